What follows belongs to an exercise in optimizing a design on an open flow for small area, a short achievable clock period and few clock cycles; a production flow would make more cautious choices. RTL that was checked went through simulation tests only; none was proved equivalent to the original. Runs are listed by start time; runs that overlapped did not see each other's results, and the first one shown may already differ from the original design. Some runs may be left out. An edit can pass the tests and still lose a function that they never use. Only the layout flow was run in run 7; the RTL was not checked for function there. Power and IR drop assume default switching activity.

**flow/config.mk**
```make
export PLATFORM = sky130hd
export DESIGN_NAME = queen_top
export DESIGN_NICKNAME = queen_top
export VERILOG_FILES = /design/flow/design.v
export SDC_FILE = /design/flow/constraint.sdc
export NUM_CORES = 4
export LEC_CHECK = 0
export CAP_MARGIN = 20
export CORE_MARGIN = 2
export CORE_UTILIZATION = 40
export SLEW_MARGIN = 20
```
**flow/constraint.sdc**
```tcl
create_clock -name core_clock -period 8.0 [get_ports {clk}]
set_input_delay 1.6000 -clock core_clock [delete_from_list [all_inputs] [get_ports {clk}]]
set_output_delay 1.6000 -clock core_clock [all_outputs]
set_load 0.01 [all_outputs]
```
**flow/design.v**
```verilog
package queen_pkg;
    localparam int MAX_BOARD = 16;
    typedef logic [$clog2(MAX_BOARD)-1:0] coord_t;
    typedef logic [MAX_BOARD-1:0] row_mask_t;
    typedef enum logic [2:0] {
        S_IDLE  = 3'd0,
        S_LOAD  = 3'd1,
        S_PLACE = 3'd2,
        S_BACK  = 3'd3,
        S_EMIT  = 3'd4
    } search_state_t;
endpackage
`timescale 1ns/100ps
module queen_input #(
    parameter int BOARD_N = 12
) (
    input  logic                     clk,
    input  logic                     rst_n,
    input  logic                     in_valid,
    input  queen_pkg::coord_t                   row,
    input  queen_pkg::coord_t                   col,
    input  logic                     accepting,
    output queen_pkg::row_mask_t                fixed_mask,
    output logic [BOARD_N-1:0][3:0]     fixed_rows
);
    logic in_valid_q;
    logic wr_en;
    logic first_beat;
    assign wr_en      = in_valid && accepting;
    assign first_beat = wr_en && !in_valid_q;
    always_ff @(posedge clk or negedge rst_n) begin
        if (!rst_n) begin
            in_valid_q <= 1'b0;
            fixed_mask <= '0;
        end else begin
            in_valid_q <= in_valid;
            if (wr_en) begin
                fixed_mask <= (first_beat ? queen_pkg::row_mask_t'('0) : fixed_mask) |
                              (queen_pkg::row_mask_t'(1) << col);
            end
        end
    end
    always_ff @(posedge clk) begin
        if (wr_en) begin
            for (int c = 0; c < BOARD_N; c++) begin
                if (queen_pkg::coord_t'(c) == col) begin
                    fixed_rows[c] <= row;
                end else if (first_beat) begin
                    fixed_rows[c] <= '0;
                end
            end
        end
    end
endmodule
`timescale 1ns/100ps
module queen_attack #(
    parameter int BOARD_N = 12
) (
    input  queen_pkg::coord_t                   col_sel,
    input  logic [BOARD_N-1:0][3:0]     placed_rows,
    input  queen_pkg::row_mask_t                placed_mask,
    output queen_pkg::row_mask_t                free_rows
);
    function automatic logic attacks(
        input queen_pkg::coord_t qr,
        input queen_pkg::coord_t qc,
        input queen_pkg::coord_t r,
        input queen_pkg::coord_t c
    );
        queen_pkg::coord_t dr;
        queen_pkg::coord_t dc;
        dr = (qr > r) ? queen_pkg::coord_t'(qr - r) : queen_pkg::coord_t'(r - qr);
        dc = (qc > c) ? queen_pkg::coord_t'(qc - c) : queen_pkg::coord_t'(c - qc);
        attacks = (qr == r) || (dr == dc);
    endfunction
    always_comb begin
        free_rows = '0;
        for (int r = 0; r < BOARD_N; r++) begin
            free_rows[r] = 1'b1;
            for (int c = 0; c < BOARD_N; c++) begin
                if (placed_mask[c] &&
                    attacks(placed_rows[c], queen_pkg::coord_t'(c), queen_pkg::coord_t'(r), col_sel)) begin
                    free_rows[r] = 1'b0;
                end
            end
        end
    end
endmodule
`timescale 1ns/100ps
module queen_search #(
    parameter int BOARD_N = 12
) (
    input  logic                     clk,
    input  logic                     rst_n,
    input  logic                     in_valid,
    input  queen_pkg::row_mask_t                fixed_mask,
    input  logic [BOARD_N-1:0][3:0]     fixed_rows,
    input  queen_pkg::row_mask_t                free_rows,
    input  logic                     emit_done,
    output logic                     accepting,
    output logic                     busy,
    output queen_pkg::coord_t                   col_sel,
    output logic [BOARD_N-1:0][3:0]     placed_rows,
    output queen_pkg::row_mask_t                placed_mask,
    output logic                     solved,
    output logic                     no_solution
);
    queen_pkg::search_state_t state_q;
    queen_pkg::coord_t        col_q;
    queen_pkg::coord_t        start_q;
    queen_pkg::coord_t        prev_col;
    queen_pkg::row_mask_t     cand_rows;
    queen_pkg::coord_t        pick_row;
    logic          col_fixed;
    logic          last_col;
    logic          place_ok;
    queen_pkg::coord_t        place_row;
    assign col_sel   = col_q;
    assign prev_col  = col_q - queen_pkg::coord_t'(1);
    assign col_fixed = fixed_mask[col_q];
    assign last_col  = (col_q == queen_pkg::coord_t'(BOARD_N - 1));
    assign cand_rows = free_rows & (queen_pkg::row_mask_t'('1) << start_q);
    always_comb begin
        pick_row = '0;
        for (int r = BOARD_N - 1; r >= 0; r--) begin
            if (cand_rows[r]) begin
                pick_row = queen_pkg::coord_t'(r);
            end
        end
    end
    assign place_ok  = col_fixed ? free_rows[fixed_rows[col_q]] : |cand_rows;
    assign place_row = col_fixed ? fixed_rows[col_q] : pick_row;
    assign accepting   = (state_q == queen_pkg::S_IDLE) || (state_q == queen_pkg::S_LOAD);
    assign busy        = (state_q != queen_pkg::S_IDLE);
    assign solved      = (state_q == queen_pkg::S_PLACE) && place_ok && last_col;
    assign no_solution = (state_q == queen_pkg::S_BACK) && (col_q == '0);
    always_ff @(posedge clk or negedge rst_n) begin
        if (!rst_n) begin
            state_q     <= queen_pkg::S_IDLE;
            col_q       <= '0;
            start_q     <= '0;
            placed_mask <= '0;
        end else begin
            case (state_q)
                queen_pkg::S_IDLE: begin
                    if (in_valid) begin
                        state_q <= queen_pkg::S_LOAD;
                    end
                end
                queen_pkg::S_LOAD: begin
                    if (!in_valid) begin
                        state_q     <= queen_pkg::S_PLACE;
                        col_q       <= '0;
                        start_q     <= '0;
                        placed_mask <= '0;
                    end
                end
                queen_pkg::S_PLACE: begin
                    if (place_ok) begin
                        placed_mask[col_q] <= 1'b1;
                        start_q            <= '0;
                        if (last_col) begin
                            state_q <= queen_pkg::S_EMIT;
                        end else begin
                            col_q <= col_q + queen_pkg::coord_t'(1);
                        end
                    end else begin
                        state_q <= queen_pkg::S_BACK;
                    end
                end
                queen_pkg::S_BACK: begin
                    if (col_q == '0) begin
                        state_q <= queen_pkg::S_IDLE;
                    end else begin
                        col_q                 <= prev_col;
                        placed_mask[prev_col] <= 1'b0;
                        if (!fixed_mask[prev_col]) begin
                            start_q <= placed_rows[prev_col] + queen_pkg::coord_t'(1);
                            state_q <= queen_pkg::S_PLACE;
                        end
                    end
                end
                queen_pkg::S_EMIT: begin
                    if (emit_done) begin
                        state_q <= queen_pkg::S_IDLE;
                    end
                end
                default: state_q <= queen_pkg::S_IDLE;
            endcase
        end
    end
    always_ff @(posedge clk) begin
        if (state_q == queen_pkg::S_PLACE && place_ok) begin
            placed_rows[col_q] <= place_row;
        end
    end
endmodule
`timescale 1ns/100ps
module queen_output #(
    parameter int BOARD_N = 12
) (
    input  logic                     clk,
    input  logic                     rst_n,
    input  logic                     solved,
    input  logic [BOARD_N-1:0][3:0]     placed_rows,
    output logic                     out_valid,
    output queen_pkg::coord_t                   out,
    output logic                     emit_done
);
    logic   active_q;
    queen_pkg::coord_t cnt_q;
    always_ff @(posedge clk or negedge rst_n) begin
        if (!rst_n) begin
            active_q <= 1'b0;
            cnt_q    <= '0;
        end else if (solved) begin
            active_q <= 1'b1;
            cnt_q    <= '0;
        end else if (active_q) begin
            if (emit_done) begin
                active_q <= 1'b0;
            end else begin
                cnt_q <= cnt_q + queen_pkg::coord_t'(1);
            end
        end
    end
    assign out_valid = active_q;
    assign out       = active_q ? placed_rows[cnt_q] : '0;
    assign emit_done = active_q && (cnt_q == queen_pkg::coord_t'(BOARD_N - 1));
endmodule
`timescale 1ns/100ps
module queen_top #(
    parameter int BOARD_N = 12
) (
    input  logic   clk,
    input  logic   rst_n,
    input  logic   in_valid,
    input  queen_pkg::coord_t row,
    input  queen_pkg::coord_t col,
    output logic   busy,
    output logic   out_valid,
    output queen_pkg::coord_t out,
    output logic   no_solution
);
    logic                 accepting;
    queen_pkg::row_mask_t            fixed_mask;
    logic [BOARD_N-1:0][3:0] fixed_rows;
    queen_pkg::coord_t               col_sel;
    logic [BOARD_N-1:0][3:0] placed_rows;
    queen_pkg::row_mask_t            placed_mask;
    queen_pkg::row_mask_t            free_rows;
    logic                 solved;
    logic                 emit_done;
    queen_input #(.BOARD_N(BOARD_N)) u_queen_input (
        .clk        (clk),
        .rst_n      (rst_n),
        .in_valid   (in_valid),
        .row        (row),
        .col        (col),
        .accepting  (accepting),
        .fixed_mask (fixed_mask),
        .fixed_rows (fixed_rows)
    );
    queen_attack #(.BOARD_N(BOARD_N)) u_queen_attack (
        .col_sel     (col_sel),
        .placed_rows (placed_rows),
        .placed_mask (placed_mask),
        .free_rows   (free_rows)
    );
    queen_search #(.BOARD_N(BOARD_N)) u_queen_search (
        .clk         (clk),
        .rst_n       (rst_n),
        .in_valid    (in_valid),
        .fixed_mask  (fixed_mask),
        .fixed_rows  (fixed_rows),
        .free_rows   (free_rows),
        .emit_done   (emit_done),
        .accepting   (accepting),
        .busy        (busy),
        .col_sel     (col_sel),
        .placed_rows (placed_rows),
        .placed_mask (placed_mask),
        .solved      (solved),
        .no_solution (no_solution)
    );
    queen_output #(.BOARD_N(BOARD_N)) u_queen_output (
        .clk         (clk),
        .rst_n       (rst_n),
        .solved      (solved),
        .placed_rows (placed_rows),
        .out_valid   (out_valid),
        .out         (out),
        .emit_done   (emit_done)
    );
endmodule
```
**flow/run.sh**
```bash
#!/bin/bash
# synth_recipe.tcl (not shown) runs the flow's synth.tcl, then flattens the netlist and writes it again
# the make line also repeats each setting of config.mk as NAME=value (left out here)
make -C /OpenROAD-flow-scripts/flow DESIGN_CONFIG=/design/flow/config.mk WORK_HOME=/design/flow/orfs CLKGATE_MAP_FILE= SYNTH_SCRIPT=/design/flow/synth_recipe.tcl finish
```
==> notes.md, run 1 <==
- Sum Neg Setup Slack: 0 ns
- Rel. slew slack: 14.8%
- Final HPWL DP: 105 mm
- CTS H-tree lvls: 4
- Core area: a little under 70,000 µm²
- Final Non-Filler Cells: 4,326
- Fmax: 0.145 GHz
- CTS buffer count: 17
- Chip Width: 267 µm
- Via count: 28,800
- HP Class: reg2reg
- Hold Crit Start: u_queen_input.fixed_mask[14]
- Initial antenna violation count: 13
- # placed instances: roughly 4,300
- Skew-Pair Late Insertion Delay: between 0.4 and 0.5 ns
- Synth top area cells: edfxtp_1 10%, xnor2_1 10%, ha_1 8.7%
- Detailed Routing Iterations Pass 1: 8
- Worst Hold End: u_queen_input.fixed_mask[14]
- Total track usage: a little over a third
- Syn-to-layout area delta: 5.25%
- Largest net degree at the start of global routing: 57
- Status: timing/DRC/antenna clean
- Final GP Congestion: 1.17
- CTS tree: built
- First-pass GRT wire length: 188 mm
- Synth cell count leaders: 321 x xnor2_1, 295 x nand2_1, 269 x a21oi_1, 217 x clkbuf_1, 208 x o21ai_0
- Post-Syn Nets: ~3,800
- Post-CTS resize count: 0
- Seq/Total Area, Yosys: 14.5%
- Seq cells post-synth: ~140
- Final period utilization: 86.3%
- Hold buffer count at CTS: 0
- Final nets: 3,630
- Worst-Margin Slew: 1.27 ns
- Synth area leader: edfxtp_1
- Mapped cell area: roughly 28,000 µm²
- Synth warnings: 4
- Vias in the first global route: 25,800
- Hold path depth: 2
- Post-Syn Instances: roughly 3,600
- Root buffer cell: clkbuf_16
- Critical Path Fanout Max: 16
- Main synth FF type: edfxtp_1
- CP Data Arrival Time: ~7 ns
- Final Hold Fails: 0
- Startpoint Class: flip-flop
- CP Capture Type: flip-flop
- Worst R2R End: u_queen_search.placed_rows[35]
- Setup repair bufs after CTS: 0
- Layout cell share with drive strength beyond 1: 7.91%
- Yosys top cell area share: a little over a tenth
- Number of routed nets with antenna violations: 0
- Synth unique cells: between 100 and 150
- Setup Skew: 0.00895 ns
- Post-synth EDFFs: 96
- Critical path type: reg2reg
- CP required: 8.29 ns
- Initial Util: 40.3%
- DRC: 0
- Ys async rst share: 31.9%
- Finish-stage setup viols: 0
- Fillers: 7,065
- DRT iter0 DRCs: 4,325
- Worst Reg2Reg Path Length in Cells: 16
- Min cycle time layout: between 6 and 7 ns
- R2R Path Start: u_queen_search.col_q[2]
- Routed WL per cell: roughly 30 µm
- # IOs: 18
- Clk slew on worst S/H paths: 0.06 ns
- Synth Area per Inst: 7.69 µm²
- Most common cell in the netlist: xnor2_1
- Drt via density: between 6 and 7
- Max-cap violation count: 0
- R2r setup slk: approximately 1.1 ns
- Row count: 96
- Die area: 71,200 µm²
- RSZ-0062 raised after global routing: no
- CTS Buffer Depth: 2
- Num Clock Sinks: 141
- Wirelength, routed: 132 mm
- Max-slew violation count: 0
- Aggregate global routing overflow: 0
- Die height: 267 µm
- IO Port Bufs: 17
[flip-flops by register name, indices dropped and copies added (netlist names)]
name	count
u_queen_search.placed_rows	48
u_queen_input.fixed_mask	16
u_queen_input.in_valid_q	1
u_queen_search.col_q	4
u_queen_search.state_q	3
u_queen_search.placed_mask	12
u_queen_output.active_q	1
u_queen_search.start_q	4
u_queen_output.cnt_q	4
u_queen_input.fixed_rows	48
[worst max-delay path by stage]
stage / start / depth (start not counted) / end
floorplan: u_queen_search.col_q[0] / 22 / u_queen_search.placed_rows[0]
global placement: u_queen_search.col_q[1] / 15 / u_queen_search.placed_rows[7]
detailed placement: u_queen_search.col_q[1] / 14 / u_queen_search.placed_rows[36]
CTS: u_queen_search.col_q[1] / 14 / u_queen_search.placed_rows[36]
global route: u_queen_search.col_q[1] / 14 / u_queen_search.placed_rows[32]
finish: u_queen_search.col_q[2] / 16 / u_queen_search.placed_rows[35]
[per-layer routing]
| layer | track usage, % | vias to the layer above | share of wire (%) |
|---|---|---|---|
| met5 | 0 | - | 0.042 |
| met4 | 22.7 | 8 | 7.5 |
| li1 | - | 12800 | - |
| met2 | 51.8 | 1760 | 41 |
| met3 | 8.64 | 407 | 11 |
| met1 | 48.2 | 13900 | 40 |
[stage by stage]
step | utilization, % | cell area (µm²) | hold WS (ns) | setup WS, ns
floorplan | - | 27600 | 0.460 | 1.23
global placement | 41.5 | 28400 | 0.483 | 1.09
detailed placement | 41.5 | 28400 | 0.495 | 1.44
CTS | 42.4 | 29000 | 0.508 | 1.42
global route | 42.4 | 29100 | 0.526 | 1.01
finish | 42.4 | 29100 | 0.508 | 1.10
[logic make-up (layout without fill, tap and decap cells)]
kind of cell | Yosys count | after routing | synth area share (%)
buf+inv | 425 | 276 | 6.35
mux | 164 | 164 | 8.10
fa+ha+maj | 192 | 192 | 8.70
other cells | 0 | 4 | 0
simple gates | 1265 | 1265 | 23.9
xor+xnor | 454 | 454 | 15.6
compound gates | 948 | 948 | 22.8
flops | 141 | 141 | 14.5
[final cells by class]
class                   count  area [µm²]  area share [%]
diodes                      4        10.0          0.0344
clock buffers              20         437            1.50
clock inverters            12         160           0.551
inverters                 126         473            1.63
multi-input cells        3023       21900            75.4
flip-flops and latches    141        4020            13.8
well taps                 882        1100            3.80
repair buffers            118         936            3.22
[layout by cell type (no fill, tap or decap), types with 16 or more instances in the layout]
master / instances
nor4_1: 37
a22oi_1: 28
clkbuf_16: 17
nor2_1: 202
a211oi_1: 41
clkdlybuf4s50_1: 16
or3_1: 24
nand4_1: 58
and3_1: 33
mux2i_1: 109
edfxtp_1: 96
nor3_1: 85
a211o_1: 16
nor2b_1: 76
o211ai_1: 26
mux4_2: 45
nand2b_1: 65
dfrtp_1: 41
a21oi_1: 269
xor2_1: 102
nand3_1: 179
o21ai_0: 208
o31ai_1: 17
xnor3_1: 16
o2111ai_1: 17
or4_1: 17
nand2_1: 295
a32o_1: 27
o22ai_1: 36
xnor2_1: 321
and2_1: 82
ha_1: 192
a31oi_1: 28
or2_2: 19
a21o_1: 29
inv_1: 112
buf_4: 100
[worst max-delay path, stage by stage, from the launching register on]
cell      delay (ns)
dfrtp_2         0.42
inv_2           0.33
ha_1            0.67
mux2i_1         0.46
mux2i_1         0.40
buf_4           0.31
xnor2_1         0.14
nor4bb_2        0.97
a32oi_1         0.40
o311ai_1        0.28
or4_1           0.28
nor3_1          0.09
a2111o_1        0.46
o21ai_1         0.28
a22oi_1         0.18
nor2_1          0.78
a32o_1          0.30
Testbench counts, summed over its fixed seeds: cycles 1,124,325.
Power of run 1 is left out: the tool's default activity adds up to more than one toggle a clock period on the data nets, which glitch-free logic cannot reach.
==> run 2: changes to the inputs <==
==> flow/design.v (replaced) <==
package queen_pkg;
    localparam int MAX_BOARD = 16;
    typedef logic [$clog2(MAX_BOARD)-1:0] coord_t;
    typedef logic [MAX_BOARD-1:0] row_mask_t;
    typedef enum logic [2:0] {
        S_IDLE  = 3'd0,
        S_LOAD  = 3'd1,
        S_BUILD = 3'd2,
        S_PLACE = 3'd3,
        S_BACK  = 3'd4,
        S_NOSOL = 3'd5,
        S_EMIT  = 3'd6
    } search_state_t;
endpackage
`timescale 1ns/100ps
module queen_input #(
    parameter int BOARD_N = 12
) (
    input  logic                 in_valid,
    input  queen_pkg::coord_t    col,
    input  logic                 idle,
    input  logic                 accepting,
    output logic                 first_beat,
    output logic [BOARD_N-1:0]   col_we
);
    logic wr_en;
    assign wr_en      = in_valid && accepting;
    assign first_beat = in_valid && idle;
    always_comb begin
        for (int c = 0; c < BOARD_N; c++) begin
            col_we[c] = wr_en && (col == queen_pkg::coord_t'(c));
        end
    end
endmodule
`timescale 1ns/100ps
module queen_attack #(
    parameter int BOARD_N = 12,
    parameter int DW      = 2 * BOARD_N - 1
) (
    input  logic [BOARD_N-1:0]   rq,
    input  logic [DW-1:0]        pq,
    input  logic [DW-1:0]        qq,
    input  queen_pkg::coord_t    col_q,
    input  logic [BOARD_N-1:0]   fixed_rel,    
    output logic [BOARD_N-1:0]   free_rows,    
    output logic                 dead          
);
    always_comb begin
        for (int r = 0; r < BOARD_N; r++) begin
            free_rows[r] = !(rq[r] || pq[r] || qq[r]);
        end
    end
    always_comb begin
        logic any_free;
        dead = 1'b0;
        for (int d = 1; d < BOARD_N; d++) begin
            any_free = 1'b0;
            for (int r = 0; r < BOARD_N; r++) begin
                any_free = any_free ||
                           !(rq[r] || pq[(r - d + DW) % DW] || qq[(r + d) % DW]);
            end
            if ((col_q <= queen_pkg::coord_t'(BOARD_N - 1 - d)) && !fixed_rel[d] && !any_free) begin
                dead = 1'b1;
            end
        end
    end
endmodule
`timescale 1ns/100ps
module queen_search #(
    parameter int BOARD_N = 12,
    parameter int DW      = 2 * BOARD_N - 1
) (
    input  logic                     clk,
    input  logic                     rst_n,
    input  logic                     in_valid,
    input  queen_pkg::coord_t        row,
    input  logic                     first_beat,
    input  logic [BOARD_N-1:0]       col_we,
    input  logic [BOARD_N-1:0]       free_rows,
    input  logic                     dead,
    output logic                     idle,
    output logic                     accepting,
    output logic                     busy,
    output logic [BOARD_N-1:0]       rq,
    output logic [DW-1:0]            pq,
    output logic [DW-1:0]            qq,
    output queen_pkg::coord_t        col_q,
    output logic [BOARD_N-1:0]       fixed_rel,
    output logic                     emit,
    output queen_pkg::coord_t        head_row,
    output logic                     no_solution
);
    queen_pkg::search_state_t state_q;
    queen_pkg::coord_t        start_q;
    queen_pkg::coord_t        rw_q [BOARD_N];
    logic [BOARD_N-1:0]       fx_q;
    logic                     searching;
    logic                     cur_fixed;
    logic [BOARD_N-1:0]       cand;
    logic [BOARD_N-1:0]       pick_oh;
    queen_pkg::coord_t        pick_row;
    logic                     fail;
    logic                     fwd;
    logic                     back;
    logic                     place;
    queen_pkg::coord_t        prev_row;
    logic [BOARD_N-1:0]       prev_oh;
    logic                     prev_fixed;
    logic                     conflict;
    logic                     last_col;
    logic                     first_col;
    logic [DW-1:0]            pq_back;
    logic [DW-1:0]            qq_back;
    logic [DW-1:0]            prev_oh_w;
    logic [DW-1:0]            pick_oh_w;
    logic [DW-1:0]            add_w;
    assign idle      = (state_q == queen_pkg::S_IDLE);
    assign accepting = idle || (state_q == queen_pkg::S_LOAD);
    assign busy      = !idle;
    assign emit      = (state_q == queen_pkg::S_EMIT);
    assign no_solution = (state_q == queen_pkg::S_NOSOL);
    assign head_row  = rw_q[0];
    assign fixed_rel = fx_q;
    assign searching = (state_q == queen_pkg::S_PLACE) || (state_q == queen_pkg::S_BACK);
    assign cur_fixed = fx_q[0];
    assign last_col  = (col_q == queen_pkg::coord_t'(BOARD_N - 1));
    assign first_col = (col_q == '0);
    always_comb begin
        for (int r = 0; r < BOARD_N; r++) begin
            cand[r] = free_rows[r] && (queen_pkg::coord_t'(r) >= start_q);
        end
    end
    always_comb begin
        pick_oh  = '0;
        pick_row = '0;
        for (int r = BOARD_N - 1; r >= 0; r--) begin
            if (cand[r]) begin
                pick_oh     = '0;
                pick_oh[r]  = 1'b1;
                pick_row    = queen_pkg::coord_t'(r);
            end
        end
    end
    assign fail  = (state_q == queen_pkg::S_BACK) || dead || (!cur_fixed && !(|cand));
    assign fwd   = (state_q == queen_pkg::S_PLACE) && !fail;
    assign place = fwd && !cur_fixed;
    assign back  = (searching && fail && !first_col) ||
                   (state_q == queen_pkg::S_BUILD);
    assign prev_row   = rw_q[BOARD_N - 1];
    assign prev_fixed = fx_q[BOARD_N - 1];
    always_comb begin
        prev_oh = '0;
        for (int r = 0; r < BOARD_N; r++) begin
            prev_oh[r] = (prev_row == queen_pkg::coord_t'(r));
        end
    end
    assign prev_oh_w = DW'(prev_oh);
    assign pick_oh_w = DW'(pick_oh);
    assign add_w     = place ? pick_oh_w : '0;
    assign pq_back  = {pq[0], pq[DW-1:1]};
    assign qq_back  = {qq[DW-2:0], qq[DW-1]};
    assign conflict = prev_fixed && (|(prev_oh & (rq | pq_back[BOARD_N-1:0] | qq_back[BOARD_N-1:0])));
    always_ff @(posedge clk or negedge rst_n) begin
        if (!rst_n) begin
            state_q <= queen_pkg::S_IDLE;
            col_q   <= '0;
            start_q <= '0;
        end else begin
            case (state_q)
                queen_pkg::S_IDLE: begin
                    if (in_valid) begin
                        state_q <= queen_pkg::S_LOAD;
                    end
                end
                queen_pkg::S_LOAD: begin
                    if (!in_valid) begin
                        state_q <= queen_pkg::S_BUILD;
                        col_q   <= queen_pkg::coord_t'(BOARD_N);
                    end
                end
                queen_pkg::S_BUILD: begin
                    col_q <= col_q - queen_pkg::coord_t'(1);
                    if (conflict) begin
                        state_q <= queen_pkg::S_NOSOL;
                    end else if (col_q == queen_pkg::coord_t'(1)) begin
                        state_q <= queen_pkg::S_PLACE;
                        start_q <= '0;
                    end
                end
                queen_pkg::S_PLACE, queen_pkg::S_BACK: begin
                    if (fwd) begin
                        start_q <= '0;
                        if (last_col) begin
                            state_q <= queen_pkg::S_EMIT;
                            col_q   <= '0;
                        end else begin
                            col_q <= col_q + queen_pkg::coord_t'(1);
                        end
                    end else if (first_col) begin
                        state_q <= queen_pkg::S_NOSOL;
                    end else begin
                        col_q <= col_q - queen_pkg::coord_t'(1);
                        if (prev_fixed) begin
                            state_q <= queen_pkg::S_BACK;
                        end else begin
                            state_q <= queen_pkg::S_PLACE;
                            start_q <= prev_row + queen_pkg::coord_t'(1);
                        end
                    end
                end
                queen_pkg::S_NOSOL: begin
                    state_q <= queen_pkg::S_IDLE;
                end
                queen_pkg::S_EMIT: begin
                    col_q <= col_q + queen_pkg::coord_t'(1);
                    if (last_col) begin
                        state_q <= queen_pkg::S_IDLE;
                    end
                end
                default: state_q <= queen_pkg::S_IDLE;
            endcase
        end
    end
    always_ff @(posedge clk) begin
        if (accepting) begin
            rq <= '0;
            pq <= '0;
            qq <= '0;
        end else if (fwd) begin
            if (place) begin
                rq <= rq | pick_oh;
            end
            pq <= {pq[DW-2:0] | add_w[DW-2:0], pq[DW-1] | add_w[DW-1]};
            qq <= {qq[0] | add_w[0], qq[DW-1:1] | add_w[DW-1:1]};
        end else if (back) begin
            if (state_q == queen_pkg::S_BUILD) begin
                if (prev_fixed) begin
                    rq <= rq | prev_oh;
                    pq <= pq_back | prev_oh_w;
                    qq <= qq_back | prev_oh_w;
                end else begin
                    pq <= pq_back;
                    qq <= qq_back;
                end
            end else begin
                if (!prev_fixed) begin
                    rq <= rq & ~prev_oh;
                    pq <= pq_back & ~prev_oh_w;
                    qq <= qq_back & ~prev_oh_w;
                end else begin
                    pq <= pq_back;
                    qq <= qq_back;
                end
            end
        end
    end
    always_ff @(posedge clk) begin
        if (accepting) begin
            for (int c = 0; c < BOARD_N; c++) begin
                if (col_we[c]) begin
                    rw_q[c] <= row;
                    fx_q[c] <= 1'b1;
                end else if (first_beat) begin
                    fx_q[c] <= 1'b0;
                end
            end
        end else if (fwd || emit) begin
            for (int c = 0; c < BOARD_N - 1; c++) begin
                rw_q[c] <= rw_q[c + 1];
                fx_q[c] <= fx_q[c + 1];
            end
            rw_q[BOARD_N - 1] <= place ? pick_row : rw_q[0];
            fx_q[BOARD_N - 1] <= fx_q[0];
        end else if (back) begin
            for (int c = 1; c < BOARD_N; c++) begin
                rw_q[c] <= rw_q[c - 1];
                fx_q[c] <= fx_q[c - 1];
            end
            rw_q[0] <= rw_q[BOARD_N - 1];
            fx_q[0] <= fx_q[BOARD_N - 1];
        end
    end
endmodule
`timescale 1ns/100ps
module queen_output (
    input  logic                 emit,
    input  queen_pkg::coord_t    head_row,
    output logic                 out_valid,
    output queen_pkg::coord_t    out
);
    assign out_valid = emit;
    assign out       = emit ? head_row : '0;
endmodule
`timescale 1ns/100ps
module queen_top #(
    parameter int BOARD_N = 12
) (
    input  logic   clk,
    input  logic   rst_n,
    input  logic   in_valid,
    input  queen_pkg::coord_t row,
    input  queen_pkg::coord_t col,
    output logic   busy,
    output logic   out_valid,
    output queen_pkg::coord_t out,
    output logic   no_solution
);
    localparam int DW = 2 * BOARD_N - 1;
    logic                 idle;
    logic                 accepting;
    logic                 first_beat;
    logic [BOARD_N-1:0]   col_we;
    logic [BOARD_N-1:0]   free_rows;
    logic                 dead;
    logic [BOARD_N-1:0]   rq;
    logic [DW-1:0]        pq;
    logic [DW-1:0]        qq;
    queen_pkg::coord_t    col_q;
    logic [BOARD_N-1:0]   fixed_rel;
    logic                 emit;
    queen_pkg::coord_t    head_row;
    queen_input #(.BOARD_N(BOARD_N)) u_queen_input (
        .in_valid   (in_valid),
        .col        (col),
        .idle       (idle),
        .accepting  (accepting),
        .first_beat (first_beat),
        .col_we     (col_we)
    );
    queen_attack #(.BOARD_N(BOARD_N), .DW(DW)) u_queen_attack (
        .rq        (rq),
        .pq        (pq),
        .qq        (qq),
        .col_q     (col_q),
        .fixed_rel (fixed_rel),
        .free_rows (free_rows),
        .dead      (dead)
    );
    queen_search #(.BOARD_N(BOARD_N), .DW(DW)) u_queen_search (
        .clk         (clk),
        .rst_n       (rst_n),
        .in_valid    (in_valid),
        .row         (row),
        .first_beat  (first_beat),
        .col_we      (col_we),
        .free_rows   (free_rows),
        .dead        (dead),
        .idle        (idle),
        .accepting   (accepting),
        .busy        (busy),
        .rq          (rq),
        .pq          (pq),
        .qq          (qq),
        .col_q       (col_q),
        .fixed_rel   (fixed_rel),
        .emit        (emit),
        .head_row    (head_row),
        .no_solution (no_solution)
    );
    queen_output u_queen_output (
        .emit      (emit),
        .head_row  (head_row),
        .out_valid (out_valid),
        .out       (out)
    );
endmodule
==> notes.md, run 2 <==
- CP startpoint: u_queen_search.state_q[0]
- Via count: 9,636 (-67%)
- Antenna fix cells: 0 (-4)
- Main synth FF type: edfxtp_1
- HP Class: reg2reg
- CP cell instances: inv_1 -> nand3_1 -> inv_1 -> and2_1 -> clkdlybuf4s50_1
- Yosys top cell area share: 19.5% (+9.1 points)
- Layout cell share with drive strength beyond 1: 7.21% (-0.70 points)
- Register area: 3240 µm² (-19%)
- Synth area leader: edfxtp_1
- Final GP Congestion: 0.911 (-22%)
- Seq/Total Area, Yosys: 35.1% (+21 points)
- Largest net degree at the start of global routing: 77 (+35%)
- Design Area, Final: 9860 µm² (-66%)
- Post-Syn Instances: 1,170 (-67%)
- Mapped cell area: 9220 µm² (-67%)
- Number of routed nets with antenna violations: 0 (unchanged)
- Synth warnings: 4 (unchanged)
- Sum Neg Setup Slack: 0 ns (unchanged)
- DRT iter0 DRCs: 1,180 (-73%)
- First-pass GRT wire length: 52.1 mm (-72%)
- Detailed Routing Iterations Pass 1: 8 (unchanged)
- CTS tree: built
- R2R Path Start: u_queen_search.col_q[0]
- Drt via density: 6.91 (+3.8%)
- Min cycle time layout: 4.66 ns (-2.24 ns)
- Placed Area: 9250 µm² (-67%)
- Final nets: 1,116 (-69%)
- RSZ-0062 raised after global routing: no
- Critical Path Fanout Max: 13 (-3)
- Setup Skew: 0.0145 ns (+0.00557 ns)
- Max reg flops: 48
- Fillers: 2,267 (-68%)
- Hold buffer count at CTS: 0 (unchanged)
- Setup repair bufs after CTS: 0 (unchanged)
- Initial antenna violation count: 1 (-12)
- Largest stage delay on the critical path: 0.54 ns (-0.43 ns)
- Rel. slew slack: 41.7% (+27 points)
- Aggregate global routing overflow: 0 (unchanged)
- Most common cell in the netlist: nor3_1
- Post-synth EDFFs: 60 (-38%)
- Skew-Pair Late Insertion Delay: 0.44 ns (about the same)
- Multi-input logic area: 5350 µm² (-76%)
- Ys async rst share: 8.53% (-23 points)
- Clk slew on worst S/H paths: 0.07 ns (about the same)
- Post-Syn Nets: 1,189 (-69%)
- Top reg by flops: u_queen_search.rw_q
- Crit path to: out[3]
- Num Clock Sinks: 129 (-8.5%)
- Fmax: 0.215 GHz (+48%)
- IO Port Bufs: 17 (unchanged)
- CTS Buffer Depth: 2 (unchanged)
- Vias in the first global route: 8,698 (-66%)
- Synth top area cells: edfxtp_1 20%, dfxtp_1 13%, nor3_1 8.5%
- Status: timing/DRC/antenna clean
- CTS H-tree lvls: 4 (unchanged)
- CP dominant cell by count: inv_1
- Final Hold Fails: 0 (unchanged)
- R2r setup slk: 3.89 ns (+2.79 ns)
- Top flop regs: u_queen_search.rw_q: 48 flops, u_queen_search.pq: 23 flops, u_queen_search.qq: 23 flops
- Commonest non-fill, non-tap cell in the layout: nor3_1
- Critical path type: reg2out
- Total track usage: 27.5% (-8.5 points)
- Wirelength, routed: 33.5 mm (-75%)
- Initial Util: 40.7% (+0.39 points)
- Startpoint Class: flip-flop
- Chip Width: 156 µm (-42%)
- # IOs: 18 (unchanged)
- Post-CTS resize count: 0 (unchanged)
- Routed WL per cell: 24.0 µm (-21%)
- Die height: 156 µm (-42%)
- Die area: 24,300 µm² (-66%)
- Core area: 22,600 µm² (-67%)
- Final HPWL DP: 21.7 mm (-79%)
- Final period utilization: 58.3% (-28 points)
- CP max stage cell: dfrtp_1
- Worst Reg2Reg Path Length in Cells: 12 (-4)
- DRC: 0 (unchanged)
- Seq cells post-synth: 129 (-8.5%)
- Max-slew violation count: 0 (unchanged)
- Worst-Margin Slew: 0.872 ns (-0.395 ns)
- Syn-to-layout area delta: 6.95%
- Synth Area per Inst: 7.88 µm² (+2.4%)
- Hold path depth: 2 (unchanged)
- CTS buffer count: 17 (unchanged)
- Worst R2R End: u_queen_search.rw_q[11][3]
- CP Capture Type: output pin
- Synth unique cells: 80 (-34%)
- Synth cell count leaders: 156 x nor3_1, 138 x nand2_1, 121 x nor2_1, 65 x o21ai_0, 64 x a21oi_1
- Finish-stage setup viols: 0 (unchanged)
- CP required: 6.40 ns (-1.89 ns)
- Row count: 55 (-43%)
- Leading cell types in the layout, fill and taps excluded: 156 x nor3_1, 138 x nand2_1, 119 x nor2_1
- CP Data Arrival Time: 3.06 ns (-4.13 ns)
- Max-cap violation count: 0 (unchanged)
- Root buffer cell: clkbuf_16
-- run 2: cell count changes after synthesis, sizes merged, moves of 99 or more --
cell,change
ha,-184
o21ai,-147
mux2i,-99
nand3,-152
xor2,-102
clkbuf,-157
nand2,-155
a21oi,-207
xnor2,-332
inv,-101
-- run 2: worst min path at each step --
stage | start | end | slack [ns]
floorplan | u_queen_search.qq[22] | u_queen_search.qq[22] | 0.48
global placement | u_queen_search.qq[22] | u_queen_search.qq[22] | 0.54
CTS | u_queen_search.qq[22] | u_queen_search.qq[22] | 0.56
global route | u_queen_search.rw_q[8][3] | u_queen_search.rw_q[9][3] | 0.60
detailed placement | u_queen_search.qq[22] | u_queen_search.qq[22] | 0.55
finish | u_queen_search.qq[22] | u_queen_search.qq[22] | 0.56
-- run 2: through the flow --
stage | setup WS, ns | hold WS (ns) | std cells | util (%)
floorplan | 4.67 | 0.477 | 1170 | -
global placement | 3.77 | 0.539 | 1363 | 40.8
detailed placement | 3.81 | 0.550 | 1363 | 40.8
CTS | 3.32 | 0.559 | 1395 | 43.6
global route | 3.17 | 0.600 | 1395 | 43.6
finish | 3.34 | 0.562 | 1395 | 43.6
-- run 2: cell type report --
class / instances / area share [%]
Multi-Input combinational cell: 906 / 54.2
Tap cell: 285 / 3.62
Clock buffer: 17 / 4.31
Timing Repair Buffer: 27 / 2.49
Inverter: 16 / 0.609
Sequential cell: 129 / 32.8
Clock inverter: 15 / 1.92
-- run 2: layer usage --
| layer | share of wire, % | routed length, µm | GRT usage [%] | vias to the layer above |
|---|---|---|---|---|
| met4 | 3.4 | 1160 | 10.7 | 0 |
| met3 | 11 | 3680 | 5.97 | 128 |
| met2 | 44 | 14700 | 40.9 | 672 |
| li1 | - | - | - | 4286 |
| met1 | 42 | 14000 | 39.0 | 4550 |
| met5 | 0 | 0 | 0 | - |
-- run 2: cells by family (layout without fill, tap and decap cells) --
group | count (synthesis) | count (layout) | synth area share [%]
AOI/OAI and AO/OA | 328 | 328 | 26.0
xor gates and xnor gates | 3 | 3 | 0.285
adders and majority gates | 8 | 8 | 1.09
buffers and inverters | 135 | 75 | 7.18
DFF | 129 | 129 | 35.1
muxes | 17 | 17 | 1.93
and+or+nand+nor | 550 | 550 | 28.4
-- run 2: worst max-delay path: cells and delay by family, from the launching register on --
family,cells,cell delay [ns]
and+or+nand+nor,2,0.66
DFF,1,0.54
buffers and inverters,3,1.41
Testbench counts for the RTL of run 2, summed over its fixed seeds: cycles 43,011.
Power of run 2 is not shown: the default activity estimate is doubtful for this run.
==> run 3: changes to the inputs <==
==> flow/design.v (replaced) <==
package queen_pkg;
    localparam int MAX_BOARD = 16;
    typedef logic [$clog2(MAX_BOARD)-1:0] coord_t;
    typedef logic [MAX_BOARD-1:0] row_mask_t;
    typedef enum logic [2:0] {
        S_IDLE  = 3'd0,
        S_LOAD  = 3'd1,
        S_BUILD = 3'd2,
        S_PLACE = 3'd3,
        S_BACK  = 3'd4,
        S_EMIT  = 3'd5
    } search_state_t;
endpackage
`timescale 1ns/100ps
module queen_input #(
    parameter int BOARD_N = 12
) (
    input  logic                 in_valid,
    input  queen_pkg::coord_t    col,
    input  logic                 idle,
    input  logic                 accepting,
    output logic                 first_beat,
    output logic [BOARD_N-1:0]   col_we
);
    logic wr_en;
    assign wr_en      = in_valid && accepting;
    assign first_beat = in_valid && idle;
    always_comb begin
        for (int c = 0; c < BOARD_N; c++) begin
            col_we[c] = wr_en && (col == queen_pkg::coord_t'(c));
        end
    end
endmodule
`timescale 1ns/100ps
module queen_attack #(
    parameter int BOARD_N = 12,
    parameter int DW      = 2 * BOARD_N - 1,
    parameter int KILL_D  = 2               
) (
    input  logic [BOARD_N-1:0]   rq,
    input  logic [DW-1:0]        pq,
    input  logic [DW-1:0]        qq,
    input  logic [BOARD_N-1:0]   chk,          
    input  queen_pkg::coord_t    start_q,
    output logic [BOARD_N-1:0]   cand,         
    output logic                 dead          
);
    logic [BOARD_N-1:0] fr [BOARD_N];    
    logic [BOARD_N-1:0] kill;            
    always_comb begin
        for (int d = 0; d < BOARD_N; d++) begin
            for (int r = 0; r < BOARD_N; r++) begin
                fr[d][r] = !(rq[r] || pq[(r - d + DW) % DW] || qq[(r + d) % DW]);
            end
        end
    end
    always_comb begin
        dead = 1'b0;
        for (int d = 1; d < BOARD_N; d++) begin
            if (chk[d] && !(|fr[d])) begin
                dead = 1'b1;
            end
        end
    end
    always_comb begin
        logic [BOARD_N-1:0] left;
        kill = '0;
        for (int r = 0; r < BOARD_N; r++) begin
            for (int d = 1; d <= KILL_D; d++) begin
                left = fr[d];
                left[r] = 1'b0;
                if (r - d >= 0)      left[r - d] = 1'b0;
                if (r + d < BOARD_N) left[r + d] = 1'b0;
                if (chk[d] && !(|left)) begin
                    kill[r] = 1'b1;
                end
            end
        end
    end
    always_comb begin
        for (int r = 0; r < BOARD_N; r++) begin
            cand[r] = fr[0][r] && !kill[r] && (queen_pkg::coord_t'(r) >= start_q);
        end
    end
endmodule
`timescale 1ns/100ps
module queen_search #(
    parameter int BOARD_N = 12,
    parameter int DW      = 2 * BOARD_N - 1
) (
    input  logic                     clk,
    input  logic                     rst_n,
    input  logic                     in_valid,
    input  queen_pkg::coord_t        row,
    input  logic                     first_beat,
    input  logic [BOARD_N-1:0]       col_we,
    input  logic [BOARD_N-1:0]       cand,
    input  logic                     dead,
    output logic                     idle,
    output logic                     accepting,
    output logic [BOARD_N-1:0]       rq,
    output logic [DW-1:0]            pq,
    output logic [DW-1:0]            qq,
    output logic [BOARD_N-1:0]       chk,
    output queen_pkg::coord_t        start_q,
    output logic                     busy_d,
    output logic                     emit_d,
    output logic                     nosol_d,
    output queen_pkg::coord_t        next_row
);
    queen_pkg::search_state_t state_q;
    queen_pkg::search_state_t state_d;
    queen_pkg::coord_t        rw_q [BOARD_N];
    logic [BOARD_N-1:0]       fx_q;
    logic [BOARD_N-1:0]       vr_q;
    logic                     searching;
    logic                     emit;
    logic                     cur_fixed;
    logic [BOARD_N-1:0]       pick_oh;
    queen_pkg::coord_t        pick_row;
    logic                     fail;
    logic                     fwd;
    logic                     back;
    logic                     build_step;
    logic                     place;
    queen_pkg::coord_t        prev_row;
    logic [BOARD_N-1:0]       prev_oh;
    logic                     prev_fixed;
    logic                     conflict;
    logic                     last_col;
    logic                     first_col;
    logic [DW-1:0]            pq_back;
    logic [DW-1:0]            qq_back;
    logic [DW-1:0]            prev_oh_w;
    logic [DW-1:0]            add_w;
    assign idle      = (state_q == queen_pkg::S_IDLE);
    assign accepting = idle || (state_q == queen_pkg::S_LOAD);
    assign emit      = (state_q == queen_pkg::S_EMIT);
    assign searching = (state_q == queen_pkg::S_PLACE) || (state_q == queen_pkg::S_BACK);
    assign cur_fixed = fx_q[0];
    assign last_col  = !vr_q[1];
    assign first_col = vr_q[BOARD_N - 1];
    assign chk       = vr_q & ~fx_q;
    always_comb begin
        pick_oh  = '0;
        pick_row = '0;
        for (int r = BOARD_N - 1; r >= 0; r--) begin
            if (cand[r]) begin
                pick_oh     = '0;
                pick_oh[r]  = 1'b1;
                pick_row    = queen_pkg::coord_t'(r);
            end
        end
    end
    assign fail       = (state_q == queen_pkg::S_BACK) || dead || (!cur_fixed && !(|cand));
    assign fwd        = (state_q == queen_pkg::S_PLACE) && !fail;
    assign place      = fwd && !cur_fixed;
    assign build_step = (state_q == queen_pkg::S_BUILD) ||
                        ((state_q == queen_pkg::S_LOAD) && !in_valid);
    assign back       = (searching && fail && !first_col) || build_step;
    assign prev_row   = rw_q[BOARD_N - 1];
    assign prev_fixed = fx_q[BOARD_N - 1];
    always_comb begin
        prev_oh = '0;
        for (int r = 0; r < BOARD_N; r++) begin
            prev_oh[r] = (prev_row == queen_pkg::coord_t'(r));
        end
    end
    assign prev_oh_w = DW'(prev_oh);
    assign add_w     = place ? DW'(pick_oh) : '0;
    assign pq_back  = {pq[0], pq[DW-1:1]};
    assign qq_back  = {qq[DW-2:0], qq[DW-1]};
    assign conflict = prev_fixed && (|(prev_oh & (rq | pq_back[BOARD_N-1:0] | qq_back[BOARD_N-1:0])));
    always_comb begin
        state_d = state_q;
        nosol_d = 1'b0;
        case (state_q)
            queen_pkg::S_IDLE: begin
                if (in_valid) begin
                    state_d = queen_pkg::S_LOAD;
                end
            end
            queen_pkg::S_LOAD: begin
                if (!in_valid) begin
                    state_d = queen_pkg::S_BUILD;
                end
            end
            queen_pkg::S_BUILD: begin
                if (conflict) begin
                    state_d = queen_pkg::S_IDLE;
                    nosol_d = 1'b1;
                end else if (vr_q[BOARD_N - 2]) begin
                    state_d = queen_pkg::S_PLACE;
                end
            end
            queen_pkg::S_PLACE, queen_pkg::S_BACK: begin
                if (fwd) begin
                    state_d = last_col ? queen_pkg::S_EMIT : queen_pkg::S_PLACE;
                end else if (first_col) begin
                    state_d = queen_pkg::S_IDLE;
                    nosol_d = 1'b1;
                end else begin
                    state_d = prev_fixed ? queen_pkg::S_BACK : queen_pkg::S_PLACE;
                end
            end
            queen_pkg::S_EMIT: begin
                if (vr_q[BOARD_N - 2]) begin
                    state_d = queen_pkg::S_IDLE;
                end
            end
            default: state_d = queen_pkg::S_IDLE;
        endcase
    end
    assign busy_d   = (state_d != queen_pkg::S_IDLE) || nosol_d;
    assign emit_d   = (state_d == queen_pkg::S_EMIT);
    assign next_row = rw_q[1];
    always_ff @(posedge clk or negedge rst_n) begin
        if (!rst_n) begin
            state_q <= queen_pkg::S_IDLE;
        end else begin
            state_q <= state_d;
        end
    end
    always_ff @(posedge clk) begin
        if (fwd) begin
            start_q <= '0;
        end else if (searching && !prev_fixed) begin
            start_q <= prev_row + queen_pkg::coord_t'(1);
        end else if (build_step) begin
            start_q <= '0;
        end
    end
    always_ff @(posedge clk) begin
        if (idle) begin
            vr_q <= '0;
        end else if (fwd) begin
            vr_q <= {1'b0, vr_q[BOARD_N-1:1]};
        end else if (back || emit) begin
            vr_q <= {vr_q[BOARD_N-2:0], 1'b1};
        end
    end
    always_ff @(posedge clk) begin
        if (idle) begin
            rq <= '0;
            pq <= '0;
            qq <= '0;
        end else if (fwd) begin
            rq <= rq | add_w[BOARD_N-1:0];
            pq <= {pq[DW-2:0] | add_w[DW-2:0], pq[DW-1] | add_w[DW-1]};
            qq <= {qq[0] | add_w[0], qq[DW-1:1] | add_w[DW-1:1]};
        end else if (back) begin
            if (build_step) begin
                if (prev_fixed) begin
                    rq <= rq | prev_oh;
                    pq <= pq_back | prev_oh_w;
                    qq <= qq_back | prev_oh_w;
                end else begin
                    pq <= pq_back;
                    qq <= qq_back;
                end
            end else begin
                if (!prev_fixed) begin
                    rq <= rq & ~prev_oh;
                    pq <= pq_back & ~prev_oh_w;
                    qq <= qq_back & ~prev_oh_w;
                end else begin
                    pq <= pq_back;
                    qq <= qq_back;
                end
            end
        end
    end
    always_ff @(posedge clk) begin
        if (accepting && in_valid) begin
            for (int c = 0; c < BOARD_N; c++) begin
                if (col_we[c]) begin
                    rw_q[c] <= row;
                    fx_q[c] <= 1'b1;
                end else if (first_beat) begin
                    fx_q[c] <= 1'b0;
                end
            end
        end else if (fwd || emit) begin
            for (int c = 0; c < BOARD_N - 1; c++) begin
                rw_q[c] <= rw_q[c + 1];
                fx_q[c] <= fx_q[c + 1];
            end
            rw_q[BOARD_N - 1] <= place ? pick_row : rw_q[0];
            fx_q[BOARD_N - 1] <= fx_q[0];
        end else if (back) begin
            for (int c = 1; c < BOARD_N; c++) begin
                rw_q[c] <= rw_q[c - 1];
                fx_q[c] <= fx_q[c - 1];
            end
            rw_q[0] <= rw_q[BOARD_N - 1];
            fx_q[0] <= fx_q[BOARD_N - 1];
        end
    end
endmodule
`timescale 1ns/100ps
module queen_output (
    input  logic                 clk,
    input  logic                 rst_n,
    input  logic                 busy_d,
    input  logic                 emit_d,
    input  logic                 nosol_d,
    input  queen_pkg::coord_t    next_row,
    output logic                 busy,
    output logic                 out_valid,
    output queen_pkg::coord_t    out,
    output logic                 no_solution
);
    always_ff @(posedge clk or negedge rst_n) begin
        if (!rst_n) begin
            busy        <= 1'b0;
            out_valid   <= 1'b0;
            out         <= '0;
            no_solution <= 1'b0;
        end else begin
            busy        <= busy_d;
            out_valid   <= emit_d;
            out         <= emit_d ? next_row : '0;
            no_solution <= nosol_d;
        end
    end
endmodule
`timescale 1ns/100ps
module queen_top #(
    parameter int BOARD_N = 12
) (
    input  logic   clk,
    input  logic   rst_n,
    input  logic   in_valid,
    input  queen_pkg::coord_t row,
    input  queen_pkg::coord_t col,
    output logic   busy,
    output logic   out_valid,
    output queen_pkg::coord_t out,
    output logic   no_solution
);
    localparam int DW = 2 * BOARD_N - 1;
    logic                 idle;
    logic                 accepting;
    logic                 first_beat;
    logic [BOARD_N-1:0]   col_we;
    logic [BOARD_N-1:0]   cand;
    logic                 dead;
    logic [BOARD_N-1:0]   rq;
    logic [DW-1:0]        pq;
    logic [DW-1:0]        qq;
    logic [BOARD_N-1:0]   chk;
    queen_pkg::coord_t    start_q;
    logic                 busy_d;
    logic                 emit_d;
    logic                 nosol_d;
    queen_pkg::coord_t    next_row;
    queen_input #(.BOARD_N(BOARD_N)) u_queen_input (
        .in_valid   (in_valid),
        .col        (col),
        .idle       (idle),
        .accepting  (accepting),
        .first_beat (first_beat),
        .col_we     (col_we)
    );
    queen_attack #(.BOARD_N(BOARD_N), .DW(DW)) u_queen_attack (
        .rq      (rq),
        .pq      (pq),
        .qq      (qq),
        .chk     (chk),
        .start_q (start_q),
        .cand    (cand),
        .dead    (dead)
    );
    queen_search #(.BOARD_N(BOARD_N), .DW(DW)) u_queen_search (
        .clk        (clk),
        .rst_n      (rst_n),
        .in_valid   (in_valid),
        .row        (row),
        .first_beat (first_beat),
        .col_we     (col_we),
        .cand       (cand),
        .dead       (dead),
        .idle       (idle),
        .accepting  (accepting),
        .rq         (rq),
        .pq         (pq),
        .qq         (qq),
        .chk        (chk),
        .start_q    (start_q),
        .busy_d     (busy_d),
        .emit_d     (emit_d),
        .nosol_d    (nosol_d),
        .next_row   (next_row)
    );
    queen_output u_queen_output (
        .clk         (clk),
        .rst_n       (rst_n),
        .busy_d      (busy_d),
        .emit_d      (emit_d),
        .nosol_d     (nosol_d),
        .next_row    (next_row),
        .busy        (busy),
        .out_valid   (out_valid),
        .out         (out),
        .no_solution (no_solution)
    );
endmodule
==> notes.md, run 3 <==
- Status: timing/DRC/antenna clean
- Clk slew on worst S/H paths: 0.07 ns (about the same)
- CP required: 8.11 ns (+1.71 ns)
- Largest family of logic cells by synthesized area: simple AND/OR/NAND/NOR gates
- Synth Area per Inst: 7.72 µm² (-2.1%)
- DRC: 0 (unchanged)
- Utilization after layout: 44.0% (+0.49 points)
- Post-synthesis compound-gate area fraction: 22.7% (-3.3 points)
- Adder-cell area share of the yosys netlist: 0.531% (-0.55 points)
- Number of routed nets with antenna violations: 0 (unchanged)
- Seq cells post-synth: 144 (+12%)
- Detailed Routing Iterations Pass 1: 8 (unchanged)
- Routed met2 length: 15.6 mm (+6.4%)
- Num Clock Sinks: 144 (+12%)
- Critical path type: reg2reg
- Setup Skew: 0.0218 ns (+0.00729 ns)
- Total track usage: 28.8% (+1.2 points)
- Final nets: 1,169 (+4.7%)
- R2r setup slk: 2.64 ns (-1.25 ns)
- Wirelength, routed: 35.0 mm (+4.5%)
- Final HPWL DP: 24.0 mm (+11%)
- Simple-gate area share of the yosys netlist: 29.1% (+0.72 points)
- Post-Syn Nets: 1,237 (+4.0%)
- Largest stage delay on the critical path: 0.85 ns (+0.31 ns)
- Synth top area cells: edfxtp_1 19%, dfxtp_1 16%, nor3_1 8.9%
- Most common cell in the netlist: nor3_1
- Setup repair bufs after CTS: 0 (unchanged)
- Startpoint Class: flip-flop
- CP cell instances: nor3_1 -> or2_1 -> or4_4 -> nor4_1 -> o31ai_1 -> nor4_2 -> nand3_1 -> and2_2 -> buf_4 -> nor2_1 -> nand2_1
- Commonest non-fill, non-tap cell in the layout: nor3_1
- CTS H-tree lvls: 4 (unchanged)
- Post-synth EDFFs: 60 (unchanged)
- Synth warnings: 6 (+2)
- Max reg flops: 48 (unchanged)
- Synth area leader: edfxtp_1
- Critical Path Fanout Max: 62 (+49)
- Min cycle time layout: 5.36 ns (+0.704 ns)
- Final Hold Fails: 0 (unchanged)
- Via count: 9,651 (+0.16%)
- Skew-Pair Late Insertion Delay: 0.44 ns (about the same)
- Syn-to-layout area delta: 9.00%
- DRT iter0 DRCs: 1,141 (-3.3%)
- Post-CTS resize count: 0 (unchanged)
- # IOs: 18 (unchanged)
- Largest net degree at the start of global routing: 63 (-18%)
- Synth unique cells: 74 (-7.5%)
- Core area: 23,300 µm² (+3.1%)
- Met1 Wirelength: 14.7 mm (+5.0%)
- Worst R2R End: u_queen_search.rw_q[0][0]
- Xor/xnor share of the synthesized area: 0.186% (-0.099 points)
- Hold Crit Start: u_queen_search.vr_q[4]
- Fillers: 2,338 (+3.1%)
- Ys async rst share: 6.94% (-1.6 points)
- Vias in the first global route: 8,835 (+1.6%)
- HP Class: reg2reg
- IO Port Bufs: 17 (unchanged)
- Worst Reg2Reg Path Length in Cells: 11 (-1)
- Routed WL per cell: 23.6 µm (-1.9%)
- Finish-stage setup viols: 0 (unchanged)
- Top flop regs: u_queen_search.rw_q: 48 flops, u_queen_search.pq: 23 flops, u_queen_search.qq: 23 flops
- Seq/Total Area, Yosys: 37.5% (+2.4 points)
- Leading cell types in the layout, fill and taps excluded: 167 x nor3_1, 163 x nand2_1, 83 x nor2_1
- Hold buffer count at CTS: 0 (unchanged)
- Final GP Congestion: 0.987 (+8.4%)
- Yosys top cell area share: 19.1% (-0.43 points)
- CP max stage cell: nor2_1
- Multiplexer share of the synthesized area: 4.46% (+2.5 points)
- Drt via density: 6.49 (-6.0%)
- Antenna fix cells: 0 (unchanged)
- Fmax: 0.186 GHz (-13%)
- CP Data Arrival Time: 5.47 ns (+2.41 ns)
- Worst-Margin Slew: 1.11 ns (+0.238 ns)
- Sum Neg Setup Slack: 0 ns (unchanged)
- Die height: 158 µm (+1.1%)
- Highest metal used: met4
- Aggregate global routing overflow: 0 (unchanged)
- CTS Buffer Depth: 2 (unchanged)
- CTS tree: built
- Top reg by flops: u_queen_search.rw_q
- CTS buffer count: 17 (unchanged)
- Root buffer cell: clkbuf_16
- WL met3: 3.39 mm (-7.9%)
- Row count: 56 (+1.8%)
- Mapped cell area: 9430 µm² (+2.3%)
- Chip Width: 158 µm (+1.1%)
- Post-Syn Instances: 1,222 (+4.4%)
- Worst Hold End: u_queen_search.vr_q[4]
- Initial antenna violation count: 0 (-1)
- Max-cap violation count: 0 (unchanged)
- Layout cell share with drive strength beyond 1: 6.26% (-0.95 points)
- Die area: 24,800 µm² (+2.2%)
- Hold path depth: 1 (-1)
- Max-slew violation count: 0 (unchanged)
- Synth cell count leaders: 168 x nor3_1, 164 x nand2_1, 104 x clkbuf_1, 83 x nor2_1, 81 x o21ai_0
- RSZ-0062 raised after global routing: no
- Rel. slew slack: 25.7% (-16 points)
- Final period utilization: 67.1% (+8.8 points)
- Initial Util: 40.4% (-0.31 points)
- Main synth FF type: dfxtp_1
- CP Capture Type: flip-flop
- First-pass GRT wire length: 54.2 mm (+3.9%)
[run 3: final cells by class]
| type | instances | area (µm²) | share of cell area, % |
|---|---|---|---|
| repair buffers | 33 | 290 | 2.82 |
| inverters | 14 | 52.6 | 0.511 |
| clock buffers | 17 | 425 | 4.14 |
| multi-input cells | 944 | 5400 | 52.6 |
| flip-flops and latches | 144 | 3530 | 34.4 |
| clock inverters | 15 | 175 | 1.70 |
| well taps | 319 | 399 | 3.88 |
[run 3: worst max-delay path by stage]
| stage | to | cells past startpoint | from |
|---|---|---|---|
| after floorplan | u_queen_search.rw_q[0][0] | 13 | u_queen_search.fx_q[2] |
| after global placement | u_queen_search.rw_q[4][0] | 11 | flip-flop |
| after detailed placement | u_queen_search.rw_q[0][1] | 11 | flip-flop |
| after CTS | u_queen_search.rw_q[0][0] | 11 | flip-flop |
| after global routing | u_queen_search.rw_q[0][0] | 11 | flip-flop |
| final | u_queen_search.rw_q[0][0] | 11 | flip-flop |
[run 3: per-layer routing]
layer,global-route usage [%],vias up
li1,-,4420
met1,39.7,4564
met5,0,-
met4,10.8,0
met3,5.70,91
met2,44.4,576
[run 3: worst max-delay path: cells and delay by family (launching register included)]
family / cells / cell delay (ns)
AOI/OAI and AO/OA: 1 / 0.26
buffers and inverters: 1 / 0.32
DFF: 1 / 0.83
and+or+nand+nor: 9 / 3.60
[run 3: cells by family (layout without fill, tap and decap cells)]
group	Yosys count	count (layout)
AOI/OAI and AO/OA	331	331
buffers and inverters	134	79
adders and majority gates	4	4
DFF	144	144
muxes	42	42
xor gates and xnor gates	2	2
and+or+nand+nor	565	565
[run 3: through the flow]
stage / hold WS, ns / cell area (µm²) / worst slack (ns) / cells
floorplan: 0.464 / 9430 / 4.27 / 1222
global route: 0.533 / 10300 / 2.36 / 1486
global placement: 0.502 / 9670 / 2.77 / 1453
CTS: 0.515 / 10300 / 2.77 / 1486
detailed placement: 0.496 / 9680 / 2.79 / 1454
finish: 0.512 / 10300 / 2.64 / 1486
Testbench counts for the RTL of run 3, summed over its fixed seeds: cycles 31,777.
Power of run 3 is not shown: the default activity estimate is doubtful for this run.
==> run 4: changes to the inputs <==
--- a/flow/config.mk
+++ b/flow/config.mk
@@ -5,7 +5,9 @@
 export SDC_FILE = /design/flow/constraint.sdc
 export NUM_CORES = 4
 export LEC_CHECK = 0
+export ABC_AREA = 1
 export CAP_MARGIN = 20
 export CORE_MARGIN = 2
 export CORE_UTILIZATION = 40
+export SETUP_SLACK_MARGIN = 4.5
 export SLEW_MARGIN = 20
==> notes.md, run 4 <==
- Ys async rst share: 6.94% (unchanged)
- Via count: 12,000 (+25%)
- Largest net degree at the start of global routing: 73 (+16%)
- Synth cell count leaders: 412 x nand2_1, 275 x nor2_1, 189 x nand3_1, 158 x inv_1, 121 x o21ai_0
- DRT iter0 DRCs: 1,691 (+48%)
- Max-cap violation count: 0 (unchanged)
- Seq/Total Area, Yosys: 33.4% (-4.0 points)
- Initial antenna violation count: 0 (unchanged)
- Die area: 27,700 µm² (+12%)
- Hold Crit Start: u_queen_search.vr_q[0]
- CP Data Arrival Time: 3.58 ns (-1.89 ns)
- Finish-stage setup viols: 0 (unchanged)
- Die height: 167 µm (+5.7%)
- Routed WL per cell: 21.4 µm (-9.4%)
- Worst R2R End: u_queen_search.fx_q[7]
- Critical path type: reg2reg
- Post-synth EDFFs: 60 (unchanged)
- Post-Syn Instances: 1,709 (+40%)
- Final Hold Fails: 0 (unchanged)
- Worst Hold End: u_queen_search.vr_q[0]
- CP required: 8.19 ns (+0.08 ns)
- Fillers: 2,758 (+18%)
- Worst Reg2Reg Path Length in Cells: 16 (+5)
- Worst-Margin Slew: 0.706 ns (-0.404 ns)
- DRC: 0 (unchanged)
- Rel. slew slack: 52.6% (+27 points)
- CTS H-tree lvls: 4 (unchanged)
- Chip Width: 167 µm (+5.7%)
- CTS buffer count: 17 (unchanged)
- Final HPWL DP: 28.3 mm (+18%)
- CTS tree: built
- Max-slew violation count: 0 (unchanged)
- Synth top area cells: edfxtp_1 17%, nand2_1 15%, dfxtp_1 14%
- Fmax: 0.295 GHz (+58%)
- Synth Area per Inst: 6.18 µm² (-20%)
- Initial Util: 40.7% (+0.26 points)
- Num Clock Sinks: 144 (unchanged)
- Sum Neg Setup Slack: 0 ns (unchanged)
- Final nets: 1,713 (+47%)
- IO Port Bufs: 17 (unchanged)
- Most common cell in the netlist: nand2_1
- Max reg flops: 48 (unchanged)
- Setup Skew: 0.0153 ns (-0.00645 ns)
- Hold path depth: 2 (+1)
- Synth area leader: edfxtp_1
- Syn-to-layout area delta: 14.0%
- Final period utilization: 42.4% (-25 points)
- Min cycle time layout: 3.39 ns (-1.97 ns)
- Top flop regs: u_queen_search.rw_q: 48 flops, u_queen_search.pq: 23 flops, u_queen_search.qq: 23 flops
- Antenna fix cells: 0 (unchanged)
- Post-Syn Nets: 1,724 (+39%)
- Layout cell share with drive strength beyond 1: 10.9% (+4.7 points)
- Yosys top cell area share: 17.0% (-2.1 points)
- Seq cells post-synth: 144 (unchanged)
- Top reg by flops: u_queen_search.rw_q
- Leading cell types in the layout, fill and taps excluded: 411 x nand2_1, 259 x nor2_1, 186 x nand3_1
- Detailed Routing Iterations Pass 1: 9 (+1)
- Wirelength, routed: 43.7 mm (+25%)
- Final GP Congestion: 0.986 (-0.12%)
- Aggregate global routing overflow: 0 (unchanged)
- RSZ-0062 raised after global routing: yes
- Row count: 59 (+5.4%)
- Commonest non-fill, non-tap cell in the layout: nand2_1
- Vias in the first global route: 11,200 (+27%)
- Number of routed nets with antenna violations: 0 (unchanged)
- Skew-Pair Late Insertion Delay: 0.45 ns (about the same)
- Mapped cell area: 10,600 µm² (+12%)
- # IOs: 18 (unchanged)
- Synth warnings: 6 (unchanged)
- Clk slew on worst S/H paths: 0.08 ns (about the same)
- HP Class: reg2reg
- Total track usage: 30.3% (+1.6 points)
- Critical Path Fanout Max: 12 (-81%)
- Startpoint Class: flip-flop
- Drt via density: 5.88 (-9.4%)
- Main synth FF type: dfxtp_1
- Status: timing/DRC/antenna clean
- CP Capture Type: flip-flop
- First-pass GRT wire length: 66.2 mm (+22%)
- CTS Buffer Depth: 2 (unchanged)
- Synth unique cells: 40 (-46%)
- R2r setup slk: 4.61 ns (+1.97 ns)
- Core area: 26,000 µm² (+11%)
- Root buffer cell: clkbuf_16
## run 4: changes by cell type after synthesis, moves of 30 or more
cell / before / now
nand3_1: 25 / 189
a31oi_1: 53 / 17
o21ai_0: 81 / 121
mux2i_1: 42 / 0
nor2_1: 83 / 275
clkbuf_1: 104 / 34
inv_1: 14 / 158
nor4_1: 37 / 7
o21ai_1: 0 / 66
nand2_1: 164 / 412
nor3_1: 168 / 41
## run 4: worst max-delay path, cell delays in order, from the launching register on
cell and delay, ns:
dfxtp_2 0.45, inv_2 0.20, nand3_1 0.21, nand2_1 0.14, nor2_4 0.22, nand3_1 0.12, nand3_2 0.12, nand2_1 0.13
nor2_4 0.14, nand2_2 0.10, inv_2 0.14, nand2_8 0.14, nand3_4 0.20, nand2_8 0.17, nor3_4 0.31, buf_12 0.23
a21oi_1 0.08
## run 4: repair_timing
action | in CTS | in global routing
resized for setup | 46 | 46
pin swaps | 3 | 6
setup buffers | 12 | 14
cloned | 4 | 4
hold buffers | 0 | 0
endpoints found under the hold margin | 0 | 0
setup endpoints to repair | 204 | 196
## run 4: metrics by stage
| step | std cells | instance area, µm² | setup WS, ns | hold slack (ns) | utilization, % |
|---|---|---|---|---|---|
| after global placement | 1980 | 10800 | 3.26 | 0.441 | 41.5 |
| after CTS | 2028 | 11700 | 4.46 | 0.485 | 44.9 |
| after global routing | 2046 | 12000 | 4.46 | 0.494 | 46.4 |
| after detailed placement | 1980 | 10800 | 3.28 | 0.474 | 41.5 |
| final | 2046 | 12000 | 4.61 | 0.478 | 46.4 |
| after floorplan | 1709 | 10600 | 4.65 | 0.428 | - |
## run 4: worst max path at each step
stage	depth (start not counted)	slack, ns	endpoint	start
after floorplan	12	4.65	u_queen_search.qq[9]	in_valid
after global placement	18	3.26	u_queen_search.rw_q[4][2]	flip-flop
after detailed placement	12	3.28	u_queen_search.qq[5]	in_valid
final	16	4.61	u_queen_search.fx_q[7]	flip-flop
after global routing	17	4.46	u_queen_search.fx_q[8]	u_queen_search.pq[1]
after CTS	17	4.46	u_queen_search.rw_q[4][1]	u_queen_search.pq[4]
## run 4: cell families (layout without fill, tap and decap cells)
| logic type | Yosys count | in the layout | synth area share, % |
|---|---|---|---|
| AO/OA/AOI/OAI | 292 | 292 | 14.2 |
| XOR/XNOR | 1 | 1 | 0.0829 |
| adder cells (fa/ha/maj) | 4 | 4 | 0.474 |
| buffers and inverters | 276 | 272 | 11.1 |
| flip-flops | 144 | 144 | 33.4 |
| AND/OR/NAND/NOR | 992 | 998 | 40.7 |
## run 4: area by class of cell
cell class	count	area, µm²	share of cell area, %
repair buffers	57	562	4.66
flip-flops and latches	144	3550	29.5
clock buffers	17	425	3.53
well taps	335	419	3.48
clock inverters	15	181	1.51
inverters	183	747	6.20
multi-input cells	1295	6160	51.1
## run 4: per-layer routing
layer	up-vias	global-route usage (%)	wire length, µm
met5	-	0	0
met4	0	14.0	2360
met3	175	6.75	4730
met2	757	46.7	18900
met1	5510	40.6	17700
li1	5593	-	-
Power of run 4 is not shown: the default activity estimate is doubtful for this run.
==> run 5: changes to the inputs <==
--- a/flow/config.mk
+++ b/flow/config.mk
@@ -5,7 +5,7 @@
 export SDC_FILE = /design/flow/constraint.sdc
 export NUM_CORES = 4
 export LEC_CHECK = 0
-export ABC_AREA = 1
+export ABC_CLOCK_PERIOD_IN_PS = 3500
 export CAP_MARGIN = 20
 export CORE_MARGIN = 2
 export CORE_UTILIZATION = 40
==> notes.md, run 5 <==
- Top flop regs: u_queen_search.rw_q: 48 flops, u_queen_search.pq: 23 flops, u_queen_search.qq: 23 flops
- Detailed Routing Iterations Pass 1: 9 (unchanged)
- DRC: 0 (unchanged)
- Post-Syn Instances: 1,222 (-28%)
- Ys async rst share: 6.94% (unchanged)
- Antenna fix cells: 0 (unchanged)
- Vias in the first global route: 9,593 (-14%)
- Main synth FF type: dfxtp_1
- Leading cell types in the layout, fill and taps excluded: 149 x nand2_1, 147 x nor3_1, 78 x o21ai_0
- DRT iter0 DRCs: 1,641 (-3.0%)
- Initial Util: 40.4% (-0.26 points)
- Startpoint Class: flip-flop
- Worst Hold End: u_queen_search.vr_q[4]
- Final GP Congestion: 1.04 (+5.2%)
- Setup Skew: 0.0140 ns (-0.00132 ns)
- Yosys top cell area share: 19.1% (+2.1 points)
- CP Capture Type: flip-flop
- Worst Reg2Reg Path Length in Cells: 12 (-4)
- HP Class: reg2reg
- Synth area leader: edfxtp_1
- Seq/Total Area, Yosys: 37.5% (+4.0 points)
- Post-synth EDFFs: 60 (unchanged)
- Die height: 158 µm (-5.4%)
- Num Clock Sinks: 144 (unchanged)
- Skew-Pair Late Insertion Delay: 0.44 ns (about the same)
- CTS H-tree lvls: 4 (unchanged)
- Total track usage: 30.5% (+0.19 points)
- Final nets: 1,257 (-27%)
- Chip Width: 158 µm (-5.4%)
- RSZ-0062 raised after global routing: yes
- Row count: 56 (-5.1%)
- # IOs: 18 (unchanged)
- Core area: 23,300 µm² (-10%)
- Most common cell in the netlist: nor3_1
- First-pass GRT wire length: 57.5 mm (-13%)
- Max-slew violation count: 0 (unchanged)
- Top reg by flops: u_queen_search.rw_q
- Placed Area: 9720 µm² (-9.9%)
- Largest net degree at the start of global routing: 63 (-14%)
- Aggregate global routing overflow: 0 (unchanged)
- Routed met2 length: 16.7 mm (-12%)
- Synth warnings: 6 (unchanged)
- Hold buffer count at CTS: 0 (unchanged)
- Critical path type: reg2reg
- Commonest non-fill, non-tap cell in the layout: nand2_1
- IO Port Bufs: 17 (unchanged)
- Sum Neg Setup Slack: 0 ns (unchanged)
- Min cycle time layout: 3.67 ns (+0.278 ns)
- CTS Buffer Depth: 2 (unchanged)
- WL met3: 4.95 mm (+4.8%)
- Via count: 10,700 (-11%)
- Die area: 24,800 µm² (-11%)
- Synth Area per Inst: 7.72 µm² (+25%)
- Final HPWL DP: 23.7 mm (-16%)
- Design Area, Final: 12,000 µm² (-0.58%)
- Initial antenna violation count: 0 (unchanged)
- R2r setup slk: 4.33 ns (-0.28 ns)
- Mapped cell area: 9430 µm² (-11%)
- Worst R2R End: u_queen_output.busy
- Finish-stage setup viols: 0 (unchanged)
- Worst-Margin Slew: 1.10 ns (+0.393 ns)
- Layout cell share with drive strength beyond 1: 22.2% (+11 points)
- R2R Path Start: u_queen_search.qq[2]
- CTS tree: built
- Met1 Wirelength: 14.9 mm (-16%)
- Synth top area cells: edfxtp_1 19%, dfxtp_1 16%, nor3_1 8.9%
- Post-Syn Nets: 1,237 (-28%)
- Root buffer cell: clkbuf_16
- Syn-to-layout area delta: 27.0%
- CTS buffer count: 17 (unchanged)
- Number of routed nets with antenna violations: 0 (unchanged)
- Synth cell count leaders: 168 x nor3_1, 164 x nand2_1, 104 x clkbuf_1, 83 x nor2_1, 81 x o21ai_0
- Hold path depth: 1 (-1)
- Highest metal used: met4
- Clk slew on worst S/H paths: 0.08 ns (about the same)
- Wirelength, routed: 39.7 mm (-9.1%)
- Max-cap violation count: 0 (unchanged)
- Routed WL per cell: 25.2 µm (+18%)
- Rel. slew slack: 26.4% (-26 points)
- Seq cells post-synth: 144 (unchanged)
- Hold Crit Start: u_queen_search.vr_q[4]
- Status: timing/DRC/antenna clean
- Drt via density: 6.77 (+15%)
- Final period utilization: 45.9% (+3.5 points)
- Max reg flops: 48 (unchanged)
- Synth unique cells: 74 (+85%)
- CP required: 8.32 ns (+0.13 ns)
- Final Hold Fails: 0 (unchanged)
- Fmax: 0.273 GHz (-7.6%)
- Critical Path Fanout Max: 7 (-5)
- CP Data Arrival Time: 3.99 ns (+0.41 ns)
## run 5: changes by cell type in the layout (fill, tap and decap cells not counted), moves of 28 or more
cell	delta
o21ai_0	-39
o21ai_1	-67
inv_1	-133
nor3_1	+109
nand3_1	-162
buf_4	+37
dfxtp_4	+28
mux2i_1	+42
a31oi_1	+36
nor2_1	-186
nand2_1	-262
## run 5: area by class of cell
class	instances	area (µm²)
fill	2196	11400
multi-input combinational	947	6110
sequential	144	3650
timing repair buffer	118	1160
clock buffer	17	425
tap	319	399
clock inverter	15	173
inverter	14	52.6
## run 5: worst max-delay path by stage
stage / slack [ns] / to / depth (start not counted) / start
2_1_floorplan: 4.50 / u_queen_output.busy / 12 / u_queen_search.pq[7]
5_1_grt: 4.27 / u_queen_output.busy / 12 / u_queen_search.qq[2]
3_3_place_gp: 3.11 / flip-flop / 11 / u_queen_search.qq[8]
3_5_place_dp: 3.13 / flip-flop / 11 / u_queen_search.qq[8]
6_report: 4.33 / u_queen_output.busy / 12 / u_queen_search.qq[2]
4_1_cts: 4.39 / u_queen_output.busy / 11 / u_queen_search.fx_q[2]
## run 5: kinds of logic (layout without fill, tap and decap cells)
group	count (synthesis)	count (layout)	share of synthesized area [%]
flip-flops	144	144	37.5
AND/OR/NAND/NOR	565	565	29.1
AO/OA/AOI/OAI	331	334	22.7
XOR/XNOR	2	2	0.186
buffers and inverters	134	164	5.52
adder cells (fa/ha/maj)	4	4	0.531
multiplexers	42	42	4.46
## run 5: metal layers
metal,GRT usage (%),vias up
li1,-,4616
met1,39.4,4912
met5,0,-
met2,45.6,835
met4,18.4,0
met3,8.09,294
## run 5: repair_timing
item                       4_1_cts  5_1_grt
gates resized for setup        124       96
cloned                           3        9
pin swaps                       20       27
setup buffers                   58       20
setup endpoints to repair      204      197
## run 5: metrics by stage
step | hold slack [ns] | cells | util, % | setup WS, ns
3_3_place_gp | 0.489 | 1452 | 41.7 | 3.11
6_report | 0.509 | 1574 | 51.3 | 4.33
4_1_cts | 0.514 | 1545 | 48.1 | 4.39
3_5_place_dp | 0.499 | 1452 | 41.7 | 3.13
2_1_floorplan | 0.464 | 1222 | - | 4.50
5_1_grt | 0.539 | 1574 | 51.3 | 4.27
## run 5: worst max-delay path, cell delays in order, from the launching register on
cell and delay [ns]:
dfxtp_1 0.52, nor3_1 0.12, nor2_2 0.24, nand4_1 0.11
buf_4 0.18, o311a_4 0.34, a21o_1 0.22, nor4_4 0.44
buf_4 0.20, a211oi_4 0.06, or4_4 0.52, a221o_1 0.27
or3_1 0.31
Power of run 5 is not shown: the default activity estimate is doubtful for this run.
==> run 6: changes to the inputs <==
==> flow/config.mk (replaced) <==
export PLATFORM = sky130hd
export DESIGN_NAME = queen_top
export DESIGN_NICKNAME = queen_top
export VERILOG_FILES = /design/flow/design.v
export SDC_FILE = /design/flow/constraint.sdc
export NUM_CORES = 4
export LEC_CHECK = 0
export ABC_AREA = 1
export CAP_MARGIN = 20
export CORE_MARGIN = 2
export CORE_UTILIZATION = 40
export SETUP_SLACK_MARGIN = 5
export SLEW_MARGIN = 20
==> notes.md, run 6 <==
- Critical path type: reg2reg
- R2r setup slk: 4.93 ns (+0.60 ns)
- Status: timing/DRC/antenna clean
- Design Area, Final: 13,500 µm² (+13%)
- Root buffer cell: clkbuf_16
- WP buf/inv: 6 (+4)
- Final Non-Filler Cells: 2,103 (+34%)
- Hold path depth: 2 (+1)
- Worst R2R End: u_queen_search.qq[10]
- Largest net degree at the start of global routing: 43 (-32%)
- # IOs: 18 (unchanged)
- Final period utilization: 38.4% (-7.4 points)
- Worst Reg2Reg Path Length in Cells: 18 (+6)
- Top reg by flops: u_queen_search.rw_q
- CP Data Arrival Time: 3.42 ns (-0.57 ns)
- Seq/Total Area, Yosys: 33.4% (-4.0 points)
- Max-cap violation count: 0 (unchanged)
- Min cycle time layout: 3.07 ns (-0.595 ns)
- HP Class: reg2reg
- Skew-Pair Late Insertion Delay: 0.46 ns (+0.02 ns)
- CP Capture Type: flip-flop
- R2R Path Start: u_queen_search.qq[12]
- Rel. slew slack: 28.2% (+1.8 points)
- CTS tree: built
- Final Hold Fails: 0 (unchanged)
- Row count: 59 (+5.4%)
- Synth Area per Inst: 6.18 µm² (-20%)
- Yosys top cell area share: 17.0% (-2.1 points)
- Final GP Congestion: 1.01 (-2.4%)
- Main synth FF type: dfxtp_1
- Multi-input logic area: 6900 µm² (+13%)
- Setup Skew: 0.0240 ns (+0.00999 ns)
- Vias in the first global route: 11,800 (+23%)
- DRC: 0 (unchanged)
- First-pass GRT wire length: 70.2 mm (+22%)
- Die height: 167 µm (+5.7%)
- # placed instances: 1,978 (+36%)
- Mapped cell area: 10,600 µm² (+12%)
- Chip Width: 167 µm (+5.7%)
- Antenna fix cells: 0 (unchanged)
- Post-Syn Instances: 1,709 (+40%)
- Synth cell count leaders: 412 x nand2_1, 275 x nor2_1, 189 x nand3_1, 158 x inv_1, 121 x o21ai_0
- Worst-Margin Slew: 1.08 ns (-0.0245 ns)
- Via count: 12,900 (+21%)
- Synth warnings: 6 (unchanged)
- Max-slew violation count: 0 (unchanged)
- Max reg flops: 48 (unchanged)
- Layout cell share with drive strength beyond 1: 22.2% (about the same)
- Seq cells post-synth: 144 (unchanged)
- CTS Buffer Depth: 2 (unchanged)
- Final HPWL DP: 28.2 mm (+19%)
- Placed Area: 10,800 µm² (+11%)
- Worst Hold End: u_queen_search.vr_q[0]
- CP startpoint: u_queen_search.qq[12]
- Finish-stage setup viols: 0 (unchanged)
- Startpoint Class: flip-flop
- Drt via density: 6.15 (-9.2%)
- RSZ-0062 raised after global routing: yes
- CTS buffer count: 17 (unchanged)
- Initial antenna violation count: 0 (unchanged)
- DRT iter0 DRCs: 1,858 (+13%)
- Clk slew on worst S/H paths: 0.08 ns (about the same)
- CP dominant cell by count: nand3_1
- Initial Util: 40.7% (+0.26 points)
- CTS H-tree lvls: 4 (unchanged)
- Critical Path Fanout Max: 15 (+8)
- Hold buffer count at CTS: 0 (unchanged)
- Wirelength, routed: 47.2 mm (+19%)
- Final nets: 1,770 (+41%)
- Top flop regs: u_queen_search.rw_q: 48 flops, u_queen_search.pq: 23 flops, u_queen_search.qq: 23 flops
- Total track usage: 32.4% (+1.9 points)
- Hold Crit Start: u_queen_search.vr_q[0]
- Sum Neg Setup Slack: 0 ns (unchanged)
- Post-synth EDFFs: 60 (unchanged)
- Detailed Routing Iterations Pass 1: 13 (+4)
- CP cell instances: inv_2 -> nand3_2 -> nand2_2 -> nor2_4 -> buf_4 -> nand3_1 -> nand3_1 -> inv_1 -> nand2_1 -> nor2_2 -> buf_6 -> nand4_1 -> clkinvlp_4 -> buf_4 -> nand2_1 -> nand3_1 -> nor2_1 -> nor2_1
- Synth unique cells: 40 (-46%)
- Synth top area cells: edfxtp_1 17%, nand2_1 15%, dfxtp_1 14%
- Ys async rst share: 6.94% (unchanged)
- Number of routed nets with antenna violations: 0 (unchanged)
- Utilization after layout: 51.9% (+0.56 points)
- Most common cell in the netlist: nand2_1
- Critical path's top delay family: simple AND/OR/NAND/NOR gates
- Syn-to-layout area delta: 27.6%
- Fmax: 0.325 GHz (+19%)
- Core area: 26,000 µm² (+11%)
- IO Port Bufs: 17 (unchanged)
- Fillers: 2,587 (+18%)
- Post-Syn Nets: 1,724 (+39%)
- Routed WL per cell: 22.5 µm (-11%)
- Commonest non-fill, non-tap cell in the layout: nand2_1
- CP max stage cell: dfxtp_4
- Die area: 27,700 µm² (+12%)
- Leading cell types in the layout, fill and taps excluded: 381 x nand2_1, 241 x nor2_1, 159 x nand3_1
- CP required: 8.34 ns (+0.02 ns)
- Synth area leader: edfxtp_1
- Register area: 3610 µm² (-1.1%)
- Aggregate global routing overflow: 0 (unchanged)
- Largest stage delay on the critical path: 0.43 ns (-0.09 ns)
- Num Clock Sinks: 144 (unchanged)
==> run 6: worst reg2reg max path: stages, from the launching register on <==
cell,delay (ns)
dfxtp_4,0.43
inv_2,0.15
nand3_2,0.13
nand2_2,0.09
nor2_4,0.25
buf_4,0.16
nand3_1,0.15
nand3_1,0.17
inv_1,0.05
nand2_1,0.07
nor2_2,0.05
buf_6,0.13
nand4_1,0.20
clkinvlp_4,0.12
buf_4,0.20
nand2_1,0.26
nand3_1,0.14
nor2_1,0.16
nor2_1,0.06
==> run 6: layout make-up <==
class | instances | area share [%]
Tap cell | 335 | 3.11
Inverter | 183 | 5.90
Clock buffer | 17 | 3.16
Timing Repair inverter | 1 | 0.0557
Multi-Input combinational cell | 1305 | 51.2
Timing Repair Buffer | 103 | 8.40
Sequential cell | 144 | 26.8
Clock inverter | 15 | 1.39
==> run 6: what timing repair did <==
| item | CTS | global route |
|---|---|---|
| setup buffers | 36 | 32 |
| resized for setup | 188 | 152 |
| setup endpoints to repair | 204 | 200 |
| pin swaps | 19 | 38 |
| gates cloned | 19 | 6 |
==> run 6: per-stage QoR <==
stage	hold WS, ns	worst slack, ns
2_1_floorplan	0.428	5.00
3_3_place_gp	0.437	2.81
3_5_place_dp	0.444	2.76
4_1_cts	0.457	4.93
5_1_grt	0.477	4.92
6_report	0.455	4.93
==> run 6: worst max-delay path by stage <==
stage	end	slack, ns	depth (start not counted)
floorplan	u_queen_search.qq[9]	5.00	12
global placement	u_queen_search.qq[4]	2.81	16
detailed placement	u_queen_search.pq[11]	2.76	16
CTS	u_queen_search.rw_q[11][3]	4.93	19
global route	u_queen_search.fx_q[9]	4.92	20
finish	u_queen_search.qq[10]	4.93	18
==> run 6: kinds of logic (layout without fill, tap and decap cells) <==
kind of cell	Yosys count	after routing	share of synthesized area (%)
AOI/OAI and AO/OA	292	292	14.2
buffers and inverters	276	319	11.1
DFF	144	144	33.4
adders and majority gates	4	4	0.474
and+or+nand+nor	992	1008	40.7
xor gates and xnor gates	1	1	0.0829
==> run 6: per-layer routing <==
metal / wire length, µm / track usage, %
met5: 58 / 0
met1: 17800 / 41.7
met3: 5920 / 9.05
met2: 19900 / 48.8
met4: 3470 / 19.1
Power of run 6 is not shown: the default activity estimate is doubtful for this run.
==> run 7: changes to the inputs <==
--- a/flow/design.v
+++ b/flow/design.v
@@ -35,7 +35,7 @@
 module queen_attack #(
     parameter int BOARD_N = 12,
     parameter int DW      = 2 * BOARD_N - 1,
-    parameter int KILL_D  = 2               
+    parameter int KILL_D  = 3               
 ) (
     input  logic [BOARD_N-1:0]   rq,
     input  logic [DW-1:0]        pq,
@@ -55,12 +55,20 @@
         end
     end
     always_comb begin
+        logic [BOARD_N-1:0] cov;
         dead = 1'b0;
+        cov  = fr[0];
         for (int d = 1; d < BOARD_N; d++) begin
-            if (chk[d] && !(|fr[d])) begin
-                dead = 1'b1;
+            if (chk[d]) begin
+                cov = cov | fr[d];
+                if (!(|fr[d])) begin
+                    dead = 1'b1;
+                end
             end
         end
+        if (|(~rq & ~cov)) begin
+            dead = 1'b1;
+        end
     end
     always_comb begin
         logic [BOARD_N-1:0] left;
==> notes.md, run 7 <==
- HP Class: reg2reg
- Register area: 3630 µm² (+0.42%)
- Number of routed nets with antenna violations: 0 (unchanged)
- CTS H-tree lvls: 4 (unchanged)
- Ys async rst share: 6.94% (unchanged)
- Post-synth EDFFs: 60 (unchanged)
- CTS tree: built
- Drt via density: 6.55 (+6.5%)
- DRC: 0 (unchanged)
- Mapped cell area: 11,800 µm² (+11%)
- Die area: 30,800 µm² (+11%)
- Wirelength, routed: 58.8 mm (+25%)
- Root buffer cell: clkbuf_16
- Leading cell types in the layout, fill and taps excluded: 373 x nand2_1, 220 x nor2_1, 179 x nand3_1
- Row count: 62 (+5.1%)
- CTS Buffer Depth: 2 (unchanged)
- Max-cap violation count: 0 (unchanged)
- Post-Syn Instances: 1,868 (+9.3%)
- Multi-input logic area: 8170 µm² (+18%)
- Critical path type: reg2reg
- Aggregate global routing overflow: 0 (unchanged)
- Hold Crit Start: u_queen_search.vr_q[7]
- Vias in the first global route: 13,700 (+15%)
- Synth cell count leaders: 423 x nand2_1, 265 x nor2_1, 200 x nand3_1, 136 x o21ai_0, 124 x inv_1
- CP startpoint: u_queen_search.start_q[3]
- DRT iter0 DRCs: 3,025 (+63%)
- Post-Syn Nets: 1,883 (+9.2%)
- # IOs: 18 (unchanged)
- Internal power: 0.00326 W
- Seq pwr share: 23.2%
- Setup Skew: 0.0148 ns (-0.00925 ns)
- First-pass GRT wire length: 83.7 mm (+19%)
- Final GP Congestion: 1.03 (+2.1%)
- Power per cell area: roughly 440 nW/µm²
- Largest net degree at the start of global routing: 62 (+44%)
- CP required: 8.36 ns (+0.02 ns)
- Min cycle time layout: 3.21 ns (+0.131 ns)
- Final period utilization: 40.1% (+1.6 points)
- CP dominant cell by count: nor2_1
- Fmax: 0.312 GHz (-4.1%)
- Detailed Routing Iterations Pass 1: 9 (-4)
- Layout cell share with drive strength beyond 1: 29.1% (+6.8 points)
- Synth area leader: edfxtp_1
- Switch share: 52.6%
- Rel. slew slack: 29.0% (+0.74 points)
- Chip Width: 175 µm (+5.4%)
- Skew-Pair Late Insertion Delay: 0.44 ns (-0.02 ns)
- Initial Util: 40.8% (+0.092 points)
- IO Port Bufs: 17 (unchanged)
- Max-slew violation count: 0 (unchanged)
- CTS buffer count: 17 (unchanged)
- Final HPWL DP: 36.1 mm (+28%)
- CP cell instances: nor2_1 -> inv_1 -> nor4_1 -> nand4_1 -> nand2_2 -> nor2_8 -> buf_4 -> nand3_1 -> nand4_4 -> inv_6 -> nand2_1 -> nor2_1 -> nor2_1 -> nor2_1
- CP max stage cell: nor4_1
- Lkg Pwr: 6.71 nW
- CP Data Arrival Time: 3.57 ns (+0.15 ns)
- Final nets: 1,988 (+12%)
- Num Clock Sinks: 144 (unchanged)
- Via count: 15,500 (+20%)
- Fillers: 2,775 (+7.3%)
- Final Hold Fails: 0 (unchanged)
- RSZ-0062 raised after global routing: yes
- Hold WS: 0.483 ns (+0.0285 ns)
- Synth warnings: 6 (unchanged)
- Core area: 28,900 µm² (+11%)
- Most common cell in the netlist: nand2_1
- Main synth FF type: dfxtp_1
- Combinational Power Share: 63.8%
- Syn-to-layout area delta: 33.8%
- Utilization after layout: 54.6% (+2.7 points)
- Worst-Margin Slew: 1.06 ns (-0.0111 ns)
- Die height: 175 µm (+5.4%)
- CP Capture Type: flip-flop
- Clk slew on worst S/H paths: 0.07 ns (about the same)
- Clock power share: about an eighth
- Synth unique cells: 46 (+15%)
- Routed WL per cell: 24.8 µm (+10%)
- Initial antenna violation count: 0 (unchanged)
- Seq/Total Area, Yosys: 30.0% (-3.4 points)
- Synth top area cells: edfxtp_1 15%, nand2_1 13%, dfxtp_1 13%
- Max reg flops: 48 (unchanged)
- Startpoint Class: flip-flop
- Antenna fix cells: 0 (unchanged)
- Max rail drop VDD: between 0.2 and 0.25 mV
- Commonest non-fill, non-tap cell in the layout: nand2_1
- Top flop regs: u_queen_search.rw_q: 48 flops, u_queen_search.pq: 23 flops, u_queen_search.qq: 23 flops
- Top reg by flops: u_queen_search.rw_q
- Sum Neg Setup Slack: 0 ns (unchanged)
- Critical Path Fanout Max: 6 (-9)
- Yosys top cell area share: 15.3% (-1.7 points)
- Status: timing/DRC/antenna clean
- Seq cells post-synth: 144 (unchanged)
- P_sw: between 0.003 and 0.004 W
- Total track usage: 35.8% (+3.4 points)
- Synth Area per Inst: 6.30 µm² (+1.8%)
- Largest stage delay on the critical path: 0.49 ns (+0.06 ns)
- Finish-stage setup viols: 0 (unchanged)
- Hold buffer count at CTS: 0 (unchanged)
- R2R Path Start: u_queen_search.start_q[3]
[run 7: cell types whose count changed in the layout (fill, tap and decap cells not counted), moves of 22 or more]
cell,before,now
nand4_1,31,67
o21ai_2,17,39
inv_1,137,100
buf_4,60,95
[run 7: final timing paths]
kind                       cells after the start                          to  slack, ns
min in group asynchronous                      1       u_queen_output.out[3]       1.48
setup / recovery                              14        u_queen_search.pq[5]       4.79
hold reg to reg                                2      u_queen_search.vr_q[7]       0.48
max in group asynchronous                      1  u_queen_output.no_solution       6.21
hold / removal                                 2      u_queen_search.vr_q[7]       0.48
setup reg to reg                              14        u_queen_search.pq[5]       4.79
[run 7: metrics by stage]
step / instance area (µm²) / setup slack [ns] / cells / power (W)
floorplan: 11800 / 4.95 / 1868 / 0.00351
global placement: 11900 / 2.95 / 2172 / 0.00435
detailed placement: 11900 / 2.92 / 2172 / 0.00436
CTS: 14000 / 4.97 / 2292 / 0.00585
global route: 15700 / 4.77 / 2370 / 0.00711
finish: 15700 / 4.79 / 2370 / 0.00686
[run 7: repair_timing]
item                       in CTS  in global routing
resized for setup             218                295
gates cloned                   12                 13
setup buffers                  76                 65
pin swaps                      36                 60
setup endpoints to repair     204                200
[run 7: kinds of logic (layout without fill, tap and decap cells)]
family | after synthesis | after routing | share of synthesized area (%)
AO/OA/AOI/OAI | 375 | 375 | 17.1
AND/OR/NAND/NOR | 1066 | 1075 | 41.9
XOR/XNOR | 1 | 1 | 0.0745
adder cells (fa/ha/maj) | 4 | 4 | 0.425
flip-flops | 144 | 144 | 30.0
buffers and inverters | 278 | 387 | 10.5
[run 7: final cells by class]
| cell class | instances | area share (%) |
|---|---|---|
| Clock buffer | 21 | 3.00 |
| Multi-Input combinational cell | 1455 | 51.9 |
| Clock inverter | 11 | 1.12 |
| Sequential cell | 144 | 23.0 |
| Inverter | 176 | 5.47 |
| Tap cell | 384 | 3.05 |
| Timing Repair Buffer | 172 | 11.9 |
| Timing Repair inverter | 7 | 0.540 |
[run 7: power by group through the flow]
| stage | clock network, W | logic (W) | registers [W] |
|---|---|---|---|
| 2_1_floorplan | 0 | 0.00218 | 0.00133 |
| 3_3_place_gp | 0 | 0.00285 | 0.00150 |
| 3_5_place_dp | 0 | 0.00286 | 0.00151 |
| 4_1_cts | 0.000890 | 0.00344 | 0.00151 |
| 5_1_grt | 0.000922 | 0.00459 | 0.00160 |
| 6_report | 0.000890 | 0.00438 | 0.00159 |
[run 7: critical path: cells and delay by family, from the launching register on]
family        cells  cell delay (ns)
simple gates     11             2.34
buf+inv           3             0.41
flops             1             0.35
[run 7: layer usage]
metal | GRT usage (%) | wire, µm | up-vias
met3 | 13.7 | 8900 | 376
met4 | 17.6 | 4150 | 0
met2 | 51.3 | 24000 | 1425
met5 | 0 | 0 | -
li1 | - | - | 6595
met1 | 47.0 | 21800 | 7118
==> run 8: changes to the inputs <==
--- a/flow/design.v
+++ b/flow/design.v
@@ -55,20 +55,12 @@
         end
     end
     always_comb begin
-        logic [BOARD_N-1:0] cov;
         dead = 1'b0;
-        cov  = fr[0];
         for (int d = 1; d < BOARD_N; d++) begin
-            if (chk[d]) begin
-                cov = cov | fr[d];
-                if (!(|fr[d])) begin
-                    dead = 1'b1;
-                end
+            if (chk[d] && !(|fr[d])) begin
+                dead = 1'b1;
             end
         end
-        if (|(~rq & ~cov)) begin
-            dead = 1'b1;
-        end
     end
     always_comb begin
         logic [BOARD_N-1:0] left;
==> notes.md, run 8 <==
- Startpoint Class: flip-flop
- Total track usage: 34.4% (-1.4 points)
- CP Data Arrival Time: 3.26 ns (-0.31 ns)
- Worst-Margin Slew: 1.37 ns (+0.311 ns)
- Vias in the first global route: 12,800 (-6.4%)
- # IOs: 18 (unchanged)
- Syn-to-layout area delta: 28.4%
- Row count: 61 (-1.6%)
- Wirelength, routed: 53.7 mm (-8.7%)
- Final Hold Fails: 0 (unchanged)
- Sum Neg Setup Slack: 0 ns (unchanged)
- Yosys top cell area share: 15.8% (+0.50 points)
- Status: timing/DRC/antenna clean
- Final GP Congestion: 1.02 (-0.87%)
- Min cycle time layout: 3.06 ns (-0.145 ns)
- CP Capture Type: flip-flop
- CP required: 8.20 ns (-0.16 ns)
- Via count: 14,200 (-8.6%)
- DRC: 0 (unchanged)
- Fmax: 0.327 GHz (+4.7%)
- Synth cell count leaders: 479 x nand2_1, 238 x nor2_1, 211 x nand3_1, 155 x inv_1, 114 x o21ai_1
- CTS H-tree lvls: 4 (unchanged)
- Post-Syn Instances: 1,855 (-0.70%)
- Top reg by flops: u_queen_search.rw_q
- RSZ-0062 raised after global routing: yes
- Seq cells post-synth: 144 (unchanged)
- Seq/Total Area, Yosys: 31.0% (+0.99 points)
- Post-synth EDFFs: 60 (unchanged)
- Die height: 173 µm (-1.6%)
- Layout cell share with drive strength beyond 1: 24.3% (-4.7 points)
- DRT iter0 DRCs: 2,125 (-30%)
- Synth top area cells: edfxtp_1 16%, nand2_1 16%, dfxtp_1 13%
- Largest stage delay on the critical path: 0.36 ns (-0.13 ns)
- Setup Skew: 0.0143 ns (-0.000484 ns)
- Mapped cell area: 11,400 µm² (-3.2%)
- CTS tree: built
- First-pass GRT wire length: 79.0 mm (-5.6%)
- Chip Width: 173 µm (-1.6%)
- Critical path type: reg2reg
- Final period utilization: 38.3% (-1.8 points)
- Most common cell in the netlist: nand2_1
- Die area: 29,800 µm² (-3.1%)
- IO Port Bufs: 17 (unchanged)
- Final HPWL DP: 34.5 mm (-4.5%)
- Antenna fix cells: 0 (unchanged)
- Number of routed nets with antenna violations: 0 (unchanged)
- Synth Area per Inst: 6.14 µm² (-2.5%)
- Finish-stage setup viols: 0 (unchanged)
- Ys async rst share: 6.94% (unchanged)
- Final nets: 1,931 (-2.9%)
- Hold buffer count at CTS: 0 (unchanged)
- CP max stage cell: dfxtp_4
- Synth area leader: edfxtp_1
- Max reg flops: 48 (unchanged)
- Max-slew violation count: 0 (unchanged)
- Synth unique cells: 40 (-13%)
- HP Class: reg2reg
- CTS buffer count: 17 (unchanged)
- Largest net degree at the start of global routing: 56 (-9.7%)
- Num Clock Sinks: 144 (unchanged)
- Core area: 27,900 µm² (-3.2%)
- Main synth FF type: dfxtp_1
- Utilization after layout: 52.4% (-2.2 points)
- Initial antenna violation count: 2 (+2)
- Routed WL per cell: 23.3 µm (-6.2%)
- CTS Buffer Depth: 2 (unchanged)
- Commonest non-fill, non-tap cell in the layout: nand2_1
- Rel. slew slack: 8.25% (-21 points)
- Aggregate global routing overflow: 0 (unchanged)
- Initial Util: 40.8% (about the same)
- Detailed Routing Iterations Pass 1: 7 (-2)
- Top flop regs: u_queen_search.rw_q: 48 flops, u_queen_search.pq: 23 flops, u_queen_search.qq: 23 flops
- CP cell instances: clkinvlp_4 -> nand3_2 -> nand2_4 -> nor2_4 -> nand3b_1 -> nand2_2 -> nor2_2 -> nor2_4 -> nand2_4 -> nor2_8 -> nand2_8 -> nand3_4 -> nand2_8 -> nor3_4 -> buf_6 -> buf_16 -> nor2_4
- CP dominant cell by count: nor2_4
- Synth warnings: 6 (unchanged)
- Post-Syn Nets: 1,870 (-0.69%)
- Clk slew on worst S/H paths: 0.07 ns (about the same)
- Leading cell types in the layout, fill and taps excluded: 425 x nand2_1, 196 x nor2_1, 182 x nand3_1
- Root buffer cell: clkbuf_16
- Critical Path Fanout Max: 7 (+1)
- Skew-Pair Late Insertion Delay: 0.45 ns (about the same)
- Drt via density: 6.15 (-6.1%)
- Max-cap violation count: 0 (unchanged)
run 8: cell types whose count changed after synthesis, sizes merged, moves of 5 or more:
cell    delta
o21ai     -52
inv       +20
nor3      +38
a21oi     +16
nand2     +45
o22ai     -24
o211ai     -9
nand4     +14
clkbuf    +17
nor2      -32
nand3     +10
a22oi      -5
a31oi     -23
buf       -13
run 8: path summary, 6_finish.rpt:
kind	startpoint	to	slack, ns	cells past startpoint
hold reg to reg	u_queen_search.vr_q[0]	u_queen_search.vr_q[0]	0.49	2
setup / recovery	flip-flop	u_queen_search.rw_q[5][3]	4.94	17
hold / removal	u_queen_search.vr_q[0]	u_queen_search.vr_q[0]	0.49	2
min in group asynchronous	rst_n	u_queen_output.busy	1.55	1
setup reg to reg	flip-flop	u_queen_search.rw_q[5][3]	4.94	17
max in group asynchronous	rst_n	u_queen_search.state_q[0]	5.99	1
run 8: routing by layer:
layer	track usage (%)	up-vias	part of all wire (%)
met3	8.31	259	12
met1	43.0	6529	37
met5	0	-	0.054
li1	-	6329	-
met2	53.6	1061	44
met4	21.4	4	7.2
run 8: cell families after synthesis:
group | synth area share [%]
AO/OA/AOI/OAI | 12.5
buffers and inverters | 11.8
adder cells (fa/ha/maj) | 0.439
AND/OR/NAND/NOR | 44.2
XOR/XNOR | 0.0769
flip-flops | 31.0
run 8: what timing repair did:
| action | CTS | global route |
|---|---|---|
| setup buffers | 54 | 45 |
| setup endpoints to repair | 204 | 203 |
| cloned | 15 | 5 |
| gates resized for setup | 203 | 195 |
| pin swaps | 23 | 54 |
run 8: layout make-up:
type                            instances  area (µm²)
Clock buffer                           17         425
Clock inverter                         15         143
Fill cell                            2844       13300
Inverter                              197         858
Multi-Input combinational cell       1423        7740
Sequential cell                       144        3650
Tap cell                              378         473
Timing Repair Buffer                  133        1340
run 8: worst max-delay path, delay by kind of cell, from the launching register on:
family | cells | cell delay (ns)
flip-flops | 1 | 0.36
buffers and inverters | 3 | 0.48
AND/OR/NAND/NOR | 14 | 1.94
run 8: metrics by stage:
| step | setup WS, ns | hold WS [ns] | area, µm² | cells |
|---|---|---|---|---|
| 2_1_floorplan | 4.91 | 0.428 | 11400 | 1855 |
| 3_3_place_gp | 2.60 | 0.472 | 11600 | 2156 |
| 3_5_place_dp | 2.61 | 0.472 | 11600 | 2156 |
| 4_1_cts | 4.99 | 0.481 | 13500 | 2257 |
| 5_1_grt | 4.86 | 0.500 | 14600 | 2307 |
| 6_report | 4.94 | 0.490 | 14600 | 2307 |
Testbench counts for the RTL of run 8, summed over its fixed seeds: cycles 29,213.
Power of run 8 is not shown: the default activity estimate is doubtful for this run.
==> run 9: changes to the inputs <==
--- a/flow/design.v
+++ b/flow/design.v
@@ -92,6 +92,7 @@
     input  logic                     rst_n,
     input  logic                     in_valid,
     input  queen_pkg::coord_t        row,
+    input  queen_pkg::coord_t        col,
     input  logic                     first_beat,
     input  logic [BOARD_N-1:0]       col_we,
     input  logic [BOARD_N-1:0]       cand,
@@ -133,10 +134,27 @@
     logic [DW-1:0]            qq_back;
     logic [DW-1:0]            prev_oh_w;
     logic [DW-1:0]            add_w;
+    logic                     beat;
+    logic                     burst_end;
+    logic                     placing;
+    logic                     dirty_q;
+    logic                     conf_q;
+    logic [BOARD_N-1:0]       in_oh;
+    logic [DW-1:0]            in_p_oh;
+    logic [DW-1:0]            in_q_oh;
+    logic [4:0]               in_p_idx;
+    logic [4:0]               in_q_idx;
+    logic                     in_hit;
+    logic                     in_dup;
+    logic                     set_b;
+    logic                     clr_b;
     assign idle      = (state_q == queen_pkg::S_IDLE);
     assign accepting = idle || (state_q == queen_pkg::S_LOAD);
     assign emit      = (state_q == queen_pkg::S_EMIT);
-    assign searching = (state_q == queen_pkg::S_PLACE) || (state_q == queen_pkg::S_BACK);
+    assign beat      = accepting && in_valid;
+    assign burst_end = (state_q == queen_pkg::S_LOAD) && !in_valid;
+    assign placing   = (state_q == queen_pkg::S_PLACE) || (burst_end && !dirty_q && !conf_q);
+    assign searching = placing || (state_q == queen_pkg::S_BACK);
     assign cur_fixed = fx_q[0];
     assign last_col  = !vr_q[1];
     assign first_col = vr_q[BOARD_N - 1];
@@ -153,10 +171,9 @@
         end
     end
     assign fail       = (state_q == queen_pkg::S_BACK) || dead || (!cur_fixed && !(|cand));
-    assign fwd        = (state_q == queen_pkg::S_PLACE) && !fail;
+    assign fwd        = placing && !fail;
     assign place      = fwd && !cur_fixed;
-    assign build_step = (state_q == queen_pkg::S_BUILD) ||
-                        ((state_q == queen_pkg::S_LOAD) && !in_valid);
+    assign build_step = (state_q == queen_pkg::S_BUILD);
     assign back       = (searching && fail && !first_col) || build_step;
     assign prev_row   = rw_q[BOARD_N - 1];
     assign prev_fixed = fx_q[BOARD_N - 1];
@@ -172,6 +189,27 @@
     assign qq_back  = {qq[DW-2:0], qq[DW-1]};
     assign conflict = prev_fixed && (|(prev_oh & (rq | pq_back[BOARD_N-1:0] | qq_back[BOARD_N-1:0])));
     always_comb begin
+        for (int r = 0; r < BOARD_N; r++) begin
+            in_oh[r] = (row == queen_pkg::coord_t'(r));
+        end
+    end
+    assign in_p_idx = (row >= col) ? 5'(row - col) : 5'(5'(row) + 5'(DW) - 5'(col));
+    assign in_q_idx = 5'(row) + 5'(col);
+    always_comb begin
+        for (int m = 0; m < DW; m++) begin
+            in_p_oh[m] = (in_p_idx == 5'(m));
+            in_q_oh[m] = (in_q_idx == 5'(m));
+        end
+    end
+    assign in_hit = !first_beat && (|(in_oh & rq) || |(in_p_oh & pq) || |(in_q_oh & qq));
+    assign in_dup = !first_beat && (|(col_we & fx_q));
+    always_ff @(posedge clk) begin
+        if (beat) begin
+            conf_q  <= (conf_q && !first_beat) || in_hit;
+            dirty_q <= (dirty_q && !first_beat) || in_dup;
+        end
+    end
+    always_comb begin
         state_d = state_q;
         nosol_d = 1'b0;
         case (state_q)
@@ -182,7 +220,17 @@
             end
             queen_pkg::S_LOAD: begin
                 if (!in_valid) begin
-                    state_d = queen_pkg::S_BUILD;
+                    if (dirty_q) begin
+                        state_d = queen_pkg::S_BUILD;
+                    end else if (conf_q) begin
+                        state_d = queen_pkg::S_IDLE;
+                        nosol_d = 1'b1;
+                    end else if (fwd) begin
+                        state_d = queen_pkg::S_PLACE;
+                    end else begin
+                        state_d = queen_pkg::S_IDLE;
+                        nosol_d = 1'b1;
+                    end
                 end
             end
             queen_pkg::S_BUILD: begin
@@ -226,21 +274,29 @@
             start_q <= '0;
         end else if (searching && !prev_fixed) begin
             start_q <= prev_row + queen_pkg::coord_t'(1);
-        end else if (build_step) begin
+        end else if (build_step || beat) begin
             start_q <= '0;
         end
     end
     always_ff @(posedge clk) begin
-        if (idle) begin
+        if (beat) begin
+            vr_q <= '1;
+        end else if (burst_end && dirty_q) begin
             vr_q <= '0;
         end else if (fwd) begin
             vr_q <= {1'b0, vr_q[BOARD_N-1:1]};
-        end else if (back || emit) begin
+        end else begin
             vr_q <= {vr_q[BOARD_N-2:0], 1'b1};
         end
     end
+    assign set_b = build_step && prev_fixed;
+    assign clr_b = !build_step && !prev_fixed;
     always_ff @(posedge clk) begin
-        if (idle) begin
+        if (beat) begin
+            rq <= (first_beat ? '0 : rq) | in_oh;
+            pq <= (first_beat ? '0 : pq) | in_p_oh;
+            qq <= (first_beat ? '0 : qq) | in_q_oh;
+        end else if (burst_end && dirty_q) begin
             rq <= '0;
             pq <= '0;
             qq <= '0;
@@ -248,30 +304,14 @@
             rq <= rq | add_w[BOARD_N-1:0];
             pq <= {pq[DW-2:0] | add_w[DW-2:0], pq[DW-1] | add_w[DW-1]};
             qq <= {qq[0] | add_w[0], qq[DW-1:1] | add_w[DW-1:1]};
-        end else if (back) begin
-            if (build_step) begin
-                if (prev_fixed) begin
-                    rq <= rq | prev_oh;
-                    pq <= pq_back | prev_oh_w;
-                    qq <= qq_back | prev_oh_w;
-                end else begin
-                    pq <= pq_back;
-                    qq <= qq_back;
-                end
-            end else begin
-                if (!prev_fixed) begin
-                    rq <= rq & ~prev_oh;
-                    pq <= pq_back & ~prev_oh_w;
-                    qq <= qq_back & ~prev_oh_w;
-                end else begin
-                    pq <= pq_back;
-                    qq <= qq_back;
-                end
-            end
+        end else begin
+            rq <= (rq & ~(clr_b ? prev_oh : '0)) | (set_b ? prev_oh : '0);
+            pq <= (pq_back & ~(clr_b ? prev_oh_w : '0)) | (set_b ? prev_oh_w : '0);
+            qq <= (qq_back & ~(clr_b ? prev_oh_w : '0)) | (set_b ? prev_oh_w : '0);
         end
     end
     always_ff @(posedge clk) begin
-        if (accepting && in_valid) begin
+        if (beat) begin
             for (int c = 0; c < BOARD_N; c++) begin
                 if (col_we[c]) begin
                     rw_q[c] <= row;
@@ -376,6 +416,7 @@
         .rst_n      (rst_n),
         .in_valid   (in_valid),
         .row        (row),
+        .col        (col),
         .first_beat (first_beat),
         .col_we     (col_we),
         .cand       (cand),
==> notes.md, run 9 <==
- Setup Skew: 0.00931 ns (-0.00497 ns)
- Fillers: 2,783 (-2.1%)
- # IOs: 18 (unchanged)
- Critical path type: in2reg
- Sum Neg Setup Slack: 0 ns (unchanged)
- Yosys top cell area share: 15.9% (+0.092 points)
- Ys async rst share: 6.85% (-0.095 points)
- Number of routed nets with antenna violations: 0 (unchanged)
- CP required: 8.31 ns (+0.11 ns)
- Most Used Layer, Global Route: met2
- Post-Syn Instances: 1,865 (+0.54%)
- Skew-Pair Late Insertion Delay: 0.45 ns (about the same)
- Lkg Pwr: around 6.7 nW
- Final GP Congestion: 1.06 (+3.0%)
- Max-slew violation count: 0 (unchanged)
- Wirelength, routed: 56.9 mm (+5.9%)
- Detailed Routing Iterations Pass 1: 11 (+4)
- Drt via density: 6.27 (+2.0%)
- CP Capture Type: flip-flop
- Seq/Total Area, Yosys: 30.7% (-0.31 points)
- Synth warnings: 6 (unchanged)
- Core area: 28,800 µm² (+3.0%)
- Met3 Use GR: 9.88% (+1.6 points)
- Critical Path Fanout Max: 5 (-2)
- P_sw: between 0.003 and 0.004 W
- Status: timing/DRC/antenna clean
- Clock power share: 13.5%
- Via count: 14,700 (+4.0%)
- Post-Place Worst Slack: 2.66 ns (+0.0482 ns)
- Power per cell area: 420 nW/µm²
- Hold Crit Start: u_queen_search.qq[19]
- Fin worst setup slack: 4.28 ns (-0.662 ns)
- Top reg by flops: u_queen_search.rw_q
- Antenna fix cells: 0 (unchanged)
- Startpoint Class: input pin
- Max-cap violation count: 0 (unchanged)
- Die area: 30,600 µm² (+2.7%)
- Synth area leader: edfxtp_1
- Internal power: 0.00306 W
- RSZ-0062 raised after global routing: yes
- Synth unique cells: 43 (+7.5%)
- Seq cells post-synth: 146 (+1.4%)
- Aggregate global routing overflow: 0 (unchanged)
- Max reg flops: 48 (unchanged)
- DRT iter0 DRCs: 2,206 (+3.8%)
- Final HPWL DP: 37.1 mm (+7.6%)
- Rel. slew slack: 53.9% (+46 points)
- HP Class: reg2reg
- CTS tree: built
- Root buffer cell: clkbuf_16
- Mapped cell area: 11,700 µm² (+2.7%)
- CTS Buffer Depth: 2 (unchanged)
- CTS buffer count: 17 (unchanged)
- Leading cell types in the layout, fill and taps excluded: 379 x nand2_1, 212 x nand3_1, 142 x inv_1
- Min cycle time layout: 3.72 ns (+0.662 ns)
- DRC: 0 (unchanged)
- Syn-to-layout area delta: 33.6%
- Initial Util: 40.7% (-0.12 points)
- Final period utilization: 46.5% (+8.3 points)
- Met1 usage: 46.5% (+3.5 points)
- Placed Area: 12,200 µm² (+5.9%)
- CP startpoint: col[1]
- Max rail drop VDD: 0.202 mV
- Num Clock Sinks: 146 (+1.4%)
- Combinational Power Share: 62.3%
- Final nets: 1,989 (+3.0%)
- Fmax: 0.269 GHz (-18%)
- Design Area, Final: 15,600 µm² (+6.8%)
- Post-Syn Nets: 1,898 (+1.5%)
- Row count: 62 (+1.6%)
- Main synth FF type: dfxtp_1
- Die height: 175 µm (+1.3%)
- Worst-Margin Slew: 0.690 ns (-0.684 ns)
- Total track usage: 35.6% (+1.2 points)
- IO Port Bufs: 17 (unchanged)
- CTS H-tree lvls: 4 (unchanged)
- Synth top area cells: edfxtp_1 16%, nand2_1 14%, dfxtp_1 13%
- Seq pwr share: 24.2%
- Hold buffer count at CTS: 0 (unchanged)
- Total power: around 0.0066 W
- Routed WL per cell: 24.2 µm (+3.9%)
- Vias in the first global route: 13,200 (+3.6%)
- First-pass GRT wire length: 81.9 mm (+3.7%)
- Top flop regs: u_queen_search.rw_q: 48 flops, u_queen_search.pq: 23 flops, u_queen_search.qq: 23 flops
- CP Data Arrival Time: 4.03 ns (+0.77 ns)
- Largest net degree at the start of global routing: 60 (+7.1%)
- Finish-stage setup viols: 0 (unchanged)
- Met2 Track Usage GR: 54.1% (+0.49 points)
- Chip Width: 175 µm (+1.3%)
- R2R Path Start: u_queen_search.qq[15]
- Synth cell count leaders: 436 x nand2_1, 245 x nand3_1, 213 x nor2_1, 184 x inv_1, 132 x o21ai_0
- Most common cell in the netlist: nand2_1
- Clk slew on worst S/H paths: 0.07 ns (about the same)
- Layout cell share with drive strength beyond 1: 27.4% (+3.1 points)
- Synth Area per Inst: 6.27 µm² (+2.2%)
- Switch share: between 50% and 60%
- Initial antenna violation count: 0 (-2)
- Final Hold Fails: 0 (unchanged)
- Commonest non-fill, non-tap cell in the layout: nand2_1
- Post-synth EDFFs: 62 (+3.3%)
==> run 9: critical path, stage by stage <==
cell	delay (ns)
buf_12	0.11
inv_12	0.05
ha_4	0.13
inv_4	0.03
fa_1	0.44
nor2_1	0.10
nor2_1	0.05
o21bai_1	0.17
xor2_1	0.15
nand2_1	0.10
nand2_4	0.15
inv_6	0.06
nor2_4	0.19
inv_2	0.08
nor2_4	0.09
nand2_1	0.06
nand2_1	0.08
nor2_1	0.05
nand2_1	0.13
nor2_1	0.06
a21oi_1	0.13
==> run 9: worst paths after layout <==
kind	endpoint	slack (ns)	depth (start not counted)
min	u_queen_search.qq[18]	0.53	2
max reg2reg	u_queen_search.rw_q[10][1]	4.88	13
min in group asynchronous	u_queen_output.out_valid	1.45	1
max in group asynchronous	u_queen_search.state_q[2]	6.25	1
max	u_queen_search.conf_q	4.28	21
min reg2reg	u_queen_search.qq[18]	0.53	2
==> run 9: timing repair <==
item / CTS / global route
gates cloned: 10 / 7
resized for setup: 236 / 260
pin swaps: 48 / 65
endpoints found under the setup margin: 207 / 203
setup buffers: 66 / 53
==> run 9: cell type report <==
class / instances / area (µm²) / share of cell area (%)
inverters: 214 / 997 / 6.38
clock buffers: 17 / 425 / 2.72
repair inverters: 2 / 15.0 / 0.0961
repair buffers: 151 / 1520 / 9.71
well taps: 384 / 480 / 3.07
flip-flops and latches: 146 / 3680 / 23.6
multi-input cells: 1424 / 8300 / 53.1
clock inverters: 15 / 209 / 1.34
==> run 9: logic make-up after synthesis <==
family,synth area share (%)
AOI/OAI and AO/OA,17.1
xor gates and xnor gates,0.599
adders and majority gates,2.67
buffers and inverters,10.7
DFF,30.7
and+or+nand+nor,38.3
==> run 9: stage by stage <==
| stage | hold WS (ns) | instances | util [%] |
|---|---|---|---|
| 2_1_floorplan | 0.450 | 1865 | - |
| 3_3_place_gp | 0.475 | 2185 | 42.5 |
| 5_1_grt | 0.537 | 2353 | 54.3 |
| 6_report | 0.525 | 2353 | 54.3 |
| 3_5_place_dp | 0.490 | 2185 | 42.5 |
| 4_1_cts | 0.521 | 2293 | 49.3 |
==> run 9: per-layer routing <==
layer	vias up	part of all wire, %
met5	-	0
li1	6499	-
met4	0	6.1
met2	1133	43
met1	6828	38
met3	287	12
==> run 9: power by group through the flow <==
stage	Sequential [W]	Combinational [W]	Clock, W
floorplan	0.00135	0.00220	0
global placement	0.00151	0.00295	0
detailed placement	0.00152	0.00296	0
CTS	0.00153	0.00340	0.000882
global route	0.00160	0.00432	0.000911
finish	0.00159	0.00409	0.000884
Testbench counts for the RTL of run 9, summed over its fixed seeds: cycles 26,812.
==> run 10: changes to the inputs <==
==> flow/design.v: back to that of run 8 <==
--- a/flow/config.mk
+++ b/flow/config.mk
@@ -8,6 +8,6 @@
 export ABC_AREA = 1
 export CAP_MARGIN = 20
 export CORE_MARGIN = 2
-export CORE_UTILIZATION = 40
+export CORE_UTILIZATION = 60
 export SETUP_SLACK_MARGIN = 5
 export SLEW_MARGIN = 20
==> notes.md, run 10 <==
- CTS buffer count: 17 (unchanged)
- Synth warnings: 6 (unchanged)
- Status: did not finish
- Largest net degree at the start of global routing: 52
- Num Clock Sinks: 144 (-1.4%)
- Yosys top cell area share: 15.8% (-0.092 points)
- Mapped cell area: 11,400 µm² (-2.7%)
- Aggregate global routing overflow: 12
- Root buffer cell: clkbuf_16
- Post-GRT worst EP: u_queen_search.rw_q[9][2]$_DFFE_PP_/D
- Ys async rst share: 6.94% (+0.095 points)
- Seq cells post-synth: 144 (-1.4%)
- CTS H-tree lvls: 4 (unchanged)
- Main synth FF type: dfxtp_1
- Final HPWL DP: 31.9 mm (-14%)
- Synth area leader: edfxtp_1
- CTS Buffer Depth: 2 (unchanged)
- Post-Syn Instances: 1,855 (-0.54%)
- Synth top area cells: edfxtp_1 16%, nand2_1 16%, dfxtp_1 13%
- Initial Util: 61.1% (+20 points)
- Chip Width: 142 µm (-19%)
- WEP type: sequential cell input
- Error: [ERROR GRT-0232] Routing congestion too high. Check the congestion heatmap in the GUI.
- Synth cell count leaders: 479 x nand2_1, 238 x nor2_1, 211 x nand3_1, 155 x inv_1, 114 x o21ai_1
- # placed instances: 2,010 (-8.0%)
- Hold buffer count at CTS: 0 (unchanged)
- Synth Area per Inst: 6.14 µm² (-2.1%)
- Total track usage: 72.7%
- Die height: 142 µm (-19%)
- Seq/Total Area, Yosys: 31.0% (+0.31 points)
- Post-synth EDFFs: 60 (-3.2%)
- Row count: 50 (-19%)
- Synth unique cells: 40 (-7.0%)
- Final GP Congestion: 1.07 (+1.0%)
- Stopped at: 5_1_grt
- Placed Area: 11,400 µm² (-7.2%)
- IO Port Bufs: 17 (unchanged)
- Post-Syn Nets: 1,870 (-1.5%)
- # IOs: 18 (unchanged)
- Most common cell in the netlist: nand2_1
run 10: cell types whose count changed after synthesis, sizes merged, moves of 31 or more:
cell and delta:
nand4 +46, o22ai -36, o21ai -49, nor2 +31, nand3 -33, nand2 +46
run 10: per-layer routing:
metal | GRT usage (%) | overflow
met1 | 75.1 | 0
met2 | 87.2 | 8
met3 | 57.4 | 0
met4 | 68.4 | 4
met5 | 35.1 | 0
run 10: worst max path at each step:
stage / from / to / slack, ns / depth (start not counted)
CTS: in_valid / u_queen_search.rw_q[7][2] / 4.98 / 10
detailed placement: u_queen_search.qq[10] / u_queen_search.rw_q[8][3] / 2.81 / 15
global placement: u_queen_search.qq[10] / u_queen_search.rw_q[7][3] / 2.73 / 15
floorplan: in_valid / u_queen_search.pq[13] / 4.91 / 9
run 10: cell families after synthesis:
family | after synthesis | share of synthesized area [%]
simple gates | 1127 | 44.2
buf+inv | 303 | 11.8
compound gates | 276 | 12.5
flops | 144 | 31.0
fa+ha+maj | 4 | 0.439
xor+xnor | 1 | 0.0769
run 10: what timing repair did:
item,4_1_cts
gates cloned,20
setup endpoints to repair,204
setup buffers,53
gates resized for setup,226
pin swaps,20
run 10: metrics by stage:
stage / setup slack (ns) / hold WS, ns
after floorplan: 4.91 / 0.428
after global placement: 2.73 / 0.441
after detailed placement: 2.81 / 0.456
after CTS: 4.98 / 0.466
Testbench counts for the RTL of run 10, summed over its fixed seeds: cycles 29,213.
==> run 11: changes to the inputs <==
--- a/flow/config.mk
+++ b/flow/config.mk
@@ -8,6 +8,6 @@
 export ABC_AREA = 1
 export CAP_MARGIN = 20
 export CORE_MARGIN = 2
-export CORE_UTILIZATION = 60
-export SETUP_SLACK_MARGIN = 5
+export CORE_UTILIZATION = 40
+export SETUP_SLACK_MARGIN = 4
 export SLEW_MARGIN = 20
==> notes.md, run 11 <==
- IO Port Bufs: 17 (unchanged)
- Layout cell share with drive strength beyond 1: 9.90%
- Die area: ~30,000 µm²
- Via count: 13,200
- CP required: 8.35 ns
- Core area: 27,900 µm²
- R2r setup slk: 4.12 ns
- CTS Buffer Depth: 2 (unchanged)
- Num Clock Sinks: 144 (unchanged)
- Initial Util: 40.8% (-20 points)
- Wirelength, routed: 49.3 mm
- Fillers: 3,048
- Max-slew violation count: 0
- Crit. path cell count: 13
- Skew-Pair Late Insertion Delay: 0.45 ns
- Root buffer cell: clkbuf_16
- Post-Syn Instances: 1,855 (unchanged)
- CTS H-tree lvls: 4 (unchanged)
- Vias in the first global route: 11,900
- Initial antenna violation count: 0
- CP Data Arrival Time: 4.24 ns
- Number of routed nets with antenna violations: 0
- Setup Skew: 0.0147 ns
- CP cell instances: clkdlybuf4s50_1 -> inv_1 -> nand4_1 -> inv_1 -> nor2_2 -> buf_4 -> clkinv_1 -> nand2_1 -> nand3_2 -> nand2_1 -> nand2_1 -> nand2_1 -> nor2_1
- Register area: 3540 µm²
- CP startpoint: in_valid
- Synth area leader: edfxtp_1
- Top reg by flops: u_queen_search.rw_q
- Worst Reg2Reg Path Length in Cells: 14
- HP Class: reg2reg
- Sum Neg Setup Slack: 0 ns
- Status: timing/DRC/antenna clean
- First-pass GRT wire length: 74.5 mm
- Synth Area per Inst: 6.14 µm² (unchanged)
- DRC: 0
- Largest stage delay on the critical path: approximately 0.46 ns
- CP Capture Type: flip-flop
- CTS buffer count: 17 (unchanged)
- Detailed Routing Iterations Pass 1: 6
- Max reg flops: 48
- WP buf/inv: 5
- Synth warnings: 6 (unchanged)
- Syn-to-layout area delta: 10.1%
- Main synth FF type: dfxtp_1
- Aggregate global routing overflow: 0
- Chip Width: 173 µm (+22%)
- Final Hold Fails: 0
- Startpoint Class: input pin
- Seq cells post-synth: 144 (unchanged)
- Yosys top cell area share: 15.8% (unchanged)
- Post-synth EDFFs: 60 (unchanged)
- Mapped cell area: 11,400 µm² (unchanged)
- Largest net degree at the start of global routing: 83
- Final GP Congestion: 0.987 (-7.4%)
- # IOs: 18 (unchanged)
- RSZ-0062 raised after global routing: yes
- Synth top area cells: edfxtp_1 16%, nand2_1 16%, dfxtp_1 13%
- CTS tree: built
- Clk slew on worst S/H paths: 0.07 ns
- Seq/Total Area, Yosys: 31.0% (unchanged)
- Critical Path Fanout Max: 37
- Total track usage: 32.4%
- Hold WS: between 0.4 and 0.5 ns
- Synth cell count leaders: 479 x nand2_1, 238 x nor2_1, 211 x nand3_1, 155 x inv_1, 114 x o21ai_1
- Row count: 61 (+22%)
- Synth unique cells: 40 (unchanged)
- CP max stage cell: clkdlybuf4s50_1
- Leading cell types in the layout, fill and taps excluded: 479 x nand2_1, 230 x nor2_1, 208 x nand3_1
- Worst-Margin Slew: 0.672 ns
- Drt via density: 5.94
- Antenna fix cells: 0
- Max-cap violation count: 0
- Rel. slew slack: between 50% and 60%
- Die height: 173 µm (+22%)
- Worst R2R End: u_queen_search.rw_q[8][0]
- Min cycle time layout: 3.89 ns
- Critical path's top delay family: buffers and inverters
- Multi-input logic area: 6690 µm²
- Final period utilization: 48.6%
- Most common cell in the netlist: nand2_1
- CP dominant cell by count: nand2_1
- Commonest non-fill, non-tap cell in the layout: nand2_1
- Critical path type: in2reg
- Ys async rst share: 6.94% (unchanged)
- DRT iter0 DRCs: 1,928
- Final nets: around 1,800
- Finish-stage setup viols: 0
- Fmax: around 0.26 GHz
- Top flop regs: u_queen_search.rw_q: 48 flops, u_queen_search.pq: 23 flops, u_queen_search.qq: 23 flops
- Routed WL per cell: 22.2 µm
- Final HPWL DP: 34.4 mm (+7.8%)
- Post-Syn Nets: 1,870 (unchanged)
## run 11: timing repair
| action | CTS | global route |
|---|---|---|
| gates resized for setup | 13 | 26 |
| hold buffers | 0 | 0 |
| hold endpoints to repair | 0 | 0 |
| setup buffers | 7 | 16 |
| gates cloned | 5 | 0 |
| pin swaps | 4 | 2 |
| endpoints found under the setup margin | 198 | 191 |
## run 11: per-layer routing
metal,vias to the layer above,wire length (µm),GRT usage (%),share of wire (%)
met1,6128,20300,43.7,41
li1,6120,-,-,-
met5,-,0,0,0
met2,778,22000,50.4,45
met4,0,2350,14.8,4.8
met3,145,4660,6.31,9.5
## run 11: worst min path at each step
stage / start / end / slack [ns] / cells past startpoint
after CTS: u_queen_search.vr_q[0] / u_queen_search.vr_q[0] / 0.46 / 2
after floorplan: u_queen_search.vr_q[0] / u_queen_search.vr_q[0] / 0.43 / 2
after detailed placement: u_queen_search.vr_q[0] / u_queen_search.vr_q[0] / 0.46 / 2
final: u_queen_search.vr_q[0] / u_queen_search.vr_q[0] / 0.46 / 2
after global placement: u_queen_search.vr_q[0] / u_queen_search.vr_q[0] / 0.45 / 2
after global routing: u_queen_search.vr_q[0] / u_queen_search.vr_q[0] / 0.51 / 2
## run 11: final cells by class
| cell class | instances | area share (%) |
|---|---|---|
| clock buffer | 17 | 3.39 |
| clock inverter | 15 | 1.34 |
| inverter | 197 | 6.16 |
| multi-input combinational | 1413 | 53.3 |
| sequential | 144 | 28.2 |
| tap | 378 | 3.77 |
| timing repair buffer | 52 | 3.77 |
## run 11: cells by family (layout without fill, tap and decap cells)
kind of cell | after synthesis | count (layout) | synth area share [%]
AND/OR/NAND/NOR | 1127 | 1132 | 44.2
buffers and inverters | 303 | 281 | 11.8
XOR/XNOR | 1 | 1 | 0.0769
flip-flops | 144 | 144 | 31.0
adder cells (fa/ha/maj) | 4 | 4 | 0.439
AO/OA/AOI/OAI | 276 | 276 | 12.5
## run 11: per-stage QoR
stage	worst slack [ns]	util [%]	instance area [µm²]	cells
after CTS	4.00	44.1	12300	2200
after global placement	2.28	41.3	11500	2156
after global routing	3.96	44.9	12500	2216
after floorplan	4.73	-	11400	1855
after detailed placement	2.29	41.3	11500	2156
final	4.11	44.9	12500	2216
## run 11: worst reg2reg max path, cell delays in order, from the launching register on
cell        delay [ns]
dfxtp_1           0.52
clkinvlp_4        0.30
nand3_2           0.18
nand2_1           0.11
nor2_4            0.19
nand2_2           0.11
nor3_1            0.54
nor2_1            0.13
nand3_1           0.23
o21bai_4          0.24
nand2_8           0.21
nand2_4           0.27
nor3_4            0.08
buf_12            0.17
nor2_1            0.28
Power of run 11 is not shown: the default activity estimate is doubtful for this run.
==> run 12: changes to the inputs <==
--- a/flow/design.v
+++ b/flow/design.v
@@ -133,6 +133,9 @@
     logic [DW-1:0]            qq_back;
     logic [DW-1:0]            prev_oh_w;
     logic [DW-1:0]            add_w;
+    logic                     beat;
+    logic                     set_b;
+    logic                     clr_b;
     assign idle      = (state_q == queen_pkg::S_IDLE);
     assign accepting = idle || (state_q == queen_pkg::S_LOAD);
     assign emit      = (state_q == queen_pkg::S_EMIT);
@@ -230,17 +233,20 @@
             start_q <= '0;
         end
     end
+    assign beat  = accepting && in_valid;
+    assign set_b = build_step && prev_fixed;
+    assign clr_b = !build_step && !prev_fixed;
     always_ff @(posedge clk) begin
-        if (idle) begin
+        if (idle || beat) begin
             vr_q <= '0;
         end else if (fwd) begin
             vr_q <= {1'b0, vr_q[BOARD_N-1:1]};
-        end else if (back || emit) begin
+        end else begin
             vr_q <= {vr_q[BOARD_N-2:0], 1'b1};
         end
     end
     always_ff @(posedge clk) begin
-        if (idle) begin
+        if (idle || beat) begin
             rq <= '0;
             pq <= '0;
             qq <= '0;
@@ -248,30 +254,14 @@
             rq <= rq | add_w[BOARD_N-1:0];
             pq <= {pq[DW-2:0] | add_w[DW-2:0], pq[DW-1] | add_w[DW-1]};
             qq <= {qq[0] | add_w[0], qq[DW-1:1] | add_w[DW-1:1]};
-        end else if (back) begin
-            if (build_step) begin
-                if (prev_fixed) begin
-                    rq <= rq | prev_oh;
-                    pq <= pq_back | prev_oh_w;
-                    qq <= qq_back | prev_oh_w;
-                end else begin
-                    pq <= pq_back;
-                    qq <= qq_back;
-                end
-            end else begin
-                if (!prev_fixed) begin
-                    rq <= rq & ~prev_oh;
-                    pq <= pq_back & ~prev_oh_w;
-                    qq <= qq_back & ~prev_oh_w;
-                end else begin
-                    pq <= pq_back;
-                    qq <= qq_back;
-                end
-            end
+        end else begin
+            rq <= (rq & ~(clr_b ? prev_oh : '0)) | (set_b ? prev_oh : '0);
+            pq <= (pq_back & ~(clr_b ? prev_oh_w : '0)) | (set_b ? prev_oh_w : '0);
+            qq <= (qq_back & ~(clr_b ? prev_oh_w : '0)) | (set_b ? prev_oh_w : '0);
         end
     end
     always_ff @(posedge clk) begin
-        if (accepting && in_valid) begin
+        if (beat) begin
             for (int c = 0; c < BOARD_N; c++) begin
                 if (col_we[c]) begin
                     rw_q[c] <= row;
@@ -287,7 +277,7 @@
             end
             rw_q[BOARD_N - 1] <= place ? pick_row : rw_q[0];
             fx_q[BOARD_N - 1] <= fx_q[0];
-        end else if (back) begin
+        end else begin
             for (int c = 1; c < BOARD_N; c++) begin
                 rw_q[c] <= rw_q[c - 1];
                 fx_q[c] <= fx_q[c - 1];
--- a/flow/config.mk
+++ b/flow/config.mk
@@ -5,9 +5,8 @@
 export SDC_FILE = /design/flow/constraint.sdc
 export NUM_CORES = 4
 export LEC_CHECK = 0
-export ABC_AREA = 1
 export CAP_MARGIN = 20
 export CORE_MARGIN = 2
 export CORE_UTILIZATION = 40
-export SETUP_SLACK_MARGIN = 4
+export SETUP_SLACK_MARGIN = 5
 export SLEW_MARGIN = 20
==> notes.md, run 12 <==
- Final Hold Fails: 0 (unchanged)
- Setup Skew: 0.0194 ns (+0.00465 ns)
- Post-synth EDFFs: 60 (unchanged)
- Lkg Pwr: roughly 4.3 nW
- Post-Syn Instances: 1,150 (-38%)
- Num Clock Sinks: 144 (unchanged)
- Seq cells post-synth: 144 (unchanged)
- Synth cell count leaders: 251 x nor3_1, 189 x nor2_1, 74 x dfxtp_1, 62 x clkbuf_1, 60 x edfxtp_1
- Rel. slew slack: 40.2% (-15 points)
- Skew-Pair Late Insertion Delay: 0.44 ns (about the same)
- CTS buffer count: 17 (unchanged)
- Worst-Margin Slew: 0.894 ns (+0.222 ns)
- Initial Util: 40.3% (-0.44 points)
- CP cell instances: nor3_4 -> nor4_4 -> buf_4 -> nand4_1 -> o21ai_2 -> a2111oi_4 -> nand3_2 -> a31oi_4 -> buf_12 -> a21oi_4 -> buf_6 -> clkbuf_16 -> nor2_1 -> nor3_2
- Layout cell share with drive strength beyond 1: 31.0% (+21 points)
- Syn-to-layout area delta: 35.0%
- Die height: 154 µm (-11%)
- Fmax: 0.303 GHz (+18%)
- Final period utilization: 41.2% (-7.3 points)
- CTS tree: built
- HP Class: reg2reg
- Synth warnings: 6 (unchanged)
- Ys async rst share: 6.94% (unchanged)
- Synth area leader: edfxtp_1
- Mapped cell area: 9050 µm² (-21%)
- Routed WL per cell: 27.1 µm (+22%)
- # IOs: 18 (unchanged)
- Largest stage delay on the critical path: 0.46 ns (about the same)
- Most common cell in the netlist: nor3_1
- Status: timing/DRC/antenna clean
- Internal power: 0.00286 W
- DRT iter0 DRCs: 1,802 (-6.5%)
- Largest net degree at the start of global routing: 61 (-27%)
- Total track usage: 32.5% (about the same)
- Max-cap violation count: 0 (unchanged)
- Synth Area per Inst: 7.87 µm² (+28%)
- Main synth FF type: dfxtp_1
- Vias in the first global route: 9,428 (-21%)
- CTS H-tree lvls: 4 (unchanged)
- Switch share: 49.4%
- Max reg flops: 48 (unchanged)
- Core area: 22,400 µm² (-20%)
- Synth top area cells: edfxtp_1 20%, dfxtp_1 16%, nor3_1 14%
- Hold buffer count at CTS: 0 (unchanged)
- Number of routed nets with antenna violations: 0 (unchanged)
- Synth unique cells: 65 (+63%)
- Antenna fix cells: 0 (unchanged)
- P_sw: 0.00279 W
- IO Port Bufs: 17 (unchanged)
- Wirelength, routed: 41.4 mm (-16%)
- Row count: 55 (-9.8%)
- CP max stage cell: a2111oi_4
- Final HPWL DP: 22.9 mm (-33%)
- Die area: 23,800 µm² (-20%)
- RSZ-0062 raised after global routing: yes
- Max rail drop VDD: 0.361 mV
- First-pass GRT wire length: 58.6 mm (-21%)
- Yosys top cell area share: 19.9% (+4.1 points)
- Chip Width: 154 µm (-11%)
- Clk slew on worst S/H paths: 0.08 ns (about the same)
- Power per cell area: between 400 and 500 nW/µm²
- Initial antenna violation count: 1 (+1)
- Min cycle time layout: 3.30 ns (-0.588 ns)
- Critical path type: reg2reg
- Detailed Routing Iterations Pass 1: 14 (+8)
- Critical Path Fanout Max: 8 (-78%)
- Seq pwr share: 28.8%
- Root buffer cell: clkbuf_16
- CP Capture Type: flip-flop
- Final nets: 1,243 (-32%)
- Hold WS: 0.469 ns (+0.0112 ns)
- Finish-stage setup viols: 0 (unchanged)
- Sum Neg Setup Slack: 0 ns (unchanged)
- Max-slew violation count: 0 (unchanged)
- Final GP Congestion: 1.03 (+4.9%)
- Post-Syn Nets: 1,165 (-38%)
- Via count: 10,500 (-21%)
- Clock power share: 15.0%
- CP required: 8.18 ns (-0.17 ns)
- Aggregate global routing overflow: 0 (unchanged)
- Leading cell types in the layout, fill and taps excluded: 192 x nor3_1, 158 x nor2_1, 110 x buf_4
- Top flop regs: u_queen_search.rw_q: 48 flops, u_queen_search.pq: 23 flops, u_queen_search.qq: 23 flops
- DRC: 0 (unchanged)
- Combinational Power Share: between 50% and 60%
- Seq/Total Area, Yosys: 39.1% (+8.0 points)
- CP Data Arrival Time: 3.48 ns (-0.76 ns)
- Top reg by flops: u_queen_search.rw_q
- Total power: 0.00565 W
- Commonest non-fill, non-tap cell in the layout: nor3_1
- Drt via density: 6.86 (+15%)
- Startpoint Class: flip-flop
- CTS Buffer Depth: 2 (unchanged)
-- run 12: cell count changes after synthesis, moves of 71 or more --
cell / change
o21ai_1: -111
nor3_1: +193
inv_1: -125
nand4_1: -71
nand3_1: -181
nand2_1: -424
-- run 12: cells by family (layout without fill, tap and decap cells) --
kind of cell	Yosys count	in the layout	synth area share [%]
buffers and inverters	131	219	6.43
AOI/OAI and AO/OA	193	196	15.2
DFF	144	144	39.1
xor gates and xnor gates	2	2	0.194
and+or+nand+nor	643	643	34.9
adders and majority gates	4	4	0.553
muxes	33	33	3.65
-- run 12: per-layer routing --
layer / share of wire, % / vias to the layer above / track usage (%)
met5: 0 / - / 0
met4: 7.2 / 0 / 18.4
met3: 14 / 254 / 11.4
met2: 41 / 856 / 47.6
met1: 37 / 4936 / 41.6
li1: - / 4416 / -
-- run 12: final timing paths --
kind,startpoint,endpoint,slack (ns),depth (start not counted)
setup / recovery,u_queen_search.rq[2],u_queen_search.fx_q[10],4.70,14
hold / removal,u_queen_search.vr_q[0],u_queen_search.vr_q[1],0.47,2
setup reg to reg,u_queen_search.rq[2],u_queen_search.fx_q[10],4.70,14
hold reg to reg,u_queen_search.vr_q[0],u_queen_search.vr_q[1],0.47,2
max in group asynchronous,rst_n,u_queen_search.state_q[0],6.18,1
min in group asynchronous,rst_n,u_queen_output.out[1],1.47,1
-- run 12: power by group through the flow --
stage | clock, W | combinational (W) | sequential, W
2_1_floorplan | 0 | 0.00169 | 0.00128
3_3_place_gp | 0 | 0.00202 | 0.00160
3_5_place_dp | 0 | 0.00200 | 0.00160
4_1_cts | 0.000841 | 0.00263 | 0.00157
5_1_grt | 0.000872 | 0.00335 | 0.00163
6_report | 0.000845 | 0.00318 | 0.00163
-- run 12: cell type report --
cell class / instances / area, µm²
clock buffer: 17 / 425
clock inverter: 15 / 183
fill: 2004 / 10200
inverter: 31 / 124
multi-input combinational: 878 / 5860
sequential: 144 / 3660
tap: 285 / 357
timing repair buffer: 156 / 1600
-- run 12: critical path: cells and delay by family, from the launching register on --
family          cells  cell delay (ns)
compound gates      4             0.86
buf+inv             4             0.70
flops               1             0.39
simple gates        6             1.08
-- run 12: stage by stage --
| step | utilization, % | area, µm² | setup slack (ns) | instances |
|---|---|---|---|---|
| after floorplan | - | 9050 | 5.05 | 1150 |
| after global placement | 40.8 | 9160 | 3.03 | 1358 |
| after detailed placement | 40.8 | 9160 | 2.93 | 1358 |
| after CTS | 50.5 | 11300 | 4.99 | 1482 |
| after global routing | 54.4 | 12200 | 4.46 | 1526 |
| final | 54.4 | 12200 | 4.70 | 1526 |
-- run 12: what timing repair did --
item,CTS,global route
endpoints found under the setup margin,148,138
gates cloned,6,10
gates resized for setup,194,106
pin swaps,27,29
setup buffers,86,34
hold endpoints to repair,0,0
Testbench counts for the RTL of run 12, summed over its fixed seeds: cycles 29,213.
==> run 13: changes to the inputs <==
--- a/flow/config.mk
+++ b/flow/config.mk
@@ -5,6 +5,7 @@
 export SDC_FILE = /design/flow/constraint.sdc
 export NUM_CORES = 4
 export LEC_CHECK = 0
+export ABC_AREA = 1
 export CAP_MARGIN = 20
 export CORE_MARGIN = 2
 export CORE_UTILIZATION = 40
==> notes.md, run 13 <==
- Status: timing/DRC/antenna clean
- Final period utilization: 36.8% (-4.5 points)
- Top flop regs: u_queen_search.rw_q: 48 flops, u_queen_search.pq: 23 flops, u_queen_search.qq: 23 flops
- P_sw: 0.00262 W (-6.2%)
- Most common cell in the netlist: nand2_1
- Row count: 56 (+1.8%)
- Synth cell count leaders: 219 x nand2_1, 200 x nand3_1, 171 x nor2_1, 140 x inv_1, 122 x o21ai_0
- Synth top area cells: edfxtp_1 19%, dfxtp_1 15%, nand3_1 10%
- Leading cell types in the layout, fill and taps excluded: 213 x nand2_1, 193 x nand3_1, 155 x nor2_1
- Wirelength, routed: 36.4 mm (-12%)
- Chip Width: 159 µm (+3.0%)
- CP startpoint: u_queen_output.busy
- Max-slew violation count: 0 (unchanged)
- Aggregate global routing overflow: 0 (unchanged)
- Switch share: 50.8% (+1.4 points)
- Seq cells post-synth: 144 (unchanged)
- Max-cap violation count: 0 (unchanged)
- DRT iter0 DRCs: 1,382 (-23%)
- CP required: 6.40 ns (-1.78 ns)
- Seq/Total Area, Yosys: 36.8% (-2.3 points)
- CP Capture Type: output pin
- Lkg Pwr: 4.84 nW (+14%)
- Routed WL per cell: 20.8 µm (-24%)
- Combinational Power Share: 54.8% (-1.5 points)
- Max reg flops: 48 (unchanged)
- Initial antenna violation count: 0 (-1)
- Post-Syn Instances: 1,419 (+23%)
- Worst R2R End: u_queen_search.rw_q[10][1]
- Min cycle time layout: 2.94 ns (-0.359 ns)
- Finish-stage setup viols: 0 (unchanged)
- Post-Syn Nets: 1,434 (+23%)
- Number of routed nets with antenna violations: 0 (unchanged)
- Synth warnings: 6 (unchanged)
- Post-synth EDFFs: 60 (unchanged)
- Detailed Routing Iterations Pass 1: 7 (-7)
- CTS tree: built
- Largest net degree at the start of global routing: 74 (+21%)
- Worst Reg2Reg Path Length in Cells: 16 (+2)
- Clock power share: 15.9% (+0.9 points)
- Max rail drop VDD: 0.197 mV (-45%)
- Seq pwr share: 29.3% (+0.5 points)
- Skew-Pair Late Insertion Delay: 0.45 ns (about the same)
- R2r setup slk: 5.06 ns (+0.36 ns)
- Layout cell share with drive strength beyond 1: 14.8% (-16 points)
- Initial Util: 40.8% (+0.51 points)
- Final nets: 1,437 (+16%)
- Internal power: 0.00253 W (-11%)
- Vias in the first global route: 9,741 (+3.3%)
- Power per cell area: 464 nW/µm² (+0.31%)
- Main synth FF type: dfxtp_1
- Critical Path Fanout Max: 1 (-7)
- Post-Place Worst Slack: 3.64 ns (+0.708 ns)
- Total track usage: 27.5% (-5.0 points)
- Worst Hold End: u_queen_search.vr_q[6]
- Fin worst setup slack: 5.06 ns (+0.359 ns)
- CP max stage cell: clkdlybuf4s50_1
- CTS H-tree lvls: 4 (unchanged)
- Synth Area per Inst: 6.78 µm² (-14%)
- Synth unique cells: 36 (-45%)
- Final Hold Fails: 0 (unchanged)
- Drt via density: 6.01 (-12%)
- Die height: 159 µm (+3.0%)
- Final GP Congestion: 1.01 (-2.4%)
- Hold buffer count at CTS: 0 (unchanged)
- Final HPWL DP: 24.4 mm (+6.4%)
- Hold Crit Start: u_queen_search.vr_q[7]
- CP cell instances: clkdlybuf4s50_1
- Worst-Margin Slew: 0.698 ns (-0.196 ns)
- Synth area leader: edfxtp_1
- Largest stage delay on the critical path: 0.54 ns (+0.08 ns)
- Top reg by flops: u_queen_search.rw_q
- IO Port Bufs: 17 (unchanged)
- R2R Path Start: u_queen_search.rq[7]
- Syn-to-layout area delta: 15.4%
- Fmax: 0.340 GHz (+12%)
- Num Clock Sinks: 144 (unchanged)
- Startpoint Class: flip-flop
- Via count: 10,500 (+0.78%)
- Mapped cell area: 9610 µm² (+6.3%)
- Sum Neg Setup Slack: 0 ns (unchanged)
- Yosys top cell area share: 18.7% (-1.2 points)
- Die area: 25,300 µm² (+6.1%)
- Antenna fix cells: 0 (unchanged)
- # IOs: 18 (unchanged)
- Critical path type: reg2out
- Hold path depth: 2 (unchanged)
- Root buffer cell: clkbuf_16
- HP Class: reg2reg
- Critical path's top delay family: buffers and inverters
- Ys async rst share: 6.94% (unchanged)
- DRC: 0 (unchanged)
- CP Data Arrival Time: 1.34 ns (-2.14 ns)
- First-pass GRT wire length: 55.2 mm (-5.7%)
- Clk slew on worst S/H paths: 0.07 ns (about the same)
- Core area: 23,500 µm² (+4.9%)
- RSZ-0062 raised after global routing: yes
- Rel. slew slack: 53.1% (+13 points)
- Setup Skew: 0.0189 ns (-0.000453 ns)
- CTS buffer count: 17 (unchanged)
- WP buf/inv: 1 (-3)
- Commonest non-fill, non-tap cell in the layout: nand2_1
- CTS Buffer Depth: 2 (unchanged)
[run 13: cell types whose count changed in the layout (fill, tap and decap cells not counted), moves of 22 or more]
cell | previous run | this run
a21oi_1 | 52 | 102
buf_4 | 110 | 25
dfxtp_1 | 32 | 54
dfxtp_4 | 31 | 2
inv_1 | 30 | 131
inv_2 | 0 | 28
mux2i_1 | 32 | 0
nand2_1 | 54 | 213
nand3_1 | 24 | 193
nor3_1 | 192 | 36
nor3_2 | 47 | 3
o21ai_0 | 20 | 108
o21ai_1 | 6 | 49
[run 13: cells by family after synthesis]
logic type               count (synthesis)  synth area share, %
AO/OA/AOI/OAI                          305                 16.8
AND/OR/NAND/NOR                        719                 34.7
XOR/XNOR                                 1               0.0911
adder cells (fa/ha/maj)                  4                0.521
buffers and inverters                  246                 11.1
flip-flops                             144                 36.8
[run 13: worst max-delay path by stage]
| stage | to | slack, ns | depth (start not counted) |
|---|---|---|---|
| finish | busy | 5.06 | 1 |
| global route | u_queen_search.rq[2] | 4.96 | 18 |
| detailed placement | u_queen_search.rw_q[5][0] | 3.64 | 6 |
| CTS | u_queen_search.rq[5] | 5.01 | 8 |
| global placement | u_queen_search.rw_q[3][0] | 3.73 | 6 |
| floorplan | u_queen_search.rq[11] | 5.25 | 8 |
[run 13: power by group through the flow]
stage	registers [W]	clock network, W	logic [W]
after floorplan	0.00135	0	0.00193
after global placement	0.00149	0	0.00242
after detailed placement	0.00148	0	0.00245
after CTS	0.00148	0.000818	0.00261
after global routing	0.00154	0.000850	0.00309
final	0.00151	0.000817	0.00282
[run 13: layout make-up]
cell class	instances	area (µm²)
well taps	319	399
flip-flops and latches	144	3560
multi-input cells	1031	5250
clock inverters	15	183
inverters	176	716
repair buffers	52	566
fillers	2425	12400
clock buffers	17	425
[run 13: stage by stage]
stage	utilization (%)	std cells	instance area [µm²]	hold WS, ns	total power [W]
detailed placement	41.8	1690	9830	0.479	0.00393
CTS	45.8	1740	10800	0.491	0.00490
finish	47.1	1754	11100	0.494	0.00515
global route	47.1	1754	11100	0.528	0.00548
global placement	41.8	1690	9830	0.479	0.00391
floorplan	-	1419	9610	0.442	0.00328
[run 13: routing by layer]
metal  part of all wire [%]  global-route usage, %
met3                    9.0                   4.95
met2                     45                   43.2
met5                      0                      0
met1                     41                   36.7
met4                    5.5                   13.1
[run 13: repair_timing]
action / in CTS / in global routing
resized for setup: 52 / 66
gates cloned: 2 / 4
setup endpoints to repair: 175 / 112
pin swaps: 3 / 4
setup buffers: 16 / 10
==> run 14: changes to the inputs <==
--- a/flow/design.v
+++ b/flow/design.v
@@ -35,43 +35,50 @@
 module queen_attack #(
     parameter int BOARD_N = 12,
     parameter int DW      = 2 * BOARD_N - 1,
-    parameter int KILL_D  = 3               
+    parameter int KILL_D  = 5               
 ) (
     input  logic [BOARD_N-1:0]   rq,
     input  logic [DW-1:0]        pq,
     input  logic [DW-1:0]        qq,
     input  logic [BOARD_N-1:0]   chk,          
     input  queen_pkg::coord_t    start_q,
-    output logic [BOARD_N-1:0]   cand,         
-    output logic                 dead          
+    output logic [BOARD_N-1:0]   cand          
 );
-    logic [BOARD_N-1:0] fr [BOARD_N];    
+    logic [BOARD_N-1:0] fr [KILL_D+1];   
     logic [BOARD_N-1:0] kill;            
     always_comb begin
-        for (int d = 0; d < BOARD_N; d++) begin
+        for (int d = 0; d <= KILL_D; d++) begin
             for (int r = 0; r < BOARD_N; r++) begin
                 fr[d][r] = !(rq[r] || pq[(r - d + DW) % DW] || qq[(r + d) % DW]);
             end
         end
     end
+    logic [BOARD_N-1:0] pre [1:KILL_D];    
+    logic [BOARD_N-1:0] suf [1:KILL_D];    
     always_comb begin
-        dead = 1'b0;
-        for (int d = 1; d < BOARD_N; d++) begin
-            if (chk[d] && !(|fr[d])) begin
-                dead = 1'b1;
+        for (int d = 1; d <= KILL_D; d++) begin
+            pre[d][0] = fr[d][0];
+            for (int i = 1; i < BOARD_N; i++) begin
+                pre[d][i] = pre[d][i-1] || fr[d][i];
+            end
+            suf[d][BOARD_N-1] = fr[d][BOARD_N-1];
+            for (int i = BOARD_N - 2; i >= 0; i--) begin
+                suf[d][i] = suf[d][i+1] || fr[d][i];
             end
         end
     end
     always_comb begin
-        logic [BOARD_N-1:0] left;
+        logic left;
         kill = '0;
         for (int r = 0; r < BOARD_N; r++) begin
             for (int d = 1; d <= KILL_D; d++) begin
-                left = fr[d];
-                left[r] = 1'b0;
-                if (r - d >= 0)      left[r - d] = 1'b0;
-                if (r + d < BOARD_N) left[r + d] = 1'b0;
-                if (chk[d] && !(|left)) begin
+                left = 1'b0;
+                if (r - d - 1 >= 0)      left = left || pre[d][r - d - 1];
+                if (r + d + 1 < BOARD_N) left = left || suf[d][r + d + 1];
+                for (int i = r - d + 1; i < r + d; i++) begin
+                    if (i >= 0 && i < BOARD_N && i != r) left = left || fr[d][i];
+                end
+                if (chk[d] && !left) begin
                     kill[r] = 1'b1;
                 end
             end
@@ -95,7 +102,6 @@
     input  logic                     first_beat,
     input  logic [BOARD_N-1:0]       col_we,
     input  logic [BOARD_N-1:0]       cand,
-    input  logic                     dead,
     output logic                     idle,
     output logic                     accepting,
     output logic [BOARD_N-1:0]       rq,
@@ -155,7 +161,7 @@
             end
         end
     end
-    assign fail       = (state_q == queen_pkg::S_BACK) || dead || (!cur_fixed && !(|cand));
+    assign fail       = (state_q == queen_pkg::S_BACK) || (!cur_fixed && !(|cand));
     assign fwd        = (state_q == queen_pkg::S_PLACE) && !fail;
     assign place      = fwd && !cur_fixed;
     assign build_step = (state_q == queen_pkg::S_BUILD) ||
@@ -334,7 +340,6 @@
     logic                 first_beat;
     logic [BOARD_N-1:0]   col_we;
     logic [BOARD_N-1:0]   cand;
-    logic                 dead;
     logic [BOARD_N-1:0]   rq;
     logic [DW-1:0]        pq;
     logic [DW-1:0]        qq;
@@ -358,8 +363,7 @@
         .qq      (qq),
         .chk     (chk),
         .start_q (start_q),
-        .cand    (cand),
-        .dead    (dead)
+        .cand    (cand)
     );
     queen_search #(.BOARD_N(BOARD_N), .DW(DW)) u_queen_search (
         .clk        (clk),
@@ -369,7 +373,6 @@
         .first_beat (first_beat),
         .col_we     (col_we),
         .cand       (cand),
-        .dead       (dead),
         .idle       (idle),
         .accepting  (accepting),
         .rq         (rq),
==> notes.md, run 14 <==
- Worst Hold End: u_queen_search.pq[15]
- Highest metal used: met4
- Rel. slew slack: 50.2% (-2.9 points)
- Post-Syn Instances: 1,334 (-6.0%)
- Initial Util: 40.4% (-0.46 points)
- Hold WS: 0.462 ns (-0.0323 ns)
- Max-slew violation count: 0 (unchanged)
- Worst R2R End: u_queen_search.rw_q[0][3]
- Synth cell count leaders: 223 x nand2_1, 195 x nor2_1, 151 x nand3_1, 144 x inv_1, 113 x a21oi_1
- Startpoint Class: flip-flop
- Hold Crit Start: u_queen_search.pq[14]
- Root buffer cell: clkbuf_16
- Synth warnings: 8 (+2)
- Power per cell area: 453 nW/µm² (-2.3%)
- HP Class: reg2reg
- Final GP Congestion: 1.00 (-0.91%)
- Sum Neg Setup Slack: 0 ns (unchanged)
- Final nets: 1,354 (-5.8%)
- Synth unique cells: 40 (+11%)
- Seq/Total Area, Yosys: 39.0% (+2.3 points)
- Final period utilization: 36.5% (-0.26 points)
- WP buf/inv: 1 (unchanged)
- Num Clock Sinks: 144 (unchanged)
- Max-cap violation count: 0 (unchanged)
- IO Port Bufs: 17 (unchanged)
- CP cell instances: clkdlybuf4s50_1
- Layout cell share with drive strength beyond 1: 18.4% (+3.6 points)
- Commonest non-fill, non-tap cell in the layout: nand2_1
- # IOs: 18 (unchanged)
- Post-Syn Nets: 1,349 (-5.9%)
- CTS tree: built
- CTS buffer count: 17 (unchanged)
- Ys async rst share: 6.94% (unchanged)
- Min cycle time layout: 2.92 ns (-0.0210 ns)
- Status: timing/DRC/antenna clean
- Hold path depth: 2 (unchanged)
- R2R Path Start: u_queen_search.fx_q[3]
- Max rail drop VDD: 0.176 mV (-11%)
- Routed met2 length: 14.1 mm (-13%)
- Final HPWL DP: 22.6 mm (-7.3%)
- Met1 Wirelength: 14.4 mm (-3.2%)
- Via count: 9,727 (-7.7%)
- CP Capture Type: output pin
- Critical Path Fanout Max: 1 (unchanged)
- Initial antenna violation count: 0 (unchanged)
- Row count: 55 (-1.8%)
- Vias in the first global route: 8,948 (-8.1%)
- Wirelength, routed: 33.0 mm (-9.5%)
- Clk slew on worst S/H paths: 0.07 ns (about the same)
- DRT iter0 DRCs: 1,334 (-3.5%)
- Critical path's top delay family: buffers and inverters
- Worst-Margin Slew: 0.747 ns (+0.0493 ns)
- Top flop regs: u_queen_search.rw_q: 48 flops, u_queen_search.pq: 23 flops, u_queen_search.qq: 23 flops
- Yosys top cell area share: 19.9% (+1.2 points)
- CP max stage cell: clkdlybuf4s50_1
- Number of routed nets with antenna violations: 0 (unchanged)
- Synth Area per Inst: 6.79 µm² (+0.21%)
- Max reg flops: 48 (unchanged)
- Most common cell in the netlist: nand2_1
- Total track usage: 26.8% (-0.69 points)
- Mapped cell area: 9060 µm² (-5.8%)
- Largest net degree at the start of global routing: 87 (+18%)
- CTS Buffer Depth: 2 (unchanged)
- Die area: 23,900 µm² (-5.7%)
- Leading cell types in the layout, fill and taps excluded: 215 x nand2_1, 161 x nor2_1, 123 x nand3_1
- Top reg by flops: u_queen_search.rw_q
- Drt via density: 5.94 (-1.2%)
- Fmax: 0.342 GHz (+0.72%)
- Synth top area cells: edfxtp_1 20%, dfxtp_1 16%, nand2_1 9.2%
- Seq cells post-synth: 144 (unchanged)
- Main synth FF type: dfxtp_1
- WL met3: 3.42 mm (+4.8%)
- Post-synth EDFFs: 60 (unchanged)
- First-pass GRT wire length: 49.9 mm (-9.7%)
- DRC: 0 (unchanged)
- Final Hold Fails: 0 (unchanged)
- CP Data Arrival Time: 1.32 ns (-0.02 ns)
- Die height: 154 µm (-2.9%)
- Chip Width: 154 µm (-2.9%)
- Core area: 22,400 µm² (-4.7%)
- Synth area leader: edfxtp_1
- Detailed Routing Iterations Pass 1: 6 (-1)
- R2r setup slk: 5.08 ns (+0.02 ns)
- Routed WL per cell: 20.1 µm (-3.0%)
- Setup Skew: 0.00970 ns (-0.00922 ns)
- Skew-Pair Late Insertion Delay: 0.44 ns (about the same)
- Aggregate global routing overflow: 0 (unchanged)
- Worst Reg2Reg Path Length in Cells: 14 (-2)
- CP required: 6.40 ns (about the same)
- CTS H-tree lvls: 4 (unchanged)
- Critical path type: reg2out
- Largest stage delay on the critical path: 0.56 ns (+0.02 ns)
- RSZ-0062 raised after global routing: yes
- Antenna fix cells: 0 (unchanged)
- Syn-to-layout area delta: 19.2%
- Hold buffer count at CTS: 0 (unchanged)
- Lkg Pwr: 4.58 nW (-5.5%)
- Finish-stage setup viols: 0 (unchanged)
==> run 14: cell types whose count changed after synthesis, moves of 7 or more <==
cell,change
inv_2,-9
nand3_2,-9
o21ai_1,+12
a21oi_1,+11
or2_2,+8
nand2_2,-9
nand4_1,-13
nor3_1,-25
a211oi_2,+7
nor2_4,-8
nand3_1,-49
o21ai_0,-10
nor2_1,+24
==> run 14: through the flow <==
stage                     worst slack (ns)  utilization (%)  instances  power [W]  instance area (µm²)
after floorplan                       5.08                -       1334    0.00299                 9060
after global placement                3.39             41.5       1582    0.00359                 9320
after detailed placement              3.49             41.6       1582    0.00360                 9320
after CTS                             4.99             45.5       1624    0.00456                10200
after global routing                  4.95             48.1       1637    0.00521                10800
final                                 5.08             48.1       1637    0.00490                10800
==> run 14: routing by layer <==
layer / vias up / track usage, %
met2: 536 / 39.3
met4: 0 / 10.8
li1: 4506 / -
met5: - / 0
met3: 83 / 6.05
met1: 4602 / 38.2
==> run 14: cell type report <==
class                           instances  area (µm²)
Inverter                              169         691
Sequential cell                       144        3560
Multi-Input combinational cell        968        5150
Tap cell                              285         357
Timing Repair inverter                  1        6.26
Clock inverter                         15         151
Clock buffer                           17         425
Timing Repair Buffer                   38         454
Fill cell                            2241       11600
==> run 14: logic make-up after synthesis <==
logic type      count (synthesis)  share of synthesized area [%]
simple gates                  640                           30.9
compound gates                318                           18.9
buf+inv                       227                           10.5
flops                         144                           39.0
fa+ha+maj                       4                          0.553
xor+xnor                        1                         0.0967
==> run 14: repair_timing <==
| action | in CTS | in global routing |
|---|---|---|
| gates resized for setup | 48 | 165 |
| endpoints found under the setup margin | 191 | 180 |
| pin swaps | 3 | 16 |
| gates cloned | 5 | 4 |
| setup buffers | 5 | 9 |
==> run 14: power by group <==
group	switching, W	internal, W	total [W]
combinational	0.00179	0.000846	0.00264
clock	0.000350	0.000438	0.000787
sequential	0.000290	0.00118	0.00147
total	0.00243	0.00246	0.00490
==> run 14: how the worst max path moves through the flow <==
stage                            from                         to  cells past startpoint
2_1_floorplan                in_valid  u_queen_search.rw_q[3][0]                      7
3_3_place_gp                 in_valid  u_queen_search.rw_q[3][0]                      7
3_5_place_dp   u_queen_search.fx_q[4]  u_queen_search.rw_q[5][0]                     17
4_1_cts                      in_valid       u_queen_search.pq[0]                     12
5_1_grt          u_queen_search.pq[9]  u_queen_search.rw_q[8][2]                     18
6_report          u_queen_output.busy                       busy                      1
Testbench counts for the RTL of run 14, summed over its fixed seeds: cycles 28,073.
==> run 15: changes to the inputs <==
--- a/flow/design.v
+++ b/flow/design.v
@@ -112,7 +112,7 @@
     output logic                     busy_d,
     output logic                     emit_d,
     output logic                     nosol_d,
-    output queen_pkg::coord_t        next_row
+    output queen_pkg::coord_t        head_row
 );
     queen_pkg::search_state_t state_q;
     queen_pkg::search_state_t state_d;
@@ -222,7 +222,7 @@
     end
     assign busy_d   = (state_d != queen_pkg::S_IDLE) || nosol_d;
     assign emit_d   = (state_d == queen_pkg::S_EMIT);
-    assign next_row = rw_q[1];
+    assign head_row = rw_q[0];
     always_ff @(posedge clk or negedge rst_n) begin
         if (!rst_n) begin
             state_q <= queen_pkg::S_IDLE;
@@ -300,7 +300,7 @@
     input  logic                 busy_d,
     input  logic                 emit_d,
     input  logic                 nosol_d,
-    input  queen_pkg::coord_t    next_row,
+    input  queen_pkg::coord_t    head_row,
     output logic                 busy,
     output logic                 out_valid,
     output queen_pkg::coord_t    out,
@@ -310,15 +310,14 @@
         if (!rst_n) begin
             busy        <= 1'b0;
             out_valid   <= 1'b0;
-            out         <= '0;
             no_solution <= 1'b0;
         end else begin
             busy        <= busy_d;
             out_valid   <= emit_d;
-            out         <= emit_d ? next_row : '0;
             no_solution <= nosol_d;
         end
     end
+    assign out = out_valid ? head_row : '0;
 endmodule
 `timescale 1ns/100ps
 module queen_top #(
@@ -348,7 +347,7 @@
     logic                 busy_d;
     logic                 emit_d;
     logic                 nosol_d;
-    queen_pkg::coord_t    next_row;
+    queen_pkg::coord_t    head_row;
     queen_input #(.BOARD_N(BOARD_N)) u_queen_input (
         .in_valid   (in_valid),
         .col        (col),
@@ -383,7 +382,7 @@
         .busy_d     (busy_d),
         .emit_d     (emit_d),
         .nosol_d    (nosol_d),
-        .next_row   (next_row)
+        .head_row   (head_row)
     );
     queen_output u_queen_output (
         .clk         (clk),
@@ -391,7 +390,7 @@
         .busy_d      (busy_d),
         .emit_d      (emit_d),
         .nosol_d     (nosol_d),
-        .next_row    (next_row),
+        .head_row    (head_row),
         .busy        (busy),
         .out_valid   (out_valid),
         .out         (out),
--- a/flow/config.mk
+++ b/flow/config.mk
@@ -9,5 +9,6 @@
 export CAP_MARGIN = 20
 export CORE_MARGIN = 2
 export CORE_UTILIZATION = 40
+export CTS_BUF_LIST = sky130_fd_sc_hd__clkbuf_8
 export SETUP_SLACK_MARGIN = 5
 export SLEW_MARGIN = 20
==> notes.md, run 15 <==
- Status: timing/DRC/antenna clean
- Post-synth EDFFs: 60 (unchanged)
- CP Capture Type: flip-flop
- Die height: 155 µm (+0.36%)
- Drt via density: 5.82 (-2.1%)
- HP Class: reg2reg
- Lkg Pwr: 4.63 nW (+1.1%)
- Seq/Total Area, Yosys: 37.6% (-1.4 points)
- Setup Skew: 0.0200 ns (+0.0103 ns)
- Critical path type: reg2reg
- Yosys top cell area share: 19.7% (-0.14 points)
- DRT iter0 DRCs: 1,144 (-14%)
- Aggregate global routing overflow: 0 (unchanged)
- Rel. slew slack: 45.1% (-5.1 points)
- Row count: 55 (unchanged)
- Antenna fix cells: 0 (unchanged)
- Syn-to-layout area delta: 16.9%
- Clk slew on worst S/H paths: 0.09 ns (+0.02 ns)
- Total power: 0.00465 W (-4.9%)
- # IOs: 18 (unchanged)
- Post-Syn Instances: 1,351 (+1.3%)
- Clock power share: 13.1% (-3.0 points)
- RSZ-0062 raised after global routing: yes
- CTS buffer count: 17 (unchanged)
- Initial Util: 40.5% (+0.17 points)
- Sum Neg Setup Slack: 0 ns (unchanged)
- Placed Area: 9340 µm² (+0.17%)
- Total track usage: 27.6% (+0.76 points)
- Final Non-Filler Cells: 1,671 (+2.1%)
- CP Data Arrival Time: 3.15 ns (+1.83 ns)
- Mapped cell area: 9120 µm² (+0.73%)
- Seq pwr share: 30.6% (+0.6 points)
- Synth top area cells: edfxtp_1 20%, dfxtp_1 16%, nand2_1 11%
- Synth cell count leaders: 263 x nand2_1, 175 x nor2_1, 147 x inv_1, 138 x nand3_1, 103 x a21oi_1
- Vias in the first global route: 9,031 (+0.93%)
- Hold buffer count at CTS: 0 (unchanged)
- Combinational Power Share: 56.3% (+2.4 points)
- # placed instances: 1,599 (+1.1%)
- Layout cell share with drive strength beyond 1: 19.4% (+0.99 points)
- Main synth FF type: dfxtp_1
- Max-slew violation count: 0 (unchanged)
- Post-Syn Nets: 1,366 (+1.3%)
- Synth Area per Inst: 6.75 µm² (-0.54%)
- Final nets: 1,388 (+2.5%)
- Design Area, Final: 10,700 µm² (-1.2%)
- Skew-Pair Late Insertion Delay: 0.47 ns (+0.03 ns)
- Max-cap violation count: 0 (unchanged)
- Number of routed nets with antenna violations: 0 (unchanged)
- Final period utilization: 36.9% (+0.42 points)
- Finish-stage setup viols: 0 (unchanged)
- Utilization after layout: 47.4% (-0.74 points)
- Top flop regs: u_queen_search.rw_q: 48 flops, u_queen_search.pq: 23 flops, u_queen_search.qq: 23 flops
- Leading cell types in the layout, fill and taps excluded: 240 x nand2_1, 145 x nor2_1, 134 x inv_1
- P_sw: 0.00238 W (-2.2%)
- Max rail drop VDD: 0.208 mV (+18%)
- Most common cell in the netlist: nand2_1
- CTS H-tree lvls: 4 (unchanged)
- Internal power: 0.00227 W (-7.7%)
- Power per cell area: 436 nW/µm² (-3.8%)
- CP required: 8.20 ns (+1.80 ns)
- Min cycle time layout: 2.95 ns (+0.0332 ns)
- CTS tree: built
- Startpoint Class: flip-flop
- Worst-Margin Slew: 0.818 ns (+0.0709 ns)
- Detailed Routing Iterations Pass 1: 7 (+1)
- Wirelength, routed: 33.3 mm (+0.89%)
- Via count: 9,722 (-0.051%)
- Synth warnings: 8 (unchanged)
- Root buffer cell: clkbuf_8
- Fmax: 0.339 GHz (-1.1%)
- Initial antenna violation count: 0 (unchanged)
- Ys async rst share: 4.29% (-2.7 points)
- First-pass GRT wire length: 51.0 mm (+2.2%)
- Top reg by flops: u_queen_search.rw_q
- CTS Buffer Depth: 2 (unchanged)
- Seq cells post-synth: 140 (-2.8%)
- Final HPWL DP: 22.5 mm (-0.60%)
- Commonest non-fill, non-tap cell in the layout: nand2_1
- Chip Width: 155 µm (+0.36%)
- Synth area leader: edfxtp_1
- Routed WL per cell: 19.9 µm (-1.2%)
- DRC: 0 (unchanged)
- Die area: 24,000 µm² (+0.71%)
- Synth unique cells: 43 (+7.5%)
- Switch share: 51.1% (+1.4 points)
- Critical Path Fanout Max: 10 (+9)
- Max reg flops: 48 (unchanged)
- IO Port Bufs: 17 (unchanged)
- Core area: 22,500 µm² (+0.31%)
- Num Clock Sinks: 140 (-2.8%)
- Final GP Congestion: 0.991 (-0.93%)
- Largest net degree at the start of global routing: 76 (-13%)
- Final Hold Fails: 0 (unchanged)
[run 15: cell count changes after synthesis, sizes merged, moves of 4 or more]
cell    before  now
nand2      228  271
nand3b       6   10
o21ai      160  144
dfrtp       10    6
nand3      157  148
o211ai      13   18
nor3        13   20
a21oi      113  103
nor2       199  184
inv        169  182
nand4       17   25
or2         11    4
[run 15: power groups by stage]
stage | Clock, W | Sequential (W) | Combinational, W
after floorplan | 0 | 0.00128 | 0.00172
after global placement | 0 | 0.00140 | 0.00216
after detailed placement | 0 | 0.00140 | 0.00217
after CTS | 0.000615 | 0.00140 | 0.00235
after global routing | 0.000642 | 0.00145 | 0.00288
final | 0.000607 | 0.00142 | 0.00262
[run 15: worst paths after layout]
check | from | endpoint | slack, ns | depth (start not counted)
worst max-delay path | u_queen_search.fx_q[5] | u_queen_search.rw_q[5][0] | 5.05 | 15
worst min-delay path | u_queen_search.pq[14] | u_queen_search.pq[15] | 0.46 | 2
worst max register to register | u_queen_search.fx_q[5] | u_queen_search.rw_q[5][0] | 5.05 | 15
worst min register to register | u_queen_search.pq[14] | u_queen_search.pq[15] | 0.46 | 2
max in group asynchronous | rst_n | u_queen_output.out_valid | 6.40 | 1
min in group asynchronous | rst_n | u_queen_output.busy | 1.37 | 1
[run 15: per-stage QoR]
step / hold slack, ns / worst slack [ns]
global placement: 0.451 / 3.70
detailed placement: 0.454 / 3.68
CTS: 0.467 / 4.93
floorplan: 0.430 / 5.08
finish: 0.465 / 5.05
global route: 0.495 / 4.93
[run 15: area by class of cell]
cell class	instances	area, µm²
Timing Repair inverter	1	7.51
Inverter	185	732
Multi-Input combinational cell	978	5250
Fill cell	2281	11800
Tap cell	285	357
Clock buffer	17	234
Sequential cell	140	3450
Clock inverter	15	173
Timing Repair Buffer	50	462
[run 15: logic make-up (layout without fill, tap and decap cells)]
family	count (synthesis)	in the layout	synth area share, %
AND/OR/NAND/NOR	672	681	33.1
AO/OA/AOI/OAI	292	292	17.2
buffers and inverters	242	268	11.4
flip-flops	140	140	37.6
adder cells (fa/ha/maj)	4	4	0.549
XOR/XNOR	1	1	0.0960
[run 15: repair_timing]
| action | CTS | global route |
|---|---|---|
| gates resized for setup | 61 | 122 |
| setup buffers | 18 | 12 |
| cloned | 8 | 2 |
| pin swaps | 11 | 24 |
| endpoints found under the setup margin | 205 | 136 |
[run 15: worst max-delay path, stage by stage (launching register included)]
cell,delay (ns)
edfxtp_1,0.49
nor2_4,0.27
nand3_2,0.13
nor2_4,0.11
nand3b_1,0.14
nand2_1,0.13
nor2_1,0.05
nand3b_1,0.17
nand2_2,0.12
nor3_4,0.22
nand2_8,0.12
nand2_8,0.16
buf_12,0.16
nand2_4,0.10
o21ai_1,0.22
o21ai_1,0.07
[run 15: routing by layer]
layer	global-route usage [%]	part of all wire, %
met1	36.8	42
met2	43.1	45
met3	4.23	7.9
met4	14.8	4.9
met5	0	0
Testbench counts for the RTL of run 15, summed over its fixed seeds: cycles 28,073.
==> run 16: changes to the inputs <==
--- a/flow/config.mk
+++ b/flow/config.mk
@@ -9,6 +9,5 @@
 export CAP_MARGIN = 20
 export CORE_MARGIN = 2
 export CORE_UTILIZATION = 40
-export CTS_BUF_LIST = sky130_fd_sc_hd__clkbuf_8
 export SETUP_SLACK_MARGIN = 5
 export SLEW_MARGIN = 20
==> notes.md, run 16 <==
- Root buffer cell: clkbuf_16
- Clk slew on worst S/H paths: 0.06 ns (-0.03 ns)
- Aggregate global routing overflow: 0 (unchanged)
- Final HPWL DP: 22.5 mm (unchanged)
- Min cycle time layout: 2.96 ns (+0.0102 ns)
- Seq cells post-synth: 140 (unchanged)
- Yosys top cell area share: 19.7% (unchanged)
- Final period utilization: 37.0% (+0.13 points)
- Post-Syn Instances: 1,351 (unchanged)
- CP Capture Type: flip-flop
- Wirelength, routed: 33.2 mm (-0.26%)
- Largest net degree at the start of global routing: 76 (unchanged)
- Syn-to-layout area delta: 16.4%
- Vias in the first global route: 8,982 (-0.54%)
- Routed WL per cell: 19.9 µm (about the same)
- Post-synth EDFFs: 60 (unchanged)
- Main synth FF type: dfxtp_1
- Design Area, Final: 10,600 µm² (-0.39%)
- Final GP Congestion: 0.991 (unchanged)
- Rel. slew slack: 45.8% (+0.71 points)
- Seq/Total Area, Yosys: 37.6% (unchanged)
- Leading cell types in the layout, fill and taps excluded: 252 x nand2_1, 149 x nor2_1, 137 x inv_1
- Synth warnings: 8 (unchanged)
- Commonest non-fill, non-tap cell in the layout: nand2_1
- IO Port Bufs: 17 (unchanged)
- Max-slew violation count: 0 (unchanged)
- Finish-stage setup viols: 0 (unchanged)
- Met3 Use GR: 4.18% (-0.056 points)
- Synth cell count leaders: 263 x nand2_1, 175 x nor2_1, 147 x inv_1, 138 x nand3_1, 103 x a21oi_1
- Chip Width: 155 µm (unchanged)
- Drt via density: 5.78 (-0.68%)
- RSZ-0062 raised after global routing: yes
- Critical Path Fanout Max: 20 (+10)
- Final Hold Fails: 0 (unchanged)
- Post-Place Worst Slack: 3.68 ns (unchanged)
- Mapped cell area: 9120 µm² (unchanged)
- Most common cell in the netlist: nand2_1
- # IOs: 18 (unchanged)
- Synth top area cells: edfxtp_1 20%, dfxtp_1 16%, nand2_1 11%
- Antenna fix cells: 0 (unchanged)
- Skew-Pair Late Insertion Delay: 0.43 ns (-0.04 ns)
- Initial antenna violation count: 0 (unchanged)
- CTS tree: built
- Final nets: 1,383 (-0.36%)
- Synth area leader: edfxtp_1
- # placed instances: 1,599 (unchanged)
- HP Class: reg2reg
- Met2 Track Usage GR: 43.4% (+0.30 points)
- Max rail drop VDD: 0.227 mV (+9.0%)
- CTS buffer count: 17 (unchanged)
- Setup Skew: 0.0136 ns (-0.00641 ns)
- Detailed Routing Iterations Pass 1: 6 (-1)
- Via count: 9,627 (-0.98%)
- Synth Area per Inst: 6.75 µm² (unchanged)
- Total track usage: 27.6% (+0.058 points)
- Synth unique cells: 43 (unchanged)
- Top flop regs: u_queen_search.rw_q: 48 flops, u_queen_search.pq: 23 flops, u_queen_search.qq: 23 flops
- Placed Area: 9340 µm² (unchanged)
- Final Non-Filler Cells: 1,666 (-0.30%)
- Max reg flops: 48 (unchanged)
- Die area: 24,000 µm² (unchanged)
- Num Clock Sinks: 140 (unchanged)
- CTS H-tree lvls: 4 (unchanged)
- DRC: 0 (unchanged)
- Ys async rst share: 4.29% (unchanged)
- Fin worst setup slack: 5.04 ns (-0.0102 ns)
- Worst-Margin Slew: 0.808 ns (-0.0105 ns)
- Layout cell share with drive strength beyond 1: 16.1% (-3.3 points)
- Number of routed nets with antenna violations: 0 (unchanged)
- Max-cap violation count: 0 (unchanged)
- Row count: 55 (unchanged)
- Fmax: 0.337 GHz (-0.34%)
- Post-Syn Nets: 1,366 (unchanged)
- Status: timing/DRC/antenna clean
- Critical path type: reg2reg
- Lkg Pwr: 4.57 nW (-1.4%)
- Met1 usage: 36.8% (about the same)
- CP required: 8.15 ns (-0.05 ns)
- Die height: 155 µm (unchanged)
- Most Used Layer, Global Route: met2
- Initial Util: 40.5% (unchanged)
- Top reg by flops: u_queen_search.rw_q
- Power per cell area: 449 nW/µm² (+2.8%)
- First-pass GRT wire length: 51.1 mm (+0.15%)
- CP Data Arrival Time: 3.12 ns (-0.03 ns)
- Startpoint Class: flip-flop
- DRT iter0 DRCs: 1,290 (+13%)
- Hold buffer count at CTS: 0 (unchanged)
- Sum Neg Setup Slack: 0 ns (unchanged)
- CTS Buffer Depth: 2 (unchanged)
- Core area: 22,500 µm² (unchanged)
## run 16: cell counts after synthesis
No cell type changed its count.
## run 16: path summary, 6_finish.rpt
kind | from | to | slack, ns | cells after the start
setup reg to reg | u_queen_search.fx_q[5] | u_queen_search.rw_q[3][3] | 5.04 | 16
max in group asynchronous | rst_n | u_queen_output.out_valid | 6.37 | 1
setup / recovery | u_queen_search.fx_q[5] | u_queen_search.rw_q[3][3] | 5.04 | 16
hold reg to reg | u_queen_search.pq[14] | u_queen_search.pq[15] | 0.46 | 2
hold / removal | u_queen_search.pq[14] | u_queen_search.pq[15] | 0.46 | 2
min in group asynchronous | rst_n | u_queen_output.busy | 1.41 | 1
## run 16: cell type report
type / count / area [µm²]
timing repair buffer: 46 / 414
sequential: 140 / 3450
fill: 2261 / 11900
inverter: 185 / 717
timing repair inverter: 2 / 15.0
clock buffer: 20 / 437
multi-input combinational: 976 / 5070
tap: 285 / 357
clock inverter: 12 / 161
## run 16: cells by family after synthesis
| family | after synthesis | synth area share, % |
|---|---|---|
| XOR/XNOR | 1 | 0.0960 |
| buffers and inverters | 242 | 11.4 |
| adder cells (fa/ha/maj) | 4 | 0.549 |
| AND/OR/NAND/NOR | 672 | 33.1 |
| AO/OA/AOI/OAI | 292 | 17.2 |
| flip-flops | 140 | 37.6 |
## run 16: worst max-delay path: stages, from the launching register on
cell and delay (ns):
edfxtp_1 0.48, nor2_4 0.25, nand2_2 0.12, nor2_2 0.16, nand3b_1 0.16, nand2_1 0.15, nor2_1 0.07, nand2_1 0.08
nand2_2 0.08, inv_2 0.07, nand3_2 0.10, nor2_4 0.17, nand2_8 0.10, nand2_8 0.20, nand2_8 0.15, o21ai_0 0.25
o21ai_1 0.08
## run 16: report_power, final
| group | leakage, nW | total (W) | switching (W) | internal (W) |
|---|---|---|---|---|
| registers | 1.31 | 0.00142 | 0.000272 | 0.00115 |
| logic | 2.97 | 0.00253 | 0.00176 | 0.000767 |
| clock network | 0.282 | 0.000819 | 0.000325 | 0.000494 |
| total | 4.57 | 0.00477 | 0.00236 | 0.00241 |
## run 16: metal layers
layer | up-vias | wire [µm]
met3 | 90 | 2390
met2 | 477 | 15000
li1 | 4545 | -
met1 | 4515 | 14200
met5 | - | 0
met4 | 0 | 1580
## run 16: repair_timing
item	CTS	global route
resized for setup	53	75
pin swaps	8	17
setup buffers	11	15
setup endpoints to repair	205	146
cloned	8	1
## run 16: metrics by stage
| stage | util (%) | hold slack (ns) | total power, W |
|---|---|---|---|
| 6_report | 47.2 | 0.462 | 0.00477 |
| 5_1_grt | 47.2 | 0.491 | 0.00508 |
| 4_1_cts | 45.5 | 0.464 | 0.00456 |
| 3_5_place_dp | 41.5 | 0.454 | 0.00357 |
| 3_3_place_gp | 41.5 | 0.451 | 0.00356 |
| 2_1_floorplan | - | 0.430 | 0.00300 |
==> run 17: changes to the inputs <==
--- a/flow/design.v
+++ b/flow/design.v
@@ -35,7 +35,7 @@
 module queen_attack #(
     parameter int BOARD_N = 12,
     parameter int DW      = 2 * BOARD_N - 1,
-    parameter int KILL_D  = 5               
+    parameter int KILL_D  = 4               
 ) (
     input  logic [BOARD_N-1:0]   rq,
     input  logic [DW-1:0]        pq,
==> notes.md, run 17 <==
- Min cycle time layout: 2.98 ns (+0.0141 ns)
- Commonest non-fill, non-tap cell in the layout: nand2_1
- Die height: 151 µm (-2.5%)
- Seq/Total Area, Yosys: 39.6% (+2.0 points)
- Seq cells post-synth: 140 (unchanged)
- Critical path's top delay family: simple AND/OR/NAND/NOR gates
- CP Capture Type: flip-flop
- Sum Neg Setup Slack: 0 ns (unchanged)
- Critical Path Fanout Max: 10 (-50%)
- Syn-to-layout area delta: 17.5%
- Initial antenna violation count: 0 (unchanged)
- Max rail drop VDD: 0.196 mV (-14%)
- RSZ-0062 raised after global routing: yes
- Max-cap violation count: 0 (unchanged)
- Via count: 9,019 (-6.3%)
- Internal power: 0.00236 W (-1.7%)
- CP cell instances: nor2_4 -> nand2_2 -> nor2_2 -> inv_1 -> nor2_2 -> nor2_1 -> nand3_2 -> nand2_2 -> nor2_4 -> nand2_2 -> nor2_8 -> nand2_2 -> nand2_4 -> buf_12 -> nand2_8 -> or2_0 -> o211ai_1 -> nand2_1
- Ys async rst share: 4.29% (unchanged)
- Final Hold Fails: 0 (unchanged)
- Setup Skew: 0.00781 ns (-0.00575 ns)
- Lkg Pwr: 4.35 nW (-4.8%)
- Hold path depth: 2 (unchanged)
- Register area: 3440 µm² (-0.18%)
- IO Port Bufs: 17 (unchanged)
- CP required: 8.15 ns (about the same)
- Max-slew violation count: 0 (unchanged)
- Startpoint Class: flip-flop
- Top flop regs: u_queen_search.rw_q: 48 flops, u_queen_search.pq: 23 flops, u_queen_search.qq: 23 flops
- Final Non-Filler Cells: 1,549 (-7.0%)
- Design Area, Final: 10,200 µm² (-4.1%)
- Critical path type: reg2reg
- Total track usage: 27.4% (-0.19 points)
- Fillers: 2,140 (-5.4%)
- Worst Hold End: u_queen_search.pq[17]
- Worst Reg2Reg Path Length in Cells: 18 (+2)
- Hold WS: 0.456 ns (-0.00552 ns)
- WP buf/inv: 2 (+1)
- Synth area leader: edfxtp_1
- Initial Util: 41.0% (+0.43 points)
- First-pass GRT wire length: 47.3 mm (-7.4%)
- Mapped cell area: 8670 µm² (-5.0%)
- Seq pwr share: 30.2% (+0.4 points)
- Multi-input logic area: 4630 µm² (-8.8%)
- CTS tree: built
- Final nets: 1,276 (-7.7%)
- Row count: 53 (-3.6%)
- CP Data Arrival Time: 3.13 ns (about the same)
- Post-Syn Nets: 1,265 (-7.4%)
- Hold buffer count at CTS: 0 (unchanged)
- Final HPWL DP: 21.2 mm (-5.7%)
- Switch share: 49.2% (-0.29 points)
- Main synth FF type: dfxtp_1
- Clock power share: 16.7% (-0.5 points)
- Leading cell types in the layout, fill and taps excluded: 216 x nand2_1, 137 x nor2_1, 123 x inv_1
- Most common cell in the netlist: nand2_1
- Power per cell area: 457 nW/µm² (+1.9%)
- Synth cell count leaders: 222 x nand2_1, 164 x nor2_1, 131 x inv_1, 124 x o21ai_0, 95 x nand3_1
- DRC: 0 (unchanged)
- Aggregate global routing overflow: 0 (unchanged)
- Total power: 0.00466 W (-2.3%)
- R2r setup slk: 5.02 ns (about the same)
- Num Clock Sinks: 140 (unchanged)
- # placed instances: 1,497 (-6.4%)
- P_sw: 0.00229 W (-2.9%)
- Yosys top cell area share: 20.8% (+1.0 points)
- Synth warnings: 8 (unchanged)
- Post-synth EDFFs: 60 (unchanged)
- Placed Area: 8970 µm² (-3.9%)
- R2R Path Start: u_queen_search.fx_q[4]
- Root buffer cell: clkbuf_16
- Chip Width: 151 µm (-2.5%)
- Clk slew on worst S/H paths: 0.06 ns (about the same)
- Combinational Power Share: 53.1% (about the same)
- CP startpoint: u_queen_search.fx_q[4]
- Rel. slew slack: 56.0% (+10 points)
- Routed WL per cell: 19.9 µm (about the same)
- Max reg flops: 48 (unchanged)
- Die area: 22,900 µm² (-4.9%)
- Layout cell share with drive strength beyond 1: 17.9% (+1.8 points)
- CTS buffer count: 17 (unchanged)
- Fmax: 0.336 GHz (-0.47%)
- Final GP Congestion: 1.01 (+2.1%)
- Worst-Margin Slew: 0.659 ns (-0.149 ns)
- Core area: 21,200 µm² (-6.0%)
- Skew-Pair Late Insertion Delay: 0.42 ns (about the same)
- Final period utilization: 37.2% (+0.18 points)
- Finish-stage setup viols: 0 (unchanged)
- Detailed Routing Iterations Pass 1: 6 (unchanged)
- Synth unique cells: 44 (+2.3%)
- Wirelength, routed: 30.8 mm (-7.1%)
- CTS H-tree lvls: 4 (unchanged)
- Worst R2R End: u_queen_search.rw_q[1][1]
- CTS Buffer Depth: 2 (unchanged)
- CP dominant cell by count: nand2_2
- Status: timing/DRC/antenna clean
- Vias in the first global route: 8,210 (-8.6%)
- Largest net degree at the start of global routing: 90 (+18%)
- Antenna fix cells: 0 (unchanged)
- Drt via density: 5.82 (+0.76%)
- Largest stage delay on the critical path: 0.45 ns (-0.03 ns)
- Post-Syn Instances: 1,250 (-7.5%)
- Synth top area cells: edfxtp_1 21%, dfxtp_1 17%, nand2_1 9.6%
- HP Class: reg2reg
- DRT iter0 DRCs: 1,046 (-19%)
- Hold Crit Start: u_queen_search.pq[16]
- Top reg by flops: u_queen_search.rw_q
- Synth Area per Inst: 6.93 µm² (+2.7%)
- # IOs: 18 (unchanged)
- CP max stage cell: edfxtp_1
- Number of routed nets with antenna violations: 0 (unchanged)
## run 17: cell count changes after synthesis, moves of 8 or more
cell | previous run | this run
nand3_1 | 138 | 95
nand2_1 | 263 | 222
o21ai_0 | 90 | 124
a21oi_1 | 103 | 71
a31oi_1 | 18 | 36
inv_1 | 147 | 131
o211ai_1 | 18 | 3
nor2_1 | 175 | 164
o21ai_1 | 54 | 43
inv_2 | 35 | 45
nand3_2 | 10 | 19
buf_6 | 13 | 5
nor2_2 | 6 | 14
## run 17: logic make-up (layout without fill, tap and decap cells)
group | after synthesis | count (layout) | synth area share, %
fa+ha+maj | 4 | 4 | 0.577
compound gates | 295 | 295 | 18.3
xor+xnor | 1 | 1 | 0.101
flops | 140 | 140 | 39.6
buf+inv | 229 | 250 | 10.8
simple gates | 581 | 584 | 30.6
## run 17: worst max-delay path by stage
stage | slack, ns | depth (start not counted) | to
6_report | 5.02 | 18 | u_queen_search.rw_q[1][1]
5_1_grt | 4.92 | 18 | u_queen_search.fx_q[10]
4_1_cts | 4.96 | 4 | out[3]
3_5_place_dp | 3.55 | 19 | u_queen_search.rw_q[2][1]
3_3_place_gp | 3.57 | 19 | u_queen_search.rw_q[2][1]
2_1_floorplan | 5.09 | 6 | u_queen_search.rw_q[10][0]
## run 17: timing repair
action,CTS,global route
cloned,9,1
setup buffers,4,6
endpoints found under the setup margin,163,150
pin swaps,3,13
resized for setup,63,80
hold endpoints to repair,0,0
## run 17: final cells by class
class	instances	share of cell area [%]
clock buffers	18	4.21
repair buffers	35	4.32
well taps	275	3.38
multi-input cells	884	45.5
repair inverters	4	0.418
inverters	179	6.98
flip-flops and latches	140	33.8
clock inverters	14	1.43
## run 17: per-layer routing
layer / track usage, % / routed length (µm) / part of all wire [%]
met1: 39.8 / 13600 / 44
met2: 40.1 / 13200 / 43
met3: 4.82 / 2880 / 9.4
met4: 11.3 / 1060 / 3.4
met5: 0 / 0 / 0
## run 17: per-stage QoR
stage                     utilization, %  worst slack (ns)
after floorplan                        -              5.09
after global placement              42.4              3.57
after detailed placement            42.4              3.55
after CTS                           47.0              4.96
after global routing                48.1              4.92
final                               48.1              5.02
## run 17: tightest hold or removal path: cells and delay by family, from the launching register on
| family | cells | cell delay, ns |
|---|---|---|
| and+or+nand+nor | 1 | 0.06 |
| DFF | 1 | 0.31 |
| AOI/OAI and AO/OA | 1 | 0.05 |
## run 17: power groups by stage
| stage | clock (W) | combinational (W) | sequential [W] |
|---|---|---|---|
| floorplan | 0 | 0.00158 | 0.00127 |
| global placement | 0 | 0.00206 | 0.00139 |
| detailed placement | 0 | 0.00206 | 0.00139 |
| CTS | 0.000783 | 0.00230 | 0.00138 |
| global route | 0.000812 | 0.00269 | 0.00143 |
| finish | 0.000776 | 0.00247 | 0.00141 |
Testbench counts for the RTL of run 17, summed over its fixed seeds: cycles 28,695.
==> run 18: changes to the inputs <==
--- a/flow/config.mk
+++ b/flow/config.mk
@@ -9,5 +9,6 @@
 export CAP_MARGIN = 20
 export CORE_MARGIN = 2
 export CORE_UTILIZATION = 40
+export CTS_BUF_LIST = sky130_fd_sc_hd__clkbuf_8
 export SETUP_SLACK_MARGIN = 5
 export SLEW_MARGIN = 20
==> notes.md, run 18 <==
- R2R Path Start: u_queen_search.fx_q[4]
- CP startpoint: u_queen_output.out_valid
- Max-slew violation count: 0 (unchanged)
- Commonest non-fill, non-tap cell in the layout: nand2_1
- Synth unique cells: 44 (unchanged)
- Mapped cell area: 8670 µm² (unchanged)
- CTS tree: built
- Aggregate global routing overflow: 0 (unchanged)
- # placed instances: 1,497 (unchanged)
- Power per cell area: 442 nW/µm² (-3.4%)
- Top flop regs: u_queen_search.rw_q: 48 flops, u_queen_search.pq: 23 flops, u_queen_search.qq: 23 flops
- Setup Skew: 0.0129 ns (+0.00513 ns)
- Row count: 53 (unchanged)
- # IOs: 18 (unchanged)
- First-pass GRT wire length: 46.9 mm (-0.88%)
- Final GP Congestion: 1.01 (unchanged)
- Total power: 0.00443 W (-4.8%)
- Critical Path Fanout Max: 4 (-6)
- Number of routed nets with antenna violations: 0 (unchanged)
- Sum Neg Setup Slack: 0 ns (unchanged)
- Post-Syn Instances: 1,250 (unchanged)
- HP Class: reg2reg
- Max rail drop VDD: 0.180 mV (-8.1%)
- Top reg by flops: u_queen_search.rw_q
- Core area: 21,200 µm² (unchanged)
- Routed WL per cell: 19.6 µm (-1.3%)
- Worst-Margin Slew: 0.743 ns (+0.0837 ns)
- Via count: 8,995 (-0.27%)
- Design Area, Final: 10,000 µm² (-1.4%)
- DRC: 0 (unchanged)
- Critical path's top delay family: flip-flops
- Total track usage: 27.0% (-0.40 points)
- Largest net degree at the start of global routing: 90 (unchanged)
- IO Port Bufs: 17 (unchanged)
- CTS H-tree lvls: 4 (unchanged)
- Final Non-Filler Cells: 1,554 (+0.32%)
- Status: timing/DRC/antenna clean
- Chip Width: 151 µm (unchanged)
- Startpoint Class: flip-flop
- Die area: 22,900 µm² (unchanged)
- Seq cells post-synth: 140 (unchanged)
- Placed Area: 8970 µm² (unchanged)
- Rel. slew slack: 50.4% (-5.6 points)
- Final nets: 1,281 (+0.39%)
- Syn-to-layout area delta: 15.8%
- Hold buffer count at CTS: 0 (unchanged)
- Most common cell in the netlist: nand2_1
- DRT iter0 DRCs: 922 (-12%)
- Main synth FF type: dfxtp_1
- CP max stage cell: dfrtp_2
- Root buffer cell: clkbuf_8
- Vias in the first global route: 8,176 (-0.41%)
- CP required: 6.40 ns (-1.75 ns)
- Max reg flops: 48 (unchanged)
- Post-Syn Nets: 1,265 (unchanged)
- Drt via density: 5.79 (-0.59%)
- Die height: 151 µm (unchanged)
- Ys async rst share: 4.29% (unchanged)
- Synth cell count leaders: 222 x nand2_1, 164 x nor2_1, 131 x inv_1, 124 x o21ai_0, 95 x nand3_1
- WP buf/inv: 2 (unchanged)
- Final Hold Fails: 0 (unchanged)
- Largest stage delay on the critical path: 0.45 ns (about the same)
- RSZ-0062 raised after global routing: no
- Synth Area per Inst: 6.93 µm² (unchanged)
- Clk slew on worst S/H paths: 0.08 ns (+0.02 ns)
- Layout cell share with drive strength beyond 1: 18.3% (+0.40 points)
- Hold WS: 0.460 ns (+0.00336 ns)
- CTS Buffer Depth: 2 (unchanged)
- Synth top area cells: edfxtp_1 21%, dfxtp_1 17%, nand2_1 9.6%
- Yosys top cell area share: 20.8% (unchanged)
- Num Clock Sinks: 140 (unchanged)
- Lkg Pwr: 4.32 nW (-0.56%)
- Synth area leader: edfxtp_1
- Synth warnings: 8 (unchanged)
- Hold Crit Start: u_queen_search.pq[16]
- Final HPWL DP: 21.2 mm (unchanged)
- Finish-stage setup viols: 0 (unchanged)
- Final period utilization: 36.5% (-0.71 points)
- Skew-Pair Late Insertion Delay: 0.45 ns (+0.03 ns)
- Leading cell types in the layout, fill and taps excluded: 215 x nand2_1, 145 x nor2_1, 126 x inv_1
- Post-synth EDFFs: 60 (unchanged)
- CP Data Arrival Time: 1.32 ns (-1.81 ns)
- CTS buffer count: 17 (unchanged)
- CP cell instances: nand2_1 -> inv_1 -> dlygate4sd2_1
- Seq/Total Area, Yosys: 39.6% (unchanged)
- Initial Util: 41.0% (unchanged)
- Min cycle time layout: 2.92 ns (-0.0564 ns)
- Wirelength, routed: 30.5 mm (-1.0%)
- Fmax: 0.342 GHz (+1.9%)
- Critical path type: reg2out
- Initial antenna violation count: 0 (unchanged)
- Antenna fix cells: 0 (unchanged)
- Max-cap violation count: 0 (unchanged)
- CP Capture Type: output pin
- Detailed Routing Iterations Pass 1: 5 (-1)
## run 18: cell counts after synthesis
No cell type changed its count.
## run 18: where the power goes
part | switching, W | total (W) | internal, W
clock | 0.000292 | 0.000567 | 0.000275
sequential | 0.000259 | 0.00140 | 0.00114
combinational | 0.00169 | 0.00247 | 0.000773
## run 18: final cells by class
| class | instances | area, µm² |
|---|---|---|
| Timing Repair inverter | 3 | 32.5 |
| Sequential cell | 140 | 3450 |
| Clock inverter | 15 | 149 |
| Tap cell | 275 | 344 |
| Fill cell | 2176 | 11100 |
| Multi-Input combinational cell | 885 | 4650 |
| Clock buffer | 17 | 234 |
| Timing Repair Buffer | 40 | 477 |
| Inverter | 179 | 703 |
## run 18: what timing repair did
| item | in CTS | in global routing |
|---|---|---|
| gates cloned | 8 | 2 |
| setup buffers | 4 | 11 |
| gates resized for setup | 49 | 88 |
| pin swaps | 3 | 19 |
| setup endpoints to repair | 163 | 167 |
## run 18: kinds of logic (layout without fill, tap and decap cells)
kind of cell | after synthesis | in the layout | share of synthesized area [%]
AOI/OAI and AO/OA | 295 | 295 | 18.3
and+or+nand+nor | 581 | 585 | 30.6
adders and majority gates | 4 | 4 | 0.577
buffers and inverters | 229 | 254 | 10.8
xor gates and xnor gates | 1 | 1 | 0.101
DFF | 140 | 140 | 39.6
## run 18: through the flow
step | setup slack, ns | util [%]
final | 5.08 | 47.5
after global routing | 4.99 | 47.5
after CTS | 4.92 | 45.8
after detailed placement | 3.55 | 42.4
after global placement | 3.57 | 42.4
after floorplan | 5.09 | -
## run 18: final timing paths
check	to	slack, ns	cells after the start
worst max-delay path	out[0]	5.08	3
worst min-delay path	u_queen_search.pq[17]	0.46	2
worst max register to register	u_queen_search.rw_q[11][1]	5.10	19
worst min register to register	u_queen_search.pq[17]	0.46	2
max in group asynchronous	u_queen_output.out_valid	6.40	1
min in group asynchronous	u_queen_search.state_q[2]	1.38	1
## run 18: routing by layer
metal	routed length [µm]	up-vias	share of wire, %	GRT usage (%)
met5	0	-	0	0
li1	-	4217	-	-
met1	13400	4214	44	39.6
met2	13200	500	43	39.3
met3	3040	64	10	4.34
met4	889	0	2.9	11.3
## run 18: worst register-to-register path: stages (launching register included)
cell and delay [ns]:
edfxtp_1 0.44, nor2_4 0.27, nand2_2 0.12, nor2_2 0.14, inv_1 0.07, nor2_2 0.12, nor2_1 0.08, nand3_2 0.09
nand2_2 0.09, nor2_4 0.11, nand2_2 0.09, nor2_8 0.12, nand2_2 0.08, nand2_4 0.10, buf_12 0.17, nand2_4 0.15
o21ai_0 0.23, inv_1 0.06, nand2_1 0.06, nand2_1 0.04

[static timing again, ports no longer ideal]
The flow's constraints put no driver on any port. The routed layouts listed below were extracted and timed again, unchanged, in two steps. Step 1: set_driving_cell puts a clkbuf_16 on clk and a buf_2 on each other input, an assumption about the parent block. Step 2 adds t to the input delays and takes it off the output delays; t is the mean of the earliest and latest rising clock arrival at the registers after step 1. Input paths then give back, and output paths get back, about the clock's delay inside the block. Slacks: no drivers / after step 1 / after step 2; pairs: no drivers / after step 1.
| run | t (ns) | setup slack, ns | worst hold slack (ns) | worst slew at a driven data input, ns | pins driven straight from the clock port |
|---|---|---|---|---|---|
| run 1 | 0.472 | 1.096 / 1.096 / 1.096 | 0.508 / 0.508 / 0.508 | 0.06 | 1 |
| run 2 | 0.484 | 3.339 / 3.291 / 3.775 | 0.562 / 0.562 / 0.562 | 0.03 | 1 |
| run 3 | 0.479 | 2.635 / 2.635 / 2.635 | 0.512 / 0.512 / 0.512 | 0.03 | 1 |
| run 4 | 0.496 | 4.608 / 4.608 / 4.236 | 0.478 / 0.478 / 0.478 | 0.03 | 1 |
| run 5 | 0.485 | 4.331 / 4.331 / 3.943 | 0.509 / 0.509 / 0.509 | 0.03 | 1 |
| run 6 | 0.500 | 4.926 / 4.926 / 4.786 | 0.455 / 0.455 / 0.455 | 0.03 | 1 |
| run 7 | 0.488 | 4.795 / 4.795 / 4.525 | 0.483 / 0.483 / 0.483 | 0.03 | 1 |
| run 8 | 0.497 | 4.939 / 4.939 / 4.597 | 0.490 / 0.490 / 0.490 | 0.05 | 1 |
| run 9 | 0.496 | 4.277 / 4.281 / 3.784 | 0.525 / 0.525 / 0.525 | 0.06 | 1 |
| run 11 | 0.492 | 4.112 / 4.117 / 3.626 | 0.458 / 0.458 / 0.458 | 0.05 | 1 |
| run 12 | 0.486 | 4.700 / 4.700 / 4.485 | 0.469 / 0.469 / 0.469 | 0.03 | 1 |
| run 13 | 0.489 | 5.059 / 5.010 / 4.899 | 0.494 / 0.494 / 0.494 | 0.04 | 1 |
| run 14 | 0.472 | 5.080 / 5.039 / 4.634 | 0.462 / 0.462 / 0.462 | 0.03 | 1 |
| run 15 | 0.502 | 5.047 / 5.021 / 4.660 | 0.465 / 0.465 / 0.465 | 0.04 | 1 |
| run 16 | 0.469 | 5.037 / 5.006 / 4.639 | 0.462 / 0.462 / 0.462 | 0.04 | 1 |
| run 17 | 0.469 | 5.023 / 4.997 / 4.712 | 0.456 / 0.456 / 0.456 | 0.04 | 1 |
| run 18 | 0.489 | 5.079 / 5.036 / 4.723 | 0.460 / 0.460 / 0.460 | 0.03 | 1 |
After both steps setup and hold are still met in every run listed. The setup slack of run 9, which loses most, moves by +0.004 ns with the drivers and by -0.493 ns with both steps.
